This design comes from an exercise in tuning for a short achievable clock period and few clock cycles on the open sky130 flow, not from production work.
At most, simulation tests tie the RTL to the original design; equivalence was not proved.
Runs are listed by start time; runs that overlapped did not see each other's results, and the first one shown may already differ from the original design.
Some runs may be left out. An edit can pass the tests and still lose a function that they never use.
Function not checked in runs 1 and 2: the RTL went through the layout flow alone.
Power is estimated from default activity; no workload was simulated.

File: config.mk
export PLATFORM = sky130hd
export DESIGN_NAME = cpuTop
export DESIGN_NICKNAME = cpuTop
export VERILOG_FILES = /design/flow/design.v
export SDC_FILE = /design/flow/constraint.sdc
export NUM_CORES = 4
export LEC_CHECK = 0
export ABC_CLOCK_PERIOD_IN_PS = 4000
export CAP_MARGIN = 20
export CORE_MARGIN = 2
export CORE_UTILIZATION = 30
export SETUP_SLACK_MARGIN = 5
export SLEW_MARGIN = 20
export TNS_END_PERCENT = 100
File: constraint.sdc
create_clock -name core_clock -period 12.0 [get_ports {clk}]
set_input_delay 2.4000 -clock core_clock [delete_from_list [all_inputs] [get_ports {clk}]]
set_output_delay 2.4000 -clock core_clock [all_outputs]
set_load 0.01 [all_outputs]
File: design.v
package cpuPkg;
    typedef enum logic [5:0]
    {
        RTYPE = 6'h00,
        BEQ   = 6'h04,
        ADDI  = 6'h08,
        LW    = 6'h23,
        SW    = 6'h2B
    } opcode_t;
    typedef union packed
    {
        struct packed
        {
            opcode_t    opcode;
            logic [4:0] rs;
            logic [4:0] rt;
            logic [4:0] rd;
            logic [4:0] shamt;
            logic [5:0] funct;
        } r;
        struct packed
        {
            opcode_t     opcode;
            logic [4:0]  rs;
            logic [4:0]  rt;
            logic [15:0] imm;
        } i;
    } instrWord_t;
    typedef enum logic [1:0]
    {
        MEMADD = 2'b00,  
        BRSUB  = 2'b01,  
        FUNCT  = 2'b10   
    } aluOp_t;
    typedef enum logic [3:0]
    {
        CTRL_ADD = 4'b0000,
        CTRL_SUB = 4'b0001,
        CTRL_MUL = 4'b0010
    } aluCtrl_t;
    localparam logic [5:0] FUNCT_ADD = 6'd0;
    localparam logic [5:0] FUNCT_SUB = 6'd1;
    localparam logic [5:0] FUNCT_MUL = 6'd2;
    typedef struct packed
    {
        logic        valid;
        logic [31:0] pc;
        logic [31:0] rsVal;      
        logic [31:0] rtVal;      
        logic [31:0] signExt;
        logic [5:0]  funct;
        logic [4:0]  destReg;
        logic        aluSrc;
        aluOp_t      aluOp;
        logic        isBranch;
        logic        memRead;
        logic        memWrite;
        logic        regWrite;
    } decodeEx_t;
endpackage
`timescale 1ns/1ps
module regFile
(
    input  logic        clk,
    input  logic        reset,
    input  logic        stall,
    input  logic [4:0]  rsAddr,
    input  logic [4:0]  rtAddr,
    input  logic        wbEn,
    input  logic [4:0]  wbReg,
    input  logic [31:0] wbData,
    input  logic        wbZero,
    output logic [31:0] rsData,
    output logic [31:0] rtData,
    output logic        rsZero,
    output logic        rtZero
);
    logic [31:0] regs [1:32-1];
    logic        zero [1:32-1];  
    always_ff @(posedge clk)
    begin
        if (reset)
        begin
            for (int i = 1; i < 32; i++)
            begin
                regs[i] <= '0;
                zero[i] <= 1'b1;
            end
        end
        else if (!stall && wbEn && wbReg != 5'd0)
        begin
            regs[wbReg] <= wbData;
            zero[wbReg] <= wbZero;
        end
    end
    assign rsData = (rsAddr == 5'd0) ? 32'd0 : regs[rsAddr];
    assign rtData = (rtAddr == 5'd0) ? 32'd0 : regs[rtAddr];
    assign rsZero = (rsAddr == 5'd0) ? 1'b1 : zero[rsAddr];
    assign rtZero = (rtAddr == 5'd0) ? 1'b1 : zero[rtAddr];
endmodule
`timescale 1ns/1ps
module mulCsa
(
    input  logic [31:0] a,
    input  logic [31:0] b,
    output logic [31:0] s,
    output logic [31:0] c
);
    logic pp_0_0;
    logic pp_0_1;
    logic pp_0_2;
    logic pp_0_3;
    logic pp_0_4;
    logic pp_0_5;
    logic pp_0_6;
    logic pp_0_7;
    logic pp_0_8;
    logic pp_0_9;
    logic pp_0_10;
    logic pp_0_11;
    logic pp_0_12;
    logic pp_0_13;
    logic pp_0_14;
    logic pp_0_15;
    logic pp_0_16;
    logic pp_0_17;
    logic pp_0_18;
    logic pp_0_19;
    logic pp_0_20;
    logic pp_0_21;
    logic pp_0_22;
    logic pp_0_23;
    logic pp_0_24;
    logic pp_0_25;
    logic pp_0_26;
    logic pp_0_27;
    logic pp_0_28;
    logic pp_0_29;
    logic pp_0_30;
    logic pp_0_31;
    logic pp_1_0;
    logic pp_1_1;
    logic pp_1_2;
    logic pp_1_3;
    logic pp_1_4;
    logic pp_1_5;
    logic pp_1_6;
    logic pp_1_7;
    logic pp_1_8;
    logic pp_1_9;
    logic pp_1_10;
    logic pp_1_11;
    logic pp_1_12;
    logic pp_1_13;
    logic pp_1_14;
    logic pp_1_15;
    logic pp_1_16;
    logic pp_1_17;
    logic pp_1_18;
    logic pp_1_19;
    logic pp_1_20;
    logic pp_1_21;
    logic pp_1_22;
    logic pp_1_23;
    logic pp_1_24;
    logic pp_1_25;
    logic pp_1_26;
    logic pp_1_27;
    logic pp_1_28;
    logic pp_1_29;
    logic pp_1_30;
    logic pp_2_0;
    logic pp_2_1;
    logic pp_2_2;
    logic pp_2_3;
    logic pp_2_4;
    logic pp_2_5;
    logic pp_2_6;
    logic pp_2_7;
    logic pp_2_8;
    logic pp_2_9;
    logic pp_2_10;
    logic pp_2_11;
    logic pp_2_12;
    logic pp_2_13;
    logic pp_2_14;
    logic pp_2_15;
    logic pp_2_16;
    logic pp_2_17;
    logic pp_2_18;
    logic pp_2_19;
    logic pp_2_20;
    logic pp_2_21;
    logic pp_2_22;
    logic pp_2_23;
    logic pp_2_24;
    logic pp_2_25;
    logic pp_2_26;
    logic pp_2_27;
    logic pp_2_28;
    logic pp_2_29;
    logic pp_3_0;
    logic pp_3_1;
    logic pp_3_2;
    logic pp_3_3;
    logic pp_3_4;
    logic pp_3_5;
    logic pp_3_6;
    logic pp_3_7;
    logic pp_3_8;
    logic pp_3_9;
    logic pp_3_10;
    logic pp_3_11;
    logic pp_3_12;
    logic pp_3_13;
    logic pp_3_14;
    logic pp_3_15;
    logic pp_3_16;
    logic pp_3_17;
    logic pp_3_18;
    logic pp_3_19;
    logic pp_3_20;
    logic pp_3_21;
    logic pp_3_22;
    logic pp_3_23;
    logic pp_3_24;
    logic pp_3_25;
    logic pp_3_26;
    logic pp_3_27;
    logic pp_3_28;
    logic pp_4_0;
    logic pp_4_1;
    logic pp_4_2;
    logic pp_4_3;
    logic pp_4_4;
    logic pp_4_5;
    logic pp_4_6;
    logic pp_4_7;
    logic pp_4_8;
    logic pp_4_9;
    logic pp_4_10;
    logic pp_4_11;
    logic pp_4_12;
    logic pp_4_13;
    logic pp_4_14;
    logic pp_4_15;
    logic pp_4_16;
    logic pp_4_17;
    logic pp_4_18;
    logic pp_4_19;
    logic pp_4_20;
    logic pp_4_21;
    logic pp_4_22;
    logic pp_4_23;
    logic pp_4_24;
    logic pp_4_25;
    logic pp_4_26;
    logic pp_4_27;
    logic pp_5_0;
    logic pp_5_1;
    logic pp_5_2;
    logic pp_5_3;
    logic pp_5_4;
    logic pp_5_5;
    logic pp_5_6;
    logic pp_5_7;
    logic pp_5_8;
    logic pp_5_9;
    logic pp_5_10;
    logic pp_5_11;
    logic pp_5_12;
    logic pp_5_13;
    logic pp_5_14;
    logic pp_5_15;
    logic pp_5_16;
    logic pp_5_17;
    logic pp_5_18;
    logic pp_5_19;
    logic pp_5_20;
    logic pp_5_21;
    logic pp_5_22;
    logic pp_5_23;
    logic pp_5_24;
    logic pp_5_25;
    logic pp_5_26;
    logic pp_6_0;
    logic pp_6_1;
    logic pp_6_2;
    logic pp_6_3;
    logic pp_6_4;
    logic pp_6_5;
    logic pp_6_6;
    logic pp_6_7;
    logic pp_6_8;
    logic pp_6_9;
    logic pp_6_10;
    logic pp_6_11;
    logic pp_6_12;
    logic pp_6_13;
    logic pp_6_14;
    logic pp_6_15;
    logic pp_6_16;
    logic pp_6_17;
    logic pp_6_18;
    logic pp_6_19;
    logic pp_6_20;
    logic pp_6_21;
    logic pp_6_22;
    logic pp_6_23;
    logic pp_6_24;
    logic pp_6_25;
    logic pp_7_0;
    logic pp_7_1;
    logic pp_7_2;
    logic pp_7_3;
    logic pp_7_4;
    logic pp_7_5;
    logic pp_7_6;
    logic pp_7_7;
    logic pp_7_8;
    logic pp_7_9;
    logic pp_7_10;
    logic pp_7_11;
    logic pp_7_12;
    logic pp_7_13;
    logic pp_7_14;
    logic pp_7_15;
    logic pp_7_16;
    logic pp_7_17;
    logic pp_7_18;
    logic pp_7_19;
    logic pp_7_20;
    logic pp_7_21;
    logic pp_7_22;
    logic pp_7_23;
    logic pp_7_24;
    logic pp_8_0;
    logic pp_8_1;
    logic pp_8_2;
    logic pp_8_3;
    logic pp_8_4;
    logic pp_8_5;
    logic pp_8_6;
    logic pp_8_7;
    logic pp_8_8;
    logic pp_8_9;
    logic pp_8_10;
    logic pp_8_11;
    logic pp_8_12;
    logic pp_8_13;
    logic pp_8_14;
    logic pp_8_15;
    logic pp_8_16;
    logic pp_8_17;
    logic pp_8_18;
    logic pp_8_19;
    logic pp_8_20;
    logic pp_8_21;
    logic pp_8_22;
    logic pp_8_23;
    logic pp_9_0;
    logic pp_9_1;
    logic pp_9_2;
    logic pp_9_3;
    logic pp_9_4;
    logic pp_9_5;
    logic pp_9_6;
    logic pp_9_7;
    logic pp_9_8;
    logic pp_9_9;
    logic pp_9_10;
    logic pp_9_11;
    logic pp_9_12;
    logic pp_9_13;
    logic pp_9_14;
    logic pp_9_15;
    logic pp_9_16;
    logic pp_9_17;
    logic pp_9_18;
    logic pp_9_19;
    logic pp_9_20;
    logic pp_9_21;
    logic pp_9_22;
    logic pp_10_0;
    logic pp_10_1;
    logic pp_10_2;
    logic pp_10_3;
    logic pp_10_4;
    logic pp_10_5;
    logic pp_10_6;
    logic pp_10_7;
    logic pp_10_8;
    logic pp_10_9;
    logic pp_10_10;
    logic pp_10_11;
    logic pp_10_12;
    logic pp_10_13;
    logic pp_10_14;
    logic pp_10_15;
    logic pp_10_16;
    logic pp_10_17;
    logic pp_10_18;
    logic pp_10_19;
    logic pp_10_20;
    logic pp_10_21;
    logic pp_11_0;
    logic pp_11_1;
    logic pp_11_2;
    logic pp_11_3;
    logic pp_11_4;
    logic pp_11_5;
    logic pp_11_6;
    logic pp_11_7;
    logic pp_11_8;
    logic pp_11_9;
    logic pp_11_10;
    logic pp_11_11;
    logic pp_11_12;
    logic pp_11_13;
    logic pp_11_14;
    logic pp_11_15;
    logic pp_11_16;
    logic pp_11_17;
    logic pp_11_18;
    logic pp_11_19;
    logic pp_11_20;
    logic pp_12_0;
    logic pp_12_1;
    logic pp_12_2;
    logic pp_12_3;
    logic pp_12_4;
    logic pp_12_5;
    logic pp_12_6;
    logic pp_12_7;
    logic pp_12_8;
    logic pp_12_9;
    logic pp_12_10;
    logic pp_12_11;
    logic pp_12_12;
    logic pp_12_13;
    logic pp_12_14;
    logic pp_12_15;
    logic pp_12_16;
    logic pp_12_17;
    logic pp_12_18;
    logic pp_12_19;
    logic pp_13_0;
    logic pp_13_1;
    logic pp_13_2;
    logic pp_13_3;
    logic pp_13_4;
    logic pp_13_5;
    logic pp_13_6;
    logic pp_13_7;
    logic pp_13_8;
    logic pp_13_9;
    logic pp_13_10;
    logic pp_13_11;
    logic pp_13_12;
    logic pp_13_13;
    logic pp_13_14;
    logic pp_13_15;
    logic pp_13_16;
    logic pp_13_17;
    logic pp_13_18;
    logic pp_14_0;
    logic pp_14_1;
    logic pp_14_2;
    logic pp_14_3;
    logic pp_14_4;
    logic pp_14_5;
    logic pp_14_6;
    logic pp_14_7;
    logic pp_14_8;
    logic pp_14_9;
    logic pp_14_10;
    logic pp_14_11;
    logic pp_14_12;
    logic pp_14_13;
    logic pp_14_14;
    logic pp_14_15;
    logic pp_14_16;
    logic pp_14_17;
    logic pp_15_0;
    logic pp_15_1;
    logic pp_15_2;
    logic pp_15_3;
    logic pp_15_4;
    logic pp_15_5;
    logic pp_15_6;
    logic pp_15_7;
    logic pp_15_8;
    logic pp_15_9;
    logic pp_15_10;
    logic pp_15_11;
    logic pp_15_12;
    logic pp_15_13;
    logic pp_15_14;
    logic pp_15_15;
    logic pp_15_16;
    logic pp_16_0;
    logic pp_16_1;
    logic pp_16_2;
    logic pp_16_3;
    logic pp_16_4;
    logic pp_16_5;
    logic pp_16_6;
    logic pp_16_7;
    logic pp_16_8;
    logic pp_16_9;
    logic pp_16_10;
    logic pp_16_11;
    logic pp_16_12;
    logic pp_16_13;
    logic pp_16_14;
    logic pp_16_15;
    logic pp_17_0;
    logic pp_17_1;
    logic pp_17_2;
    logic pp_17_3;
    logic pp_17_4;
    logic pp_17_5;
    logic pp_17_6;
    logic pp_17_7;
    logic pp_17_8;
    logic pp_17_9;
    logic pp_17_10;
    logic pp_17_11;
    logic pp_17_12;
    logic pp_17_13;
    logic pp_17_14;
    logic pp_18_0;
    logic pp_18_1;
    logic pp_18_2;
    logic pp_18_3;
    logic pp_18_4;
    logic pp_18_5;
    logic pp_18_6;
    logic pp_18_7;
    logic pp_18_8;
    logic pp_18_9;
    logic pp_18_10;
    logic pp_18_11;
    logic pp_18_12;
    logic pp_18_13;
    logic pp_19_0;
    logic pp_19_1;
    logic pp_19_2;
    logic pp_19_3;
    logic pp_19_4;
    logic pp_19_5;
    logic pp_19_6;
    logic pp_19_7;
    logic pp_19_8;
    logic pp_19_9;
    logic pp_19_10;
    logic pp_19_11;
    logic pp_19_12;
    logic pp_20_0;
    logic pp_20_1;
    logic pp_20_2;
    logic pp_20_3;
    logic pp_20_4;
    logic pp_20_5;
    logic pp_20_6;
    logic pp_20_7;
    logic pp_20_8;
    logic pp_20_9;
    logic pp_20_10;
    logic pp_20_11;
    logic pp_21_0;
    logic pp_21_1;
    logic pp_21_2;
    logic pp_21_3;
    logic pp_21_4;
    logic pp_21_5;
    logic pp_21_6;
    logic pp_21_7;
    logic pp_21_8;
    logic pp_21_9;
    logic pp_21_10;
    logic pp_22_0;
    logic pp_22_1;
    logic pp_22_2;
    logic pp_22_3;
    logic pp_22_4;
    logic pp_22_5;
    logic pp_22_6;
    logic pp_22_7;
    logic pp_22_8;
    logic pp_22_9;
    logic pp_23_0;
    logic pp_23_1;
    logic pp_23_2;
    logic pp_23_3;
    logic pp_23_4;
    logic pp_23_5;
    logic pp_23_6;
    logic pp_23_7;
    logic pp_23_8;
    logic pp_24_0;
    logic pp_24_1;
    logic pp_24_2;
    logic pp_24_3;
    logic pp_24_4;
    logic pp_24_5;
    logic pp_24_6;
    logic pp_24_7;
    logic pp_25_0;
    logic pp_25_1;
    logic pp_25_2;
    logic pp_25_3;
    logic pp_25_4;
    logic pp_25_5;
    logic pp_25_6;
    logic pp_26_0;
    logic pp_26_1;
    logic pp_26_2;
    logic pp_26_3;
    logic pp_26_4;
    logic pp_26_5;
    logic pp_27_0;
    logic pp_27_1;
    logic pp_27_2;
    logic pp_27_3;
    logic pp_27_4;
    logic pp_28_0;
    logic pp_28_1;
    logic pp_28_2;
    logic pp_28_3;
    logic pp_29_0;
    logic pp_29_1;
    logic pp_29_2;
    logic pp_30_0;
    logic pp_30_1;
    logic pp_31_0;
    logic fs_0;
    logic fc_0;
    logic fs_1;
    logic fc_1;
    logic fs_2;
    logic fc_2;
    logic fs_3;
    logic fc_3;
    logic fs_4;
    logic fc_4;
    logic fs_5;
    logic fc_5;
    logic fs_6;
    logic fs_7;
    logic fs_8;
    logic fs_9;
    logic fs_10;
    logic fc_10;
    logic fs_11;
    logic fc_11;
    logic fs_12;
    logic fc_12;
    logic fs_13;
    logic fc_13;
    logic fs_14;
    logic fc_14;
    logic fs_15;
    logic fc_15;
    logic fs_16;
    logic fc_16;
    logic fs_17;
    logic fc_17;
    logic fs_18;
    logic fc_18;
    logic fs_19;
    logic fc_19;
    logic fs_20;
    logic fc_20;
    logic fs_21;
    logic fc_21;
    logic fs_22;
    logic fc_22;
    logic fs_23;
    logic fc_23;
    logic fs_24;
    logic fc_24;
    logic fs_25;
    logic fc_25;
    logic fs_26;
    logic fc_26;
    logic fs_27;
    logic fc_27;
    logic fs_28;
    logic fc_28;
    logic fs_29;
    logic fc_29;
    logic fs_30;
    logic fc_30;
    logic fs_31;
    logic fc_31;
    logic fs_32;
    logic fc_32;
    logic fs_33;
    logic fc_33;
    logic fs_34;
    logic fc_34;
    logic fs_35;
    logic fc_35;
    logic fs_36;
    logic fc_36;
    logic fs_37;
    logic fc_37;
    logic fs_38;
    logic fc_38;
    logic fs_39;
    logic fc_39;
    logic fs_40;
    logic fc_40;
    logic fs_41;
    logic fc_41;
    logic fs_42;
    logic fc_42;
    logic fs_43;
    logic fc_43;
    logic fs_44;
    logic fc_44;
    logic fs_45;
    logic fc_45;
    logic fs_46;
    logic fc_46;
    logic fs_47;
    logic fc_47;
    logic fs_48;
    logic fc_48;
    logic fs_49;
    logic fc_49;
    logic fs_50;
    logic fc_50;
    logic fs_51;
    logic fc_51;
    logic fs_52;
    logic fc_52;
    logic fs_53;
    logic fc_53;
    logic fs_54;
    logic fc_54;
    logic fs_55;
    logic fc_55;
    logic fs_56;
    logic fc_56;
    logic fs_57;
    logic fc_57;
    logic fs_58;
    logic fc_58;
    logic fs_59;
    logic fc_59;
    logic fs_60;
    logic fc_60;
    logic fs_61;
    logic fc_61;
    logic fs_62;
    logic fc_62;
    logic fs_63;
    logic fc_63;
    logic fs_64;
    logic fc_64;
    logic fs_65;
    logic fc_65;
    logic fs_66;
    logic fc_66;
    logic fs_67;
    logic fc_67;
    logic fs_68;
    logic fc_68;
    logic fs_69;
    logic fc_69;
    logic fs_70;
    logic fc_70;
    logic fs_71;
    logic fc_71;
    logic fs_72;
    logic fc_72;
    logic fs_73;
    logic fc_73;
    logic fs_74;
    logic fc_74;
    logic fs_75;
    logic fc_75;
    logic fs_76;
    logic fc_76;
    logic fs_77;
    logic fc_77;
    logic fs_78;
    logic fc_78;
    logic fs_79;
    logic fc_79;
    logic fs_80;
    logic fc_80;
    logic fs_81;
    logic fc_81;
    logic fs_82;
    logic fs_83;
    logic fs_84;
    logic fs_85;
    logic fs_86;
    logic fs_87;
    logic fs_88;
    logic fs_89;
    logic fs_90;
    logic fs_91;
    logic fc_91;
    logic fs_92;
    logic fc_92;
    logic fs_93;
    logic fc_93;
    logic fs_94;
    logic fc_94;
    logic fs_95;
    logic fc_95;
    logic fs_96;
    logic fc_96;
    logic fs_97;
    logic fc_97;
    logic fs_98;
    logic fc_98;
    logic fs_99;
    logic fc_99;
    logic fs_100;
    logic fc_100;
    logic fs_101;
    logic fc_101;
    logic fs_102;
    logic fc_102;
    logic fs_103;
    logic fc_103;
    logic fs_104;
    logic fc_104;
    logic fs_105;
    logic fc_105;
    logic fs_106;
    logic fc_106;
    logic fs_107;
    logic fc_107;
    logic fs_108;
    logic fc_108;
    logic fs_109;
    logic fc_109;
    logic fs_110;
    logic fc_110;
    logic fs_111;
    logic fc_111;
    logic fs_112;
    logic fc_112;
    logic fs_113;
    logic fc_113;
    logic fs_114;
    logic fc_114;
    logic fs_115;
    logic fc_115;
    logic fs_116;
    logic fc_116;
    logic fs_117;
    logic fc_117;
    logic fs_118;
    logic fc_118;
    logic fs_119;
    logic fc_119;
    logic fs_120;
    logic fc_120;
    logic fs_121;
    logic fc_121;
    logic fs_122;
    logic fc_122;
    logic fs_123;
    logic fc_123;
    logic fs_124;
    logic fc_124;
    logic fs_125;
    logic fc_125;
    logic fs_126;
    logic fc_126;
    logic fs_127;
    logic fc_127;
    logic fs_128;
    logic fc_128;
    logic fs_129;
    logic fc_129;
    logic fs_130;
    logic fc_130;
    logic fs_131;
    logic fc_131;
    logic fs_132;
    logic fc_132;
    logic fs_133;
    logic fc_133;
    logic fs_134;
    logic fc_134;
    logic fs_135;
    logic fc_135;
    logic fs_136;
    logic fc_136;
    logic fs_137;
    logic fc_137;
    logic fs_138;
    logic fc_138;
    logic fs_139;
    logic fc_139;
    logic fs_140;
    logic fc_140;
    logic fs_141;
    logic fc_141;
    logic fs_142;
    logic fc_142;
    logic fs_143;
    logic fc_143;
    logic fs_144;
    logic fc_144;
    logic fs_145;
    logic fc_145;
    logic fs_146;
    logic fc_146;
    logic fs_147;
    logic fc_147;
    logic fs_148;
    logic fc_148;
    logic fs_149;
    logic fc_149;
    logic fs_150;
    logic fc_150;
    logic fs_151;
    logic fc_151;
    logic fs_152;
    logic fc_152;
    logic fs_153;
    logic fc_153;
    logic fs_154;
    logic fc_154;
    logic fs_155;
    logic fc_155;
    logic fs_156;
    logic fc_156;
    logic fs_157;
    logic fc_157;
    logic fs_158;
    logic fc_158;
    logic fs_159;
    logic fc_159;
    logic fs_160;
    logic fc_160;
    logic fs_161;
    logic fc_161;
    logic fs_162;
    logic fc_162;
    logic fs_163;
    logic fc_163;
    logic fs_164;
    logic fc_164;
    logic fs_165;
    logic fc_165;
    logic fs_166;
    logic fc_166;
    logic fs_167;
    logic fc_167;
    logic fs_168;
    logic fc_168;
    logic fs_169;
    logic fc_169;
    logic fs_170;
    logic fc_170;
    logic fs_171;
    logic fc_171;
    logic fs_172;
    logic fc_172;
    logic fs_173;
    logic fc_173;
    logic fs_174;
    logic fc_174;
    logic fs_175;
    logic fc_175;
    logic fs_176;
    logic fc_176;
    logic fs_177;
    logic fc_177;
    logic fs_178;
    logic fc_178;
    logic fs_179;
    logic fc_179;
    logic fs_180;
    logic fc_180;
    logic fs_181;
    logic fc_181;
    logic fs_182;
    logic fc_182;
    logic fs_183;
    logic fc_183;
    logic fs_184;
    logic fs_185;
    logic fs_186;
    logic fs_187;
    logic fs_188;
    logic fs_189;
    logic fs_190;
    logic fc_190;
    logic fs_191;
    logic fc_191;
    logic fs_192;
    logic fc_192;
    logic fs_193;
    logic fc_193;
    logic fs_194;
    logic fc_194;
    logic fs_195;
    logic fc_195;
    logic fs_196;
    logic fc_196;
    logic fs_197;
    logic fc_197;
    logic fs_198;
    logic fc_198;
    logic fs_199;
    logic fc_199;
    logic fs_200;
    logic fc_200;
    logic fs_201;
    logic fc_201;
    logic fs_202;
    logic fc_202;
    logic fs_203;
    logic fc_203;
    logic fs_204;
    logic fc_204;
    logic fs_205;
    logic fc_205;
    logic fs_206;
    logic fc_206;
    logic fs_207;
    logic fc_207;
    logic fs_208;
    logic fc_208;
    logic fs_209;
    logic fc_209;
    logic fs_210;
    logic fc_210;
    logic fs_211;
    logic fc_211;
    logic fs_212;
    logic fc_212;
    logic fs_213;
    logic fc_213;
    logic fs_214;
    logic fc_214;
    logic fs_215;
    logic fc_215;
    logic fs_216;
    logic fc_216;
    logic fs_217;
    logic fc_217;
    logic fs_218;
    logic fc_218;
    logic fs_219;
    logic fc_219;
    logic fs_220;
    logic fc_220;
    logic fs_221;
    logic fc_221;
    logic fs_222;
    logic fc_222;
    logic fs_223;
    logic fc_223;
    logic fs_224;
    logic fc_224;
    logic fs_225;
    logic fc_225;
    logic fs_226;
    logic fc_226;
    logic fs_227;
    logic fc_227;
    logic fs_228;
    logic fc_228;
    logic fs_229;
    logic fc_229;
    logic fs_230;
    logic fc_230;
    logic fs_231;
    logic fc_231;
    logic fs_232;
    logic fc_232;
    logic fs_233;
    logic fc_233;
    logic fs_234;
    logic fc_234;
    logic fs_235;
    logic fc_235;
    logic fs_236;
    logic fc_236;
    logic fs_237;
    logic fc_237;
    logic fs_238;
    logic fc_238;
    logic fs_239;
    logic fc_239;
    logic fs_240;
    logic fc_240;
    logic fs_241;
    logic fc_241;
    logic fs_242;
    logic fc_242;
    logic fs_243;
    logic fc_243;
    logic fs_244;
    logic fc_244;
    logic fs_245;
    logic fc_245;
    logic fs_246;
    logic fc_246;
    logic fs_247;
    logic fc_247;
    logic fs_248;
    logic fc_248;
    logic fs_249;
    logic fc_249;
    logic fs_250;
    logic fc_250;
    logic fs_251;
    logic fc_251;
    logic fs_252;
    logic fc_252;
    logic fs_253;
    logic fc_253;
    logic fs_254;
    logic fc_254;
    logic fs_255;
    logic fc_255;
    logic fs_256;
    logic fc_256;
    logic fs_257;
    logic fc_257;
    logic fs_258;
    logic fc_258;
    logic fs_259;
    logic fc_259;
    logic fs_260;
    logic fc_260;
    logic fs_261;
    logic fc_261;
    logic fs_262;
    logic fc_262;
    logic fs_263;
    logic fc_263;
    logic fs_264;
    logic fc_264;
    logic fs_265;
    logic fc_265;
    logic fs_266;
    logic fc_266;
    logic fs_267;
    logic fc_267;
    logic fs_268;
    logic fc_268;
    logic fs_269;
    logic fc_269;
    logic fs_270;
    logic fc_270;
    logic fs_271;
    logic fc_271;
    logic fs_272;
    logic fs_273;
    logic fs_274;
    logic fs_275;
    logic fs_276;
    logic fc_276;
    logic fs_277;
    logic fc_277;
    logic fs_278;
    logic fc_278;
    logic fs_279;
    logic fc_279;
    logic fs_280;
    logic fc_280;
    logic fs_281;
    logic fc_281;
    logic fs_282;
    logic fc_282;
    logic fs_283;
    logic fc_283;
    logic fs_284;
    logic fc_284;
    logic fs_285;
    logic fc_285;
    logic fs_286;
    logic fc_286;
    logic fs_287;
    logic fc_287;
    logic fs_288;
    logic fc_288;
    logic fs_289;
    logic fc_289;
    logic fs_290;
    logic fc_290;
    logic fs_291;
    logic fc_291;
    logic fs_292;
    logic fc_292;
    logic fs_293;
    logic fc_293;
    logic fs_294;
    logic fc_294;
    logic fs_295;
    logic fc_295;
    logic fs_296;
    logic fc_296;
    logic fs_297;
    logic fc_297;
    logic fs_298;
    logic fc_298;
    logic fs_299;
    logic fc_299;
    logic fs_300;
    logic fc_300;
    logic fs_301;
    logic fc_301;
    logic fs_302;
    logic fc_302;
    logic fs_303;
    logic fc_303;
    logic fs_304;
    logic fc_304;
    logic fs_305;
    logic fc_305;
    logic fs_306;
    logic fc_306;
    logic fs_307;
    logic fc_307;
    logic fs_308;
    logic fc_308;
    logic fs_309;
    logic fc_309;
    logic fs_310;
    logic fc_310;
    logic fs_311;
    logic fc_311;
    logic fs_312;
    logic fc_312;
    logic fs_313;
    logic fc_313;
    logic fs_314;
    logic fc_314;
    logic fs_315;
    logic fc_315;
    logic fs_316;
    logic fc_316;
    logic fs_317;
    logic fc_317;
    logic fs_318;
    logic fc_318;
    logic fs_319;
    logic fc_319;
    logic fs_320;
    logic fc_320;
    logic fs_321;
    logic fc_321;
    logic fs_322;
    logic fc_322;
    logic fs_323;
    logic fc_323;
    logic fs_324;
    logic fc_324;
    logic fs_325;
    logic fc_325;
    logic fs_326;
    logic fc_326;
    logic fs_327;
    logic fc_327;
    logic fs_328;
    logic fc_328;
    logic fs_329;
    logic fc_329;
    logic fs_330;
    logic fc_330;
    logic fs_331;
    logic fc_331;
    logic fs_332;
    logic fc_332;
    logic fs_333;
    logic fc_333;
    logic fs_334;
    logic fc_334;
    logic fs_335;
    logic fc_335;
    logic fs_336;
    logic fc_336;
    logic fs_337;
    logic fc_337;
    logic fs_338;
    logic fc_338;
    logic fs_339;
    logic fc_339;
    logic fs_340;
    logic fc_340;
    logic fs_341;
    logic fc_341;
    logic fs_342;
    logic fc_342;
    logic fs_343;
    logic fc_343;
    logic fs_344;
    logic fc_344;
    logic fs_345;
    logic fc_345;
    logic fs_346;
    logic fc_346;
    logic fs_347;
    logic fc_347;
    logic fs_348;
    logic fs_349;
    logic fs_350;
    logic fs_351;
    logic fc_351;
    logic fs_352;
    logic fc_352;
    logic fs_353;
    logic fc_353;
    logic fs_354;
    logic fc_354;
    logic fs_355;
    logic fc_355;
    logic fs_356;
    logic fc_356;
    logic fs_357;
    logic fc_357;
    logic fs_358;
    logic fc_358;
    logic fs_359;
    logic fc_359;
    logic fs_360;
    logic fc_360;
    logic fs_361;
    logic fc_361;
    logic fs_362;
    logic fc_362;
    logic fs_363;
    logic fc_363;
    logic fs_364;
    logic fc_364;
    logic fs_365;
    logic fc_365;
    logic fs_366;
    logic fc_366;
    logic fs_367;
    logic fc_367;
    logic fs_368;
    logic fc_368;
    logic fs_369;
    logic fc_369;
    logic fs_370;
    logic fc_370;
    logic fs_371;
    logic fc_371;
    logic fs_372;
    logic fc_372;
    logic fs_373;
    logic fc_373;
    logic fs_374;
    logic fc_374;
    logic fs_375;
    logic fc_375;
    logic fs_376;
    logic fc_376;
    logic fs_377;
    logic fc_377;
    logic fs_378;
    logic fc_378;
    logic fs_379;
    logic fc_379;
    logic fs_380;
    logic fc_380;
    logic fs_381;
    logic fc_381;
    logic fs_382;
    logic fc_382;
    logic fs_383;
    logic fc_383;
    logic fs_384;
    logic fc_384;
    logic fs_385;
    logic fc_385;
    logic fs_386;
    logic fc_386;
    logic fs_387;
    logic fc_387;
    logic fs_388;
    logic fc_388;
    logic fs_389;
    logic fc_389;
    logic fs_390;
    logic fc_390;
    logic fs_391;
    logic fc_391;
    logic fs_392;
    logic fc_392;
    logic fs_393;
    logic fc_393;
    logic fs_394;
    logic fc_394;
    logic fs_395;
    logic fc_395;
    logic fs_396;
    logic fc_396;
    logic fs_397;
    logic fc_397;
    logic fs_398;
    logic fc_398;
    logic fs_399;
    logic fc_399;
    logic fs_400;
    logic fc_400;
    logic fs_401;
    logic fc_401;
    logic fs_402;
    logic fc_402;
    logic fs_403;
    logic fc_403;
    logic fs_404;
    logic fs_405;
    logic fs_406;
    logic fc_406;
    logic fs_407;
    logic fc_407;
    logic fs_408;
    logic fc_408;
    logic fs_409;
    logic fc_409;
    logic fs_410;
    logic fc_410;
    logic fs_411;
    logic fc_411;
    logic fs_412;
    logic fc_412;
    logic fs_413;
    logic fc_413;
    logic fs_414;
    logic fc_414;
    logic fs_415;
    logic fc_415;
    logic fs_416;
    logic fc_416;
    logic fs_417;
    logic fc_417;
    logic fs_418;
    logic fc_418;
    logic fs_419;
    logic fc_419;
    logic fs_420;
    logic fc_420;
    logic fs_421;
    logic fc_421;
    logic fs_422;
    logic fc_422;
    logic fs_423;
    logic fc_423;
    logic fs_424;
    logic fc_424;
    logic fs_425;
    logic fc_425;
    logic fs_426;
    logic fc_426;
    logic fs_427;
    logic fc_427;
    logic fs_428;
    logic fc_428;
    logic fs_429;
    logic fc_429;
    logic fs_430;
    logic fc_430;
    logic fs_431;
    logic fc_431;
    logic fs_432;
    logic fc_432;
    logic fs_433;
    logic fc_433;
    logic fs_434;
    logic fs_435;
    logic fc_435;
    logic fs_436;
    logic fc_436;
    logic fs_437;
    logic fc_437;
    logic fs_438;
    logic fc_438;
    logic fs_439;
    logic fc_439;
    logic fs_440;
    logic fc_440;
    logic fs_441;
    logic fc_441;
    logic fs_442;
    logic fc_442;
    logic fs_443;
    logic fc_443;
    logic fs_444;
    logic fc_444;
    logic fs_445;
    logic fc_445;
    logic fs_446;
    logic fc_446;
    logic fs_447;
    logic fc_447;
    logic fs_448;
    logic fc_448;
    logic fs_449;
    logic fc_449;
    logic fs_450;
    logic fc_450;
    logic fs_451;
    logic fc_451;
    logic fs_452;
    logic fc_452;
    logic fs_453;
    logic fc_453;
    logic fs_454;
    logic fc_454;
    logic fs_455;
    logic fc_455;
    logic fs_456;
    logic fc_456;
    logic fs_457;
    logic fc_457;
    logic fs_458;
    logic fc_458;
    logic fs_459;
    logic fc_459;
    logic fs_460;
    logic fc_460;
    logic fs_461;
    logic fc_461;
    logic fs_462;
    logic fc_462;
    logic fs_463;
    logic fc_463;
    logic fs_464;
    assign pp_0_0 = a[0] & b[0];
    assign pp_0_1 = a[0] & b[1];
    assign pp_0_2 = a[0] & b[2];
    assign pp_0_3 = a[0] & b[3];
    assign pp_0_4 = a[0] & b[4];
    assign pp_0_5 = a[0] & b[5];
    assign pp_0_6 = a[0] & b[6];
    assign pp_0_7 = a[0] & b[7];
    assign pp_0_8 = a[0] & b[8];
    assign pp_0_9 = a[0] & b[9];
    assign pp_0_10 = a[0] & b[10];
    assign pp_0_11 = a[0] & b[11];
    assign pp_0_12 = a[0] & b[12];
    assign pp_0_13 = a[0] & b[13];
    assign pp_0_14 = a[0] & b[14];
    assign pp_0_15 = a[0] & b[15];
    assign pp_0_16 = a[0] & b[16];
    assign pp_0_17 = a[0] & b[17];
    assign pp_0_18 = a[0] & b[18];
    assign pp_0_19 = a[0] & b[19];
    assign pp_0_20 = a[0] & b[20];
    assign pp_0_21 = a[0] & b[21];
    assign pp_0_22 = a[0] & b[22];
    assign pp_0_23 = a[0] & b[23];
    assign pp_0_24 = a[0] & b[24];
    assign pp_0_25 = a[0] & b[25];
    assign pp_0_26 = a[0] & b[26];
    assign pp_0_27 = a[0] & b[27];
    assign pp_0_28 = a[0] & b[28];
    assign pp_0_29 = a[0] & b[29];
    assign pp_0_30 = a[0] & b[30];
    assign pp_0_31 = a[0] & b[31];
    assign pp_1_0 = a[1] & b[0];
    assign pp_1_1 = a[1] & b[1];
    assign pp_1_2 = a[1] & b[2];
    assign pp_1_3 = a[1] & b[3];
    assign pp_1_4 = a[1] & b[4];
    assign pp_1_5 = a[1] & b[5];
    assign pp_1_6 = a[1] & b[6];
    assign pp_1_7 = a[1] & b[7];
    assign pp_1_8 = a[1] & b[8];
    assign pp_1_9 = a[1] & b[9];
    assign pp_1_10 = a[1] & b[10];
    assign pp_1_11 = a[1] & b[11];
    assign pp_1_12 = a[1] & b[12];
    assign pp_1_13 = a[1] & b[13];
    assign pp_1_14 = a[1] & b[14];
    assign pp_1_15 = a[1] & b[15];
    assign pp_1_16 = a[1] & b[16];
    assign pp_1_17 = a[1] & b[17];
    assign pp_1_18 = a[1] & b[18];
    assign pp_1_19 = a[1] & b[19];
    assign pp_1_20 = a[1] & b[20];
    assign pp_1_21 = a[1] & b[21];
    assign pp_1_22 = a[1] & b[22];
    assign pp_1_23 = a[1] & b[23];
    assign pp_1_24 = a[1] & b[24];
    assign pp_1_25 = a[1] & b[25];
    assign pp_1_26 = a[1] & b[26];
    assign pp_1_27 = a[1] & b[27];
    assign pp_1_28 = a[1] & b[28];
    assign pp_1_29 = a[1] & b[29];
    assign pp_1_30 = a[1] & b[30];
    assign pp_2_0 = a[2] & b[0];
    assign pp_2_1 = a[2] & b[1];
    assign pp_2_2 = a[2] & b[2];
    assign pp_2_3 = a[2] & b[3];
    assign pp_2_4 = a[2] & b[4];
    assign pp_2_5 = a[2] & b[5];
    assign pp_2_6 = a[2] & b[6];
    assign pp_2_7 = a[2] & b[7];
    assign pp_2_8 = a[2] & b[8];
    assign pp_2_9 = a[2] & b[9];
    assign pp_2_10 = a[2] & b[10];
    assign pp_2_11 = a[2] & b[11];
    assign pp_2_12 = a[2] & b[12];
    assign pp_2_13 = a[2] & b[13];
    assign pp_2_14 = a[2] & b[14];
    assign pp_2_15 = a[2] & b[15];
    assign pp_2_16 = a[2] & b[16];
    assign pp_2_17 = a[2] & b[17];
    assign pp_2_18 = a[2] & b[18];
    assign pp_2_19 = a[2] & b[19];
    assign pp_2_20 = a[2] & b[20];
    assign pp_2_21 = a[2] & b[21];
    assign pp_2_22 = a[2] & b[22];
    assign pp_2_23 = a[2] & b[23];
    assign pp_2_24 = a[2] & b[24];
    assign pp_2_25 = a[2] & b[25];
    assign pp_2_26 = a[2] & b[26];
    assign pp_2_27 = a[2] & b[27];
    assign pp_2_28 = a[2] & b[28];
    assign pp_2_29 = a[2] & b[29];
    assign pp_3_0 = a[3] & b[0];
    assign pp_3_1 = a[3] & b[1];
    assign pp_3_2 = a[3] & b[2];
    assign pp_3_3 = a[3] & b[3];
    assign pp_3_4 = a[3] & b[4];
    assign pp_3_5 = a[3] & b[5];
    assign pp_3_6 = a[3] & b[6];
    assign pp_3_7 = a[3] & b[7];
    assign pp_3_8 = a[3] & b[8];
    assign pp_3_9 = a[3] & b[9];
    assign pp_3_10 = a[3] & b[10];
    assign pp_3_11 = a[3] & b[11];
    assign pp_3_12 = a[3] & b[12];
    assign pp_3_13 = a[3] & b[13];
    assign pp_3_14 = a[3] & b[14];
    assign pp_3_15 = a[3] & b[15];
    assign pp_3_16 = a[3] & b[16];
    assign pp_3_17 = a[3] & b[17];
    assign pp_3_18 = a[3] & b[18];
    assign pp_3_19 = a[3] & b[19];
    assign pp_3_20 = a[3] & b[20];
    assign pp_3_21 = a[3] & b[21];
    assign pp_3_22 = a[3] & b[22];
    assign pp_3_23 = a[3] & b[23];
    assign pp_3_24 = a[3] & b[24];
    assign pp_3_25 = a[3] & b[25];
    assign pp_3_26 = a[3] & b[26];
    assign pp_3_27 = a[3] & b[27];
    assign pp_3_28 = a[3] & b[28];
    assign pp_4_0 = a[4] & b[0];
    assign pp_4_1 = a[4] & b[1];
    assign pp_4_2 = a[4] & b[2];
    assign pp_4_3 = a[4] & b[3];
    assign pp_4_4 = a[4] & b[4];
    assign pp_4_5 = a[4] & b[5];
    assign pp_4_6 = a[4] & b[6];
    assign pp_4_7 = a[4] & b[7];
    assign pp_4_8 = a[4] & b[8];
    assign pp_4_9 = a[4] & b[9];
    assign pp_4_10 = a[4] & b[10];
    assign pp_4_11 = a[4] & b[11];
    assign pp_4_12 = a[4] & b[12];
    assign pp_4_13 = a[4] & b[13];
    assign pp_4_14 = a[4] & b[14];
    assign pp_4_15 = a[4] & b[15];
    assign pp_4_16 = a[4] & b[16];
    assign pp_4_17 = a[4] & b[17];
    assign pp_4_18 = a[4] & b[18];
    assign pp_4_19 = a[4] & b[19];
    assign pp_4_20 = a[4] & b[20];
    assign pp_4_21 = a[4] & b[21];
    assign pp_4_22 = a[4] & b[22];
    assign pp_4_23 = a[4] & b[23];
    assign pp_4_24 = a[4] & b[24];
    assign pp_4_25 = a[4] & b[25];
    assign pp_4_26 = a[4] & b[26];
    assign pp_4_27 = a[4] & b[27];
    assign pp_5_0 = a[5] & b[0];
    assign pp_5_1 = a[5] & b[1];
    assign pp_5_2 = a[5] & b[2];
    assign pp_5_3 = a[5] & b[3];
    assign pp_5_4 = a[5] & b[4];
    assign pp_5_5 = a[5] & b[5];
    assign pp_5_6 = a[5] & b[6];
    assign pp_5_7 = a[5] & b[7];
    assign pp_5_8 = a[5] & b[8];
    assign pp_5_9 = a[5] & b[9];
    assign pp_5_10 = a[5] & b[10];
    assign pp_5_11 = a[5] & b[11];
    assign pp_5_12 = a[5] & b[12];
    assign pp_5_13 = a[5] & b[13];
    assign pp_5_14 = a[5] & b[14];
    assign pp_5_15 = a[5] & b[15];
    assign pp_5_16 = a[5] & b[16];
    assign pp_5_17 = a[5] & b[17];
    assign pp_5_18 = a[5] & b[18];
    assign pp_5_19 = a[5] & b[19];
    assign pp_5_20 = a[5] & b[20];
    assign pp_5_21 = a[5] & b[21];
    assign pp_5_22 = a[5] & b[22];
    assign pp_5_23 = a[5] & b[23];
    assign pp_5_24 = a[5] & b[24];
    assign pp_5_25 = a[5] & b[25];
    assign pp_5_26 = a[5] & b[26];
    assign pp_6_0 = a[6] & b[0];
    assign pp_6_1 = a[6] & b[1];
    assign pp_6_2 = a[6] & b[2];
    assign pp_6_3 = a[6] & b[3];
    assign pp_6_4 = a[6] & b[4];
    assign pp_6_5 = a[6] & b[5];
    assign pp_6_6 = a[6] & b[6];
    assign pp_6_7 = a[6] & b[7];
    assign pp_6_8 = a[6] & b[8];
    assign pp_6_9 = a[6] & b[9];
    assign pp_6_10 = a[6] & b[10];
    assign pp_6_11 = a[6] & b[11];
    assign pp_6_12 = a[6] & b[12];
    assign pp_6_13 = a[6] & b[13];
    assign pp_6_14 = a[6] & b[14];
    assign pp_6_15 = a[6] & b[15];
    assign pp_6_16 = a[6] & b[16];
    assign pp_6_17 = a[6] & b[17];
    assign pp_6_18 = a[6] & b[18];
    assign pp_6_19 = a[6] & b[19];
    assign pp_6_20 = a[6] & b[20];
    assign pp_6_21 = a[6] & b[21];
    assign pp_6_22 = a[6] & b[22];
    assign pp_6_23 = a[6] & b[23];
    assign pp_6_24 = a[6] & b[24];
    assign pp_6_25 = a[6] & b[25];
    assign pp_7_0 = a[7] & b[0];
    assign pp_7_1 = a[7] & b[1];
    assign pp_7_2 = a[7] & b[2];
    assign pp_7_3 = a[7] & b[3];
    assign pp_7_4 = a[7] & b[4];
    assign pp_7_5 = a[7] & b[5];
    assign pp_7_6 = a[7] & b[6];
    assign pp_7_7 = a[7] & b[7];
    assign pp_7_8 = a[7] & b[8];
    assign pp_7_9 = a[7] & b[9];
    assign pp_7_10 = a[7] & b[10];
    assign pp_7_11 = a[7] & b[11];
    assign pp_7_12 = a[7] & b[12];
    assign pp_7_13 = a[7] & b[13];
    assign pp_7_14 = a[7] & b[14];
    assign pp_7_15 = a[7] & b[15];
    assign pp_7_16 = a[7] & b[16];
    assign pp_7_17 = a[7] & b[17];
    assign pp_7_18 = a[7] & b[18];
    assign pp_7_19 = a[7] & b[19];
    assign pp_7_20 = a[7] & b[20];
    assign pp_7_21 = a[7] & b[21];
    assign pp_7_22 = a[7] & b[22];
    assign pp_7_23 = a[7] & b[23];
    assign pp_7_24 = a[7] & b[24];
    assign pp_8_0 = a[8] & b[0];
    assign pp_8_1 = a[8] & b[1];
    assign pp_8_2 = a[8] & b[2];
    assign pp_8_3 = a[8] & b[3];
    assign pp_8_4 = a[8] & b[4];
    assign pp_8_5 = a[8] & b[5];
    assign pp_8_6 = a[8] & b[6];
    assign pp_8_7 = a[8] & b[7];
    assign pp_8_8 = a[8] & b[8];
    assign pp_8_9 = a[8] & b[9];
    assign pp_8_10 = a[8] & b[10];
    assign pp_8_11 = a[8] & b[11];
    assign pp_8_12 = a[8] & b[12];
    assign pp_8_13 = a[8] & b[13];
    assign pp_8_14 = a[8] & b[14];
    assign pp_8_15 = a[8] & b[15];
    assign pp_8_16 = a[8] & b[16];
    assign pp_8_17 = a[8] & b[17];
    assign pp_8_18 = a[8] & b[18];
    assign pp_8_19 = a[8] & b[19];
    assign pp_8_20 = a[8] & b[20];
    assign pp_8_21 = a[8] & b[21];
    assign pp_8_22 = a[8] & b[22];
    assign pp_8_23 = a[8] & b[23];
    assign pp_9_0 = a[9] & b[0];
    assign pp_9_1 = a[9] & b[1];
    assign pp_9_2 = a[9] & b[2];
    assign pp_9_3 = a[9] & b[3];
    assign pp_9_4 = a[9] & b[4];
    assign pp_9_5 = a[9] & b[5];
    assign pp_9_6 = a[9] & b[6];
    assign pp_9_7 = a[9] & b[7];
    assign pp_9_8 = a[9] & b[8];
    assign pp_9_9 = a[9] & b[9];
    assign pp_9_10 = a[9] & b[10];
    assign pp_9_11 = a[9] & b[11];
    assign pp_9_12 = a[9] & b[12];
    assign pp_9_13 = a[9] & b[13];
    assign pp_9_14 = a[9] & b[14];
    assign pp_9_15 = a[9] & b[15];
    assign pp_9_16 = a[9] & b[16];
    assign pp_9_17 = a[9] & b[17];
    assign pp_9_18 = a[9] & b[18];
    assign pp_9_19 = a[9] & b[19];
    assign pp_9_20 = a[9] & b[20];
    assign pp_9_21 = a[9] & b[21];
    assign pp_9_22 = a[9] & b[22];
    assign pp_10_0 = a[10] & b[0];
    assign pp_10_1 = a[10] & b[1];
    assign pp_10_2 = a[10] & b[2];
    assign pp_10_3 = a[10] & b[3];
    assign pp_10_4 = a[10] & b[4];
    assign pp_10_5 = a[10] & b[5];
    assign pp_10_6 = a[10] & b[6];
    assign pp_10_7 = a[10] & b[7];
    assign pp_10_8 = a[10] & b[8];
    assign pp_10_9 = a[10] & b[9];
    assign pp_10_10 = a[10] & b[10];
    assign pp_10_11 = a[10] & b[11];
    assign pp_10_12 = a[10] & b[12];
    assign pp_10_13 = a[10] & b[13];
    assign pp_10_14 = a[10] & b[14];
    assign pp_10_15 = a[10] & b[15];
    assign pp_10_16 = a[10] & b[16];
    assign pp_10_17 = a[10] & b[17];
    assign pp_10_18 = a[10] & b[18];
    assign pp_10_19 = a[10] & b[19];
    assign pp_10_20 = a[10] & b[20];
    assign pp_10_21 = a[10] & b[21];
    assign pp_11_0 = a[11] & b[0];
    assign pp_11_1 = a[11] & b[1];
    assign pp_11_2 = a[11] & b[2];
    assign pp_11_3 = a[11] & b[3];
    assign pp_11_4 = a[11] & b[4];
    assign pp_11_5 = a[11] & b[5];
    assign pp_11_6 = a[11] & b[6];
    assign pp_11_7 = a[11] & b[7];
    assign pp_11_8 = a[11] & b[8];
    assign pp_11_9 = a[11] & b[9];
    assign pp_11_10 = a[11] & b[10];
    assign pp_11_11 = a[11] & b[11];
    assign pp_11_12 = a[11] & b[12];
    assign pp_11_13 = a[11] & b[13];
    assign pp_11_14 = a[11] & b[14];
    assign pp_11_15 = a[11] & b[15];
    assign pp_11_16 = a[11] & b[16];
    assign pp_11_17 = a[11] & b[17];
    assign pp_11_18 = a[11] & b[18];
    assign pp_11_19 = a[11] & b[19];
    assign pp_11_20 = a[11] & b[20];
    assign pp_12_0 = a[12] & b[0];
    assign pp_12_1 = a[12] & b[1];
    assign pp_12_2 = a[12] & b[2];
    assign pp_12_3 = a[12] & b[3];
    assign pp_12_4 = a[12] & b[4];
    assign pp_12_5 = a[12] & b[5];
    assign pp_12_6 = a[12] & b[6];
    assign pp_12_7 = a[12] & b[7];
    assign pp_12_8 = a[12] & b[8];
    assign pp_12_9 = a[12] & b[9];
    assign pp_12_10 = a[12] & b[10];
    assign pp_12_11 = a[12] & b[11];
    assign pp_12_12 = a[12] & b[12];
    assign pp_12_13 = a[12] & b[13];
    assign pp_12_14 = a[12] & b[14];
    assign pp_12_15 = a[12] & b[15];
    assign pp_12_16 = a[12] & b[16];
    assign pp_12_17 = a[12] & b[17];
    assign pp_12_18 = a[12] & b[18];
    assign pp_12_19 = a[12] & b[19];
    assign pp_13_0 = a[13] & b[0];
    assign pp_13_1 = a[13] & b[1];
    assign pp_13_2 = a[13] & b[2];
    assign pp_13_3 = a[13] & b[3];
    assign pp_13_4 = a[13] & b[4];
    assign pp_13_5 = a[13] & b[5];
    assign pp_13_6 = a[13] & b[6];
    assign pp_13_7 = a[13] & b[7];
    assign pp_13_8 = a[13] & b[8];
    assign pp_13_9 = a[13] & b[9];
    assign pp_13_10 = a[13] & b[10];
    assign pp_13_11 = a[13] & b[11];
    assign pp_13_12 = a[13] & b[12];
    assign pp_13_13 = a[13] & b[13];
    assign pp_13_14 = a[13] & b[14];
    assign pp_13_15 = a[13] & b[15];
    assign pp_13_16 = a[13] & b[16];
    assign pp_13_17 = a[13] & b[17];
    assign pp_13_18 = a[13] & b[18];
    assign pp_14_0 = a[14] & b[0];
    assign pp_14_1 = a[14] & b[1];
    assign pp_14_2 = a[14] & b[2];
    assign pp_14_3 = a[14] & b[3];
    assign pp_14_4 = a[14] & b[4];
    assign pp_14_5 = a[14] & b[5];
    assign pp_14_6 = a[14] & b[6];
    assign pp_14_7 = a[14] & b[7];
    assign pp_14_8 = a[14] & b[8];
    assign pp_14_9 = a[14] & b[9];
    assign pp_14_10 = a[14] & b[10];
    assign pp_14_11 = a[14] & b[11];
    assign pp_14_12 = a[14] & b[12];
    assign pp_14_13 = a[14] & b[13];
    assign pp_14_14 = a[14] & b[14];
    assign pp_14_15 = a[14] & b[15];
    assign pp_14_16 = a[14] & b[16];
    assign pp_14_17 = a[14] & b[17];
    assign pp_15_0 = a[15] & b[0];
    assign pp_15_1 = a[15] & b[1];
    assign pp_15_2 = a[15] & b[2];
    assign pp_15_3 = a[15] & b[3];
    assign pp_15_4 = a[15] & b[4];
    assign pp_15_5 = a[15] & b[5];
    assign pp_15_6 = a[15] & b[6];
    assign pp_15_7 = a[15] & b[7];
    assign pp_15_8 = a[15] & b[8];
    assign pp_15_9 = a[15] & b[9];
    assign pp_15_10 = a[15] & b[10];
    assign pp_15_11 = a[15] & b[11];
    assign pp_15_12 = a[15] & b[12];
    assign pp_15_13 = a[15] & b[13];
    assign pp_15_14 = a[15] & b[14];
    assign pp_15_15 = a[15] & b[15];
    assign pp_15_16 = a[15] & b[16];
    assign pp_16_0 = a[16] & b[0];
    assign pp_16_1 = a[16] & b[1];
    assign pp_16_2 = a[16] & b[2];
    assign pp_16_3 = a[16] & b[3];
    assign pp_16_4 = a[16] & b[4];
    assign pp_16_5 = a[16] & b[5];
    assign pp_16_6 = a[16] & b[6];
    assign pp_16_7 = a[16] & b[7];
    assign pp_16_8 = a[16] & b[8];
    assign pp_16_9 = a[16] & b[9];
    assign pp_16_10 = a[16] & b[10];
    assign pp_16_11 = a[16] & b[11];
    assign pp_16_12 = a[16] & b[12];
    assign pp_16_13 = a[16] & b[13];
    assign pp_16_14 = a[16] & b[14];
    assign pp_16_15 = a[16] & b[15];
    assign pp_17_0 = a[17] & b[0];
    assign pp_17_1 = a[17] & b[1];
    assign pp_17_2 = a[17] & b[2];
    assign pp_17_3 = a[17] & b[3];
    assign pp_17_4 = a[17] & b[4];
    assign pp_17_5 = a[17] & b[5];
    assign pp_17_6 = a[17] & b[6];
    assign pp_17_7 = a[17] & b[7];
    assign pp_17_8 = a[17] & b[8];
    assign pp_17_9 = a[17] & b[9];
    assign pp_17_10 = a[17] & b[10];
    assign pp_17_11 = a[17] & b[11];
    assign pp_17_12 = a[17] & b[12];
    assign pp_17_13 = a[17] & b[13];
    assign pp_17_14 = a[17] & b[14];
    assign pp_18_0 = a[18] & b[0];
    assign pp_18_1 = a[18] & b[1];
    assign pp_18_2 = a[18] & b[2];
    assign pp_18_3 = a[18] & b[3];
    assign pp_18_4 = a[18] & b[4];
    assign pp_18_5 = a[18] & b[5];
    assign pp_18_6 = a[18] & b[6];
    assign pp_18_7 = a[18] & b[7];
    assign pp_18_8 = a[18] & b[8];
    assign pp_18_9 = a[18] & b[9];
    assign pp_18_10 = a[18] & b[10];
    assign pp_18_11 = a[18] & b[11];
    assign pp_18_12 = a[18] & b[12];
    assign pp_18_13 = a[18] & b[13];
    assign pp_19_0 = a[19] & b[0];
    assign pp_19_1 = a[19] & b[1];
    assign pp_19_2 = a[19] & b[2];
    assign pp_19_3 = a[19] & b[3];
    assign pp_19_4 = a[19] & b[4];
    assign pp_19_5 = a[19] & b[5];
    assign pp_19_6 = a[19] & b[6];
    assign pp_19_7 = a[19] & b[7];
    assign pp_19_8 = a[19] & b[8];
    assign pp_19_9 = a[19] & b[9];
    assign pp_19_10 = a[19] & b[10];
    assign pp_19_11 = a[19] & b[11];
    assign pp_19_12 = a[19] & b[12];
    assign pp_20_0 = a[20] & b[0];
    assign pp_20_1 = a[20] & b[1];
    assign pp_20_2 = a[20] & b[2];
    assign pp_20_3 = a[20] & b[3];
    assign pp_20_4 = a[20] & b[4];
    assign pp_20_5 = a[20] & b[5];
    assign pp_20_6 = a[20] & b[6];
    assign pp_20_7 = a[20] & b[7];
    assign pp_20_8 = a[20] & b[8];
    assign pp_20_9 = a[20] & b[9];
    assign pp_20_10 = a[20] & b[10];
    assign pp_20_11 = a[20] & b[11];
    assign pp_21_0 = a[21] & b[0];
    assign pp_21_1 = a[21] & b[1];
    assign pp_21_2 = a[21] & b[2];
    assign pp_21_3 = a[21] & b[3];
    assign pp_21_4 = a[21] & b[4];
    assign pp_21_5 = a[21] & b[5];
    assign pp_21_6 = a[21] & b[6];
    assign pp_21_7 = a[21] & b[7];
    assign pp_21_8 = a[21] & b[8];
    assign pp_21_9 = a[21] & b[9];
    assign pp_21_10 = a[21] & b[10];
    assign pp_22_0 = a[22] & b[0];
    assign pp_22_1 = a[22] & b[1];
    assign pp_22_2 = a[22] & b[2];
    assign pp_22_3 = a[22] & b[3];
    assign pp_22_4 = a[22] & b[4];
    assign pp_22_5 = a[22] & b[5];
    assign pp_22_6 = a[22] & b[6];
    assign pp_22_7 = a[22] & b[7];
    assign pp_22_8 = a[22] & b[8];
    assign pp_22_9 = a[22] & b[9];
    assign pp_23_0 = a[23] & b[0];
    assign pp_23_1 = a[23] & b[1];
    assign pp_23_2 = a[23] & b[2];
    assign pp_23_3 = a[23] & b[3];
    assign pp_23_4 = a[23] & b[4];
    assign pp_23_5 = a[23] & b[5];
    assign pp_23_6 = a[23] & b[6];
    assign pp_23_7 = a[23] & b[7];
    assign pp_23_8 = a[23] & b[8];
    assign pp_24_0 = a[24] & b[0];
    assign pp_24_1 = a[24] & b[1];
    assign pp_24_2 = a[24] & b[2];
    assign pp_24_3 = a[24] & b[3];
    assign pp_24_4 = a[24] & b[4];
    assign pp_24_5 = a[24] & b[5];
    assign pp_24_6 = a[24] & b[6];
    assign pp_24_7 = a[24] & b[7];
    assign pp_25_0 = a[25] & b[0];
    assign pp_25_1 = a[25] & b[1];
    assign pp_25_2 = a[25] & b[2];
    assign pp_25_3 = a[25] & b[3];
    assign pp_25_4 = a[25] & b[4];
    assign pp_25_5 = a[25] & b[5];
    assign pp_25_6 = a[25] & b[6];
    assign pp_26_0 = a[26] & b[0];
    assign pp_26_1 = a[26] & b[1];
    assign pp_26_2 = a[26] & b[2];
    assign pp_26_3 = a[26] & b[3];
    assign pp_26_4 = a[26] & b[4];
    assign pp_26_5 = a[26] & b[5];
    assign pp_27_0 = a[27] & b[0];
    assign pp_27_1 = a[27] & b[1];
    assign pp_27_2 = a[27] & b[2];
    assign pp_27_3 = a[27] & b[3];
    assign pp_27_4 = a[27] & b[4];
    assign pp_28_0 = a[28] & b[0];
    assign pp_28_1 = a[28] & b[1];
    assign pp_28_2 = a[28] & b[2];
    assign pp_28_3 = a[28] & b[3];
    assign pp_29_0 = a[29] & b[0];
    assign pp_29_1 = a[29] & b[1];
    assign pp_29_2 = a[29] & b[2];
    assign pp_30_0 = a[30] & b[0];
    assign pp_30_1 = a[30] & b[1];
    assign pp_31_0 = a[31] & b[0];
    assign fs_0 = pp_0_28 ^ pp_1_27;
    assign fc_0 = pp_0_28 & pp_1_27;
    assign fs_1 = pp_0_29 ^ pp_1_28 ^ pp_2_27;
    assign fc_1 = (pp_0_29 & pp_1_28) | (pp_0_29 & pp_2_27) | (pp_1_28 & pp_2_27);
    assign fs_2 = pp_3_26 ^ pp_4_25;
    assign fc_2 = pp_3_26 & pp_4_25;
    assign fs_3 = pp_0_30 ^ pp_1_29 ^ pp_2_28;
    assign fc_3 = (pp_0_30 & pp_1_29) | (pp_0_30 & pp_2_28) | (pp_1_29 & pp_2_28);
    assign fs_4 = pp_3_27 ^ pp_4_26 ^ pp_5_25;
    assign fc_4 = (pp_3_27 & pp_4_26) | (pp_3_27 & pp_5_25) | (pp_4_26 & pp_5_25);
    assign fs_5 = pp_6_24 ^ pp_7_23;
    assign fc_5 = pp_6_24 & pp_7_23;
    assign fs_6 = pp_0_31 ^ pp_1_30 ^ pp_2_29;
    assign fs_7 = pp_3_28 ^ pp_4_27 ^ pp_5_26;
    assign fs_8 = pp_6_25 ^ pp_7_24 ^ pp_8_23;
    assign fs_9 = pp_9_22 ^ pp_10_21;
    assign fs_10 = pp_0_19 ^ pp_1_18;
    assign fc_10 = pp_0_19 & pp_1_18;
    assign fs_11 = pp_0_20 ^ pp_1_19 ^ pp_2_18;
    assign fc_11 = (pp_0_20 & pp_1_19) | (pp_0_20 & pp_2_18) | (pp_1_19 & pp_2_18);
    assign fs_12 = pp_3_17 ^ pp_4_16;
    assign fc_12 = pp_3_17 & pp_4_16;
    assign fs_13 = pp_0_21 ^ pp_1_20 ^ pp_2_19;
    assign fc_13 = (pp_0_21 & pp_1_20) | (pp_0_21 & pp_2_19) | (pp_1_20 & pp_2_19);
    assign fs_14 = pp_3_18 ^ pp_4_17 ^ pp_5_16;
    assign fc_14 = (pp_3_18 & pp_4_17) | (pp_3_18 & pp_5_16) | (pp_4_17 & pp_5_16);
    assign fs_15 = pp_6_15 ^ pp_7_14;
    assign fc_15 = pp_6_15 & pp_7_14;
    assign fs_16 = pp_0_22 ^ pp_1_21 ^ pp_2_20;
    assign fc_16 = (pp_0_22 & pp_1_21) | (pp_0_22 & pp_2_20) | (pp_1_21 & pp_2_20);
    assign fs_17 = pp_3_19 ^ pp_4_18 ^ pp_5_17;
    assign fc_17 = (pp_3_19 & pp_4_18) | (pp_3_19 & pp_5_17) | (pp_4_18 & pp_5_17);
    assign fs_18 = pp_6_16 ^ pp_7_15 ^ pp_8_14;
    assign fc_18 = (pp_6_16 & pp_7_15) | (pp_6_16 & pp_8_14) | (pp_7_15 & pp_8_14);
    assign fs_19 = pp_9_13 ^ pp_10_12;
    assign fc_19 = pp_9_13 & pp_10_12;
    assign fs_20 = pp_0_23 ^ pp_1_22 ^ pp_2_21;
    assign fc_20 = (pp_0_23 & pp_1_22) | (pp_0_23 & pp_2_21) | (pp_1_22 & pp_2_21);
    assign fs_21 = pp_3_20 ^ pp_4_19 ^ pp_5_18;
    assign fc_21 = (pp_3_20 & pp_4_19) | (pp_3_20 & pp_5_18) | (pp_4_19 & pp_5_18);
    assign fs_22 = pp_6_17 ^ pp_7_16 ^ pp_8_15;
    assign fc_22 = (pp_6_17 & pp_7_16) | (pp_6_17 & pp_8_15) | (pp_7_16 & pp_8_15);
    assign fs_23 = pp_9_14 ^ pp_10_13 ^ pp_11_12;
    assign fc_23 = (pp_9_14 & pp_10_13) | (pp_9_14 & pp_11_12) | (pp_10_13 & pp_11_12);
    assign fs_24 = pp_12_11 ^ pp_13_10;
    assign fc_24 = pp_12_11 & pp_13_10;
    assign fs_25 = pp_0_24 ^ pp_1_23 ^ pp_2_22;
    assign fc_25 = (pp_0_24 & pp_1_23) | (pp_0_24 & pp_2_22) | (pp_1_23 & pp_2_22);
    assign fs_26 = pp_3_21 ^ pp_4_20 ^ pp_5_19;
    assign fc_26 = (pp_3_21 & pp_4_20) | (pp_3_21 & pp_5_19) | (pp_4_20 & pp_5_19);
    assign fs_27 = pp_6_18 ^ pp_7_17 ^ pp_8_16;
    assign fc_27 = (pp_6_18 & pp_7_17) | (pp_6_18 & pp_8_16) | (pp_7_17 & pp_8_16);
    assign fs_28 = pp_9_15 ^ pp_10_14 ^ pp_11_13;
    assign fc_28 = (pp_9_15 & pp_10_14) | (pp_9_15 & pp_11_13) | (pp_10_14 & pp_11_13);
    assign fs_29 = pp_12_12 ^ pp_13_11 ^ pp_14_10;
    assign fc_29 = (pp_12_12 & pp_13_11) | (pp_12_12 & pp_14_10) | (pp_13_11 & pp_14_10);
    assign fs_30 = pp_15_9 ^ pp_16_8;
    assign fc_30 = pp_15_9 & pp_16_8;
    assign fs_31 = pp_0_25 ^ pp_1_24 ^ pp_2_23;
    assign fc_31 = (pp_0_25 & pp_1_24) | (pp_0_25 & pp_2_23) | (pp_1_24 & pp_2_23);
    assign fs_32 = pp_3_22 ^ pp_4_21 ^ pp_5_20;
    assign fc_32 = (pp_3_22 & pp_4_21) | (pp_3_22 & pp_5_20) | (pp_4_21 & pp_5_20);
    assign fs_33 = pp_6_19 ^ pp_7_18 ^ pp_8_17;
    assign fc_33 = (pp_6_19 & pp_7_18) | (pp_6_19 & pp_8_17) | (pp_7_18 & pp_8_17);
    assign fs_34 = pp_9_16 ^ pp_10_15 ^ pp_11_14;
    assign fc_34 = (pp_9_16 & pp_10_15) | (pp_9_16 & pp_11_14) | (pp_10_15 & pp_11_14);
    assign fs_35 = pp_12_13 ^ pp_13_12 ^ pp_14_11;
    assign fc_35 = (pp_12_13 & pp_13_12) | (pp_12_13 & pp_14_11) | (pp_13_12 & pp_14_11);
    assign fs_36 = pp_15_10 ^ pp_16_9 ^ pp_17_8;
    assign fc_36 = (pp_15_10 & pp_16_9) | (pp_15_10 & pp_17_8) | (pp_16_9 & pp_17_8);
    assign fs_37 = pp_18_7 ^ pp_19_6;
    assign fc_37 = pp_18_7 & pp_19_6;
    assign fs_38 = pp_0_26 ^ pp_1_25 ^ pp_2_24;
    assign fc_38 = (pp_0_26 & pp_1_25) | (pp_0_26 & pp_2_24) | (pp_1_25 & pp_2_24);
    assign fs_39 = pp_3_23 ^ pp_4_22 ^ pp_5_21;
    assign fc_39 = (pp_3_23 & pp_4_22) | (pp_3_23 & pp_5_21) | (pp_4_22 & pp_5_21);
    assign fs_40 = pp_6_20 ^ pp_7_19 ^ pp_8_18;
    assign fc_40 = (pp_6_20 & pp_7_19) | (pp_6_20 & pp_8_18) | (pp_7_19 & pp_8_18);
    assign fs_41 = pp_9_17 ^ pp_10_16 ^ pp_11_15;
    assign fc_41 = (pp_9_17 & pp_10_16) | (pp_9_17 & pp_11_15) | (pp_10_16 & pp_11_15);
    assign fs_42 = pp_12_14 ^ pp_13_13 ^ pp_14_12;
    assign fc_42 = (pp_12_14 & pp_13_13) | (pp_12_14 & pp_14_12) | (pp_13_13 & pp_14_12);
    assign fs_43 = pp_15_11 ^ pp_16_10 ^ pp_17_9;
    assign fc_43 = (pp_15_11 & pp_16_10) | (pp_15_11 & pp_17_9) | (pp_16_10 & pp_17_9);
    assign fs_44 = pp_18_8 ^ pp_19_7 ^ pp_20_6;
    assign fc_44 = (pp_18_8 & pp_19_7) | (pp_18_8 & pp_20_6) | (pp_19_7 & pp_20_6);
    assign fs_45 = pp_21_5 ^ pp_22_4;
    assign fc_45 = pp_21_5 & pp_22_4;
    assign fs_46 = pp_0_27 ^ pp_1_26 ^ pp_2_25;
    assign fc_46 = (pp_0_27 & pp_1_26) | (pp_0_27 & pp_2_25) | (pp_1_26 & pp_2_25);
    assign fs_47 = pp_3_24 ^ pp_4_23 ^ pp_5_22;
    assign fc_47 = (pp_3_24 & pp_4_23) | (pp_3_24 & pp_5_22) | (pp_4_23 & pp_5_22);
    assign fs_48 = pp_6_21 ^ pp_7_20 ^ pp_8_19;
    assign fc_48 = (pp_6_21 & pp_7_20) | (pp_6_21 & pp_8_19) | (pp_7_20 & pp_8_19);
    assign fs_49 = pp_9_18 ^ pp_10_17 ^ pp_11_16;
    assign fc_49 = (pp_9_18 & pp_10_17) | (pp_9_18 & pp_11_16) | (pp_10_17 & pp_11_16);
    assign fs_50 = pp_12_15 ^ pp_13_14 ^ pp_14_13;
    assign fc_50 = (pp_12_15 & pp_13_14) | (pp_12_15 & pp_14_13) | (pp_13_14 & pp_14_13);
    assign fs_51 = pp_15_12 ^ pp_16_11 ^ pp_17_10;
    assign fc_51 = (pp_15_12 & pp_16_11) | (pp_15_12 & pp_17_10) | (pp_16_11 & pp_17_10);
    assign fs_52 = pp_18_9 ^ pp_19_8 ^ pp_20_7;
    assign fc_52 = (pp_18_9 & pp_19_8) | (pp_18_9 & pp_20_7) | (pp_19_8 & pp_20_7);
    assign fs_53 = pp_21_6 ^ pp_22_5 ^ pp_23_4;
    assign fc_53 = (pp_21_6 & pp_22_5) | (pp_21_6 & pp_23_4) | (pp_22_5 & pp_23_4);
    assign fs_54 = pp_24_3 ^ pp_25_2;
    assign fc_54 = pp_24_3 & pp_25_2;
    assign fs_55 = pp_2_26 ^ pp_3_25 ^ pp_4_24;
    assign fc_55 = (pp_2_26 & pp_3_25) | (pp_2_26 & pp_4_24) | (pp_3_25 & pp_4_24);
    assign fs_56 = pp_5_23 ^ pp_6_22 ^ pp_7_21;
    assign fc_56 = (pp_5_23 & pp_6_22) | (pp_5_23 & pp_7_21) | (pp_6_22 & pp_7_21);
    assign fs_57 = pp_8_20 ^ pp_9_19 ^ pp_10_18;
    assign fc_57 = (pp_8_20 & pp_9_19) | (pp_8_20 & pp_10_18) | (pp_9_19 & pp_10_18);
    assign fs_58 = pp_11_17 ^ pp_12_16 ^ pp_13_15;
    assign fc_58 = (pp_11_17 & pp_12_16) | (pp_11_17 & pp_13_15) | (pp_12_16 & pp_13_15);
    assign fs_59 = pp_14_14 ^ pp_15_13 ^ pp_16_12;
    assign fc_59 = (pp_14_14 & pp_15_13) | (pp_14_14 & pp_16_12) | (pp_15_13 & pp_16_12);
    assign fs_60 = pp_17_11 ^ pp_18_10 ^ pp_19_9;
    assign fc_60 = (pp_17_11 & pp_18_10) | (pp_17_11 & pp_19_9) | (pp_18_10 & pp_19_9);
    assign fs_61 = pp_20_8 ^ pp_21_7 ^ pp_22_6;
    assign fc_61 = (pp_20_8 & pp_21_7) | (pp_20_8 & pp_22_6) | (pp_21_7 & pp_22_6);
    assign fs_62 = pp_23_5 ^ pp_24_4 ^ pp_25_3;
    assign fc_62 = (pp_23_5 & pp_24_4) | (pp_23_5 & pp_25_3) | (pp_24_4 & pp_25_3);
    assign fs_63 = pp_26_2 ^ pp_27_1 ^ pp_28_0;
    assign fc_63 = (pp_26_2 & pp_27_1) | (pp_26_2 & pp_28_0) | (pp_27_1 & pp_28_0);
    assign fs_64 = pp_5_24 ^ pp_6_23 ^ pp_7_22;
    assign fc_64 = (pp_5_24 & pp_6_23) | (pp_5_24 & pp_7_22) | (pp_6_23 & pp_7_22);
    assign fs_65 = pp_8_21 ^ pp_9_20 ^ pp_10_19;
    assign fc_65 = (pp_8_21 & pp_9_20) | (pp_8_21 & pp_10_19) | (pp_9_20 & pp_10_19);
    assign fs_66 = pp_11_18 ^ pp_12_17 ^ pp_13_16;
    assign fc_66 = (pp_11_18 & pp_12_17) | (pp_11_18 & pp_13_16) | (pp_12_17 & pp_13_16);
    assign fs_67 = pp_14_15 ^ pp_15_14 ^ pp_16_13;
    assign fc_67 = (pp_14_15 & pp_15_14) | (pp_14_15 & pp_16_13) | (pp_15_14 & pp_16_13);
    assign fs_68 = pp_17_12 ^ pp_18_11 ^ pp_19_10;
    assign fc_68 = (pp_17_12 & pp_18_11) | (pp_17_12 & pp_19_10) | (pp_18_11 & pp_19_10);
    assign fs_69 = pp_20_9 ^ pp_21_8 ^ pp_22_7;
    assign fc_69 = (pp_20_9 & pp_21_8) | (pp_20_9 & pp_22_7) | (pp_21_8 & pp_22_7);
    assign fs_70 = pp_23_6 ^ pp_24_5 ^ pp_25_4;
    assign fc_70 = (pp_23_6 & pp_24_5) | (pp_23_6 & pp_25_4) | (pp_24_5 & pp_25_4);
    assign fs_71 = pp_26_3 ^ pp_27_2 ^ pp_28_1;
    assign fc_71 = (pp_26_3 & pp_27_2) | (pp_26_3 & pp_28_1) | (pp_27_2 & pp_28_1);
    assign fs_72 = pp_29_0 ^ fc_0 ^ fs_2;
    assign fc_72 = (pp_29_0 & fc_0) | (pp_29_0 & fs_2) | (fc_0 & fs_2);
    assign fs_73 = pp_8_22 ^ pp_9_21 ^ pp_10_20;
    assign fc_73 = (pp_8_22 & pp_9_21) | (pp_8_22 & pp_10_20) | (pp_9_21 & pp_10_20);
    assign fs_74 = pp_11_19 ^ pp_12_18 ^ pp_13_17;
    assign fc_74 = (pp_11_19 & pp_12_18) | (pp_11_19 & pp_13_17) | (pp_12_18 & pp_13_17);
    assign fs_75 = pp_14_16 ^ pp_15_15 ^ pp_16_14;
    assign fc_75 = (pp_14_16 & pp_15_15) | (pp_14_16 & pp_16_14) | (pp_15_15 & pp_16_14);
    assign fs_76 = pp_17_13 ^ pp_18_12 ^ pp_19_11;
    assign fc_76 = (pp_17_13 & pp_18_12) | (pp_17_13 & pp_19_11) | (pp_18_12 & pp_19_11);
    assign fs_77 = pp_20_10 ^ pp_21_9 ^ pp_22_8;
    assign fc_77 = (pp_20_10 & pp_21_9) | (pp_20_10 & pp_22_8) | (pp_21_9 & pp_22_8);
    assign fs_78 = pp_23_7 ^ pp_24_6 ^ pp_25_5;
    assign fc_78 = (pp_23_7 & pp_24_6) | (pp_23_7 & pp_25_5) | (pp_24_6 & pp_25_5);
    assign fs_79 = pp_26_4 ^ pp_27_3 ^ pp_28_2;
    assign fc_79 = (pp_26_4 & pp_27_3) | (pp_26_4 & pp_28_2) | (pp_27_3 & pp_28_2);
    assign fs_80 = pp_29_1 ^ pp_30_0 ^ fc_2;
    assign fc_80 = (pp_29_1 & pp_30_0) | (pp_29_1 & fc_2) | (pp_30_0 & fc_2);
    assign fs_81 = fs_5 ^ fc_1 ^ fs_3;
    assign fc_81 = (fs_5 & fc_1) | (fs_5 & fs_3) | (fc_1 & fs_3);
    assign fs_82 = pp_11_20 ^ pp_12_19 ^ pp_13_18;
    assign fs_83 = pp_14_17 ^ pp_15_16 ^ pp_16_15;
    assign fs_84 = pp_17_14 ^ pp_18_13 ^ pp_19_12;
    assign fs_85 = pp_20_11 ^ pp_21_10 ^ pp_22_9;
    assign fs_86 = pp_23_8 ^ pp_24_7 ^ pp_25_6;
    assign fs_87 = pp_26_5 ^ pp_27_4 ^ pp_28_3;
    assign fs_88 = pp_29_2 ^ pp_30_1 ^ pp_31_0;
    assign fs_89 = fc_5 ^ fs_9 ^ fc_3;
    assign fs_90 = fc_4 ^ fs_6 ^ fs_7;
    assign fs_91 = pp_0_13 ^ pp_1_12;
    assign fc_91 = pp_0_13 & pp_1_12;
    assign fs_92 = pp_0_14 ^ pp_1_13 ^ pp_2_12;
    assign fc_92 = (pp_0_14 & pp_1_13) | (pp_0_14 & pp_2_12) | (pp_1_13 & pp_2_12);
    assign fs_93 = pp_3_11 ^ pp_4_10;
    assign fc_93 = pp_3_11 & pp_4_10;
    assign fs_94 = pp_0_15 ^ pp_1_14 ^ pp_2_13;
    assign fc_94 = (pp_0_15 & pp_1_14) | (pp_0_15 & pp_2_13) | (pp_1_14 & pp_2_13);
    assign fs_95 = pp_3_12 ^ pp_4_11 ^ pp_5_10;
    assign fc_95 = (pp_3_12 & pp_4_11) | (pp_3_12 & pp_5_10) | (pp_4_11 & pp_5_10);
    assign fs_96 = pp_6_9 ^ pp_7_8;
    assign fc_96 = pp_6_9 & pp_7_8;
    assign fs_97 = pp_0_16 ^ pp_1_15 ^ pp_2_14;
    assign fc_97 = (pp_0_16 & pp_1_15) | (pp_0_16 & pp_2_14) | (pp_1_15 & pp_2_14);
    assign fs_98 = pp_3_13 ^ pp_4_12 ^ pp_5_11;
    assign fc_98 = (pp_3_13 & pp_4_12) | (pp_3_13 & pp_5_11) | (pp_4_12 & pp_5_11);
    assign fs_99 = pp_6_10 ^ pp_7_9 ^ pp_8_8;
    assign fc_99 = (pp_6_10 & pp_7_9) | (pp_6_10 & pp_8_8) | (pp_7_9 & pp_8_8);
    assign fs_100 = pp_9_7 ^ pp_10_6;
    assign fc_100 = pp_9_7 & pp_10_6;
    assign fs_101 = pp_0_17 ^ pp_1_16 ^ pp_2_15;
    assign fc_101 = (pp_0_17 & pp_1_16) | (pp_0_17 & pp_2_15) | (pp_1_16 & pp_2_15);
    assign fs_102 = pp_3_14 ^ pp_4_13 ^ pp_5_12;
    assign fc_102 = (pp_3_14 & pp_4_13) | (pp_3_14 & pp_5_12) | (pp_4_13 & pp_5_12);
    assign fs_103 = pp_6_11 ^ pp_7_10 ^ pp_8_9;
    assign fc_103 = (pp_6_11 & pp_7_10) | (pp_6_11 & pp_8_9) | (pp_7_10 & pp_8_9);
    assign fs_104 = pp_9_8 ^ pp_10_7 ^ pp_11_6;
    assign fc_104 = (pp_9_8 & pp_10_7) | (pp_9_8 & pp_11_6) | (pp_10_7 & pp_11_6);
    assign fs_105 = pp_12_5 ^ pp_13_4;
    assign fc_105 = pp_12_5 & pp_13_4;
    assign fs_106 = pp_0_18 ^ pp_1_17 ^ pp_2_16;
    assign fc_106 = (pp_0_18 & pp_1_17) | (pp_0_18 & pp_2_16) | (pp_1_17 & pp_2_16);
    assign fs_107 = pp_3_15 ^ pp_4_14 ^ pp_5_13;
    assign fc_107 = (pp_3_15 & pp_4_14) | (pp_3_15 & pp_5_13) | (pp_4_14 & pp_5_13);
    assign fs_108 = pp_6_12 ^ pp_7_11 ^ pp_8_10;
    assign fc_108 = (pp_6_12 & pp_7_11) | (pp_6_12 & pp_8_10) | (pp_7_11 & pp_8_10);
    assign fs_109 = pp_9_9 ^ pp_10_8 ^ pp_11_7;
    assign fc_109 = (pp_9_9 & pp_10_8) | (pp_9_9 & pp_11_7) | (pp_10_8 & pp_11_7);
    assign fs_110 = pp_12_6 ^ pp_13_5 ^ pp_14_4;
    assign fc_110 = (pp_12_6 & pp_13_5) | (pp_12_6 & pp_14_4) | (pp_13_5 & pp_14_4);
    assign fs_111 = pp_15_3 ^ pp_16_2;
    assign fc_111 = pp_15_3 & pp_16_2;
    assign fs_112 = pp_2_17 ^ pp_3_16 ^ pp_4_15;
    assign fc_112 = (pp_2_17 & pp_3_16) | (pp_2_17 & pp_4_15) | (pp_3_16 & pp_4_15);
    assign fs_113 = pp_5_14 ^ pp_6_13 ^ pp_7_12;
    assign fc_113 = (pp_5_14 & pp_6_13) | (pp_5_14 & pp_7_12) | (pp_6_13 & pp_7_12);
    assign fs_114 = pp_8_11 ^ pp_9_10 ^ pp_10_9;
    assign fc_114 = (pp_8_11 & pp_9_10) | (pp_8_11 & pp_10_9) | (pp_9_10 & pp_10_9);
    assign fs_115 = pp_11_8 ^ pp_12_7 ^ pp_13_6;
    assign fc_115 = (pp_11_8 & pp_12_7) | (pp_11_8 & pp_13_6) | (pp_12_7 & pp_13_6);
    assign fs_116 = pp_14_5 ^ pp_15_4 ^ pp_16_3;
    assign fc_116 = (pp_14_5 & pp_15_4) | (pp_14_5 & pp_16_3) | (pp_15_4 & pp_16_3);
    assign fs_117 = pp_17_2 ^ pp_18_1 ^ pp_19_0;
    assign fc_117 = (pp_17_2 & pp_18_1) | (pp_17_2 & pp_19_0) | (pp_18_1 & pp_19_0);
    assign fs_118 = pp_5_15 ^ pp_6_14 ^ pp_7_13;
    assign fc_118 = (pp_5_15 & pp_6_14) | (pp_5_15 & pp_7_13) | (pp_6_14 & pp_7_13);
    assign fs_119 = pp_8_12 ^ pp_9_11 ^ pp_10_10;
    assign fc_119 = (pp_8_12 & pp_9_11) | (pp_8_12 & pp_10_10) | (pp_9_11 & pp_10_10);
    assign fs_120 = pp_11_9 ^ pp_12_8 ^ pp_13_7;
    assign fc_120 = (pp_11_9 & pp_12_8) | (pp_11_9 & pp_13_7) | (pp_12_8 & pp_13_7);
    assign fs_121 = pp_14_6 ^ pp_15_5 ^ pp_16_4;
    assign fc_121 = (pp_14_6 & pp_15_5) | (pp_14_6 & pp_16_4) | (pp_15_5 & pp_16_4);
    assign fs_122 = pp_17_3 ^ pp_18_2 ^ pp_19_1;
    assign fc_122 = (pp_17_3 & pp_18_2) | (pp_17_3 & pp_19_1) | (pp_18_2 & pp_19_1);
    assign fs_123 = pp_20_0 ^ fc_10 ^ fs_12;
    assign fc_123 = (pp_20_0 & fc_10) | (pp_20_0 & fs_12) | (fc_10 & fs_12);
    assign fs_124 = pp_8_13 ^ pp_9_12 ^ pp_10_11;
    assign fc_124 = (pp_8_13 & pp_9_12) | (pp_8_13 & pp_10_11) | (pp_9_12 & pp_10_11);
    assign fs_125 = pp_11_10 ^ pp_12_9 ^ pp_13_8;
    assign fc_125 = (pp_11_10 & pp_12_9) | (pp_11_10 & pp_13_8) | (pp_12_9 & pp_13_8);
    assign fs_126 = pp_14_7 ^ pp_15_6 ^ pp_16_5;
    assign fc_126 = (pp_14_7 & pp_15_6) | (pp_14_7 & pp_16_5) | (pp_15_6 & pp_16_5);
    assign fs_127 = pp_17_4 ^ pp_18_3 ^ pp_19_2;
    assign fc_127 = (pp_17_4 & pp_18_3) | (pp_17_4 & pp_19_2) | (pp_18_3 & pp_19_2);
    assign fs_128 = pp_20_1 ^ pp_21_0 ^ fc_12;
    assign fc_128 = (pp_20_1 & pp_21_0) | (pp_20_1 & fc_12) | (pp_21_0 & fc_12);
    assign fs_129 = fs_15 ^ fc_11 ^ fs_13;
    assign fc_129 = (fs_15 & fc_11) | (fs_15 & fs_13) | (fc_11 & fs_13);
    assign fs_130 = pp_11_11 ^ pp_12_10 ^ pp_13_9;
    assign fc_130 = (pp_11_11 & pp_12_10) | (pp_11_11 & pp_13_9) | (pp_12_10 & pp_13_9);
    assign fs_131 = pp_14_8 ^ pp_15_7 ^ pp_16_6;
    assign fc_131 = (pp_14_8 & pp_15_7) | (pp_14_8 & pp_16_6) | (pp_15_7 & pp_16_6);
    assign fs_132 = pp_17_5 ^ pp_18_4 ^ pp_19_3;
    assign fc_132 = (pp_17_5 & pp_18_4) | (pp_17_5 & pp_19_3) | (pp_18_4 & pp_19_3);
    assign fs_133 = pp_20_2 ^ pp_21_1 ^ pp_22_0;
    assign fc_133 = (pp_20_2 & pp_21_1) | (pp_20_2 & pp_22_0) | (pp_21_1 & pp_22_0);
    assign fs_134 = fc_15 ^ fs_19 ^ fc_13;
    assign fc_134 = (fc_15 & fs_19) | (fc_15 & fc_13) | (fs_19 & fc_13);
    assign fs_135 = fc_14 ^ fs_16 ^ fs_17;
    assign fc_135 = (fc_14 & fs_16) | (fc_14 & fs_17) | (fs_16 & fs_17);
    assign fs_136 = pp_14_9 ^ pp_15_8 ^ pp_16_7;
    assign fc_136 = (pp_14_9 & pp_15_8) | (pp_14_9 & pp_16_7) | (pp_15_8 & pp_16_7);
    assign fs_137 = pp_17_6 ^ pp_18_5 ^ pp_19_4;
    assign fc_137 = (pp_17_6 & pp_18_5) | (pp_17_6 & pp_19_4) | (pp_18_5 & pp_19_4);
    assign fs_138 = pp_20_3 ^ pp_21_2 ^ pp_22_1;
    assign fc_138 = (pp_20_3 & pp_21_2) | (pp_20_3 & pp_22_1) | (pp_21_2 & pp_22_1);
    assign fs_139 = pp_23_0 ^ fc_19 ^ fs_24;
    assign fc_139 = (pp_23_0 & fc_19) | (pp_23_0 & fs_24) | (fc_19 & fs_24);
    assign fs_140 = fc_16 ^ fc_17 ^ fc_18;
    assign fc_140 = (fc_16 & fc_17) | (fc_16 & fc_18) | (fc_17 & fc_18);
    assign fs_141 = fs_20 ^ fs_21 ^ fs_22;
    assign fc_141 = (fs_20 & fs_21) | (fs_20 & fs_22) | (fs_21 & fs_22);
    assign fs_142 = pp_17_7 ^ pp_18_6 ^ pp_19_5;
    assign fc_142 = (pp_17_7 & pp_18_6) | (pp_17_7 & pp_19_5) | (pp_18_6 & pp_19_5);
    assign fs_143 = pp_20_4 ^ pp_21_3 ^ pp_22_2;
    assign fc_143 = (pp_20_4 & pp_21_3) | (pp_20_4 & pp_22_2) | (pp_21_3 & pp_22_2);
    assign fs_144 = pp_23_1 ^ pp_24_0 ^ fc_24;
    assign fc_144 = (pp_23_1 & pp_24_0) | (pp_23_1 & fc_24) | (pp_24_0 & fc_24);
    assign fs_145 = fs_30 ^ fc_20 ^ fc_21;
    assign fc_145 = (fs_30 & fc_20) | (fs_30 & fc_21) | (fc_20 & fc_21);
    assign fs_146 = fc_22 ^ fc_23 ^ fs_25;
    assign fc_146 = (fc_22 & fc_23) | (fc_22 & fs_25) | (fc_23 & fs_25);
    assign fs_147 = fs_26 ^ fs_27 ^ fs_28;
    assign fc_147 = (fs_26 & fs_27) | (fs_26 & fs_28) | (fs_27 & fs_28);
    assign fs_148 = pp_20_5 ^ pp_21_4 ^ pp_22_3;
    assign fc_148 = (pp_20_5 & pp_21_4) | (pp_20_5 & pp_22_3) | (pp_21_4 & pp_22_3);
    assign fs_149 = pp_23_2 ^ pp_24_1 ^ pp_25_0;
    assign fc_149 = (pp_23_2 & pp_24_1) | (pp_23_2 & pp_25_0) | (pp_24_1 & pp_25_0);
    assign fs_150 = fc_30 ^ fs_37 ^ fc_25;
    assign fc_150 = (fc_30 & fs_37) | (fc_30 & fc_25) | (fs_37 & fc_25);
    assign fs_151 = fc_26 ^ fc_27 ^ fc_28;
    assign fc_151 = (fc_26 & fc_27) | (fc_26 & fc_28) | (fc_27 & fc_28);
    assign fs_152 = fc_29 ^ fs_31 ^ fs_32;
    assign fc_152 = (fc_29 & fs_31) | (fc_29 & fs_32) | (fs_31 & fs_32);
    assign fs_153 = fs_33 ^ fs_34 ^ fs_35;
    assign fc_153 = (fs_33 & fs_34) | (fs_33 & fs_35) | (fs_34 & fs_35);
    assign fs_154 = pp_23_3 ^ pp_24_2 ^ pp_25_1;
    assign fc_154 = (pp_23_3 & pp_24_2) | (pp_23_3 & pp_25_1) | (pp_24_2 & pp_25_1);
    assign fs_155 = pp_26_0 ^ fc_37 ^ fs_45;
    assign fc_155 = (pp_26_0 & fc_37) | (pp_26_0 & fs_45) | (fc_37 & fs_45);
    assign fs_156 = fc_31 ^ fc_32 ^ fc_33;
    assign fc_156 = (fc_31 & fc_32) | (fc_31 & fc_33) | (fc_32 & fc_33);
    assign fs_157 = fc_34 ^ fc_35 ^ fc_36;
    assign fc_157 = (fc_34 & fc_35) | (fc_34 & fc_36) | (fc_35 & fc_36);
    assign fs_158 = fs_38 ^ fs_39 ^ fs_40;
    assign fc_158 = (fs_38 & fs_39) | (fs_38 & fs_40) | (fs_39 & fs_40);
    assign fs_159 = fs_41 ^ fs_42 ^ fs_43;
    assign fc_159 = (fs_41 & fs_42) | (fs_41 & fs_43) | (fs_42 & fs_43);
    assign fs_160 = pp_26_1 ^ pp_27_0 ^ fc_45;
    assign fc_160 = (pp_26_1 & pp_27_0) | (pp_26_1 & fc_45) | (pp_27_0 & fc_45);
    assign fs_161 = fs_54 ^ fc_38 ^ fc_39;
    assign fc_161 = (fs_54 & fc_38) | (fs_54 & fc_39) | (fc_38 & fc_39);
    assign fs_162 = fc_40 ^ fc_41 ^ fc_42;
    assign fc_162 = (fc_40 & fc_41) | (fc_40 & fc_42) | (fc_41 & fc_42);
    assign fs_163 = fc_43 ^ fc_44 ^ fs_46;
    assign fc_163 = (fc_43 & fc_44) | (fc_43 & fs_46) | (fc_44 & fs_46);
    assign fs_164 = fs_47 ^ fs_48 ^ fs_49;
    assign fc_164 = (fs_47 & fs_48) | (fs_47 & fs_49) | (fs_48 & fs_49);
    assign fs_165 = fs_50 ^ fs_51 ^ fs_52;
    assign fc_165 = (fs_50 & fs_51) | (fs_50 & fs_52) | (fs_51 & fs_52);
    assign fs_166 = fs_0 ^ fc_54 ^ fc_46;
    assign fc_166 = (fs_0 & fc_54) | (fs_0 & fc_46) | (fc_54 & fc_46);
    assign fs_167 = fc_47 ^ fc_48 ^ fc_49;
    assign fc_167 = (fc_47 & fc_48) | (fc_47 & fc_49) | (fc_48 & fc_49);
    assign fs_168 = fc_50 ^ fc_51 ^ fc_52;
    assign fc_168 = (fc_50 & fc_51) | (fc_50 & fc_52) | (fc_51 & fc_52);
    assign fs_169 = fc_53 ^ fs_55 ^ fs_56;
    assign fc_169 = (fc_53 & fs_55) | (fc_53 & fs_56) | (fs_55 & fs_56);
    assign fs_170 = fs_57 ^ fs_58 ^ fs_59;
    assign fc_170 = (fs_57 & fs_58) | (fs_57 & fs_59) | (fs_58 & fs_59);
    assign fs_171 = fs_60 ^ fs_61 ^ fs_62;
    assign fc_171 = (fs_60 & fs_61) | (fs_60 & fs_62) | (fs_61 & fs_62);
    assign fs_172 = fs_1 ^ fc_55 ^ fc_56;
    assign fc_172 = (fs_1 & fc_55) | (fs_1 & fc_56) | (fc_55 & fc_56);
    assign fs_173 = fc_57 ^ fc_58 ^ fc_59;
    assign fc_173 = (fc_57 & fc_58) | (fc_57 & fc_59) | (fc_58 & fc_59);
    assign fs_174 = fc_60 ^ fc_61 ^ fc_62;
    assign fc_174 = (fc_60 & fc_61) | (fc_60 & fc_62) | (fc_61 & fc_62);
    assign fs_175 = fc_63 ^ fs_64 ^ fs_65;
    assign fc_175 = (fc_63 & fs_64) | (fc_63 & fs_65) | (fs_64 & fs_65);
    assign fs_176 = fs_66 ^ fs_67 ^ fs_68;
    assign fc_176 = (fs_66 & fs_67) | (fs_66 & fs_68) | (fs_67 & fs_68);
    assign fs_177 = fs_69 ^ fs_70 ^ fs_71;
    assign fc_177 = (fs_69 & fs_70) | (fs_69 & fs_71) | (fs_70 & fs_71);
    assign fs_178 = fs_4 ^ fc_64 ^ fc_65;
    assign fc_178 = (fs_4 & fc_64) | (fs_4 & fc_65) | (fc_64 & fc_65);
    assign fs_179 = fc_66 ^ fc_67 ^ fc_68;
    assign fc_179 = (fc_66 & fc_67) | (fc_66 & fc_68) | (fc_67 & fc_68);
    assign fs_180 = fc_69 ^ fc_70 ^ fc_71;
    assign fc_180 = (fc_69 & fc_70) | (fc_69 & fc_71) | (fc_70 & fc_71);
    assign fs_181 = fs_73 ^ fs_74 ^ fs_75;
    assign fc_181 = (fs_73 & fs_74) | (fs_73 & fs_75) | (fs_74 & fs_75);
    assign fs_182 = fs_76 ^ fs_77 ^ fs_78;
    assign fc_182 = (fs_76 & fs_77) | (fs_76 & fs_78) | (fs_77 & fs_78);
    assign fs_183 = fs_79 ^ fc_72 ^ fs_80;
    assign fc_183 = (fs_79 & fc_72) | (fs_79 & fs_80) | (fc_72 & fs_80);
    assign fs_184 = fs_8 ^ fc_73 ^ fc_74;
    assign fs_185 = fc_75 ^ fc_76 ^ fc_77;
    assign fs_186 = fc_78 ^ fc_79 ^ fs_82;
    assign fs_187 = fs_83 ^ fs_84 ^ fs_85;
    assign fs_188 = fs_86 ^ fs_87 ^ fs_88;
    assign fs_189 = fc_80 ^ fc_81 ^ fs_89;
    assign fs_190 = pp_0_9 ^ pp_1_8;
    assign fc_190 = pp_0_9 & pp_1_8;
    assign fs_191 = pp_0_10 ^ pp_1_9 ^ pp_2_8;
    assign fc_191 = (pp_0_10 & pp_1_9) | (pp_0_10 & pp_2_8) | (pp_1_9 & pp_2_8);
    assign fs_192 = pp_3_7 ^ pp_4_6;
    assign fc_192 = pp_3_7 & pp_4_6;
    assign fs_193 = pp_0_11 ^ pp_1_10 ^ pp_2_9;
    assign fc_193 = (pp_0_11 & pp_1_10) | (pp_0_11 & pp_2_9) | (pp_1_10 & pp_2_9);
    assign fs_194 = pp_3_8 ^ pp_4_7 ^ pp_5_6;
    assign fc_194 = (pp_3_8 & pp_4_7) | (pp_3_8 & pp_5_6) | (pp_4_7 & pp_5_6);
    assign fs_195 = pp_6_5 ^ pp_7_4;
    assign fc_195 = pp_6_5 & pp_7_4;
    assign fs_196 = pp_0_12 ^ pp_1_11 ^ pp_2_10;
    assign fc_196 = (pp_0_12 & pp_1_11) | (pp_0_12 & pp_2_10) | (pp_1_11 & pp_2_10);
    assign fs_197 = pp_3_9 ^ pp_4_8 ^ pp_5_7;
    assign fc_197 = (pp_3_9 & pp_4_8) | (pp_3_9 & pp_5_7) | (pp_4_8 & pp_5_7);
    assign fs_198 = pp_6_6 ^ pp_7_5 ^ pp_8_4;
    assign fc_198 = (pp_6_6 & pp_7_5) | (pp_6_6 & pp_8_4) | (pp_7_5 & pp_8_4);
    assign fs_199 = pp_9_3 ^ pp_10_2;
    assign fc_199 = pp_9_3 & pp_10_2;
    assign fs_200 = pp_2_11 ^ pp_3_10 ^ pp_4_9;
    assign fc_200 = (pp_2_11 & pp_3_10) | (pp_2_11 & pp_4_9) | (pp_3_10 & pp_4_9);
    assign fs_201 = pp_5_8 ^ pp_6_7 ^ pp_7_6;
    assign fc_201 = (pp_5_8 & pp_6_7) | (pp_5_8 & pp_7_6) | (pp_6_7 & pp_7_6);
    assign fs_202 = pp_8_5 ^ pp_9_4 ^ pp_10_3;
    assign fc_202 = (pp_8_5 & pp_9_4) | (pp_8_5 & pp_10_3) | (pp_9_4 & pp_10_3);
    assign fs_203 = pp_11_2 ^ pp_12_1 ^ pp_13_0;
    assign fc_203 = (pp_11_2 & pp_12_1) | (pp_11_2 & pp_13_0) | (pp_12_1 & pp_13_0);
    assign fs_204 = pp_5_9 ^ pp_6_8 ^ pp_7_7;
    assign fc_204 = (pp_5_9 & pp_6_8) | (pp_5_9 & pp_7_7) | (pp_6_8 & pp_7_7);
    assign fs_205 = pp_8_6 ^ pp_9_5 ^ pp_10_4;
    assign fc_205 = (pp_8_6 & pp_9_5) | (pp_8_6 & pp_10_4) | (pp_9_5 & pp_10_4);
    assign fs_206 = pp_11_3 ^ pp_12_2 ^ pp_13_1;
    assign fc_206 = (pp_11_3 & pp_12_2) | (pp_11_3 & pp_13_1) | (pp_12_2 & pp_13_1);
    assign fs_207 = pp_14_0 ^ fc_91 ^ fs_93;
    assign fc_207 = (pp_14_0 & fc_91) | (pp_14_0 & fs_93) | (fc_91 & fs_93);
    assign fs_208 = pp_8_7 ^ pp_9_6 ^ pp_10_5;
    assign fc_208 = (pp_8_7 & pp_9_6) | (pp_8_7 & pp_10_5) | (pp_9_6 & pp_10_5);
    assign fs_209 = pp_11_4 ^ pp_12_3 ^ pp_13_2;
    assign fc_209 = (pp_11_4 & pp_12_3) | (pp_11_4 & pp_13_2) | (pp_12_3 & pp_13_2);
    assign fs_210 = pp_14_1 ^ pp_15_0 ^ fc_93;
    assign fc_210 = (pp_14_1 & pp_15_0) | (pp_14_1 & fc_93) | (pp_15_0 & fc_93);
    assign fs_211 = fs_96 ^ fc_92 ^ fs_94;
    assign fc_211 = (fs_96 & fc_92) | (fs_96 & fs_94) | (fc_92 & fs_94);
    assign fs_212 = pp_11_5 ^ pp_12_4 ^ pp_13_3;
    assign fc_212 = (pp_11_5 & pp_12_4) | (pp_11_5 & pp_13_3) | (pp_12_4 & pp_13_3);
    assign fs_213 = pp_14_2 ^ pp_15_1 ^ pp_16_0;
    assign fc_213 = (pp_14_2 & pp_15_1) | (pp_14_2 & pp_16_0) | (pp_15_1 & pp_16_0);
    assign fs_214 = fc_96 ^ fs_100 ^ fc_94;
    assign fc_214 = (fc_96 & fs_100) | (fc_96 & fc_94) | (fs_100 & fc_94);
    assign fs_215 = fc_95 ^ fs_97 ^ fs_98;
    assign fc_215 = (fc_95 & fs_97) | (fc_95 & fs_98) | (fs_97 & fs_98);
    assign fs_216 = pp_14_3 ^ pp_15_2 ^ pp_16_1;
    assign fc_216 = (pp_14_3 & pp_15_2) | (pp_14_3 & pp_16_1) | (pp_15_2 & pp_16_1);
    assign fs_217 = pp_17_0 ^ fc_100 ^ fs_105;
    assign fc_217 = (pp_17_0 & fc_100) | (pp_17_0 & fs_105) | (fc_100 & fs_105);
    assign fs_218 = fc_97 ^ fc_98 ^ fc_99;
    assign fc_218 = (fc_97 & fc_98) | (fc_97 & fc_99) | (fc_98 & fc_99);
    assign fs_219 = fs_101 ^ fs_102 ^ fs_103;
    assign fc_219 = (fs_101 & fs_102) | (fs_101 & fs_103) | (fs_102 & fs_103);
    assign fs_220 = pp_17_1 ^ pp_18_0 ^ fc_105;
    assign fc_220 = (pp_17_1 & pp_18_0) | (pp_17_1 & fc_105) | (pp_18_0 & fc_105);
    assign fs_221 = fs_111 ^ fc_101 ^ fc_102;
    assign fc_221 = (fs_111 & fc_101) | (fs_111 & fc_102) | (fc_101 & fc_102);
    assign fs_222 = fc_103 ^ fc_104 ^ fs_106;
    assign fc_222 = (fc_103 & fc_104) | (fc_103 & fs_106) | (fc_104 & fs_106);
    assign fs_223 = fs_107 ^ fs_108 ^ fs_109;
    assign fc_223 = (fs_107 & fs_108) | (fs_107 & fs_109) | (fs_108 & fs_109);
    assign fs_224 = fs_10 ^ fc_111 ^ fc_106;
    assign fc_224 = (fs_10 & fc_111) | (fs_10 & fc_106) | (fc_111 & fc_106);
    assign fs_225 = fc_107 ^ fc_108 ^ fc_109;
    assign fc_225 = (fc_107 & fc_108) | (fc_107 & fc_109) | (fc_108 & fc_109);
    assign fs_226 = fc_110 ^ fs_112 ^ fs_113;
    assign fc_226 = (fc_110 & fs_112) | (fc_110 & fs_113) | (fs_112 & fs_113);
    assign fs_227 = fs_114 ^ fs_115 ^ fs_116;
    assign fc_227 = (fs_114 & fs_115) | (fs_114 & fs_116) | (fs_115 & fs_116);
    assign fs_228 = fs_11 ^ fc_112 ^ fc_113;
    assign fc_228 = (fs_11 & fc_112) | (fs_11 & fc_113) | (fc_112 & fc_113);
    assign fs_229 = fc_114 ^ fc_115 ^ fc_116;
    assign fc_229 = (fc_114 & fc_115) | (fc_114 & fc_116) | (fc_115 & fc_116);
    assign fs_230 = fc_117 ^ fs_118 ^ fs_119;
    assign fc_230 = (fc_117 & fs_118) | (fc_117 & fs_119) | (fs_118 & fs_119);
    assign fs_231 = fs_120 ^ fs_121 ^ fs_122;
    assign fc_231 = (fs_120 & fs_121) | (fs_120 & fs_122) | (fs_121 & fs_122);
    assign fs_232 = fs_14 ^ fc_118 ^ fc_119;
    assign fc_232 = (fs_14 & fc_118) | (fs_14 & fc_119) | (fc_118 & fc_119);
    assign fs_233 = fc_120 ^ fc_121 ^ fc_122;
    assign fc_233 = (fc_120 & fc_121) | (fc_120 & fc_122) | (fc_121 & fc_122);
    assign fs_234 = fs_124 ^ fs_125 ^ fs_126;
    assign fc_234 = (fs_124 & fs_125) | (fs_124 & fs_126) | (fs_125 & fs_126);
    assign fs_235 = fs_127 ^ fc_123 ^ fs_128;
    assign fc_235 = (fs_127 & fc_123) | (fs_127 & fs_128) | (fc_123 & fs_128);
    assign fs_236 = fs_18 ^ fc_124 ^ fc_125;
    assign fc_236 = (fs_18 & fc_124) | (fs_18 & fc_125) | (fc_124 & fc_125);
    assign fs_237 = fc_126 ^ fc_127 ^ fs_130;
    assign fc_237 = (fc_126 & fc_127) | (fc_126 & fs_130) | (fc_127 & fs_130);
    assign fs_238 = fs_131 ^ fs_132 ^ fs_133;
    assign fc_238 = (fs_131 & fs_132) | (fs_131 & fs_133) | (fs_132 & fs_133);
    assign fs_239 = fc_128 ^ fc_129 ^ fs_134;
    assign fc_239 = (fc_128 & fc_129) | (fc_128 & fs_134) | (fc_129 & fs_134);
    assign fs_240 = fs_23 ^ fc_130 ^ fc_131;
    assign fc_240 = (fs_23 & fc_130) | (fs_23 & fc_131) | (fc_130 & fc_131);
    assign fs_241 = fc_132 ^ fc_133 ^ fs_136;
    assign fc_241 = (fc_132 & fc_133) | (fc_132 & fs_136) | (fc_133 & fs_136);
    assign fs_242 = fs_137 ^ fs_138 ^ fs_139;
    assign fc_242 = (fs_137 & fs_138) | (fs_137 & fs_139) | (fs_138 & fs_139);
    assign fs_243 = fc_134 ^ fc_135 ^ fs_140;
    assign fc_243 = (fc_134 & fc_135) | (fc_134 & fs_140) | (fc_135 & fs_140);
    assign fs_244 = fs_29 ^ fc_136 ^ fc_137;
    assign fc_244 = (fs_29 & fc_136) | (fs_29 & fc_137) | (fc_136 & fc_137);
    assign fs_245 = fc_138 ^ fs_142 ^ fs_143;
    assign fc_245 = (fc_138 & fs_142) | (fc_138 & fs_143) | (fs_142 & fs_143);
    assign fs_246 = fc_139 ^ fs_144 ^ fc_140;
    assign fc_246 = (fc_139 & fs_144) | (fc_139 & fc_140) | (fs_144 & fc_140);
    assign fs_247 = fc_141 ^ fs_145 ^ fs_146;
    assign fc_247 = (fc_141 & fs_145) | (fc_141 & fs_146) | (fs_145 & fs_146);
    assign fs_248 = fs_36 ^ fc_142 ^ fc_143;
    assign fc_248 = (fs_36 & fc_142) | (fs_36 & fc_143) | (fc_142 & fc_143);
    assign fs_249 = fs_148 ^ fs_149 ^ fc_144;
    assign fc_249 = (fs_148 & fs_149) | (fs_148 & fc_144) | (fs_149 & fc_144);
    assign fs_250 = fc_145 ^ fc_146 ^ fc_147;
    assign fc_250 = (fc_145 & fc_146) | (fc_145 & fc_147) | (fc_146 & fc_147);
    assign fs_251 = fs_150 ^ fs_151 ^ fs_152;
    assign fc_251 = (fs_150 & fs_151) | (fs_150 & fs_152) | (fs_151 & fs_152);
    assign fs_252 = fs_44 ^ fc_148 ^ fc_149;
    assign fc_252 = (fs_44 & fc_148) | (fs_44 & fc_149) | (fc_148 & fc_149);
    assign fs_253 = fs_154 ^ fs_155 ^ fc_150;
    assign fc_253 = (fs_154 & fs_155) | (fs_154 & fc_150) | (fs_155 & fc_150);
    assign fs_254 = fc_151 ^ fc_152 ^ fc_153;
    assign fc_254 = (fc_151 & fc_152) | (fc_151 & fc_153) | (fc_152 & fc_153);
    assign fs_255 = fs_156 ^ fs_157 ^ fs_158;
    assign fc_255 = (fs_156 & fs_157) | (fs_156 & fs_158) | (fs_157 & fs_158);
    assign fs_256 = fs_53 ^ fc_154 ^ fc_155;
    assign fc_256 = (fs_53 & fc_154) | (fs_53 & fc_155) | (fc_154 & fc_155);
    assign fs_257 = fs_160 ^ fc_156 ^ fc_157;
    assign fc_257 = (fs_160 & fc_156) | (fs_160 & fc_157) | (fc_156 & fc_157);
    assign fs_258 = fc_158 ^ fc_159 ^ fs_161;
    assign fc_258 = (fc_158 & fc_159) | (fc_158 & fs_161) | (fc_159 & fs_161);
    assign fs_259 = fs_162 ^ fs_163 ^ fs_164;
    assign fc_259 = (fs_162 & fs_163) | (fs_162 & fs_164) | (fs_163 & fs_164);
    assign fs_260 = fs_63 ^ fc_160 ^ fc_161;
    assign fc_260 = (fs_63 & fc_160) | (fs_63 & fc_161) | (fc_160 & fc_161);
    assign fs_261 = fc_162 ^ fc_163 ^ fc_164;
    assign fc_261 = (fc_162 & fc_163) | (fc_162 & fc_164) | (fc_163 & fc_164);
    assign fs_262 = fc_165 ^ fs_166 ^ fs_167;
    assign fc_262 = (fc_165 & fs_166) | (fc_165 & fs_167) | (fs_166 & fs_167);
    assign fs_263 = fs_168 ^ fs_169 ^ fs_170;
    assign fc_263 = (fs_168 & fs_169) | (fs_168 & fs_170) | (fs_169 & fs_170);
    assign fs_264 = fs_72 ^ fc_166 ^ fc_167;
    assign fc_264 = (fs_72 & fc_166) | (fs_72 & fc_167) | (fc_166 & fc_167);
    assign fs_265 = fc_168 ^ fc_169 ^ fc_170;
    assign fc_265 = (fc_168 & fc_169) | (fc_168 & fc_170) | (fc_169 & fc_170);
    assign fs_266 = fc_171 ^ fs_172 ^ fs_173;
    assign fc_266 = (fc_171 & fs_172) | (fc_171 & fs_173) | (fs_172 & fs_173);
    assign fs_267 = fs_174 ^ fs_175 ^ fs_176;
    assign fc_267 = (fs_174 & fs_175) | (fs_174 & fs_176) | (fs_175 & fs_176);
    assign fs_268 = fs_81 ^ fc_172 ^ fc_173;
    assign fc_268 = (fs_81 & fc_172) | (fs_81 & fc_173) | (fc_172 & fc_173);
    assign fs_269 = fc_174 ^ fc_175 ^ fc_176;
    assign fc_269 = (fc_174 & fc_175) | (fc_174 & fc_176) | (fc_175 & fc_176);
    assign fs_270 = fc_177 ^ fs_178 ^ fs_179;
    assign fc_270 = (fc_177 & fs_178) | (fc_177 & fs_179) | (fs_178 & fs_179);
    assign fs_271 = fs_180 ^ fs_181 ^ fs_182;
    assign fc_271 = (fs_180 & fs_181) | (fs_180 & fs_182) | (fs_181 & fs_182);
    assign fs_272 = fs_90 ^ fc_178 ^ fc_179;
    assign fs_273 = fc_180 ^ fc_181 ^ fc_182;
    assign fs_274 = fs_184 ^ fs_185 ^ fs_186;
    assign fs_275 = fs_187 ^ fs_188 ^ fc_183;
    assign fs_276 = pp_0_6 ^ pp_1_5;
    assign fc_276 = pp_0_6 & pp_1_5;
    assign fs_277 = pp_0_7 ^ pp_1_6 ^ pp_2_5;
    assign fc_277 = (pp_0_7 & pp_1_6) | (pp_0_7 & pp_2_5) | (pp_1_6 & pp_2_5);
    assign fs_278 = pp_3_4 ^ pp_4_3;
    assign fc_278 = pp_3_4 & pp_4_3;
    assign fs_279 = pp_0_8 ^ pp_1_7 ^ pp_2_6;
    assign fc_279 = (pp_0_8 & pp_1_7) | (pp_0_8 & pp_2_6) | (pp_1_7 & pp_2_6);
    assign fs_280 = pp_3_5 ^ pp_4_4 ^ pp_5_3;
    assign fc_280 = (pp_3_5 & pp_4_4) | (pp_3_5 & pp_5_3) | (pp_4_4 & pp_5_3);
    assign fs_281 = pp_6_2 ^ pp_7_1;
    assign fc_281 = pp_6_2 & pp_7_1;
    assign fs_282 = pp_2_7 ^ pp_3_6 ^ pp_4_5;
    assign fc_282 = (pp_2_7 & pp_3_6) | (pp_2_7 & pp_4_5) | (pp_3_6 & pp_4_5);
    assign fs_283 = pp_5_4 ^ pp_6_3 ^ pp_7_2;
    assign fc_283 = (pp_5_4 & pp_6_3) | (pp_5_4 & pp_7_2) | (pp_6_3 & pp_7_2);
    assign fs_284 = pp_8_1 ^ pp_9_0 ^ fs_190;
    assign fc_284 = (pp_8_1 & pp_9_0) | (pp_8_1 & fs_190) | (pp_9_0 & fs_190);
    assign fs_285 = pp_5_5 ^ pp_6_4 ^ pp_7_3;
    assign fc_285 = (pp_5_5 & pp_6_4) | (pp_5_5 & pp_7_3) | (pp_6_4 & pp_7_3);
    assign fs_286 = pp_8_2 ^ pp_9_1 ^ pp_10_0;
    assign fc_286 = (pp_8_2 & pp_9_1) | (pp_8_2 & pp_10_0) | (pp_9_1 & pp_10_0);
    assign fs_287 = fc_190 ^ fs_192 ^ fs_191;
    assign fc_287 = (fc_190 & fs_192) | (fc_190 & fs_191) | (fs_192 & fs_191);
    assign fs_288 = pp_8_3 ^ pp_9_2 ^ pp_10_1;
    assign fc_288 = (pp_8_3 & pp_9_2) | (pp_8_3 & pp_10_1) | (pp_9_2 & pp_10_1);
    assign fs_289 = pp_11_0 ^ fc_192 ^ fs_195;
    assign fc_289 = (pp_11_0 & fc_192) | (pp_11_0 & fs_195) | (fc_192 & fs_195);
    assign fs_290 = fc_191 ^ fs_193 ^ fs_194;
    assign fc_290 = (fc_191 & fs_193) | (fc_191 & fs_194) | (fs_193 & fs_194);
    assign fs_291 = pp_11_1 ^ pp_12_0 ^ fc_195;
    assign fc_291 = (pp_11_1 & pp_12_0) | (pp_11_1 & fc_195) | (pp_12_0 & fc_195);
    assign fs_292 = fs_199 ^ fc_193 ^ fc_194;
    assign fc_292 = (fs_199 & fc_193) | (fs_199 & fc_194) | (fc_193 & fc_194);
    assign fs_293 = fs_196 ^ fs_197 ^ fs_198;
    assign fc_293 = (fs_196 & fs_197) | (fs_196 & fs_198) | (fs_197 & fs_198);
    assign fs_294 = fs_91 ^ fc_199 ^ fc_196;
    assign fc_294 = (fs_91 & fc_199) | (fs_91 & fc_196) | (fc_199 & fc_196);
    assign fs_295 = fc_197 ^ fc_198 ^ fs_200;
    assign fc_295 = (fc_197 & fc_198) | (fc_197 & fs_200) | (fc_198 & fs_200);
    assign fs_296 = fs_201 ^ fs_202 ^ fs_203;
    assign fc_296 = (fs_201 & fs_202) | (fs_201 & fs_203) | (fs_202 & fs_203);
    assign fs_297 = fs_92 ^ fc_200 ^ fc_201;
    assign fc_297 = (fs_92 & fc_200) | (fs_92 & fc_201) | (fc_200 & fc_201);
    assign fs_298 = fc_202 ^ fc_203 ^ fs_204;
    assign fc_298 = (fc_202 & fc_203) | (fc_202 & fs_204) | (fc_203 & fs_204);
    assign fs_299 = fs_205 ^ fs_206 ^ fs_207;
    assign fc_299 = (fs_205 & fs_206) | (fs_205 & fs_207) | (fs_206 & fs_207);
    assign fs_300 = fs_95 ^ fc_204 ^ fc_205;
    assign fc_300 = (fs_95 & fc_204) | (fs_95 & fc_205) | (fc_204 & fc_205);
    assign fs_301 = fc_206 ^ fs_208 ^ fs_209;
    assign fc_301 = (fc_206 & fs_208) | (fc_206 & fs_209) | (fs_208 & fs_209);
    assign fs_302 = fc_207 ^ fs_210 ^ fs_211;
    assign fc_302 = (fc_207 & fs_210) | (fc_207 & fs_211) | (fs_210 & fs_211);
    assign fs_303 = fs_99 ^ fc_208 ^ fc_209;
    assign fc_303 = (fs_99 & fc_208) | (fs_99 & fc_209) | (fc_208 & fc_209);
    assign fs_304 = fs_212 ^ fs_213 ^ fc_210;
    assign fc_304 = (fs_212 & fs_213) | (fs_212 & fc_210) | (fs_213 & fc_210);
    assign fs_305 = fc_211 ^ fs_214 ^ fs_215;
    assign fc_305 = (fc_211 & fs_214) | (fc_211 & fs_215) | (fs_214 & fs_215);
    assign fs_306 = fs_104 ^ fc_212 ^ fc_213;
    assign fc_306 = (fs_104 & fc_212) | (fs_104 & fc_213) | (fc_212 & fc_213);
    assign fs_307 = fs_216 ^ fs_217 ^ fc_214;
    assign fc_307 = (fs_216 & fs_217) | (fs_216 & fc_214) | (fs_217 & fc_214);
    assign fs_308 = fc_215 ^ fs_218 ^ fs_219;
    assign fc_308 = (fc_215 & fs_218) | (fc_215 & fs_219) | (fs_218 & fs_219);
    assign fs_309 = fs_110 ^ fc_216 ^ fc_217;
    assign fc_309 = (fs_110 & fc_216) | (fs_110 & fc_217) | (fc_216 & fc_217);
    assign fs_310 = fs_220 ^ fc_218 ^ fc_219;
    assign fc_310 = (fs_220 & fc_218) | (fs_220 & fc_219) | (fc_218 & fc_219);
    assign fs_311 = fs_221 ^ fs_222 ^ fs_223;
    assign fc_311 = (fs_221 & fs_222) | (fs_221 & fs_223) | (fs_222 & fs_223);
    assign fs_312 = fs_117 ^ fc_220 ^ fc_221;
    assign fc_312 = (fs_117 & fc_220) | (fs_117 & fc_221) | (fc_220 & fc_221);
    assign fs_313 = fc_222 ^ fc_223 ^ fs_224;
    assign fc_313 = (fc_222 & fc_223) | (fc_222 & fs_224) | (fc_223 & fs_224);
    assign fs_314 = fs_225 ^ fs_226 ^ fs_227;
    assign fc_314 = (fs_225 & fs_226) | (fs_225 & fs_227) | (fs_226 & fs_227);
    assign fs_315 = fs_123 ^ fc_224 ^ fc_225;
    assign fc_315 = (fs_123 & fc_224) | (fs_123 & fc_225) | (fc_224 & fc_225);
    assign fs_316 = fc_226 ^ fc_227 ^ fs_228;
    assign fc_316 = (fc_226 & fc_227) | (fc_226 & fs_228) | (fc_227 & fs_228);
    assign fs_317 = fs_229 ^ fs_230 ^ fs_231;
    assign fc_317 = (fs_229 & fs_230) | (fs_229 & fs_231) | (fs_230 & fs_231);
    assign fs_318 = fs_129 ^ fc_228 ^ fc_229;
    assign fc_318 = (fs_129 & fc_228) | (fs_129 & fc_229) | (fc_228 & fc_229);
    assign fs_319 = fc_230 ^ fc_231 ^ fs_232;
    assign fc_319 = (fc_230 & fc_231) | (fc_230 & fs_232) | (fc_231 & fs_232);
    assign fs_320 = fs_233 ^ fs_234 ^ fs_235;
    assign fc_320 = (fs_233 & fs_234) | (fs_233 & fs_235) | (fs_234 & fs_235);
    assign fs_321 = fs_135 ^ fc_232 ^ fc_233;
    assign fc_321 = (fs_135 & fc_232) | (fs_135 & fc_233) | (fc_232 & fc_233);
    assign fs_322 = fc_234 ^ fs_236 ^ fs_237;
    assign fc_322 = (fc_234 & fs_236) | (fc_234 & fs_237) | (fs_236 & fs_237);
    assign fs_323 = fs_238 ^ fc_235 ^ fs_239;
    assign fc_323 = (fs_238 & fc_235) | (fs_238 & fs_239) | (fc_235 & fs_239);
    assign fs_324 = fs_141 ^ fc_236 ^ fc_237;
    assign fc_324 = (fs_141 & fc_236) | (fs_141 & fc_237) | (fc_236 & fc_237);
    assign fs_325 = fc_238 ^ fs_240 ^ fs_241;
    assign fc_325 = (fc_238 & fs_240) | (fc_238 & fs_241) | (fs_240 & fs_241);
    assign fs_326 = fs_242 ^ fc_239 ^ fs_243;
    assign fc_326 = (fs_242 & fc_239) | (fs_242 & fs_243) | (fc_239 & fs_243);
    assign fs_327 = fs_147 ^ fc_240 ^ fc_241;
    assign fc_327 = (fs_147 & fc_240) | (fs_147 & fc_241) | (fc_240 & fc_241);
    assign fs_328 = fs_244 ^ fs_245 ^ fc_242;
    assign fc_328 = (fs_244 & fs_245) | (fs_244 & fc_242) | (fs_245 & fc_242);
    assign fs_329 = fc_243 ^ fs_246 ^ fs_247;
    assign fc_329 = (fc_243 & fs_246) | (fc_243 & fs_247) | (fs_246 & fs_247);
    assign fs_330 = fs_153 ^ fc_244 ^ fc_245;
    assign fc_330 = (fs_153 & fc_244) | (fs_153 & fc_245) | (fc_244 & fc_245);
    assign fs_331 = fs_248 ^ fs_249 ^ fc_246;
    assign fc_331 = (fs_248 & fs_249) | (fs_248 & fc_246) | (fs_249 & fc_246);
    assign fs_332 = fc_247 ^ fs_250 ^ fs_251;
    assign fc_332 = (fc_247 & fs_250) | (fc_247 & fs_251) | (fs_250 & fs_251);
    assign fs_333 = fs_159 ^ fc_248 ^ fs_252;
    assign fc_333 = (fs_159 & fc_248) | (fs_159 & fs_252) | (fc_248 & fs_252);
    assign fs_334 = fc_249 ^ fc_250 ^ fc_251;
    assign fc_334 = (fc_249 & fc_250) | (fc_249 & fc_251) | (fc_250 & fc_251);
    assign fs_335 = fs_253 ^ fs_254 ^ fs_255;
    assign fc_335 = (fs_253 & fs_254) | (fs_253 & fs_255) | (fs_254 & fs_255);
    assign fs_336 = fs_165 ^ fc_252 ^ fs_256;
    assign fc_336 = (fs_165 & fc_252) | (fs_165 & fs_256) | (fc_252 & fs_256);
    assign fs_337 = fc_253 ^ fc_254 ^ fc_255;
    assign fc_337 = (fc_253 & fc_254) | (fc_253 & fc_255) | (fc_254 & fc_255);
    assign fs_338 = fs_257 ^ fs_258 ^ fs_259;
    assign fc_338 = (fs_257 & fs_258) | (fs_257 & fs_259) | (fs_258 & fs_259);
    assign fs_339 = fs_171 ^ fc_256 ^ fc_257;
    assign fc_339 = (fs_171 & fc_256) | (fs_171 & fc_257) | (fc_256 & fc_257);
    assign fs_340 = fc_258 ^ fc_259 ^ fs_260;
    assign fc_340 = (fc_258 & fc_259) | (fc_258 & fs_260) | (fc_259 & fs_260);
    assign fs_341 = fs_261 ^ fs_262 ^ fs_263;
    assign fc_341 = (fs_261 & fs_262) | (fs_261 & fs_263) | (fs_262 & fs_263);
    assign fs_342 = fs_177 ^ fc_260 ^ fc_261;
    assign fc_342 = (fs_177 & fc_260) | (fs_177 & fc_261) | (fc_260 & fc_261);
    assign fs_343 = fc_262 ^ fc_263 ^ fs_264;
    assign fc_343 = (fc_262 & fc_263) | (fc_262 & fs_264) | (fc_263 & fs_264);
    assign fs_344 = fs_265 ^ fs_266 ^ fs_267;
    assign fc_344 = (fs_265 & fs_266) | (fs_265 & fs_267) | (fs_266 & fs_267);
    assign fs_345 = fs_183 ^ fc_264 ^ fc_265;
    assign fc_345 = (fs_183 & fc_264) | (fs_183 & fc_265) | (fc_264 & fc_265);
    assign fs_346 = fc_266 ^ fc_267 ^ fs_268;
    assign fc_346 = (fc_266 & fc_267) | (fc_266 & fs_268) | (fc_267 & fs_268);
    assign fs_347 = fs_269 ^ fs_270 ^ fs_271;
    assign fc_347 = (fs_269 & fs_270) | (fs_269 & fs_271) | (fs_270 & fs_271);
    assign fs_348 = fs_189 ^ fc_268 ^ fc_269;
    assign fs_349 = fc_270 ^ fc_271 ^ fs_272;
    assign fs_350 = fs_273 ^ fs_274 ^ fs_275;
    assign fs_351 = pp_0_4 ^ pp_1_3;
    assign fc_351 = pp_0_4 & pp_1_3;
    assign fs_352 = pp_0_5 ^ pp_1_4 ^ pp_2_3;
    assign fc_352 = (pp_0_5 & pp_1_4) | (pp_0_5 & pp_2_3) | (pp_1_4 & pp_2_3);
    assign fs_353 = pp_3_2 ^ pp_4_1;
    assign fc_353 = pp_3_2 & pp_4_1;
    assign fs_354 = pp_2_4 ^ pp_3_3 ^ pp_4_2;
    assign fc_354 = (pp_2_4 & pp_3_3) | (pp_2_4 & pp_4_2) | (pp_3_3 & pp_4_2);
    assign fs_355 = pp_5_1 ^ pp_6_0 ^ fs_276;
    assign fc_355 = (pp_5_1 & pp_6_0) | (pp_5_1 & fs_276) | (pp_6_0 & fs_276);
    assign fs_356 = pp_5_2 ^ pp_6_1 ^ pp_7_0;
    assign fc_356 = (pp_5_2 & pp_6_1) | (pp_5_2 & pp_7_0) | (pp_6_1 & pp_7_0);
    assign fs_357 = fc_276 ^ fs_278 ^ fs_277;
    assign fc_357 = (fc_276 & fs_278) | (fc_276 & fs_277) | (fs_278 & fs_277);
    assign fs_358 = pp_8_0 ^ fc_278 ^ fs_281;
    assign fc_358 = (pp_8_0 & fc_278) | (pp_8_0 & fs_281) | (fc_278 & fs_281);
    assign fs_359 = fc_277 ^ fs_279 ^ fs_280;
    assign fc_359 = (fc_277 & fs_279) | (fc_277 & fs_280) | (fs_279 & fs_280);
    assign fs_360 = fc_281 ^ fc_279 ^ fc_280;
    assign fc_360 = (fc_281 & fc_279) | (fc_281 & fc_280) | (fc_279 & fc_280);
    assign fs_361 = fs_282 ^ fs_283 ^ fs_284;
    assign fc_361 = (fs_282 & fs_283) | (fs_282 & fs_284) | (fs_283 & fs_284);
    assign fs_362 = fc_282 ^ fc_283 ^ fs_285;
    assign fc_362 = (fc_282 & fc_283) | (fc_282 & fs_285) | (fc_283 & fs_285);
    assign fs_363 = fs_286 ^ fc_284 ^ fs_287;
    assign fc_363 = (fs_286 & fc_284) | (fs_286 & fs_287) | (fc_284 & fs_287);
    assign fs_364 = fc_285 ^ fc_286 ^ fs_288;
    assign fc_364 = (fc_285 & fc_286) | (fc_285 & fs_288) | (fc_286 & fs_288);
    assign fs_365 = fs_289 ^ fc_287 ^ fs_290;
    assign fc_365 = (fs_289 & fc_287) | (fs_289 & fs_290) | (fc_287 & fs_290);
    assign fs_366 = fc_288 ^ fc_289 ^ fs_291;
    assign fc_366 = (fc_288 & fc_289) | (fc_288 & fs_291) | (fc_289 & fs_291);
    assign fs_367 = fc_290 ^ fs_292 ^ fs_293;
    assign fc_367 = (fc_290 & fs_292) | (fc_290 & fs_293) | (fs_292 & fs_293);
    assign fs_368 = fc_291 ^ fc_292 ^ fc_293;
    assign fc_368 = (fc_291 & fc_292) | (fc_291 & fc_293) | (fc_292 & fc_293);
    assign fs_369 = fs_294 ^ fs_295 ^ fs_296;
    assign fc_369 = (fs_294 & fs_295) | (fs_294 & fs_296) | (fs_295 & fs_296);
    assign fs_370 = fc_294 ^ fc_295 ^ fc_296;
    assign fc_370 = (fc_294 & fc_295) | (fc_294 & fc_296) | (fc_295 & fc_296);
    assign fs_371 = fs_297 ^ fs_298 ^ fs_299;
    assign fc_371 = (fs_297 & fs_298) | (fs_297 & fs_299) | (fs_298 & fs_299);
    assign fs_372 = fc_297 ^ fc_298 ^ fs_300;
    assign fc_372 = (fc_297 & fc_298) | (fc_297 & fs_300) | (fc_298 & fs_300);
    assign fs_373 = fs_301 ^ fc_299 ^ fs_302;
    assign fc_373 = (fs_301 & fc_299) | (fs_301 & fs_302) | (fc_299 & fs_302);
    assign fs_374 = fc_300 ^ fc_301 ^ fs_303;
    assign fc_374 = (fc_300 & fc_301) | (fc_300 & fs_303) | (fc_301 & fs_303);
    assign fs_375 = fs_304 ^ fc_302 ^ fs_305;
    assign fc_375 = (fs_304 & fc_302) | (fs_304 & fs_305) | (fc_302 & fs_305);
    assign fs_376 = fc_303 ^ fs_306 ^ fc_304;
    assign fc_376 = (fc_303 & fs_306) | (fc_303 & fc_304) | (fs_306 & fc_304);
    assign fs_377 = fc_305 ^ fs_307 ^ fs_308;
    assign fc_377 = (fc_305 & fs_307) | (fc_305 & fs_308) | (fs_307 & fs_308);
    assign fs_378 = fc_306 ^ fs_309 ^ fc_307;
    assign fc_378 = (fc_306 & fs_309) | (fc_306 & fc_307) | (fs_309 & fc_307);
    assign fs_379 = fc_308 ^ fs_310 ^ fs_311;
    assign fc_379 = (fc_308 & fs_310) | (fc_308 & fs_311) | (fs_310 & fs_311);
    assign fs_380 = fc_309 ^ fc_310 ^ fc_311;
    assign fc_380 = (fc_309 & fc_310) | (fc_309 & fc_311) | (fc_310 & fc_311);
    assign fs_381 = fs_312 ^ fs_313 ^ fs_314;
    assign fc_381 = (fs_312 & fs_313) | (fs_312 & fs_314) | (fs_313 & fs_314);
    assign fs_382 = fc_312 ^ fc_313 ^ fc_314;
    assign fc_382 = (fc_312 & fc_313) | (fc_312 & fc_314) | (fc_313 & fc_314);
    assign fs_383 = fs_315 ^ fs_316 ^ fs_317;
    assign fc_383 = (fs_315 & fs_316) | (fs_315 & fs_317) | (fs_316 & fs_317);
    assign fs_384 = fc_315 ^ fc_316 ^ fc_317;
    assign fc_384 = (fc_315 & fc_316) | (fc_315 & fc_317) | (fc_316 & fc_317);
    assign fs_385 = fs_318 ^ fs_319 ^ fs_320;
    assign fc_385 = (fs_318 & fs_319) | (fs_318 & fs_320) | (fs_319 & fs_320);
    assign fs_386 = fc_318 ^ fc_319 ^ fs_321;
    assign fc_386 = (fc_318 & fc_319) | (fc_318 & fs_321) | (fc_319 & fs_321);
    assign fs_387 = fs_322 ^ fc_320 ^ fs_323;
    assign fc_387 = (fs_322 & fc_320) | (fs_322 & fs_323) | (fc_320 & fs_323);
    assign fs_388 = fc_321 ^ fc_322 ^ fs_324;
    assign fc_388 = (fc_321 & fc_322) | (fc_321 & fs_324) | (fc_322 & fs_324);
    assign fs_389 = fs_325 ^ fc_323 ^ fs_326;
    assign fc_389 = (fs_325 & fc_323) | (fs_325 & fs_326) | (fc_323 & fs_326);
    assign fs_390 = fc_324 ^ fc_325 ^ fs_327;
    assign fc_390 = (fc_324 & fc_325) | (fc_324 & fs_327) | (fc_325 & fs_327);
    assign fs_391 = fs_328 ^ fc_326 ^ fs_329;
    assign fc_391 = (fs_328 & fc_326) | (fs_328 & fs_329) | (fc_326 & fs_329);
    assign fs_392 = fc_327 ^ fs_330 ^ fc_328;
    assign fc_392 = (fc_327 & fs_330) | (fc_327 & fc_328) | (fs_330 & fc_328);
    assign fs_393 = fc_329 ^ fs_331 ^ fs_332;
    assign fc_393 = (fc_329 & fs_331) | (fc_329 & fs_332) | (fs_331 & fs_332);
    assign fs_394 = fc_330 ^ fs_333 ^ fc_331;
    assign fc_394 = (fc_330 & fs_333) | (fc_330 & fc_331) | (fs_333 & fc_331);
    assign fs_395 = fc_332 ^ fs_334 ^ fs_335;
    assign fc_395 = (fc_332 & fs_334) | (fc_332 & fs_335) | (fs_334 & fs_335);
    assign fs_396 = fc_333 ^ fs_336 ^ fc_334;
    assign fc_396 = (fc_333 & fs_336) | (fc_333 & fc_334) | (fs_336 & fc_334);
    assign fs_397 = fc_335 ^ fs_337 ^ fs_338;
    assign fc_397 = (fc_335 & fs_337) | (fc_335 & fs_338) | (fs_337 & fs_338);
    assign fs_398 = fc_336 ^ fc_337 ^ fc_338;
    assign fc_398 = (fc_336 & fc_337) | (fc_336 & fc_338) | (fc_337 & fc_338);
    assign fs_399 = fs_339 ^ fs_340 ^ fs_341;
    assign fc_399 = (fs_339 & fs_340) | (fs_339 & fs_341) | (fs_340 & fs_341);
    assign fs_400 = fc_339 ^ fc_340 ^ fc_341;
    assign fc_400 = (fc_339 & fc_340) | (fc_339 & fc_341) | (fc_340 & fc_341);
    assign fs_401 = fs_342 ^ fs_343 ^ fs_344;
    assign fc_401 = (fs_342 & fs_343) | (fs_342 & fs_344) | (fs_343 & fs_344);
    assign fs_402 = fc_342 ^ fc_343 ^ fc_344;
    assign fc_402 = (fc_342 & fc_343) | (fc_342 & fc_344) | (fc_343 & fc_344);
    assign fs_403 = fs_345 ^ fs_346 ^ fs_347;
    assign fc_403 = (fs_345 & fs_346) | (fs_345 & fs_347) | (fs_346 & fs_347);
    assign fs_404 = fc_345 ^ fc_346 ^ fc_347;
    assign fs_405 = fs_348 ^ fs_349 ^ fs_350;
    assign fs_406 = pp_0_3 ^ pp_1_2;
    assign fc_406 = pp_0_3 & pp_1_2;
    assign fs_407 = pp_2_2 ^ pp_3_1 ^ pp_4_0;
    assign fc_407 = (pp_2_2 & pp_3_1) | (pp_2_2 & pp_4_0) | (pp_3_1 & pp_4_0);
    assign fs_408 = pp_5_0 ^ fc_351 ^ fs_353;
    assign fc_408 = (pp_5_0 & fc_351) | (pp_5_0 & fs_353) | (fc_351 & fs_353);
    assign fs_409 = fc_353 ^ fc_352 ^ fs_354;
    assign fc_409 = (fc_353 & fc_352) | (fc_353 & fs_354) | (fc_352 & fs_354);
    assign fs_410 = fc_354 ^ fs_356 ^ fc_355;
    assign fc_410 = (fc_354 & fs_356) | (fc_354 & fc_355) | (fs_356 & fc_355);
    assign fs_411 = fc_356 ^ fs_358 ^ fc_357;
    assign fc_411 = (fc_356 & fs_358) | (fc_356 & fc_357) | (fs_358 & fc_357);
    assign fs_412 = fc_358 ^ fc_359 ^ fs_360;
    assign fc_412 = (fc_358 & fc_359) | (fc_358 & fs_360) | (fc_359 & fs_360);
    assign fs_413 = fc_360 ^ fs_362 ^ fc_361;
    assign fc_413 = (fc_360 & fs_362) | (fc_360 & fc_361) | (fs_362 & fc_361);
    assign fs_414 = fc_362 ^ fs_364 ^ fc_363;
    assign fc_414 = (fc_362 & fs_364) | (fc_362 & fc_363) | (fs_364 & fc_363);
    assign fs_415 = fc_364 ^ fs_366 ^ fc_365;
    assign fc_415 = (fc_364 & fs_366) | (fc_364 & fc_365) | (fs_366 & fc_365);
    assign fs_416 = fc_366 ^ fc_367 ^ fs_368;
    assign fc_416 = (fc_366 & fc_367) | (fc_366 & fs_368) | (fc_367 & fs_368);
    assign fs_417 = fc_368 ^ fc_369 ^ fs_370;
    assign fc_417 = (fc_368 & fc_369) | (fc_368 & fs_370) | (fc_369 & fs_370);
    assign fs_418 = fc_370 ^ fs_372 ^ fc_371;
    assign fc_418 = (fc_370 & fs_372) | (fc_370 & fc_371) | (fs_372 & fc_371);
    assign fs_419 = fc_372 ^ fs_374 ^ fc_373;
    assign fc_419 = (fc_372 & fs_374) | (fc_372 & fc_373) | (fs_374 & fc_373);
    assign fs_420 = fc_374 ^ fs_376 ^ fc_375;
    assign fc_420 = (fc_374 & fs_376) | (fc_374 & fc_375) | (fs_376 & fc_375);
    assign fs_421 = fc_376 ^ fc_377 ^ fs_378;
    assign fc_421 = (fc_376 & fc_377) | (fc_376 & fs_378) | (fc_377 & fs_378);
    assign fs_422 = fc_378 ^ fc_379 ^ fs_380;
    assign fc_422 = (fc_378 & fc_379) | (fc_378 & fs_380) | (fc_379 & fs_380);
    assign fs_423 = fc_380 ^ fc_381 ^ fs_382;
    assign fc_423 = (fc_380 & fc_381) | (fc_380 & fs_382) | (fc_381 & fs_382);
    assign fs_424 = fc_382 ^ fc_383 ^ fs_384;
    assign fc_424 = (fc_382 & fc_383) | (fc_382 & fs_384) | (fc_383 & fs_384);
    assign fs_425 = fc_384 ^ fs_386 ^ fc_385;
    assign fc_425 = (fc_384 & fs_386) | (fc_384 & fc_385) | (fs_386 & fc_385);
    assign fs_426 = fc_386 ^ fs_388 ^ fc_387;
    assign fc_426 = (fc_386 & fs_388) | (fc_386 & fc_387) | (fs_388 & fc_387);
    assign fs_427 = fc_388 ^ fs_390 ^ fc_389;
    assign fc_427 = (fc_388 & fs_390) | (fc_388 & fc_389) | (fs_390 & fc_389);
    assign fs_428 = fc_390 ^ fs_392 ^ fc_391;
    assign fc_428 = (fc_390 & fs_392) | (fc_390 & fc_391) | (fs_392 & fc_391);
    assign fs_429 = fc_392 ^ fc_393 ^ fs_394;
    assign fc_429 = (fc_392 & fc_393) | (fc_392 & fs_394) | (fc_393 & fs_394);
    assign fs_430 = fc_394 ^ fc_395 ^ fs_396;
    assign fc_430 = (fc_394 & fc_395) | (fc_394 & fs_396) | (fc_395 & fs_396);
    assign fs_431 = fc_396 ^ fc_397 ^ fs_398;
    assign fc_431 = (fc_396 & fc_397) | (fc_396 & fs_398) | (fc_397 & fs_398);
    assign fs_432 = fc_398 ^ fc_399 ^ fs_400;
    assign fc_432 = (fc_398 & fc_399) | (fc_398 & fs_400) | (fc_399 & fs_400);
    assign fs_433 = fc_400 ^ fc_401 ^ fs_402;
    assign fc_433 = (fc_400 & fc_401) | (fc_400 & fs_402) | (fc_401 & fs_402);
    assign fs_434 = fc_402 ^ fc_403 ^ fs_404;
    assign fs_435 = pp_0_2 ^ pp_1_1;
    assign fc_435 = pp_0_2 & pp_1_1;
    assign fs_436 = pp_2_1 ^ pp_3_0 ^ fs_406;
    assign fc_436 = (pp_2_1 & pp_3_0) | (pp_2_1 & fs_406) | (pp_3_0 & fs_406);
    assign fs_437 = fs_351 ^ fc_406 ^ fs_407;
    assign fc_437 = (fs_351 & fc_406) | (fs_351 & fs_407) | (fc_406 & fs_407);
    assign fs_438 = fs_352 ^ fc_407 ^ fs_408;
    assign fc_438 = (fs_352 & fc_407) | (fs_352 & fs_408) | (fc_407 & fs_408);
    assign fs_439 = fs_355 ^ fc_408 ^ fs_409;
    assign fc_439 = (fs_355 & fc_408) | (fs_355 & fs_409) | (fc_408 & fs_409);
    assign fs_440 = fs_357 ^ fc_409 ^ fs_410;
    assign fc_440 = (fs_357 & fc_409) | (fs_357 & fs_410) | (fc_409 & fs_410);
    assign fs_441 = fs_359 ^ fc_410 ^ fs_411;
    assign fc_441 = (fs_359 & fc_410) | (fs_359 & fs_411) | (fc_410 & fs_411);
    assign fs_442 = fs_361 ^ fc_411 ^ fs_412;
    assign fc_442 = (fs_361 & fc_411) | (fs_361 & fs_412) | (fc_411 & fs_412);
    assign fs_443 = fs_363 ^ fc_412 ^ fs_413;
    assign fc_443 = (fs_363 & fc_412) | (fs_363 & fs_413) | (fc_412 & fs_413);
    assign fs_444 = fs_365 ^ fc_413 ^ fs_414;
    assign fc_444 = (fs_365 & fc_413) | (fs_365 & fs_414) | (fc_413 & fs_414);
    assign fs_445 = fs_367 ^ fc_414 ^ fs_415;
    assign fc_445 = (fs_367 & fc_414) | (fs_367 & fs_415) | (fc_414 & fs_415);
    assign fs_446 = fs_369 ^ fc_415 ^ fs_416;
    assign fc_446 = (fs_369 & fc_415) | (fs_369 & fs_416) | (fc_415 & fs_416);
    assign fs_447 = fs_371 ^ fc_416 ^ fs_417;
    assign fc_447 = (fs_371 & fc_416) | (fs_371 & fs_417) | (fc_416 & fs_417);
    assign fs_448 = fs_373 ^ fc_417 ^ fs_418;
    assign fc_448 = (fs_373 & fc_417) | (fs_373 & fs_418) | (fc_417 & fs_418);
    assign fs_449 = fs_375 ^ fc_418 ^ fs_419;
    assign fc_449 = (fs_375 & fc_418) | (fs_375 & fs_419) | (fc_418 & fs_419);
    assign fs_450 = fs_377 ^ fc_419 ^ fs_420;
    assign fc_450 = (fs_377 & fc_419) | (fs_377 & fs_420) | (fc_419 & fs_420);
    assign fs_451 = fs_379 ^ fc_420 ^ fs_421;
    assign fc_451 = (fs_379 & fc_420) | (fs_379 & fs_421) | (fc_420 & fs_421);
    assign fs_452 = fs_381 ^ fc_421 ^ fs_422;
    assign fc_452 = (fs_381 & fc_421) | (fs_381 & fs_422) | (fc_421 & fs_422);
    assign fs_453 = fs_383 ^ fc_422 ^ fs_423;
    assign fc_453 = (fs_383 & fc_422) | (fs_383 & fs_423) | (fc_422 & fs_423);
    assign fs_454 = fs_385 ^ fc_423 ^ fs_424;
    assign fc_454 = (fs_385 & fc_423) | (fs_385 & fs_424) | (fc_423 & fs_424);
    assign fs_455 = fs_387 ^ fc_424 ^ fs_425;
    assign fc_455 = (fs_387 & fc_424) | (fs_387 & fs_425) | (fc_424 & fs_425);
    assign fs_456 = fs_389 ^ fc_425 ^ fs_426;
    assign fc_456 = (fs_389 & fc_425) | (fs_389 & fs_426) | (fc_425 & fs_426);
    assign fs_457 = fs_391 ^ fc_426 ^ fs_427;
    assign fc_457 = (fs_391 & fc_426) | (fs_391 & fs_427) | (fc_426 & fs_427);
    assign fs_458 = fs_393 ^ fc_427 ^ fs_428;
    assign fc_458 = (fs_393 & fc_427) | (fs_393 & fs_428) | (fc_427 & fs_428);
    assign fs_459 = fs_395 ^ fc_428 ^ fs_429;
    assign fc_459 = (fs_395 & fc_428) | (fs_395 & fs_429) | (fc_428 & fs_429);
    assign fs_460 = fs_397 ^ fc_429 ^ fs_430;
    assign fc_460 = (fs_397 & fc_429) | (fs_397 & fs_430) | (fc_429 & fs_430);
    assign fs_461 = fs_399 ^ fc_430 ^ fs_431;
    assign fc_461 = (fs_399 & fc_430) | (fs_399 & fs_431) | (fc_430 & fs_431);
    assign fs_462 = fs_401 ^ fc_431 ^ fs_432;
    assign fc_462 = (fs_401 & fc_431) | (fs_401 & fs_432) | (fc_431 & fs_432);
    assign fs_463 = fs_403 ^ fc_432 ^ fs_433;
    assign fc_463 = (fs_403 & fc_432) | (fs_403 & fs_433) | (fc_432 & fs_433);
    assign fs_464 = fs_405 ^ fc_433 ^ fs_434;
    assign s[0] = pp_0_0;
    assign c[0] = 1'b0;
    assign s[1] = pp_0_1;
    assign c[1] = pp_1_0;
    assign s[2] = pp_2_0;
    assign c[2] = fs_435;
    assign s[3] = fc_435;
    assign c[3] = fs_436;
    assign s[4] = fc_436;
    assign c[4] = fs_437;
    assign s[5] = fc_437;
    assign c[5] = fs_438;
    assign s[6] = fc_438;
    assign c[6] = fs_439;
    assign s[7] = fc_439;
    assign c[7] = fs_440;
    assign s[8] = fc_440;
    assign c[8] = fs_441;
    assign s[9] = fc_441;
    assign c[9] = fs_442;
    assign s[10] = fc_442;
    assign c[10] = fs_443;
    assign s[11] = fc_443;
    assign c[11] = fs_444;
    assign s[12] = fc_444;
    assign c[12] = fs_445;
    assign s[13] = fc_445;
    assign c[13] = fs_446;
    assign s[14] = fc_446;
    assign c[14] = fs_447;
    assign s[15] = fc_447;
    assign c[15] = fs_448;
    assign s[16] = fc_448;
    assign c[16] = fs_449;
    assign s[17] = fc_449;
    assign c[17] = fs_450;
    assign s[18] = fc_450;
    assign c[18] = fs_451;
    assign s[19] = fc_451;
    assign c[19] = fs_452;
    assign s[20] = fc_452;
    assign c[20] = fs_453;
    assign s[21] = fc_453;
    assign c[21] = fs_454;
    assign s[22] = fc_454;
    assign c[22] = fs_455;
    assign s[23] = fc_455;
    assign c[23] = fs_456;
    assign s[24] = fc_456;
    assign c[24] = fs_457;
    assign s[25] = fc_457;
    assign c[25] = fs_458;
    assign s[26] = fc_458;
    assign c[26] = fs_459;
    assign s[27] = fc_459;
    assign c[27] = fs_460;
    assign s[28] = fc_460;
    assign c[28] = fs_461;
    assign s[29] = fc_461;
    assign c[29] = fs_462;
    assign s[30] = fc_462;
    assign c[30] = fs_463;
    assign s[31] = fc_463;
    assign c[31] = fs_464;
endmodule
`timescale 1ns/1ps
module dataMem
(
    input  logic        clk,
    input  logic        reset,
    input  logic [5:0]  idx,
    input  logic        we,
    input  logic [31:0] wdata,
    output logic [31:0] rdata
);
    logic [31:0] mem [64];
    always_ff @(posedge clk)
    begin
        if (reset)
        begin
            for (int i = 0; i < 64; i++)
            begin
                mem[i] <= '0;
            end
        end
        else if (we)
        begin
            mem[idx] <= wdata;
        end
    end
    assign rdata = mem[idx];
endmodule
`timescale 1ns/1ps
module cpuTop
(
    input  logic        clk,
    input  logic        reset,
    input  logic        stall,
    input  logic [31:0] instrData,
    output logic [31:0] instrAddr,
    output logic        wbValid,
    output logic [4:0]  wbReg,
    output logic [31:0] wbData,
    output logic        memWrite,
    output logic [31:0] memAddr,
    output logic [31:0] memWdata,
    output logic        branchTaken
);
    logic [31:0] pc;
    logic        eValid;
    logic [31:0] eRs;
    logic [31:0] eRt;
    logic [31:0] eImm;
    logic        eSub;
    logic        eMul;
    logic        eUseImm;
    logic        eLw;
    logic        eSw;
    logic        eBeq;
    logic        eTakenF;
    logic        eResolve;
    logic        eRegWrite;
    logic [4:0]  eDest;
    logic [31:0] eTarget;
    logic        wWb;
    logic [4:0]  wDest;
    logic        wMul;
    logic [31:0] wRes;
    logic [31:0] wCarry;
    logic        wSt;
    logic [31:0] wAddr;
    logic [31:0] wWdata;
    logic        wBr;
    logic        xWb;
    logic [4:0]  xDest;
    logic [31:0] xData;
    logic [5:0]  fOp;
    logic [4:0]  fRs;
    logic [4:0]  fRt;
    logic [4:0]  fRd;
    logic [5:0]  fFunct;
    logic [31:0] fImm;
    logic        fRtype;
    logic        fAddi;
    logic        fLw;
    logic        fSw;
    logic        fBeq;
    logic        fJump;
    logic        fZs;
    logic        fZt;
    logic        fTakenF;
    logic        fResolve;
    logic        fKnown;
    logic        fUseRs;
    logic        fUseRt;
    logic        fRegWrite;
    logic [4:0]  fDest;
    logic [31:0] fPc4;
    logic [31:0] fTarget;
    assign instrAddr = pc;
    assign fOp    = instrData[31:26];
    assign fRs    = instrData[25:21];
    assign fRt    = instrData[20:16];
    assign fRd    = instrData[15:11];
    assign fFunct = instrData[5:0];
    assign fImm   = {{16{instrData[15]}}, instrData[15:0]};
    assign fRtype = (fOp == 6'h00) && (fFunct == 6'd0 || fFunct == 6'd1 || fFunct == 6'd2);
    assign fAddi  = (fOp == 6'h08);
    assign fLw    = (fOp == 6'h23);
    assign fSw    = (fOp == 6'h2B);
    assign fBeq   = (fOp == 6'h04);
    assign fJump  = fBeq && (fRs == fRt);
    assign fKnown = fRtype || fAddi || fLw || fSw || fBeq;
    assign fUseRs    = fRtype || fAddi || fLw || fSw || (fBeq && !fJump);
    assign fTakenF   = fBeq && (fJump || (fZs && fZt));
    assign fResolve  = fBeq && !fJump && !fZs && !fZt;
    assign fUseRt    = fRtype || fSw || (fBeq && !fJump);
    assign fDest     = fRtype ? fRd : fRt;
    assign fRegWrite = (fRtype || fAddi || fLw) && (fDest != 5'd0);
    assign fPc4    = pc + 32'd4;
    assign fTarget = fPc4 + {fImm[29:0], 2'b00};
    logic [31:0] rfRs;
    logic [31:0] rfRt;
    logic        rfZs;
    logic        rfZt;
    logic        eZero;
    logic        wZero;
    logic [31:0] eResult;
    logic [31:0] wValue;
    logic        wbWrite;
    logic [31:0] fRsVal;
    logic [31:0] fRtVal;
    logic        eFwd;
    logic        hazard;
    assign wbWrite = wWb;
    regFile regFile_i
    (
        .clk    (clk),
        .reset  (reset),
        .stall  (stall),
        .rsAddr (fRs),
        .rtAddr (fRt),
        .wbEn   (wbWrite),
        .wbReg  (wDest),
        .wbData (wValue),
        .wbZero (wZero),
        .rsData (rfRs),
        .rtData (rfRt),
        .rsZero (rfZs),
        .rtZero (rfZt)
    );
    assign eFwd = eValid && eRegWrite;
    always_comb
    begin
        if (eFwd && eDest == fRs)
            fRsVal = eResult;
        else if (wWb && wDest == fRs)
            fRsVal = wValue;
        else
            fRsVal = rfRs;
        if (eFwd && eDest == fRt)
            fRtVal = eResult;
        else if (wWb && wDest == fRt)
            fRtVal = wValue;
        else
            fRtVal = rfRt;
        if (eFwd && eDest == fRs)
            fZs = eZero;
        else if (wWb && wDest == fRs)
            fZs = wZero;
        else
            fZs = rfZs;
        if (eFwd && eDest == fRt)
            fZt = eZero;
        else if (wWb && wDest == fRt)
            fZt = wZero;
        else
            fZt = rfZt;
    end
    assign hazard = eFwd && eMul &&
                    ((fUseRs && fRs == eDest) || (fUseRt && fRt == eDest));
    logic [31:0] eOpB;
    logic [31:0] eSum;
    logic [7:0]  eIdxSum;
    logic [31:0] eLoad;
    logic        eEq;
    logic        eRedirect;
    logic        eTaken;
    logic [31:0] eMulS;
    logic [31:0] eMulC;
    logic        eStore;
    assign eOpB    = eUseImm ? eImm : eRt;
    assign eSum    = eSub ? (eRs - eOpB) : (eRs + eOpB);
    assign eIdxSum = eRs[7:0] + eImm[7:0];
    assign eEq     = (eRs == eRt);
    assign eTaken  = eValid && eBeq && (eTakenF || (eResolve && eEq));
    assign eRedirect = eValid && eBeq && eResolve && eEq;
    assign eStore  = eValid && eSw && !stall;
    dataMem dataMem_i
    (
        .clk   (clk),
        .reset (reset),
        .idx   (eIdxSum[7:2]),
        .we    (eStore),
        .wdata (eRt),
        .rdata (eLoad)
    );
    assign eResult = eLw ? eLoad : eSum;
    assign eZero   = (eResult == 32'd0);
    mulCsa mulCsa_i
    (
        .a (eRs),
        .b (eRt),
        .s (eMulS),
        .c (eMulC)
    );
    assign wValue = wMul ? (wRes + wCarry) : wRes;
    assign wZero  = (wValue == 32'd0);
    assign wbValid     = xWb && !stall;
    assign wbReg       = xDest;
    assign wbData      = xData;
    assign memWrite    = wSt && !stall;
    assign memAddr     = wAddr;
    assign memWdata    = wWdata;
    assign branchTaken = wBr && !stall;
    always_ff @(posedge clk)
    begin
        if (reset)
        begin
            pc     <= 32'h0000_0000;
            eValid <= 1'b0;
            wWb    <= 1'b0;
            wSt    <= 1'b0;
            wBr    <= 1'b0;
            xWb    <= 1'b0;
        end
        else if (!stall)
        begin
            if (eRedirect)
                pc <= eTarget;
            else if (hazard)
                pc <= pc;
            else if (fTakenF)
                pc <= fTarget;
            else
                pc <= fPc4;
            eValid <= fKnown && !eRedirect && !hazard;
            wWb    <= eValid && eRegWrite;
            wSt    <= eValid && eSw;
            wBr    <= eTaken;
            xWb    <= wWb;
        end
    end
    always_ff @(posedge clk)
    begin
        if (!stall)
        begin
            eRs       <= fRsVal;
            eRt       <= fRtVal;
            eImm      <= fImm;
            eSub      <= fRtype && fFunct == 6'd1;
            eMul      <= fRtype && fFunct == 6'd2;
            eUseImm   <= !fRtype;
            eLw       <= fLw;
            eSw       <= fSw;
            eBeq      <= fBeq;
            eTakenF   <= fTakenF;
            eResolve  <= fResolve;
            eRegWrite <= fRegWrite;
            eDest     <= fDest;
            eTarget   <= fTarget;
            wDest     <= eDest;
            wMul      <= eMul;
            wRes      <= eMul ? eMulS : eResult;
            wCarry    <= eMulC;
            wAddr     <= eSum;
            wWdata    <= eRt;
            xDest     <= wDest;
            xData     <= wValue;
        end
    end
endmodule
File: run.sh
#!/bin/bash
# synth_recipe.tcl (not shown) runs the flow's synth.tcl, then flattens the netlist and writes it again
# the make line also repeats each setting of config.mk as NAME=value (left out here)
make -C /OpenROAD-flow-scripts/flow DESIGN_CONFIG=/design/flow/config.mk WORK_HOME=/design/flow/orfs CLKGATE_MAP_FILE= SYNTH_SCRIPT=/design/flow/synth_recipe.tcl finish
==> flow_metrics.py, run 1 <==
metrics = {
    "run_status": {
        "status": "no timing/DRC/antenna violations",
    },
    "finish": {
        "fillCellCount": 58797,
        "design_area_um2": 207000,
        "post-route-util_pct": 34.3,
        "drive_gt1_share_pct": 13.6,
        "fin_nets": 15394,
        "multi_input_area_um2": 73800,
        "ff_latch_area_um2": 103000,
        "finalNonFillerCells": 23165,
        "area_growth_pct": 13.7,
    },
    "routing": {
        "drtIter0Drc": 20241,
        "dr.pass1.iters": 6,
        "wl_per_cell_um": 30.7,
        "via_count": 131530,
        "avgViaCountPerCell": 5.68,
        "drtAntennaViolNets": 0,
        "drc": 0,
        "drt_wl_total_um": 711000,
    },
    "global_routing": {
        "gr-total-overflow": 0,
        "grt_pass1_wl_um": 985000,
        "grt_usage_pct": 22.3,
        "grt_pass1_vias": 126647,
        "antenna_found_initial": 56,
        "grt_max_degree": 136,
    },
    "floorplan": {
        "die_w_um": 783,
        "initial_core_util_pct": 30.2,
        "pin_count": 171,
        "fp.dieH_um": 783,
        "floorplan.core_area_um2": 603000,
        "fp-row-count": 285,
        "die_area_um2": 612000,
    },
    "setup_path": {
        "cp_num_buf_inv": 5,
        "start_kind": "flop",
        "end_kind": "flop",
        "slowest_stage": "o31ai_1",
        "path_max_fanout": 52,
        "required_ns": 12.86,
        "path_cells": "ha_2 > and2_1 > buf_6 > o31ai_1 > a211o_4 > buf_16 > nor2_1 > buf_4 > a221oi_2 > o2111ai_2 > o21ai_1 > and4_1 > and4_1 > nand4_1 > buf_4 > nor2_1 > o211a_4 > buf_12 > mux2i_1 > a2111oi_2",
        "cp.arrival_ns": 8.00,
        "cp_slowest_stage_delay_ns": 0.57,
        "crit_family": "compound AO/OA/AOI/OAI gates",
        "path_class": "flop to flop",
    },
    "placed_design": {
        "place_inst": 22397,
        "place_congestion": 0.921,
        "place_area_um2": 193000,
        "dp_hpwl_um": 415000,
        "io_buffers": 170,
    },
    "cts": {
        "path_clk_slew_ns": 0.06,
        "clk_path_buf_depth": 4,
        "cts_max_level": 5,
        "clock_latency_ns": 1.06,
        "cts_buffers": 363,
        "hold_buffers": 0,
        "cts_tree": "built",
        "cts.sinks": 3437,
        "root_buffer": "clkbuf_16",
    },
    "sta": {
        "slew_headroom_pct": 16.6,
        "finalHoldViolCount": 0,
        "skew_ns": 0.106,
        "finalSetupViolations": 0,
        "tightest_slew_ns": 1.24,
        "setup_tns_ns": 0,
        "rsz0062_at_grt": "true",
        "layout_min_cycle_time_ns": 7.14,
        "fmax_ghz": 0.140,
        "slew_viol_final": 0,
        "period_share_pct": 59.5,
    },
    "synth": {
        "seq_area_frac_synth_pct": 56.4,
        "yosys_most_used_dff": "edfxtp_1",
        "yosysWarningCount": 3,
        "syn_inst": 15099,
        "ys_seq_elements": 3437,
        "syn_area_um2": 182000,
        "synthArstFlopShare_pct": 0,
        "synth-edff-count": 3369,
        "synth_cell_types": 103,
        "syn-mean-instance-area_um2": 12.0,
    },
    "power": {
        "p_leak_nw": 74.7,
        "peakVddDrop_mv": 0.327,
        "total_power_mw": 40.4,
        "cellPowerDensity_nw_per_um2": 195,
    },
    "worst_hold_path": {
        "min_path_type": "flop to flop",
    },
    "run": {
        "maxCapViolations": 0,
    },
}
-- cells by family (layout without fill, tap and decap cells) --
kind of cell / Yosys count / after routing / synth area share (%)
buffers and inverters: 1898 / 1854 / 4.14
multiplexers: 1254 / 1255 / 10.4
flip-flops: 3437 / 3437 / 56.4
XOR/XNOR: 230 / 230 / 1.12
AND/OR/NAND/NOR: 5774 / 5781 / 15.7
adder cells (fa/ha/maj): 552 / 552 / 5.49
other: 1 / 66 / 0.00206
AO/OA/AOI/OAI: 1953 / 1954 / 6.77
-- through the flow --
stage	hold WS (ns)	setup WS (ns)
floorplan	0.424	4.36
global placement	0.461	2.42
detailed placement	0.471	2.32
CTS	0.466	4.92
global route	0.512	4.95
finish	0.463	4.86
-- worst min-delay path, stage by stage, from the launching register on --
cell and delay, ns:
edfxtp_1 0.36, nand2_1 0.07, a311oi_1 0.08
-- power by group --
part           switching, mW  internal, mW
sequential             0.405          14.2
combinational           9.95          4.48
clock                   5.09          6.28
-- placed cells by master (no fill, tap or decap), types with 152 or more instances in the layout --
cell type and instances:
fa_1 409, o21ai_0 283, a21oi_1 749, o22ai_1 218
mux2i_1 623, buf_4 475, nor3_1 644, clkbuf_16 376
clkdlybuf4s50_1 156, edfxtp_1 3369, nor2_1 1217, nand2_1 1464
xnor2_1 152, and2_1 1862, mux4_2 499, inv_1 463
-- Yosys cell counts (all sizes together) (14+ instances only) --
cell type  count  share of area [%]
or4           14              0.058
a222oi        20               0.11
o21bai        14              0.058
a2111oi       22               0.12
a22oi         51               0.21
o22ai        222               0.76
a21oi        758                2.1
xnor2        157               0.76
o221ai        44               0.22
edfxtp      3369                 56
mux4         499                6.2
a21o          45               0.19
xor2          72               0.35
nand3         45               0.13
nor2        1232                2.5
and3          19              0.065
or3           39               0.13
clkbuf      1116                2.3
mux2i        638                3.5
nor2b         23              0.079
o21a          44               0.18
nand2b        58               0.20
o31ai         45               0.19
and2        1864                6.4
a221o         17              0.094
buf          306               0.85
nor4         149               0.52
nor3         651                1.8
o41ai         35               0.18
dfxtp         68               0.75
o211ai        45               0.19
a221oi        75               0.36
nand4         58               0.20
a31oi         37               0.13
or2           74               0.25
ha           143               0.98
o31a          20              0.096
inv          476               0.98
fa           409                4.5
mux2         117               0.72
nand2       1511                3.1
o21ai        308               0.85
a211oi        33               0.14
-- area by class of cell --
| cell class | count | share of cell area (%) |
|---|---|---|
| clock buffers | 443 | 4.62 |
| clock inverters | 211 | 0.967 |
| multi-input cells | 9805 | 35.7 |
| diodes | 33 | 0.0399 |
| inverters | 476 | 0.867 |
| well taps | 8036 | 4.86 |
| flip-flops and latches | 3437 | 49.6 |
| repair buffers | 724 | 3.34 |
-- state kept, by name, summed over array words and instances (netlist names), 5 cells and up --
register	count
xData	32
eTarget	32
eRt	32
wRes	32
regFile_i.zero	32
xDest	5
eRs	32
regFile_i.regs	1024
wAddr	32
wDest	5
eImm	16
wWdata	32
wCarry	31
pc	32
eDest	5
dataMem_i.mem	2048
-- worst paths after layout --
kind,from,slack (ns),endpoint,depth (start not counted)
hold reg to reg,eTarget[4],0.46,pc[4],2
hold / removal,eTarget[4],0.46,pc[4],2
setup / recovery,eImm[2],4.86,pc[30],20
setup reg to reg,eImm[2],4.86,pc[30],20
-- layer usage --
metal | share of wire (%) | global-route usage (%)
met1 | 36 | 28.4
met2 | 44 | 33.9
met3 | 13 | 6.39
met4 | 6.7 | 12.7
met5 | 0.016 | 0
-- what timing repair did --
| action | 4_1_cts | 5_1_grt |
|---|---|---|
| setup endpoints to repair | 184 | 48 |
| setup buffers | 30 | 25 |
| resized for setup | 145 | 65 |
| pin swaps | 20 | 18 |
| cloned | 16 | 8 |
==> run 2, diff against run 1 <==
--- a/design.v
+++ b/design.v
@@ -3035,9 +3035,11 @@
     input  logic [5:0]  idx,
     input  logic        we,
     input  logic [31:0] wdata,
-    output logic [31:0] rdata
+    output logic [31:0] rdata,
+    output logic        rzero
 );
     logic [31:0] mem [64];
+    logic        zero [64];  
     always_ff @(posedge clk)
     begin
         if (reset)
@@ -3045,14 +3047,17 @@
             for (int i = 0; i < 64; i++)
             begin
                 mem[i] <= '0;
+                zero[i] <= 1'b1;
             end
         end
         else if (we)
         begin
             mem[idx] <= wdata;
+            zero[idx] <= (wdata == 32'd0);
         end
     end
     assign rdata = mem[idx];
+    assign rzero = zero[idx];
 endmodule
 `timescale 1ns/1ps
 module cpuTop
@@ -3095,6 +3100,7 @@
     logic [31:0] wAddr;
     logic [31:0] wWdata;
     logic        wBr;
+    logic        wZeroR;
     logic        xWb;
     logic [4:0]  xDest;
     logic [31:0] xData;
@@ -3213,6 +3219,7 @@
     logic [31:0] eMulS;
     logic [31:0] eMulC;
     logic        eStore;
+    logic        eLoadZero;
     assign eOpB    = eUseImm ? eImm : eRt;
     assign eSum    = eSub ? (eRs - eOpB) : (eRs + eOpB);
     assign eIdxSum = eRs[7:0] + eImm[7:0];
@@ -3227,10 +3234,13 @@
         .idx   (eIdxSum[7:2]),
         .we    (eStore),
         .wdata (eRt),
-        .rdata (eLoad)
+        .rdata (eLoad),
+        .rzero (eLoadZero)
     );
     assign eResult = eLw ? eLoad : eSum;
-    assign eZero   = (eResult == 32'd0);
+    assign eZero   = eLw  ? eLoadZero :
+                     eSub ? (eRs == eOpB) :
+                            (((eRs ^ eOpB) ^ {(eRs[30:0] | eOpB[30:0]), 1'b0}) == 32'd0);
     mulCsa mulCsa_i
     (
         .a (eRs),
@@ -3239,7 +3249,7 @@
         .c (eMulC)
     );
     assign wValue = wMul ? (wRes + wCarry) : wRes;
-    assign wZero  = (wValue == 32'd0);
+    assign wZero  = wMul ? (((wRes ^ wCarry) ^ {(wRes[30:0] | wCarry[30:0]), 1'b0}) == 32'd0) : wZeroR;
     assign wbValid     = xWb && !stall;
     assign wbReg       = xDest;
     assign wbData      = xData;
@@ -3299,6 +3309,7 @@
             wCarry    <= eMulC;
             wAddr     <= eSum;
             wWdata    <= eRt;
+            wZeroR    <= eZero;
             xDest     <= wDest;
             xData     <= wValue;
         end
==> flow/run.sh (new file) <==
#!/bin/bash
set -euo pipefail
MARGIN=6.8
sed "s/SETUP_SLACK_MARGIN=[^ ]*/SETUP_SLACK_MARGIN=$MARGIN/" standard.sh > standard_margin.sh
grep -q "SETUP_SLACK_MARGIN=$MARGIN" standard_margin.sh
bash standard_margin.sh finish > make.log 2>&1
==> standard.sh (new file) <==
#!/bin/bash
# synth_recipe.tcl (not shown) runs the flow's synth.tcl, then flattens the netlist and writes it again
# the make line also repeats each setting of config.mk as NAME=value (left out here)
make -C /OpenROAD-flow-scripts/flow DESIGN_CONFIG=/design/flow/config.mk WORK_HOME=/design/flow/orfs CLKGATE_MAP_FILE= SYNTH_SCRIPT=/design/flow/synth_recipe.tcl "${@:-finish}"
removed: run.sh
==> run 2 against run 1 <==
Against the previous run:
- non-clock buffer count is 215 higher
- sequential share of layout area is 0.56 points lower
- first-iteration DRC count is 22% higher
- routed wire length is 6.7% higher
- still clean
- critical endpoint is now wRes[16]
- final cell count is 0.15% lower
- core utilization is 0.86 points higher
- global-route usage is 1.3 points higher
- synthesized cell count is 2.0% lower
- power is 1.5% higher
- sequential power hardly changed
- largest power group unchanged
==> flow_metrics.py, run 2 <==
metrics = {
    "run_status": {
        "status": "no timing/DRC/antenna violations",
    },
    "routing": {
        "topRoutingLayerUsed": "met5",
        "avgViaCountPerCell": 5.95,
        "dr.pass1.iters": 9,
        "via_count": 137579,
        "drt_wl_total_um": 759000,
        "wl_per_cell_um": 32.8,
        "m1WireLength_um": 271000,
        "dr_wl_met2_um": 322000,
        "drc": 0,
        "drtAntennaViolNets": 0,
        "drtIter0Drc": 24699,
        "wl_met3_um": 112000,
    },
    "setup_path": {
        "crit_family": "compound AO/OA/AOI/OAI gates",
        "path_class": "flop to flop",
        "start_kind": "flop",
        "reg2reg_slack_ns": 6.58,
        "path_max_fanout": 36,
        "cp_num_buf_inv": 4,
        "cp.arrival_ns": 6.23,
        "slowest_stage": "edfxtp_1",
        "cp_slowest_stage_delay_ns": 0.63,
        "path_cells": "ha_2 > inv_1 > a31oi_1 > buf_6 > nor4_4 > buf_6 > clkbuf_8 > a222oi_1 > a41o_1 > a31oi_1 > a311o_1 > o32a_4 > mux2_2",
        "critical_path_depth": 13,
        "end_kind": "flop",
        "required_ns": 12.81,
        "regToRegEndpoint": "wRes[16]",
        "ff2ff_path_depth": 13,
        "r2r_start": "eImm[3]",
    },
    "finish": {
        "fin_nets": 15442,
        "drive_gt1_share_pct": 15.8,
        "design_area_um2": 212000,
        "reg.largest.list": "dataMem_i.mem: 2048 flops, regFile_i.regs: 1024 flops, dataMem_i.zero: 64 flops",
        "area_growth_pct": 16.6,
        "largest_register_ff_count": 2048,
        "regMostFlops": "dataMem_i.mem",
        "final_common_cell": "edfxtp_1",
        "final_cell_mix": "edfxtp_1 (3370), nor2_1 (1355), and2_1 (1262)",
    },
    "cts": {
        "hold_buffers": 0,
        "path_clk_slew_ns": 0.07,
        "cts_tree": "built",
        "clock_latency_ns": 1.07,
        "clk_path_buf_depth": 4,
        "cts_max_level": 5,
        "cts.sinks": 3502,
        "cts_buffers": 374,
        "root_buffer": "clkbuf_16",
    },
    "run": {
        "maxCapViolations": 0,
    },
    "synth": {
        "synth_top_area_share_pct": 55.7,
        "ys_seq_elements": 3502,
        "yosys_most_used_dff": "edfxtp_1",
        "synthArstFlopShare_pct": 0,
        "yosysMostFrequentCell": "edfxtp_1",
        "synth-edff-count": 3370,
        "synth_top_area_cell": "edfxtp_1",
        "synthTopCellsByCount": "edfxtp_1 (3370), nor2_1 (1406), and2_1 (1267)",
        "yosysWarningCount": 3,
        "syn_inst": 14802,
        "synth_cell_types": 106,
        "synthTopCellsByArea": "edfxtp_1 (56%), mux4_2 (5.2%), fa_1 (4.5%)",
        "seq_area_frac_synth_pct": 57.2,
        "syn_area_um2": 182000,
        "syn-mean-instance-area_um2": 12.3,
    },
    "global_routing": {
        "grt_usage_pct": 23.5,
        "grt_pass1_vias": 130043,
        "grt_max_degree": 128,
        "gr-total-overflow": 0,
        "grt_pass1_wl_um": 1030000,
        "antenna_found_initial": 79,
    },
    "sta": {
        "layout_min_cycle_time_ns": 5.42,
        "whs_ns": 0.481,
        "setup_tns_ns": 0,
        "fmax_ghz": 0.184,
        "finalSetupViolations": 0,
        "finalHoldViolCount": 0,
        "slew_headroom_pct": 13.4,
        "tightest_slew_ns": 1.30,
        "rsz0062_at_grt": "true",
        "slew_viol_final": 0,
        "skew_ns": 0.146,
        "period_share_pct": 45.2,
    },
    "placed_design": {
        "place_area_um2": 194000,
        "place_congestion": 0.919,
        "io_buffers": 170,
        "dp_hpwl_um": 442000,
    },
    "worst_hold_path": {
        "hp-start": "pc[1]",
        "min_to": "eTarget[1]",
        "min_path_type": "flop to flop",
        "min_path_cells": 0,
    },
    "floorplan": {
        "floorplan.core_area_um2": 603000,
        "die_w_um": 782,
        "die_area_um2": 612000,
        "pin_count": 171,
        "initial_core_util_pct": 30.1,
        "fp-row-count": 285,
        "fp.dieH_um": 782,
    },
    "power": {
        "total_power_mw": 41.0,
        "p_leak_nw": 75.7,
        "peakVddDrop_mv": 0.298,
        "cellPowerDensity_nw_per_um2": 194,
    },
}
run 2: per-layer routing:
layer	up-vias	track usage, %
met5	-	0
met4	32	13.0
met3	2026	6.93
met2	11206	34.8
met1	69811	30.9
li1	54504	-
run 2: cells by family after synthesis:
kind of cell | share of synthesized area (%)
multiplexers | 7.93
flip-flops | 57.2
AND/OR/NAND/NOR | 13.6
other | 0.00206
AO/OA/AOI/OAI | 9.08
XOR/XNOR | 1.44
adder cells (fa/ha/maj) | 6.34
buffers and inverters | 4.45
run 2: cell type report:
| class | count | area (um^2) |
|---|---|---|
| Antenna cell | 56 | 140 |
| Clock buffer | 477 | 10000 |
| Clock inverter | 206 | 1930 |
| Fill cell | 58499 | 391000 |
| Inverter | 647 | 2670 |
| Multi-Input combinational cell | 9266 | 72900 |
| Sequential cell | 3502 | 104000 |
| Tap cell | 8036 | 10100 |
| Timing Repair Buffer | 939 | 10300 |
| Timing Repair inverter | 2 | 27.5 |
run 2: power breakdown:
part	switching [mW]	internal, mW
logic	10.0	4.57
registers	0.378	14.4
clock network	5.16	6.48
total	15.6	25.4
run 2: timing repair:
item / 4_1_cts / 5_1_grt
setup buffers: 122 / 56
pin swaps: 57 / 49
gates cloned: 38 / 20
resized for setup: 413 / 168
endpoints found under the setup margin: 2264 / 456
run 2: stage by stage:
step / cells / setup slack [ns] / util (%)
final: 23131 / 6.58 / 35.1
after global routing: 23087 / 6.51 / 35.1
after CTS: 22998 / 6.58 / 34.9
after detailed placement: 22155 / 4.28 / 32.2
after global placement: 22150 / 4.20 / 32.2
after floorplan: 14834 / 4.38 / -
run 2: worst max path at each step:
stage	start	end
6_report	eImm[3]	wRes[16]
5_1_grt	eRt[20]	wCarry[31]
4_1_cts	stall	wbValid
3_5_place_dp	instrData[18]	pc[20]
3_3_place_gp	instrData[18]	pc[21]
2_1_floorplan	stall	pc[0]
==> run 3, diff against run 2 <==
--- a/design.v
+++ b/design.v
@@ -103,8 +103,7 @@
 (
     input  logic [31:0] a,
     input  logic [31:0] b,
-    output logic [31:0] s,
-    output logic [31:0] c
+    output logic [127:0] r
 );
     logic pp_0_0;
     logic pp_0_1;
@@ -1418,122 +1417,6 @@
     logic fc_403;
     logic fs_404;
     logic fs_405;
-    logic fs_406;
-    logic fc_406;
-    logic fs_407;
-    logic fc_407;
-    logic fs_408;
-    logic fc_408;
-    logic fs_409;
-    logic fc_409;
-    logic fs_410;
-    logic fc_410;
-    logic fs_411;
-    logic fc_411;
-    logic fs_412;
-    logic fc_412;
-    logic fs_413;
-    logic fc_413;
-    logic fs_414;
-    logic fc_414;
-    logic fs_415;
-    logic fc_415;
-    logic fs_416;
-    logic fc_416;
-    logic fs_417;
-    logic fc_417;
-    logic fs_418;
-    logic fc_418;
-    logic fs_419;
-    logic fc_419;
-    logic fs_420;
-    logic fc_420;
-    logic fs_421;
-    logic fc_421;
-    logic fs_422;
-    logic fc_422;
-    logic fs_423;
-    logic fc_423;
-    logic fs_424;
-    logic fc_424;
-    logic fs_425;
-    logic fc_425;
-    logic fs_426;
-    logic fc_426;
-    logic fs_427;
-    logic fc_427;
-    logic fs_428;
-    logic fc_428;
-    logic fs_429;
-    logic fc_429;
-    logic fs_430;
-    logic fc_430;
-    logic fs_431;
-    logic fc_431;
-    logic fs_432;
-    logic fc_432;
-    logic fs_433;
-    logic fc_433;
-    logic fs_434;
-    logic fs_435;
-    logic fc_435;
-    logic fs_436;
-    logic fc_436;
-    logic fs_437;
-    logic fc_437;
-    logic fs_438;
-    logic fc_438;
-    logic fs_439;
-    logic fc_439;
-    logic fs_440;
-    logic fc_440;
-    logic fs_441;
-    logic fc_441;
-    logic fs_442;
-    logic fc_442;
-    logic fs_443;
-    logic fc_443;
-    logic fs_444;
-    logic fc_444;
-    logic fs_445;
-    logic fc_445;
-    logic fs_446;
-    logic fc_446;
-    logic fs_447;
-    logic fc_447;
-    logic fs_448;
-    logic fc_448;
-    logic fs_449;
-    logic fc_449;
-    logic fs_450;
-    logic fc_450;
-    logic fs_451;
-    logic fc_451;
-    logic fs_452;
-    logic fc_452;
-    logic fs_453;
-    logic fc_453;
-    logic fs_454;
-    logic fc_454;
-    logic fs_455;
-    logic fc_455;
-    logic fs_456;
-    logic fc_456;
-    logic fs_457;
-    logic fc_457;
-    logic fs_458;
-    logic fc_458;
-    logic fs_459;
-    logic fc_459;
-    logic fs_460;
-    logic fc_460;
-    logic fs_461;
-    logic fc_461;
-    logic fs_462;
-    logic fc_462;
-    logic fs_463;
-    logic fc_463;
-    logic fs_464;
     assign pp_0_0 = a[0] & b[0];
     assign pp_0_1 = a[0] & b[1];
     assign pp_0_2 = a[0] & b[2];
@@ -2846,186 +2729,134 @@
     assign fc_403 = (fs_345 & fs_346) | (fs_345 & fs_347) | (fs_346 & fs_347);
     assign fs_404 = fc_345 ^ fc_346 ^ fc_347;
     assign fs_405 = fs_348 ^ fs_349 ^ fs_350;
-    assign fs_406 = pp_0_3 ^ pp_1_2;
-    assign fc_406 = pp_0_3 & pp_1_2;
-    assign fs_407 = pp_2_2 ^ pp_3_1 ^ pp_4_0;
-    assign fc_407 = (pp_2_2 & pp_3_1) | (pp_2_2 & pp_4_0) | (pp_3_1 & pp_4_0);
-    assign fs_408 = pp_5_0 ^ fc_351 ^ fs_353;
-    assign fc_408 = (pp_5_0 & fc_351) | (pp_5_0 & fs_353) | (fc_351 & fs_353);
-    assign fs_409 = fc_353 ^ fc_352 ^ fs_354;
-    assign fc_409 = (fc_353 & fc_352) | (fc_353 & fs_354) | (fc_352 & fs_354);
-    assign fs_410 = fc_354 ^ fs_356 ^ fc_355;
-    assign fc_410 = (fc_354 & fs_356) | (fc_354 & fc_355) | (fs_356 & fc_355);
-    assign fs_411 = fc_356 ^ fs_358 ^ fc_357;
-    assign fc_411 = (fc_356 & fs_358) | (fc_356 & fc_357) | (fs_358 & fc_357);
-    assign fs_412 = fc_358 ^ fc_359 ^ fs_360;
-    assign fc_412 = (fc_358 & fc_359) | (fc_358 & fs_360) | (fc_359 & fs_360);
-    assign fs_413 = fc_360 ^ fs_362 ^ fc_361;
-    assign fc_413 = (fc_360 & fs_362) | (fc_360 & fc_361) | (fs_362 & fc_361);
-    assign fs_414 = fc_362 ^ fs_364 ^ fc_363;
-    assign fc_414 = (fc_362 & fs_364) | (fc_362 & fc_363) | (fs_364 & fc_363);
-    assign fs_415 = fc_364 ^ fs_366 ^ fc_365;
-    assign fc_415 = (fc_364 & fs_366) | (fc_364 & fc_365) | (fs_366 & fc_365);
-    assign fs_416 = fc_366 ^ fc_367 ^ fs_368;
-    assign fc_416 = (fc_366 & fc_367) | (fc_366 & fs_368) | (fc_367 & fs_368);
-    assign fs_417 = fc_368 ^ fc_369 ^ fs_370;
-    assign fc_417 = (fc_368 & fc_369) | (fc_368 & fs_370) | (fc_369 & fs_370);
-    assign fs_418 = fc_370 ^ fs_372 ^ fc_371;
-    assign fc_418 = (fc_370 & fs_372) | (fc_370 & fc_371) | (fs_372 & fc_371);
-    assign fs_419 = fc_372 ^ fs_374 ^ fc_373;
-    assign fc_419 = (fc_372 & fs_374) | (fc_372 & fc_373) | (fs_374 & fc_373);
-    assign fs_420 = fc_374 ^ fs_376 ^ fc_375;
-    assign fc_420 = (fc_374 & fs_376) | (fc_374 & fc_375) | (fs_376 & fc_375);
-    assign fs_421 = fc_376 ^ fc_377 ^ fs_378;
-    assign fc_421 = (fc_376 & fc_377) | (fc_376 & fs_378) | (fc_377 & fs_378);
-    assign fs_422 = fc_378 ^ fc_379 ^ fs_380;
-    assign fc_422 = (fc_378 & fc_379) | (fc_378 & fs_380) | (fc_379 & fs_380);
-    assign fs_423 = fc_380 ^ fc_381 ^ fs_382;
-    assign fc_423 = (fc_380 & fc_381) | (fc_380 & fs_382) | (fc_381 & fs_382);
-    assign fs_424 = fc_382 ^ fc_383 ^ fs_384;
-    assign fc_424 = (fc_382 & fc_383) | (fc_382 & fs_384) | (fc_383 & fs_384);
-    assign fs_425 = fc_384 ^ fs_386 ^ fc_385;
-    assign fc_425 = (fc_384 & fs_386) | (fc_384 & fc_385) | (fs_386 & fc_385);
-    assign fs_426 = fc_386 ^ fs_388 ^ fc_387;
-    assign fc_426 = (fc_386 & fs_388) | (fc_386 & fc_387) | (fs_388 & fc_387);
-    assign fs_427 = fc_388 ^ fs_390 ^ fc_389;
-    assign fc_427 = (fc_388 & fs_390) | (fc_388 & fc_389) | (fs_390 & fc_389);
-    assign fs_428 = fc_390 ^ fs_392 ^ fc_391;
-    assign fc_428 = (fc_390 & fs_392) | (fc_390 & fc_391) | (fs_392 & fc_391);
-    assign fs_429 = fc_392 ^ fc_393 ^ fs_394;
-    assign fc_429 = (fc_392 & fc_393) | (fc_392 & fs_394) | (fc_393 & fs_394);
-    assign fs_430 = fc_394 ^ fc_395 ^ fs_396;
-    assign fc_430 = (fc_394 & fc_395) | (fc_394 & fs_396) | (fc_395 & fs_396);
-    assign fs_431 = fc_396 ^ fc_397 ^ fs_398;
-    assign fc_431 = (fc_396 & fc_397) | (fc_396 & fs_398) | (fc_397 & fs_398);
-    assign fs_432 = fc_398 ^ fc_399 ^ fs_400;
-    assign fc_432 = (fc_398 & fc_399) | (fc_398 & fs_400) | (fc_399 & fs_400);
-    assign fs_433 = fc_400 ^ fc_401 ^ fs_402;
-    assign fc_433 = (fc_400 & fc_401) | (fc_400 & fs_402) | (fc_401 & fs_402);
-    assign fs_434 = fc_402 ^ fc_403 ^ fs_404;
-    assign fs_435 = pp_0_2 ^ pp_1_1;
-    assign fc_435 = pp_0_2 & pp_1_1;
-    assign fs_436 = pp_2_1 ^ pp_3_0 ^ fs_406;
-    assign fc_436 = (pp_2_1 & pp_3_0) | (pp_2_1 & fs_406) | (pp_3_0 & fs_406);
-    assign fs_437 = fs_351 ^ fc_406 ^ fs_407;
-    assign fc_437 = (fs_351 & fc_406) | (fs_351 & fs_407) | (fc_406 & fs_407);
-    assign fs_438 = fs_352 ^ fc_407 ^ fs_408;
-    assign fc_438 = (fs_352 & fc_407) | (fs_352 & fs_408) | (fc_407 & fs_408);
-    assign fs_439 = fs_355 ^ fc_408 ^ fs_409;
-    assign fc_439 = (fs_355 & fc_408) | (fs_355 & fs_409) | (fc_408 & fs_409);
-    assign fs_440 = fs_357 ^ fc_409 ^ fs_410;
-    assign fc_440 = (fs_357 & fc_409) | (fs_357 & fs_410) | (fc_409 & fs_410);
-    assign fs_441 = fs_359 ^ fc_410 ^ fs_411;
-    assign fc_441 = (fs_359 & fc_410) | (fs_359 & fs_411) | (fc_410 & fs_411);
-    assign fs_442 = fs_361 ^ fc_411 ^ fs_412;
-    assign fc_442 = (fs_361 & fc_411) | (fs_361 & fs_412) | (fc_411 & fs_412);
-    assign fs_443 = fs_363 ^ fc_412 ^ fs_413;
-    assign fc_443 = (fs_363 & fc_412) | (fs_363 & fs_413) | (fc_412 & fs_413);
-    assign fs_444 = fs_365 ^ fc_413 ^ fs_414;
-    assign fc_444 = (fs_365 & fc_413) | (fs_365 & fs_414) | (fc_413 & fs_414);
-    assign fs_445 = fs_367 ^ fc_414 ^ fs_415;
-    assign fc_445 = (fs_367 & fc_414) | (fs_367 & fs_415) | (fc_414 & fs_415);
-    assign fs_446 = fs_369 ^ fc_415 ^ fs_416;
-    assign fc_446 = (fs_369 & fc_415) | (fs_369 & fs_416) | (fc_415 & fs_416);
-    assign fs_447 = fs_371 ^ fc_416 ^ fs_417;
-    assign fc_447 = (fs_371 & fc_416) | (fs_371 & fs_417) | (fc_416 & fs_417);
-    assign fs_448 = fs_373 ^ fc_417 ^ fs_418;
-    assign fc_448 = (fs_373 & fc_417) | (fs_373 & fs_418) | (fc_417 & fs_418);
-    assign fs_449 = fs_375 ^ fc_418 ^ fs_419;
-    assign fc_449 = (fs_375 & fc_418) | (fs_375 & fs_419) | (fc_418 & fs_419);
-    assign fs_450 = fs_377 ^ fc_419 ^ fs_420;
-    assign fc_450 = (fs_377 & fc_419) | (fs_377 & fs_420) | (fc_419 & fs_420);
-    assign fs_451 = fs_379 ^ fc_420 ^ fs_421;
-    assign fc_451 = (fs_379 & fc_420) | (fs_379 & fs_421) | (fc_420 & fs_421);
-    assign fs_452 = fs_381 ^ fc_421 ^ fs_422;
-    assign fc_452 = (fs_381 & fc_421) | (fs_381 & fs_422) | (fc_421 & fs_422);
-    assign fs_453 = fs_383 ^ fc_422 ^ fs_423;
-    assign fc_453 = (fs_383 & fc_422) | (fs_383 & fs_423) | (fc_422 & fs_423);
-    assign fs_454 = fs_385 ^ fc_423 ^ fs_424;
-    assign fc_454 = (fs_385 & fc_423) | (fs_385 & fs_424) | (fc_423 & fs_424);
-    assign fs_455 = fs_387 ^ fc_424 ^ fs_425;
-    assign fc_455 = (fs_387 & fc_424) | (fs_387 & fs_425) | (fc_424 & fs_425);
-    assign fs_456 = fs_389 ^ fc_425 ^ fs_426;
-    assign fc_456 = (fs_389 & fc_425) | (fs_389 & fs_426) | (fc_425 & fs_426);
-    assign fs_457 = fs_391 ^ fc_426 ^ fs_427;
-    assign fc_457 = (fs_391 & fc_426) | (fs_391 & fs_427) | (fc_426 & fs_427);
-    assign fs_458 = fs_393 ^ fc_427 ^ fs_428;
-    assign fc_458 = (fs_393 & fc_427) | (fs_393 & fs_428) | (fc_427 & fs_428);
-    assign fs_459 = fs_395 ^ fc_428 ^ fs_429;
-    assign fc_459 = (fs_395 & fc_428) | (fs_395 & fs_429) | (fc_428 & fs_429);
-    assign fs_460 = fs_397 ^ fc_429 ^ fs_430;
-    assign fc_460 = (fs_397 & fc_429) | (fs_397 & fs_430) | (fc_429 & fs_430);
-    assign fs_461 = fs_399 ^ fc_430 ^ fs_431;
-    assign fc_461 = (fs_399 & fc_430) | (fs_399 & fs_431) | (fc_430 & fs_431);
-    assign fs_462 = fs_401 ^ fc_431 ^ fs_432;
-    assign fc_462 = (fs_401 & fc_431) | (fs_401 & fs_432) | (fc_431 & fs_432);
-    assign fs_463 = fs_403 ^ fc_432 ^ fs_433;
-    assign fc_463 = (fs_403 & fc_432) | (fs_403 & fs_433) | (fc_432 & fs_433);
-    assign fs_464 = fs_405 ^ fc_433 ^ fs_434;
-    assign s[0] = pp_0_0;
-    assign c[0] = 1'b0;
-    assign s[1] = pp_0_1;
-    assign c[1] = pp_1_0;
-    assign s[2] = pp_2_0;
-    assign c[2] = fs_435;
-    assign s[3] = fc_435;
-    assign c[3] = fs_436;
-    assign s[4] = fc_436;
-    assign c[4] = fs_437;
-    assign s[5] = fc_437;
-    assign c[5] = fs_438;
-    assign s[6] = fc_438;
-    assign c[6] = fs_439;
-    assign s[7] = fc_439;
-    assign c[7] = fs_440;
-    assign s[8] = fc_440;
-    assign c[8] = fs_441;
-    assign s[9] = fc_441;
-    assign c[9] = fs_442;
-    assign s[10] = fc_442;
-    assign c[10] = fs_443;
-    assign s[11] = fc_443;
-    assign c[11] = fs_444;
-    assign s[12] = fc_444;
-    assign c[12] = fs_445;
-    assign s[13] = fc_445;
-    assign c[13] = fs_446;
-    assign s[14] = fc_446;
-    assign c[14] = fs_447;
-    assign s[15] = fc_447;
-    assign c[15] = fs_448;
-    assign s[16] = fc_448;
-    assign c[16] = fs_449;
-    assign s[17] = fc_449;
-    assign c[17] = fs_450;
-    assign s[18] = fc_450;
-    assign c[18] = fs_451;
-    assign s[19] = fc_451;
-    assign c[19] = fs_452;
-    assign s[20] = fc_452;
-    assign c[20] = fs_453;
-    assign s[21] = fc_453;
-    assign c[21] = fs_454;
-    assign s[22] = fc_454;
-    assign c[22] = fs_455;
-    assign s[23] = fc_455;
-    assign c[23] = fs_456;
-    assign s[24] = fc_456;
-    assign c[24] = fs_457;
-    assign s[25] = fc_457;
-    assign c[25] = fs_458;
-    assign s[26] = fc_458;
-    assign c[26] = fs_459;
-    assign s[27] = fc_459;
-    assign c[27] = fs_460;
-    assign s[28] = fc_460;
-    assign c[28] = fs_461;
-    assign s[29] = fc_461;
-    assign c[29] = fs_462;
-    assign s[30] = fc_462;
-    assign c[30] = fs_463;
-    assign s[31] = fc_463;
-    assign c[31] = fs_464;
+    assign r[0] = pp_0_0;
+    assign r[32] = 1'b0;
+    assign r[64] = 1'b0;
+    assign r[96] = 1'b0;
+    assign r[1] = pp_0_1;
+    assign r[33] = pp_1_0;
+    assign r[65] = 1'b0;
+    assign r[97] = 1'b0;
+    assign r[2] = pp_0_2;
+    assign r[34] = pp_1_1;
+    assign r[66] = pp_2_0;
+    assign r[98] = 1'b0;
+    assign r[3] = pp_0_3;
+    assign r[35] = pp_1_2;
+    assign r[67] = pp_2_1;
+    assign r[99] = pp_3_0;
+    assign r[4] = pp_2_2;
+    assign r[36] = pp_3_1;
+    assign r[68] = pp_4_0;
+    assign r[100] = fs_351;
+    assign r[5] = pp_5_0;
+    assign r[37] = fc_351;
+    assign r[69] = fs_352;
+    assign r[101] = fs_353;
+    assign r[6] = fc_352;
+    assign r[38] = fc_353;
+    assign r[70] = fs_354;
+    assign r[102] = fs_355;
+    assign r[7] = fc_354;
+    assign r[39] = fc_355;
+    assign r[71] = fs_356;
+    assign r[103] = fs_357;
+    assign r[8] = fc_356;
+    assign r[40] = fc_357;
+    assign r[72] = fs_358;
+    assign r[104] = fs_359;
+    assign r[9] = fc_358;
+    assign r[41] = fc_359;
+    assign r[73] = fs_360;
+    assign r[105] = fs_361;
+    assign r[10] = fc_360;
+    assign r[42] = fc_361;
+    assign r[74] = fs_362;
+    assign r[106] = fs_363;
+    assign r[11] = fc_362;
+    assign r[43] = fc_363;
+    assign r[75] = fs_364;
+    assign r[107] = fs_365;
+    assign r[12] = fc_364;
+    assign r[44] = fc_365;
+    assign r[76] = fs_366;
+    assign r[108] = fs_367;
+    assign r[13] = fc_366;
+    assign r[45] = fc_367;
+    assign r[77] = fs_368;
+    assign r[109] = fs_369;
+    assign r[14] = fc_368;
+    assign r[46] = fc_369;
+    assign r[78] = fs_370;
+    assign r[110] = fs_371;
+    assign r[15] = fc_370;
+    assign r[47] = fc_371;
+    assign r[79] = fs_372;
+    assign r[111] = fs_373;
+    assign r[16] = fc_372;
+    assign r[48] = fc_373;
+    assign r[80] = fs_374;
+    assign r[112] = fs_375;
+    assign r[17] = fc_374;
+    assign r[49] = fc_375;
+    assign r[81] = fs_376;
+    assign r[113] = fs_377;
+    assign r[18] = fc_376;
+    assign r[50] = fc_377;
+    assign r[82] = fs_378;
+    assign r[114] = fs_379;
+    assign r[19] = fc_378;
+    assign r[51] = fc_379;
+    assign r[83] = fs_380;
+    assign r[115] = fs_381;
+    assign r[20] = fc_380;
+    assign r[52] = fc_381;
+    assign r[84] = fs_382;
+    assign r[116] = fs_383;
+    assign r[21] = fc_382;
+    assign r[53] = fc_383;
+    assign r[85] = fs_384;
+    assign r[117] = fs_385;
+    assign r[22] = fc_384;
+    assign r[54] = fc_385;
+    assign r[86] = fs_386;
+    assign r[118] = fs_387;
+    assign r[23] = fc_386;
+    assign r[55] = fc_387;
+    assign r[87] = fs_388;
+    assign r[119] = fs_389;
+    assign r[24] = fc_388;
+    assign r[56] = fc_389;
+    assign r[88] = fs_390;
+    assign r[120] = fs_391;
+    assign r[25] = fc_390;
+    assign r[57] = fc_391;
+    assign r[89] = fs_392;
+    assign r[121] = fs_393;
+    assign r[26] = fc_392;
+    assign r[58] = fc_393;
+    assign r[90] = fs_394;
+    assign r[122] = fs_395;
+    assign r[27] = fc_394;
+    assign r[59] = fc_395;
+    assign r[91] = fs_396;
+    assign r[123] = fs_397;
+    assign r[28] = fc_396;
+    assign r[60] = fc_397;
+    assign r[92] = fs_398;
+    assign r[124] = fs_399;
+    assign r[29] = fc_398;
+    assign r[61] = fc_399;
+    assign r[93] = fs_400;
+    assign r[125] = fs_401;
+    assign r[30] = fc_400;
+    assign r[62] = fc_401;
+    assign r[94] = fs_402;
+    assign r[126] = fs_403;
+    assign r[31] = fc_402;
+    assign r[63] = fc_403;
+    assign r[95] = fs_404;
+    assign r[127] = fs_405;
 endmodule
 `timescale 1ns/1ps
 module dataMem
@@ -3096,6 +2927,8 @@
     logic        wMul;
     logic [31:0] wRes;
     logic [31:0] wCarry;
+    logic [31:0] wM2;
+    logic [31:0] wM3;
     logic        wSt;
     logic [31:0] wAddr;
     logic [31:0] wWdata;
@@ -3216,8 +3049,7 @@
     logic        eEq;
     logic        eRedirect;
     logic        eTaken;
-    logic [31:0] eMulS;
-    logic [31:0] eMulC;
+    logic [127:0] eMulRows;
     logic        eStore;
     logic        eLoadZero;
     assign eOpB    = eUseImm ? eImm : eRt;
@@ -3245,11 +3077,18 @@
     (
         .a (eRs),
         .b (eRt),
-        .s (eMulS),
-        .c (eMulC)
+        .r (eMulRows)
     );
-    assign wValue = wMul ? (wRes + wCarry) : wRes;
-    assign wZero  = wMul ? (((wRes ^ wCarry) ^ {(wRes[30:0] | wCarry[30:0]), 1'b0}) == 32'd0) : wZeroR;
+    logic [31:0] wS1;
+    logic [31:0] wC1;
+    logic [31:0] wS2;
+    logic [31:0] wC2;
+    assign wS1 = wRes ^ wCarry ^ wM2;
+    assign wC1 = {((wRes[30:0] & wCarry[30:0]) | (wRes[30:0] & wM2[30:0]) | (wCarry[30:0] & wM2[30:0])), 1'b0};
+    assign wS2 = wS1 ^ wC1 ^ wM3;
+    assign wC2 = {((wS1[30:0] & wC1[30:0]) | (wS1[30:0] & wM3[30:0]) | (wC1[30:0] & wM3[30:0])), 1'b0};
+    assign wValue = wMul ? (wS2 + wC2) : wRes;
+    assign wZero  = wMul ? (((wS2 ^ wC2) ^ {(wS2[30:0] | wC2[30:0]), 1'b0}) == 32'd0) : wZeroR;
     assign wbValid     = xWb && !stall;
     assign wbReg       = xDest;
     assign wbData      = xData;
@@ -3305,8 +3144,10 @@
             eTarget   <= fTarget;
             wDest     <= eDest;
             wMul      <= eMul;
-            wRes      <= eMul ? eMulS : eResult;
-            wCarry    <= eMulC;
+            wRes      <= eMul ? eMulRows[31:0] : eResult;
+            wCarry    <= eMulRows[63:32];
+            wM2       <= eMulRows[95:64];
+            wM3       <= eMulRows[127:96];
             wAddr     <= eSum;
             wWdata    <= eRt;
             wZeroR    <= eZero;
==> flow/run.sh (replaced) <==
#!/bin/bash
# The standard layout (standard.sh: the standard synthesis and ORFS from
# floorplan to finish), with two changes to how the layout is made:
#  - timing repair aims further below the clock period: SETUP_SLACK_MARGIN,
#    which standard.sh passes to make from config.mk, is raised;
#  - flow/io.tcl (IO_CONSTRAINTS) places the stall pin beside the result
#    flag pins it gates.
# The constraints (constraint.sdc) are unchanged. make's full output goes to
# make.log here; ORFS keeps each step's own log under orfs/logs/.
set -euo pipefail
MARGIN=7.0
IO=$(pwd)/flow/io.tcl
sed "s#SETUP_SLACK_MARGIN=[^ ]*#SETUP_SLACK_MARGIN=$MARGIN IO_CONSTRAINTS=$IO#" standard.sh > standard_margin.sh
grep -q "SETUP_SLACK_MARGIN=$MARGIN" standard_margin.sh
bash standard_margin.sh finish > make.log 2>&1
==> flow/io.tcl (new file) <==
# keep stall next to the three result flags it gates, so the short
# input-to-output paths through them stay short
set_io_pin_constraint -group -order -pin_names {wbValid memWrite stall branchTaken}
==> run 3 against run 2 <==
Against the previous run:
- still clean
- die area grew 1.6%
- register-to-register slack gained 0.21 ns
- final area grew 1.9%
- power grew 22%
- routed wire length grew 1.2%
- synthesized cell count grew 3.4%
- via count grew 0.56%
- largest cell class unchanged
- largest power group is now combinational cells
- highest routed layer unchanged
==> flow_metrics.py, run 3 <==
metrics = {
    "placed_design": {
        "dp_hpwl_um": 455000,
        "place_area_um2": 196000,
        "place_congestion": 0.944,
        "io_buffers": 170,
    },
    "routing": {
        "avgViaCountPerCell": 5.84,
        "drtAntennaViolNets": 0,
        "drtIter0Drc": 21984,
        "via_count": 138347,
        "wl_per_cell_um": 32.4,
        "dr.pass1.iters": 8,
        "drc": 0,
        "drt_wl_total_um": 768000,
    },
    "run_status": {
        "status": "no timing/DRC/antenna violations",
    },
    "synth": {
        "yosysMostFrequentCell": "edfxtp_1",
        "syn-mean-instance-area_um2": 12.1,
        "ys_seq_elements": 3561,
        "syn_inst": 15307,
        "synthTopCellsByArea": "edfxtp_1 (56%), mux4_2 (5.3%), fa_1 (4.5%)",
        "synth-edff-count": 3429,
        "yosys_most_used_dff": "edfxtp_1",
        "synthTopCellsByCount": "edfxtp_1 (3429), nor2_1 (1426), and2_1 (1300)",
        "yosysWarningCount": 3,
        "synth_top_area_cell": "edfxtp_1",
        "syn_area_um2": 185000,
        "synth_cell_types": 104,
        "synthArstFlopShare_pct": 0,
        "seq_area_frac_synth_pct": 57.2,
        "synth_top_area_share_pct": 55.8,
    },
    "finish": {
        "largest_register_ff_count": 2048,
        "ff_latch_area_um2": 106000,
        "fin_nets": 15908,
        "regMostFlops": "dataMem_i.mem",
        "reg.largest.list": "dataMem_i.mem: 2048 flops, regFile_i.regs: 1024 flops, dataMem_i.zero: 64 flops",
        "multi_input_area_um2": 74900,
        "drive_gt1_share_pct": 15.4,
        "post-route-util_pct": 35.1,
        "final_cell_mix": "edfxtp_1 (3429), nor2_1 (1365), and2_1 (1295)",
        "design_area_um2": 216000,
        "area_growth_pct": 16.9,
        "final_common_cell": "edfxtp_1",
        "fillCellCount": 59485,
    },
    "cts": {
        "clk_path_buf_depth": 4,
        "cts.sinks": 3561,
        "root_buffer": "clkbuf_16",
        "cts_tree": "built",
        "cts_max_level": 5,
        "path_clk_slew_ns": 0.05,
        "hold_buffers": 0,
        "clock_latency_ns": 1.06,
        "cts_buffers": 376,
    },
    "global_routing": {
        "grt_pass1_wl_um": 1050000,
        "grt_pass1_vias": 131622,
        "grt_max_degree": 133,
        "antenna_found_initial": 72,
        "gr-total-overflow": 0,
        "grt_usage_pct": 23.5,
    },
    "power": {
        "peakVddDrop_mv": 0.577,
        "cellPowerDensity_nw_per_um2": 232,
        "total_power_mw": 50.0,
        "p_leak_nw": 77.4,
    },
    "sta": {
        "period_share_pct": 43.8,
        "setup_tns_ns": 0,
        "slew_viol_final": 0,
        "finalSetupViolations": 0,
        "tightest_slew_ns": 1.21,
        "rsz0062_at_grt": "true",
        "slew_headroom_pct": 19.1,
        "finalHoldViolCount": 0,
        "fmax_ghz": 0.190,
        "layout_min_cycle_time_ns": 5.25,
        "skew_ns": 0.0968,
    },
    "floorplan": {
        "pin_count": 171,
        "floorplan.core_area_um2": 614000,
        "die_w_um": 788,
        "initial_core_util_pct": 30.1,
        "fp-row-count": 288,
        "fp.dieH_um": 788,
        "die_area_um2": 622000,
    },
    "setup_path": {
        "end_kind": "primary output",
        "cp.arrival_ns": 2.85,
        "start_kind": "input port",
        "path_max_fanout": 5,
        "path_class": "input port to primary output",
        "required_ns": 9.60,
    },
    "worst_hold_path": {
        "min_path_type": "flop to flop",
    },
    "run": {
        "maxCapViolations": 0,
    },
}
==> run 3: changes by cell type after synthesis, sizes merged, moves of 48 or more <==
cell | before | now
mux2 | 122 | 41
buf | 340 | 290
a22o | 64 | 16
clkbuf | 1084 | 1151
a21oi | 481 | 791
a22oi | 365 | 173
nor4 | 47 | 98
nand2 | 804 | 1068
edfxtp | 3370 | 3429
a222oi | 267 | 207
mux2i | 349 | 473
o21ai | 325 | 245
a31oi | 138 | 189
or2 | 12 | 75
==> run 3: logic make-up after synthesis <==
group | share of synthesized area [%]
adder cells (fa/ha/maj) | 6.24
AND/OR/NAND/NOR | 14.2
multiplexers | 8.15
AO/OA/AOI/OAI | 8.37
flip-flops | 57.2
other | 0.00203
XOR/XNOR | 1.40
buffers and inverters | 4.45
==> run 3: area by class of cell <==
class,count,area share [%]
multi-input combinational,9688,34.7
antenna,64,0.0742
clock buffer,470,4.58
inverter,683,1.21
clock inverter,228,1.17
timing repair buffer,890,4.60
tap,8120,4.71
sequential,3561,48.9
==> run 3: layer usage <==
metal / track usage, % / wire [um] / part of all wire [%] / vias to the layer above
met5: 0 / 260 / 0.034 / -
met4: 13.7 / 54000 / 7.0 / 38
met3: 8.65 / 114000 / 15 / 2123
met2: 34.5 / 328000 / 43 / 10771
met1: 29.7 / 271000 / 35 / 69722
li1: - / - / - / 55693
==> run 3: worst paths after layout <==
kind	start	end	slack (ns)	depth (start not counted)
setup / recovery	stall	memWrite	6.75	4
hold / removal	eTarget[0]	pc[0]	0.48	2
setup reg to reg	wRes[3]	pc[30]	6.79	20
hold reg to reg	eTarget[0]	pc[0]	0.48	2
==> run 3: through the flow <==
stage	instances	setup slack (ns)	hold WS (ns)
after CTS	23550	6.74	0.482
after detailed placement	22660	4.64	0.470
final	23704	6.75	0.475
after global routing	23655	6.72	0.497
after floorplan	15339	3.25	0.424
after global placement	22658	4.52	0.451
==> run 3: timing repair <==
item | CTS | global route
endpoints found under the setup margin | 4937 | 1087
setup buffers | 136 | 67
pin swaps | 79 | 79
resized for setup | 575 | 290
gates cloned | 56 | 23
==> run 3: power by group <==
group	switching (mW)	leakage, nW	total (mW)	internal, mW
clock network	5.36	6.03	12.1	6.75
logic	15.4	35.1	22.8	7.43
registers	0.342	36.3	15.0	14.7
==> run 3: critical path: stages <==
cell and delay, ns:
buf_6 0.10, buf_12 0.13, nor2b_4 0.12, buf_6 0.11
Testbench counts for the RTL of run 3, summed over its fixed seeds: cycles 33,382.
==> run 4, diff against run 3 <==
--- a/design.v
+++ b/design.v
@@ -2887,8 +2887,25 @@
             zero[idx] <= (wdata == 32'd0);
         end
     end
-    assign rdata = mem[idx];
-    assign rzero = zero[idx];
+    logic [31:0] rowA [16];
+    logic        zeroA [16];
+    logic [31:0] rowB [4];
+    logic        zeroB [4];
+    always_comb
+    begin
+        for (int g = 0; g < 16; g++)
+        begin
+            rowA[g]  = mem[4*g + idx[1:0]];
+            zeroA[g] = zero[4*g + idx[1:0]];
+        end
+        for (int g = 0; g < 4; g++)
+        begin
+            rowB[g]  = rowA[4*g + idx[3:2]];
+            zeroB[g] = zeroA[4*g + idx[3:2]];
+        end
+    end
+    assign rdata = rowB[idx[5:4]];
+    assign rzero = zeroB[idx[5:4]];
 endmodule
 `timescale 1ns/1ps
 module cpuTop
@@ -2934,7 +2951,9 @@
     logic [31:0] wWdata;
     logic        wBr;
     logic        wZeroR;
-    logic        xWb;
+    logic        xPend;      
+    logic        repValid;   
+    logic        xPendNext;
     logic [4:0]  xDest;
     logic [31:0] xData;
     logic [5:0]  fOp;
@@ -3089,13 +3108,14 @@
     assign wC2 = {((wS1[30:0] & wC1[30:0]) | (wS1[30:0] & wM3[30:0]) | (wC1[30:0] & wM3[30:0])), 1'b0};
     assign wValue = wMul ? (wS2 + wC2) : wRes;
     assign wZero  = wMul ? (((wS2 ^ wC2) ^ {(wS2[30:0] | wC2[30:0]), 1'b0}) == 32'd0) : wZeroR;
-    assign wbValid     = xWb && !stall;
-    assign wbReg       = xDest;
-    assign wbData      = xData;
+    assign wbValid     = repValid && !stall;
+    assign wbReg       = xPend ? xDest : wDest;
+    assign wbData      = xPend ? xData : wRes;
     assign memWrite    = wSt && !stall;
     assign memAddr     = wAddr;
     assign memWdata    = wWdata;
     assign branchTaken = wBr && !stall;
+    assign xPendNext = xPend ? wWb : (wWb && wMul);
     always_ff @(posedge clk)
     begin
         if (reset)
@@ -3105,7 +3125,8 @@
             wWb    <= 1'b0;
             wSt    <= 1'b0;
             wBr    <= 1'b0;
-            xWb    <= 1'b0;
+            xPend    <= 1'b0;
+            repValid <= 1'b0;
         end
         else if (!stall)
         begin
@@ -3121,7 +3142,8 @@
             wWb    <= eValid && eRegWrite;
             wSt    <= eValid && eSw;
             wBr    <= eTaken;
-            xWb    <= wWb;
+            xPend    <= xPendNext;
+            repValid <= xPendNext || (eValid && eRegWrite && !eMul);
         end
     end
     always_ff @(posedge clk)
==> run 4 against run 3 <==
Against the previous run:
- clock power is essentially flat
- synthesized cell count shrank 6.5%
- final cell count shrank 3.3%
- hold slack lost 0.0064 ns
- maximum frequency shrank 0.28%
- routed wire length shrank 6.1%
- non-clock buffer count shrank 27
- critical endpoint unchanged
- clock skew grew 0.0087 ns
- global-route usage shrank 1.5 points
- sequential share of layout area shrank 0.59 points
- core utilization shrank 0.073 points
==> flow_metrics.py, run 4 <==
metrics = {
    "run_status": {
        "status": "no timing/DRC/antenna violations",
    },
    "synth": {
        "synth_cell_types": 98,
        "yosysMostFrequentCell": "edfxtp_1",
        "yosys_most_used_dff": "edfxtp_1",
        "ys_seq_elements": 3562,
        "syn_area_um2": 188000,
        "synthArstFlopShare_pct": 0,
        "synthTopCellsByArea": "edfxtp_1 (55%), mux4_2 (12%), fa_1 (4.4%)",
        "syn_inst": 14308,
        "synth-edff-count": 3429,
        "seq_area_frac_synth_pct": 56.3,
        "synth_top_area_cell": "edfxtp_1",
        "synthTopCellsByCount": "edfxtp_1 (3429), nor2_1 (1410), and2_1 (1305)",
        "syn-mean-instance-area_um2": 13.1,
        "synth_top_area_share_pct": 54.9,
        "yosysWarningCount": 7,
    },
    "sta": {
        "layout_min_cycle_time_ns": 5.27,
        "setup_tns_ns": 0,
        "finalSetupViolations": 0,
        "fmax_ghz": 0.190,
        "finalHoldViolCount": 0,
        "tightest_slew_ns": 1.25,
        "skew_ns": 0.106,
        "rsz0062_at_grt": "true",
        "period_share_pct": 43.9,
        "slew_viol_final": 0,
        "slew_headroom_pct": 16.4,
    },
    "routing": {
        "drt_wl_total_um": 721000,
        "drtIter0Drc": 20133,
        "via_count": 130352,
        "dr.pass1.iters": 8,
        "drc": 0,
        "wl_per_cell_um": 31.5,
        "drtAntennaViolNets": 0,
        "avgViaCountPerCell": 5.69,
    },
    "floorplan": {
        "fp.dieH_um": 795,
        "die_w_um": 795,
        "pin_count": 171,
        "floorplan.core_area_um2": 623000,
        "die_area_um2": 631000,
        "fp-row-count": 290,
        "initial_core_util_pct": 30.1,
    },
    "power": {
        "p_sw_share_pct": 41.7,
        "peakVddDrop_mv": 0.622,
        "intPower_mw": 27.9,
        "p_seq_share_pct": 31.4,
        "comb_power_share_pct": 44.0,
        "p_leak_nw": 78.4,
        "power_switching_mw": 20.0,
        "p_clk_share_pct": 24.6,
        "cellPowerDensity_nw_per_um2": 220,
    },
    "cts": {
        "clock_latency_ns": 1.07,
        "cts.sinks": 3562,
        "path_clk_slew_ns": 0.06,
        "hold_buffers": 0,
        "cts_buffers": 381,
        "root_buffer": "clkbuf_16",
        "clk_path_buf_depth": 4,
        "cts_tree": "built",
        "cts_max_level": 5,
    },
    "global_routing": {
        "antenna_found_initial": 64,
        "grt_pass1_vias": 126813,
        "gr-total-overflow": 0,
        "grt_pass1_wl_um": 997000,
        "grt_max_degree": 170,
        "grt_usage_pct": 22.0,
    },
    "placed_design": {
        "io_buffers": 170,
        "dp_hpwl_um": 436000,
        "place_inst": 21950,
        "place_area_um2": 200000,
        "place_congestion": 0.955,
    },
    "setup_path": {
        "start_kind": "input port",
        "cp.arrival_ns": 2.87,
        "path_max_fanout": 7,
        "path_class": "input port to primary output",
        "path_cells": "buf_8 > buf_12 > nor2b_4 > buf_6",
        "slowest_stage": "buf_12",
        "cp_slowest_stage_delay_ns": 0.13,
        "required_ns": 9.60,
        "end_kind": "primary output",
    },
    "finish": {
        "final_common_cell": "edfxtp_1",
        "finalNonFillerCells": 22916,
        "area_growth_pct": 16.5,
        "final_cell_mix": "edfxtp_1 (3429), nor2_1 (1366), and2_1 (1302)",
        "regMostFlops": "dataMem_i.mem",
        "fin_nets": 14935,
        "largest_register_ff_count": 2048,
        "reg.largest.list": "dataMem_i.mem: 2048 flops, regFile_i.regs: 1024 flops, dataMem_i.zero: 64 flops",
        "drive_gt1_share_pct": 20.0,
        "design_area_um2": 218000,
    },
    "worst_hold_path": {
        "min_path_type": "flop to flop",
    },
    "run": {
        "maxCapViolations": 0,
    },
}
## run 4: metrics by stage
step	total power, mW	worst slack [ns]	util (%)	hold WS [ns]
floorplan	25.3	3.51	-	0.424
detailed placement	32.9	4.55	32.1	0.443
global route	49.2	6.71	35.1	0.484
global placement	32.8	4.58	32.1	0.452
CTS	45.9	6.73	34.8	0.469
finish	48.0	6.73	35.1	0.469
## run 4: cell families after synthesis
group / Yosys count / synth area share (%)
AOI/OAI and AO/OA: 1508 / 5.30
xor gates and xnor gates: 280 / 1.32
adders and majority gates: 673 / 6.14
buffers and inverters: 2037 / 4.24
DFF: 3562 / 56.3
muxes: 1389 / 13.9
other: 1 / 0.00200
and+or+nand+nor: 4858 / 12.7
## run 4: what timing repair did
item / CTS / global route
pin swaps: 66 / 57
gates resized for setup: 550 / 217
gates cloned: 46 / 11
endpoints found under the setup margin: 4006 / 642
setup buffers: 102 / 52
## run 4: layout make-up
type / count / area (um^2)
fill: 59804 / 405000
sequential: 3562 / 106000
multi-input combinational: 8752 / 78000
tap: 8322 / 10400
clock buffer: 503 / 10300
timing repair buffer: 863 / 9660
inverter: 667 / 2560
clock inverter: 202 / 1830
antenna: 45 / 113
## run 4: final timing paths
kind / depth (start not counted) / to / startpoint / slack (ns)
min: 2 / repValid / repValid / 0.47
max reg2reg: 13 / eRs[11] / eImm[1] / 6.79
min reg2reg: 2 / repValid / repValid / 0.47
max: 4 / memWrite / stall / 6.73
## run 4: power groups by stage
stage / registers, mW / logic, mW / clock network [mW]
6_report: 15.1 / 21.1 / 11.8
5_1_grt: 15.1 / 21.8 / 12.3
4_1_cts: 15.0 / 19.0 / 11.9
3_5_place_dp: 15.3 / 17.6 / 0
3_3_place_gp: 15.3 / 17.5 / 0
2_1_floorplan: 15.1 / 10.2 / 0
## run 4: critical path: cells and delay by family
kind                   cells  cell delay (ns)
buffers and inverters      3             0.35
AND/OR/NAND/NOR            1             0.10
## run 4: per-layer routing
layer / GRT usage [%] / routed length (um) / vias to the layer above
met5: 0 / 368 / -
met4: 12.2 / 47600 / 26
met3: 6.29 / 93800 / 1794
met2: 33.0 / 316000 / 8966
met1: 28.5 / 264000 / 67056
li1: - / - / 52510
Testbench counts for the RTL of run 4, summed over its fixed seeds: cycles 33,346.
==> run 5, diff against run 4 <==
--- a/design.v
+++ b/design.v
@@ -2887,25 +2887,8 @@
             zero[idx] <= (wdata == 32'd0);
         end
     end
-    logic [31:0] rowA [16];
-    logic        zeroA [16];
-    logic [31:0] rowB [4];
-    logic        zeroB [4];
-    always_comb
-    begin
-        for (int g = 0; g < 16; g++)
-        begin
-            rowA[g]  = mem[4*g + idx[1:0]];
-            zeroA[g] = zero[4*g + idx[1:0]];
-        end
-        for (int g = 0; g < 4; g++)
-        begin
-            rowB[g]  = rowA[4*g + idx[3:2]];
-            zeroB[g] = zeroA[4*g + idx[3:2]];
-        end
-    end
-    assign rdata = rowB[idx[5:4]];
-    assign rzero = zeroB[idx[5:4]];
+    assign rdata = mem[idx];
+    assign rzero = zero[idx];
 endmodule
 `timescale 1ns/1ps
 module cpuTop
@@ -2949,7 +2932,9 @@
     logic        wSt;
     logic [31:0] wAddr;
     logic [31:0] wWdata;
-    logic        wBr;
+    logic        wBr;        
+    logic        brRep;      
+    logic        wBrNext;
     logic        wZeroR;
     logic        xPend;      
     logic        repValid;   
@@ -3067,7 +3052,6 @@
     logic [31:0] eLoad;
     logic        eEq;
     logic        eRedirect;
-    logic        eTaken;
     logic [127:0] eMulRows;
     logic        eStore;
     logic        eLoadZero;
@@ -3075,7 +3059,6 @@
     assign eSum    = eSub ? (eRs - eOpB) : (eRs + eOpB);
     assign eIdxSum = eRs[7:0] + eImm[7:0];
     assign eEq     = (eRs == eRt);
-    assign eTaken  = eValid && eBeq && (eTakenF || (eResolve && eEq));
     assign eRedirect = eValid && eBeq && eResolve && eEq;
     assign eStore  = eValid && eSw && !stall;
     dataMem dataMem_i
@@ -3114,8 +3097,9 @@
     assign memWrite    = wSt && !stall;
     assign memAddr     = wAddr;
     assign memWdata    = wWdata;
-    assign branchTaken = wBr && !stall;
+    assign branchTaken = brRep && !stall;
     assign xPendNext = xPend ? wWb : (wWb && wMul);
+    assign wBrNext   = eValid && eBeq && ((eResolve && eEq) || (eTakenF && wBr));
     always_ff @(posedge clk)
     begin
         if (reset)
@@ -3125,6 +3109,7 @@
             wWb    <= 1'b0;
             wSt    <= 1'b0;
             wBr    <= 1'b0;
+            brRep  <= 1'b0;
             xPend    <= 1'b0;
             repValid <= 1'b0;
         end
@@ -3141,7 +3126,8 @@
             eValid <= fKnown && !eRedirect && !hazard;
             wWb    <= eValid && eRegWrite;
             wSt    <= eValid && eSw;
-            wBr    <= eTaken;
+            wBr    <= wBrNext;
+            brRep  <= wBrNext || (fKnown && fTakenF && !eRedirect && !hazard);
             xPend    <= xPendNext;
             repValid <= xPendNext || (eValid && eRegWrite && !eMul);
         end
==> run 5 against run 4 <==
Against the previous run:
- register-to-register slack got worse by 0.03 ns
- via count rose by 6.9%
- hold slack improved by 0.0090 ns
- clock-buffer cell count fell by 24
- routed wire length rose by 9.3%
- critical path depth did not move
- maximum frequency fell by 0.60%
- power rose by 2.2%
- combinational power rose by 5%
- die area fell by 1.5%
- core utilization rose by 0.14 points
==> flow_metrics.py, run 5 <==
metrics = {
    "power": {
        "p_sw_share_pct": 42.9,
        "p_seq_share_pct": 30.8,
        "p_clk_share_pct": 24.0,
        "power_switching_mw": 21.0,
        "p_leak_nw": 77.0,
        "intPower_mw": 28.0,
        "peakVddDrop_mv": 0.683,
        "comb_power_share_pct": 45.1,
        "cellPowerDensity_nw_per_um2": 227,
    },
    "floorplan": {
        "fp-row-count": 288,
        "initial_core_util_pct": 30.1,
        "fp.dieH_um": 788,
        "floorplan.core_area_um2": 614000,
        "die_w_um": 788,
        "pin_count": 171,
        "die_area_um2": 622000,
    },
    "global_routing": {
        "grt_usage_pct": 24.0,
        "grt_pass1_vias": 131991,
        "grt_pass1_wl_um": 1060000,
        "antenna_found_initial": 62,
        "gr-total-overflow": 0,
        "grt_max_degree": 155,
    },
    "routing": {
        "via_count": 139329,
        "dr.pass1.iters": 9,
        "drc": 0,
        "drtAntennaViolNets": 0,
        "wl_per_cell_um": 33.7,
        "avgViaCountPerCell": 5.95,
        "drt_wl_total_um": 789000,
        "drtIter0Drc": 23472,
    },
    "finish": {
        "finalNonFillerCells": 23407,
        "fin_nets": 15639,
        "final_cell_mix": "edfxtp_1 (3429), nor2_1 (1403), and2_1 (1305)",
        "regMostFlops": "dataMem_i.mem",
        "reg.largest.list": "dataMem_i.mem: 2048 flops, regFile_i.regs: 1024 flops, dataMem_i.zero: 64 flops",
        "fillCellCount": 59273,
        "final_common_cell": "edfxtp_1",
        "largest_register_ff_count": 2048,
        "drive_gt1_share_pct": 16.5,
        "area_growth_pct": 17.1,
    },
    "setup_path": {
        "path_max_fanout": 6,
        "cp.arrival_ns": 2.90,
        "start_kind": "input port",
        "reg2reg_slack_ns": 6.76,
        "end_kind": "primary output",
        "path_class": "input port to primary output",
        "required_ns": 9.60,
    },
    "sta": {
        "setup_tns_ns": 0,
        "finalHoldViolCount": 0,
        "skew_ns": 0.118,
        "slew_headroom_pct": 7.45,
        "layout_min_cycle_time_ns": 5.30,
        "fmax_ghz": 0.189,
        "rsz0062_at_grt": "true",
        "tightest_slew_ns": 1.39,
        "period_share_pct": 44.2,
        "slew_viol_final": 0,
        "finalSetupViolations": 0,
    },
    "cts": {
        "cts_tree": "built",
        "clock_latency_ns": 1.12,
        "cts_max_level": 5,
        "path_clk_slew_ns": 0.06,
        "root_buffer": "clkbuf_16",
        "cts.sinks": 3563,
        "clk_path_buf_depth": 4,
        "cts_buffers": 373,
    },
    "placed_design": {
        "place_inst": 22365,
        "io_buffers": 170,
        "place_congestion": 0.963,
        "dp_hpwl_um": 453000,
    },
    "synth": {
        "synth_cell_types": 99,
        "synth_top_area_share_pct": 55.8,
        "yosysMostFrequentCell": "edfxtp_1",
        "synthTopCellsByArea": "edfxtp_1 (56%), mux4_2 (5.5%), fa_1 (4.5%)",
        "synthArstFlopShare_pct": 0,
        "synth_top_area_cell": "edfxtp_1",
        "syn-mean-instance-area_um2": 12.3,
        "synth-edff-count": 3429,
        "yosys_most_used_dff": "edfxtp_1",
        "syn_area_um2": 185000,
        "yosysWarningCount": 3,
        "syn_inst": 14998,
        "ys_seq_elements": 3563,
        "synthTopCellsByCount": "edfxtp_1 (3429), nor2_1 (1425), and2_1 (1308)",
        "seq_area_frac_synth_pct": 57.2,
    },
    "worst_hold_path": {
        "min_path_type": "flop to flop",
    },
    "run": {
        "maxCapViolations": 0,
    },
    "run_status": {
        "status": "no timing/DRC/antenna violations",
    },
}
## run 5: cells by family after synthesis
group / count (synthesis) / synth area share, %
and+or+nand+nor: 5137 / 13.7
other: 1 / 0.00203
buffers and inverters: 2106 / 4.49
muxes: 970 / 8.36
xor gates and xnor gates: 292 / 1.40
AOI/OAI and AO/OA: 2256 / 8.62
adders and majority gates: 673 / 6.24
DFF: 3563 / 57.2
## run 5: power groups by stage
stage               logic [mW]  clock network (mW)  registers [mW]
floorplan                 9.55                   0            15.2
finish                    22.1                11.8            15.1
CTS                       19.9                11.7            15.1
global route              22.4                12.2            15.2
detailed placement        17.2                   0            15.4
global placement          17.1                   0            15.3
## run 5: worst max-delay path, cell delays in order
cell	delay [ns]
buf_8	0.10
buf_12	0.13
nor2b_4	0.15
buf_6	0.12
## run 5: timing repair
action                                 in CTS  in global routing
endpoints found under the hold margin       0                  0
pin swaps                                  86                 86
gates resized for setup                   603                328
hold buffers                                0                  0
setup buffers                             137                 91
setup endpoints to repair                3014               1543
cloned                                     49                 30
## run 5: final cells by class
class,count,area (um^2),share of cell area (%)
sequential,3563,106000,48.9
multi-input combinational,9380,74800,34.6
timing repair buffer,943,10900,5.05
tap,8120,10200,4.70
clock buffer,479,9980,4.61
inverter,670,2600,1.20
clock inverter,197,1940,0.899
antenna,55,138,0.0637
## run 5: worst paths after layout
check	from	to	cells past startpoint
worst max-delay path	stall	wbValid	4
worst min-delay path	wBr	wBr	2
worst max register to register	wRes[21]	pc[3]	23
worst min register to register	wBr	wBr	2
## run 5: routing by layer
metal  track usage [%]  part of all wire [%]  up-vias
met5             0.206                  0.11        -
met4              15.2                   8.0       40
met3              9.23                    15     2569
met2              35.0                    42    11549
met1              29.6                    34    70184
li1                  -                     -    54987
## run 5: metrics by stage
stage	util, %	area (um^2)	setup WS, ns	hold WS [ns]	power, mW
floorplan	-	185000	3.57	0.424	24.7
global route	35.2	216000	6.69	0.515	49.8
global placement	31.9	196000	4.75	0.459	32.5
CTS	34.7	213000	6.70	0.479	46.7
finish	35.2	216000	6.70	0.478	49.0
detailed placement	31.9	196000	4.76	0.470	32.6
Testbench counts for the RTL of run 5, summed over its fixed seeds: cycles 33,296.
==> run 6, diff against run 5 <==
--- a/design.v
+++ b/design.v
@@ -2939,8 +2939,8 @@
     logic        xPend;      
     logic        repValid;   
     logic        xPendNext;
-    logic [4:0]  xDest;
-    logic [31:0] xData;
+    logic [4:0]  repReg;     
+    logic [31:0] repData;    
     logic [5:0]  fOp;
     logic [4:0]  fRs;
     logic [4:0]  fRt;
@@ -3092,8 +3092,8 @@
     assign wValue = wMul ? (wS2 + wC2) : wRes;
     assign wZero  = wMul ? (((wS2 ^ wC2) ^ {(wS2[30:0] | wC2[30:0]), 1'b0}) == 32'd0) : wZeroR;
     assign wbValid     = repValid && !stall;
-    assign wbReg       = xPend ? xDest : wDest;
-    assign wbData      = xPend ? xData : wRes;
+    assign wbReg       = repReg;
+    assign wbData      = repData;
     assign memWrite    = wSt && !stall;
     assign memAddr     = wAddr;
     assign memWdata    = wWdata;
@@ -3159,8 +3159,8 @@
             wAddr     <= eSum;
             wWdata    <= eRt;
             wZeroR    <= eZero;
-            xDest     <= wDest;
-            xData     <= wValue;
+            repReg    <= xPendNext ? wDest : eDest;
+            repData   <= xPendNext ? wValue : eResult;
         end
     end
 endmodule
==> run 6 against run 5 <==
Against the previous run:
- still clean on timing, DRC and antenna
- hold slack got worse by 0.012 ns
- clock power hardly changed
- final cell count fell by 0.49%
- routed wire length decreased by 3.7%
- die area decreased by 0.28%
- core utilization down 0.13 points
- power grew 1.6%
- sequential share of layout area up 0.41 points
- clock-buffer cell count down 12
- non-clock buffer count shrank 37
- maximum frequency grew 1.9%
- critical endpoint is now memWrite
==> flow_metrics.py, run 6 <==
metrics = {
    "run_status": {
        "status": "no timing/DRC/antenna violations",
    },
    "cts": {
        "cts_tree": "built",
        "cts_max_level": 5,
        "clk_path_buf_depth": 4,
        "hold_buffers": 0,
        "path_clk_slew_ns": 0.06,
        "cts_buffers": 371,
        "cts.sinks": 3563,
        "clock_latency_ns": 1.02,
        "root_buffer": "clkbuf_16",
    },
    "finish": {
        "largest_register_ff_count": 2048,
        "fin_nets": 15578,
        "reg.largest.list": "dataMem_i.mem: 2048 flops, regFile_i.regs: 1024 flops, dataMem_i.zero: 64 flops",
        "final_cell_mix": "edfxtp_1 (3429), nor2_1 (1343), and2_1 (1299)",
        "area_growth_pct": 16.5,
        "final_common_cell": "edfxtp_1",
        "drive_gt1_share_pct": 16.0,
        "regMostFlops": "dataMem_i.mem",
    },
    "setup_path": {
        "r2r_start": "wRes[3]",
        "end_kind": "primary output",
        "cp.arrival_ns": 2.80,
        "critPathCapture": "memWrite",
        "crit_start": "stall",
        "regToRegEndpoint": "regFile_i.regs[29][31]",
        "cp_slowest_stage_delay_ns": 0.15,
        "reg2reg_slack_ns": 6.82,
        "slowest_stage": "nor2b_4",
        "required_ns": 9.60,
        "path_cells": "buf_16 > nor2b_4 > buf_6",
        "ff2ff_path_depth": 19,
        "path_max_fanout": 5,
        "path_class": "input port to primary output",
        "start_kind": "input port",
    },
    "global_routing": {
        "gr-total-overflow": 0,
        "grt_pass1_wl_um": 1040000,
        "grt_usage_pct": 23.2,
        "grt_max_degree": 172,
        "antenna_found_initial": 59,
        "grt_pass1_vias": 130307,
    },
    "placed_design": {
        "place_congestion": 0.952,
        "io_buffers": 170,
        "dp_hpwl_um": 443000,
        "dp_worst_setup_slack_ns": 4.65,
    },
    "routing": {
        "drtAntennaViolNets": 0,
        "drt_wl_total_um": 759000,
        "via_count": 137302,
        "drtIter0Drc": 23048,
        "dr.pass1.iters": 9,
        "wl_per_cell_um": 32.6,
        "drc": 0,
        "avgViaCountPerCell": 5.89,
    },
    "sta": {
        "setup_tns_ns": 0,
        "fmax_ghz": 0.192,
        "slew_headroom_pct": 16.9,
        "rsz0062_at_grt": "true",
        "tightest_slew_ns": 1.24,
        "layout_min_cycle_time_ns": 5.20,
        "finalSetupViolations": 0,
        "setup_ws_ns": 6.80,
        "finalHoldViolCount": 0,
        "whs_ns": 0.466,
        "skew_ns": 0.125,
        "slew_viol_final": 0,
        "period_share_pct": 43.3,
    },
    "synth": {
        "synth_top_area_cell": "edfxtp_1",
        "seq_area_frac_synth_pct": 57.4,
        "yosysWarningCount": 3,
        "yosys_most_used_dff": "edfxtp_1",
        "syn_area_um2": 184000,
        "synthArstFlopShare_pct": 0,
        "syn-mean-instance-area_um2": 12.3,
        "ys_seq_elements": 3563,
        "synth_top_area_share_pct": 55.9,
        "yosysMostFrequentCell": "edfxtp_1",
        "synthTopCellsByCount": "edfxtp_1 (3429), nor2_1 (1400), and2_1 (1299)",
        "synthTopCellsByArea": "edfxtp_1 (56%), mux4_2 (5.1%), fa_1 (4.5%)",
        "synth_cell_types": 97,
        "synth-edff-count": 3429,
        "syn_inst": 14980,
    },
    "worst_hold_path": {
        "min_path_type": "flop to flop",
    },
    "power": {
        "cellPowerDensity_nw_per_um2": 232,
        "p_leak_nw": 76.4,
        "peakVddDrop_mv": 0.865,
    },
    "floorplan": {
        "floorplan.core_area_um2": 611000,
        "fp.dieH_um": 787,
        "initial_core_util_pct": 30.1,
        "die_area_um2": 620000,
        "fp-row-count": 287,
        "pin_count": 171,
        "die_w_um": 787,
    },
    "run": {
        "maxCapViolations": 0,
    },
}
-- run 6: layer usage --
layer	routed length, um	global-route usage [%]	vias up	part of all wire [%]
met5	544	0.269	-	0.072
met4	53100	13.4	28	7.0
met3	112000	7.46	2201	15
li1	-	-	54835	-
met2	320000	33.7	10992	42
met1	273000	30.4	69246	36
-- run 6: per-stage QoR --
| step | power, mW | std cells | instance area (um^2) | util (%) |
|---|---|---|---|---|
| after floorplan | 24.5 | 15012 | 185000 | - |
| after global placement | 32.2 | 22329 | 196000 | 32.0 |
| after detailed placement | 32.3 | 22333 | 196000 | 32.0 |
| after CTS | 46.7 | 23164 | 212000 | 34.7 |
| after global routing | 50.8 | 23270 | 214000 | 35.1 |
| final | 49.8 | 23293 | 214000 | 35.1 |
-- run 6: critical path, delay by kind of cell --
family	cells	cell delay, ns
buf+inv	2	0.25
simple gates	1	0.15
-- run 6: power by group --
| part | total, mW | internal [mW] | switching (mW) |
|---|---|---|---|
| logic | 23.1 | 7.51 | 15.6 |
| registers | 15.0 | 14.6 | 0.379 |
| clock network | 11.8 | 6.60 | 5.16 |
| total | 49.8 | 28.7 | 21.1 |
-- run 6: worst min path at each step --
stage          startpoint        to  slack [ns]  cells after the start
2_1_floorplan        eMul      wMul        0.42                      0
3_3_place_gp     repValid  repValid        0.45                      2
3_5_place_dp     repValid  repValid        0.45                      2
4_1_cts          repValid  repValid        0.46                      2
5_1_grt          repValid  repValid        0.50                      2
6_report         repValid  repValid        0.47                      2
-- run 6: final cells by class --
class,instances,area [um^2]
Fill cell,59090,397000
Inverter,664,2550
Sequential cell,3563,106000
Clock inverter,212,2030
Timing Repair Buffer,906,9960
Tap cell,8092,10100
Clock buffer,467,9920
Antenna cell,25,62.6
Multi-Input combinational cell,9364,74100
-- run 6: repair_timing --
action / CTS / global route
pin swaps: 69 / 67
setup buffers: 116 / 76
resized for setup: 432 / 277
setup endpoints to repair: 3579 / 526
gates cloned: 36 / 27
-- run 6: cell families after synthesis --
group	Yosys count	share of synthesized area (%)
AO/OA/AOI/OAI	2337	8.93
XOR/XNOR	283	1.36
adder cells (fa/ha/maj)	673	6.26
buffers and inverters	2098	4.46
flip-flops	3563	57.4
multiplexers	939	8.00
other	1	0.00204
AND/OR/NAND/NOR	5086	13.6
Testbench counts for the RTL of run 6, summed over its fixed seeds: cycles 33,296.
==> run 7, diff against run 6 <==
--- a/design.v
+++ b/design.v
@@ -2887,8 +2887,25 @@
             zero[idx] <= (wdata == 32'd0);
         end
     end
-    assign rdata = mem[idx];
-    assign rzero = zero[idx];
+    logic [31:0] rowA [16];
+    logic        zeroA [16];
+    logic [31:0] rowB [4];
+    logic        zeroB [4];
+    always_comb
+    begin
+        for (int g = 0; g < 16; g++)
+        begin
+            rowA[g]  = mem[4*g + idx[1:0]];
+            zeroA[g] = zero[4*g + idx[1:0]];
+        end
+        for (int g = 0; g < 4; g++)
+        begin
+            rowB[g]  = rowA[4*g + idx[3:2]];
+            zeroB[g] = zeroA[4*g + idx[3:2]];
+        end
+    end
+    assign rdata = rowB[idx[5:4]];
+    assign rzero = zeroB[idx[5:4]];
 endmodule
 `timescale 1ns/1ps
 module cpuTop
==> run 7 against run 6 <==
Against the previous run:
- global-route usage down 1.7 points
- first-iteration DRC count down 15%
- register-to-register slack better by 0.06 ns
- clock skew decreased by 0.026 ns
- sequential cell count unchanged
- core utilization shrank 0.40 points
- non-clock buffer count is 118 lower
- power is 2.6% lower
- final cell count decreased by 2.6%
- highest routed layer unchanged
- critical endpoint unchanged
- critical path type unchanged
- die area grew 1.8%
- clock power is essentially flat
- synthesized cell count fell by 5.8%
==> flow_metrics.py, run 7 <==
metrics = {
    "worst_hold_path": {
        "min_path_type": "flop to flop",
        "min_path_cells": 0,
    },
    "setup_path": {
        "slowest_stage": "nor2b_4",
        "path_max_fanout": 6,
        "reg2reg_slack_ns": 6.88,
        "end_kind": "primary output",
        "path_class": "input port to primary output",
        "cp.arrival_ns": 2.91,
        "required_ns": 9.60,
        "ff2ff_path_depth": 15,
        "start_kind": "input port",
        "cp_slowest_stage_delay_ns": 0.16,
        "path_cells": "buf_8 > buf_12 > nor2b_4 > buf_6",
    },
    "synth": {
        "synthArstFlopShare_pct": 0,
        "synthTopCellsByArea": "edfxtp_1 (55%), mux4_2 (12%), fa_1 (4.4%)",
        "seq_area_frac_synth_pct": 56.4,
        "synth_top_area_share_pct": 54.9,
        "syn_inst": 14118,
        "yosys_most_used_dff": "edfxtp_1",
        "ys_seq_elements": 3563,
        "syn-mean-instance-area_um2": 13.3,
        "synth_top_area_cell": "edfxtp_1",
        "yosysMostFrequentCell": "edfxtp_1",
        "syn_area_um2": 187000,
        "synth-edff-count": 3429,
        "synthTopCellsByCount": "edfxtp_1 (3429), nor2_1 (1420), and2_1 (1306)",
        "yosysWarningCount": 7,
        "synth_cell_types": 100,
    },
    "global_routing": {
        "grt_pass1_wl_um": 977000,
        "grt_usage_pct": 21.5,
        "grt_pass1_vias": 124244,
        "antenna_found_initial": 45,
        "grt_max_degree": 136,
        "gr-total-overflow": 0,
    },
    "power": {
        "p_leak_nw": 77.9,
        "peakVddDrop_mv": 0.455,
        "cellPowerDensity_nw_per_um2": 225,
    },
    "routing": {
        "topRoutingLayerUsed": "met5",
        "m1WireLength_um": 260000,
        "drtAntennaViolNets": 0,
        "dr_wl_met2_um": 307000,
        "wl_met3_um": 88100,
        "drt_wl_total_um": 707000,
        "wl_per_cell_um": 31.2,
        "avgViaCountPerCell": 5.67,
        "drc": 0,
        "via_count": 128768,
        "drtIter0Drc": 19505,
        "dr.pass1.iters": 6,
    },
    "finish": {
        "ff_latch_area_um2": 106000,
        "reg.largest.list": "dataMem_i.mem: 2048 flops, regFile_i.regs: 1024 flops, dataMem_i.zero: 64 flops",
        "drive_gt1_share_pct": 19.2,
        "multi_input_area_um2": 76900,
        "final_common_cell": "edfxtp_1",
        "area_growth_pct": 15.3,
        "regMostFlops": "dataMem_i.mem",
        "fin_nets": 14713,
        "post-route-util_pct": 34.7,
        "largest_register_ff_count": 2048,
        "final_cell_mix": "edfxtp_1 (3429), nor2_1 (1391), and2_1 (1305)",
        "fillCellCount": 60098,
    },
    "cts": {
        "clock_latency_ns": 1.07,
        "cts_buffers": 375,
        "cts_max_level": 5,
        "root_buffer": "clkbuf_16",
        "cts_tree": "built",
        "clk_path_buf_depth": 4,
        "path_clk_slew_ns": 0.06,
        "cts.sinks": 3563,
        "hold_buffers": 0,
    },
    "floorplan": {
        "pin_count": 171,
        "floorplan.core_area_um2": 623000,
        "fp-row-count": 290,
        "die_w_um": 794,
        "die_area_um2": 631000,
        "initial_core_util_pct": 30.1,
        "fp.dieH_um": 794,
    },
    "placed_design": {
        "io_buffers": 170,
        "dp_hpwl_um": 422000,
        "place_congestion": 0.953,
        "dp_worst_setup_slack_ns": 3.34,
    },
    "run_status": {
        "status": "no timing/DRC/antenna violations",
    },
    "sta": {
        "skew_ns": 0.0988,
        "fmax_ghz": 0.188,
        "setup_ws_ns": 6.69,
        "rsz0062_at_grt": "true",
        "finalHoldViolCount": 0,
        "period_share_pct": 44.3,
        "tightest_slew_ns": 1.22,
        "slew_headroom_pct": 19.0,
        "setup_tns_ns": 0,
        "layout_min_cycle_time_ns": 5.31,
        "slew_viol_final": 0,
        "finalSetupViolations": 0,
    },
    "run": {
        "maxCapViolations": 0,
    },
}
==> run 7: worst max-delay path, delay by kind of cell <==
family        cells  cell delay (ns)
simple gates      1             0.16
buf+inv           3             0.35
==> run 7: report_power, final <==
group          leakage [nW]  internal (mW)  switching, mW  total (mW)
clock network          5.78           6.35           5.17        11.5
logic                  35.8           7.62           14.5        22.1
registers              36.4           14.6          0.323        14.9
total                  77.9           28.5           20.0        48.5
==> run 7: timing repair <==
action                      CTS  global route
setup endpoints to repair  4624          1782
setup buffers               108            43
gates cloned                 60            17
resized for setup           480           181
pin swaps                    64            51
==> run 7: worst paths after layout <==
path                 end   start
max             memWrite   stall
min           eTarget[1]   pc[1]
max reg2reg  repData[23]  eRs[1]
min reg2reg   eTarget[1]   pc[1]
==> run 7: final cells by class <==
cell class	instances	area share (%)
antenna	54	0.0625
multi-input combinational	8614	35.6
clock inverter	208	0.775
timing repair buffer	788	4.00
clock buffer	485	4.67
sequential	3563	48.9
tap	8322	4.82
inverter	663	1.18
==> run 7: logic make-up (layout without fill, tap and decap cells) <==
family | after synthesis | count (layout) | share of synthesized area (%)
AO/OA/AOI/OAI | 1369 | 1371 | 4.87
other | 1 | 87 | 0.00200
AND/OR/NAND/NOR | 4743 | 4773 | 12.6
XOR/XNOR | 290 | 290 | 1.36
buffers and inverters | 2005 | 2144 | 4.36
flip-flops | 3563 | 3563 | 56.4
adder cells (fa/ha/maj) | 673 | 673 | 6.14
multiplexers | 1474 | 1474 | 14.3
==> run 7: per-stage QoR <==
stage / hold WS [ns] / instances / area, um^2 / total power, mW
floorplan: 0.424 / 14150 / 188000 / 25.3
global placement: 0.451 / 21717 / 198000 / 32.4
detailed placement: 0.458 / 21721 / 199000 / 32.6
CTS: 0.463 / 22582 / 215000 / 46.5
global route: 0.479 / 22665 / 216000 / 50.0
finish: 0.474 / 22697 / 216000 / 48.5
==> run 7: metal layers <==
layer  vias up  GRT usage (%)
li1      51769              -
met1     66221           28.2
met2      8938           32.2
met3      1820           5.43
met4        20           13.0
met5         -              0
Testbench counts for the RTL of run 7, summed over its fixed seeds: cycles 33,296.

-- port drivers added, routing unchanged --
In the flow no input, the clock included, has a driving cell. The finished layouts below were timed again as built, in two steps. Step 1 assumes that a clkbuf_16 drives the clock port and a buf_2 every other input. Step 2 adds t to the input delays and takes it off the output delays; t is the mean of the earliest and latest rising clock arrival at the registers after step 1. Input paths then give back, and output paths get back, about the clock's delay inside the block. Slacks: ideal / step 1 / step 2; pairs: ideal / step 1.
run | shift t [ns] | setup WS [ns] | worst register clock-pin slew, ns | pins driven straight from the clock port
run 1 | 1.129 | 4.863 / 4.863 / 3.863 | 0.08 / 0.08 | 1
run 2 | 1.093 | 6.577 / 6.577 / 5.612 | 0.07 / 0.07 | 1
run 3 | 1.147 | 6.746 / 6.711 / 5.774 | 0.08 / 0.08 | 1
run 4 | 1.151 | 6.731 / 6.689 / 5.823 | 0.07 / 0.07 | 1
run 5 | 1.183 | 6.699 / 6.662 / 5.656 | 0.07 / 0.07 | 1
run 6 | 1.086 | 6.799 / 6.735 / 5.750 | 0.07 / 0.07 | 1
run 7 | 1.127 | 6.688 / 6.643 / 5.864 | 0.07 / 0.07 | 1
After both steps every run listed still meets setup and hold. For run 6, which loses most, drivers alone change the setup slack by -0.064 ns; drivers and shift together by -1.049 ns.
